This is an optimization exercise on Yosys and OpenROAD, whose aim is small area and a short achievable clock period, not a production implementation. RTL that was checked went through simulation tests only; none was proved equivalent to the original. Order is by start time. A run may have started before the one above it ended, and the first run may already hold edits. Not every run is shown, and edits may drop behaviour that the tests do not exercise. The RTL of runs 1 to 5, 7 and 10 to 12 was laid out without a check of its function. No activity file was given, so power comes from the tool's default toggle rates.

$ cat flow/design.v
package merge_stream_pkg;
  localparam logic [3:0] WT_EHDR = 4'd1;
  localparam logic [3:0] WT_CHDR = 4'd2;
  localparam logic [3:0] WT_CLUS = 4'd3;
  localparam logic [3:0] WT_TRLR = 4'd4;
  localparam logic [5:0] CRC6_POLY = 6'h03;
  localparam logic [3:0] HDR_BITS = 4'd12;
  localparam logic [3:0] CRC_BITS = 4'd6;
  localparam logic [3:0] PRE_BITS = 4'd5;
  localparam logic [3:0] MAX_CHIPS = 4'd6;
  localparam int NCLUS_HI = 10;
  localparam int NCLUS_LO = 6;
  typedef enum logic [2:0] {
    ST_HUNT = 3'd0,
    ST_PRE  = 3'd1,
    ST_EHDR = 3'd2,
    ST_CHDR = 3'd3,
    ST_CLUS = 3'd4,
    ST_CRCB = 3'd5,
    ST_TRLR = 3'd6
  } rx_state_e;
endpackage
module merge_word_fifo #(
  parameter int DEPTH = 256,
  parameter int W     = 16,
  parameter int CW    = $clog2(DEPTH) + 1
) (
  input  logic          clk_i,
  input  logic          rst_ni,
  input  logic          push_i,
  input  logic [W-1:0]  din_i,
  input  logic          pop_i,
  output logic [W-1:0]  dout_o,
  output logic [CW-1:0] count_o,
  output logic          drop_o
);
  localparam int AW = CW - 1;
  logic [W-1:0]  mem_q [DEPTH];
  logic [AW-1:0] wr_ptr_q, rd_ptr_q;
  logic [CW-1:0] count_q;
  logic          full, empty, do_push, do_pop;
  assign full    = (count_q == CW'(DEPTH));
  assign empty   = (count_q == '0);
  assign do_push = push_i && !full;
  assign do_pop  = pop_i && !empty;
  assign drop_o  = push_i && full;
  assign dout_o  = mem_q[rd_ptr_q];
  assign count_o = count_q;
  always_ff @(posedge clk_i) begin
    if (!rst_ni) begin
      wr_ptr_q <= '0;
      rd_ptr_q <= '0;
      count_q  <= '0;
    end else begin
      if (do_push) wr_ptr_q <= wr_ptr_q + 1'b1;
      if (do_pop)  rd_ptr_q <= rd_ptr_q + 1'b1;
      case ({do_push, do_pop})
        2'b10:   count_q <= count_q + 1'b1;
        2'b01:   count_q <= count_q - 1'b1;
        default: count_q <= count_q;
      endcase
    end
  end
  always_ff @(posedge clk_i) begin
    if (do_push) mem_q[wr_ptr_q] <= din_i;
  end
endmodule
import merge_stream_pkg::*;
module merge_stream_rx #(
  parameter int FIFO_DEPTH  = 256,
  parameter int FREE_THRESH = 200,
  parameter int MAX_PENDING = 4
) (
  input  logic        Clock,
  input  logic        Reset,
  input  logic        SerIn,
  input  logic [3:0]  Address,
  output logic        SendEvt,
  output logic [15:0] WordOut,
  output logic        WordValid,
  input  logic        WordReady,
  output logic        CrcErr,
  output logic        FmtErr,
  output logic        Overflow,
  output logic [7:0]  EvtCount,
  output logic [2:0]  DbgState,
  output logic [3:0]  DbgPending
);
  localparam int CW = $clog2(FIFO_DEPTH) + 1;
  function automatic logic [5:0] crc6_step(input logic [5:0] crc, input logic din);
    crc6_step = {crc[4:0], 1'b0} ^ ((crc[5] ^ din) ? CRC6_POLY : 6'h00);
  endfunction
  logic [2:0]  state_q, state_d;
  logic [3:0]  bit_cnt_q, bit_cnt_d;
  logic [11:0] shift_q, shift_d;
  logic [3:0]  chips_q, chips_d;
  logic [4:0]  clus_q, clus_d;
  logic [5:0]  crc_q, crc_d;
  logic        addr_err_q, addr_err_d;
  logic        ovf_evt_q, ovf_evt_d;
  logic        push_q, push_d;
  logic [15:0] push_word_q, push_word_d;
  logic [3:0]  pending_q, pending_d;
  logic        send_q, ovf_q;
  logic [7:0]  evt_cnt_q;
  logic [11:0]   field;
  logic [4:0]    nclus;
  logic [15:0]   abort_word;
  logic [15:0]   fifo_dout;
  logic [CW-1:0] fifo_count, free_words;
  logic          fifo_drop, trailer_push, issue;
  assign field      = {shift_q[10:0], SerIn};
  assign nclus      = field[NCLUS_HI:NCLUS_LO];
  assign abort_word = {WT_TRLR, 1'b0, addr_err_q, ovf_evt_q, 1'b1, 8'h00};
  always_comb begin
    state_d     = state_q;
    bit_cnt_d   = bit_cnt_q + 4'd1;
    shift_d     = field;
    chips_d     = chips_q;
    clus_d      = clus_q;
    crc_d       = crc6_step(crc_q, SerIn);
    addr_err_d  = addr_err_q;
    push_d      = 1'b0;
    push_word_d = push_word_q;
    unique case (state_q)
      ST_HUNT: begin
        bit_cnt_d = 4'd0;
        crc_d     = SerIn ? crc6_step(6'h00, 1'b1) : 6'h00;
        if (SerIn) begin
          state_d    = ST_PRE;
          addr_err_d = 1'b0;
        end
      end
      ST_PRE: begin
        if (bit_cnt_q == 4'd0 && SerIn) begin
          state_d     = ST_HUNT;
          push_d      = 1'b1;
          push_word_d = abort_word;
        end else if (bit_cnt_q == PRE_BITS - 4'd1) begin
          state_d    = ST_EHDR;
          bit_cnt_d  = 4'd0;
          addr_err_d = (field[3:0] != Address);
        end
      end
      ST_EHDR: begin
        if (bit_cnt_q == HDR_BITS - 4'd1) begin
          bit_cnt_d = 4'd0;
          push_d    = 1'b1;
          if (field[3:0] > MAX_CHIPS) begin
            state_d     = ST_HUNT;
            push_word_d = abort_word;
          end else begin
            push_word_d = {WT_EHDR, field};
            chips_d     = field[3:0];
            state_d     = (field[3:0] == 4'd0) ? ST_CRCB : ST_CHDR;
          end
        end
      end
      ST_CHDR: begin
        if (bit_cnt_q == HDR_BITS - 4'd1) begin
          bit_cnt_d   = 4'd0;
          push_d      = 1'b1;
          push_word_d = {WT_CHDR, field};
          if (nclus != 5'd0) begin
            clus_d  = nclus;
            state_d = ST_CLUS;
          end else if (chips_q == 4'd1) begin
            state_d = ST_CRCB;
          end else begin
            chips_d = chips_q - 4'd1;
          end
        end
      end
      ST_CLUS: begin
        if (bit_cnt_q == HDR_BITS - 4'd1) begin
          bit_cnt_d   = 4'd0;
          push_d      = 1'b1;
          push_word_d = {WT_CLUS, field};
          if (clus_q != 5'd1) begin
            clus_d = clus_q - 5'd1;
          end else if (chips_q == 4'd1) begin
            state_d = ST_CRCB;
          end else begin
            chips_d = chips_q - 4'd1;
            state_d = ST_CHDR;
          end
        end
      end
      ST_CRCB: begin
        crc_d = crc_q;
        if (bit_cnt_q == CRC_BITS - 4'd1) begin
          bit_cnt_d   = 4'd0;
          state_d     = ST_TRLR;
          push_d      = 1'b1;
          push_word_d = {WT_TRLR, (field[5:0] != crc_q), addr_err_q, ovf_evt_q,
                         1'b0, 2'b00, field[5:0]};
        end
      end
      default: begin
        state_d   = ST_HUNT;
        bit_cnt_d = 4'd0;
        crc_d     = 6'h00;
      end
    endcase
  end
  assign ovf_evt_d = (state_q == ST_HUNT && SerIn) ? 1'b0 : (ovf_evt_q | fifo_drop);
  assign trailer_push = push_q && (push_word_q[15:12] == WT_TRLR);
  assign free_words   = CW'(FIFO_DEPTH) - fifo_count;
  assign issue = (pending_q < 4'(MAX_PENDING)) && (free_words >= CW'(FREE_THRESH)) && !send_q;
  always_comb begin
    pending_d = pending_q;
    if (issue && !trailer_push)                        pending_d = pending_q + 4'd1;
    else if (!issue && trailer_push && pending_q != 0) pending_d = pending_q - 4'd1;
  end
  always_ff @(posedge Clock) begin
    if (!Reset) begin
      state_q     <= ST_HUNT;
      bit_cnt_q   <= '0;
      shift_q     <= '0;
      chips_q     <= '0;
      clus_q      <= '0;
      crc_q       <= '0;
      addr_err_q  <= 1'b0;
      ovf_evt_q   <= 1'b0;
      push_q      <= 1'b0;
      push_word_q <= '0;
      pending_q   <= '0;
      send_q      <= 1'b0;
      ovf_q       <= 1'b0;
      evt_cnt_q   <= '0;
    end else begin
      state_q     <= state_d;
      bit_cnt_q   <= bit_cnt_d;
      shift_q     <= shift_d;
      chips_q     <= chips_d;
      clus_q      <= clus_d;
      crc_q       <= crc_d;
      addr_err_q  <= addr_err_d;
      ovf_evt_q   <= ovf_evt_d;
      push_q      <= push_d;
      push_word_q <= push_word_d;
      pending_q   <= pending_d;
      send_q      <= issue;
      ovf_q       <= ovf_q | fifo_drop;
      if (trailer_push) evt_cnt_q <= evt_cnt_q + 8'd1;
    end
  end
  merge_word_fifo #(
    .DEPTH (FIFO_DEPTH),
    .W     (16),
    .CW    (CW)
  ) u_fifo (
    .clk_i   (Clock),
    .rst_ni  (Reset),
    .push_i  (push_q),
    .din_i   (push_word_q),
    .pop_i   (WordReady),
    .dout_o  (fifo_dout),
    .count_o (fifo_count),
    .drop_o  (fifo_drop)
  );
  assign WordValid  = (fifo_count != '0);
  assign WordOut    = WordValid ? fifo_dout : 16'h0000;
  assign SendEvt    = send_q;
  assign CrcErr     = trailer_push && push_word_q[11];
  assign FmtErr     = trailer_push && push_word_q[8];
  assign Overflow   = ovf_q;
  assign EvtCount   = evt_cnt_q;
  assign DbgState   = state_q;
  assign DbgPending = pending_q;
endmodule
$ cat flow/run.sh
#!/bin/bash
# synth_recipe.tcl (not shown) runs the flow's synth.tcl, then flattens the netlist and writes it again
# the make line also repeats each setting of config.mk as NAME=value (left out here)
make -C /OpenROAD-flow-scripts/flow DESIGN_CONFIG=/design/flow/config.mk WORK_HOME=/design/flow/orfs CLKGATE_MAP_FILE= SYNTH_SCRIPT=/design/flow/synth_recipe.tcl finish
$ cat flow/config.mk
export PLATFORM = sky130hd
export DESIGN_NAME = merge_stream_rx
export DESIGN_NICKNAME = merge_stream_rx
export VERILOG_FILES = /design/flow/design.v
export SDC_FILE = /design/flow/constraint.sdc
export NUM_CORES = 4
export LEC_CHECK = 0
export CAP_MARGIN = 20
export CORE_MARGIN = 2
export CORE_UTILIZATION = 40
export SLEW_MARGIN = 20
$ cat flow/constraint.sdc
create_clock -name core_clock -period 6.5 [get_ports {Clock}]
set_input_delay 1.3000 -clock core_clock [delete_from_list [all_inputs] [get_ports {Clock}]]
set_output_delay 1.3000 -clock core_clock [all_outputs]
set_load 0.01 [all_outputs]
==> results of run 1 <==
final timing paths:
| kind | startpoint | to |
|---|---|---|
| worst max-delay path | flip-flop | WordOut[6] |
| worst min-delay path | ovf_evt_q$_SDFF_PP0_ | push_word_q[9]$_SDFFE_PN0P_ |
| worst max register to register | u_fifo.count_q[1]$_SDFFE_PN0P_ | u_fifo.count_q[7]$_SDFFE_PN0P_ |
| worst min register to register | ovf_evt_q$_SDFF_PP0_ | push_word_q[9]$_SDFFE_PN0P_ |
cells in the mapped netlist (31+ instances only):
cell                       number  area [sq um]
sky130_fd_sc_hd__edfxtp_1    3840        115000
sky130_fd_sc_hd__a211oi_1      32           240
sky130_fd_sc_hd__buf_2        111           556
sky130_fd_sc_hd__buf_1         39           146
sky130_fd_sc_hd__o21ai_0       81           405
sky130_fd_sc_hd__mux4_2       915         20600
sky130_fd_sc_hd__nor4_1        49           307
sky130_fd_sc_hd__nor3_1        64           320
sky130_fd_sc_hd__nand2_1       88           330
sky130_fd_sc_hd__a22oi_1       31           233
sky130_fd_sc_hd__o22ai_1      269          1680
sky130_fd_sc_hd__mux2i_1      229          2290
sky130_fd_sc_hd__nand4_1       34           213
sky130_fd_sc_hd__o221ai_1      31           272
sky130_fd_sc_hd__clkbuf_1     193           724
sky130_fd_sc_hd__nor2_1       433          1630
sky130_fd_sc_hd__buf_4         56           420
sky130_fd_sc_hd__dfxtp_1       98          1960
sky130_fd_sc_hd__a21oi_1       66           330
sky130_fd_sc_hd__nand3_1       84           420
final cells by class:
type / instances / area [sq um]
clock buffers: 477 / 10500
clock inverters: 256 / 2770
inverters: 20 / 75.1
well taps: 4994 / 6250
diodes: 5 / 12.5
repair buffers: 542 / 4850
flip-flops and latches: 3938 / 117000
fillers: 30900 / 202000
multi-input cells: 2642 / 31500
timing repair:
action                     CTS  global route
setup endpoints to repair   10             2
hold buffers                 0             0
pin swaps                    0             0
setup buffers                0             3
resized for setup           14             2
flip-flops by register name (all words and copies together) (netlist names), named ones only:
name,flops
chips_q,4
u_fifo.rd_ptr_q,8
u_fifo.count_q,9
ovf_q,1
evt_cnt_q,8
push_q,1
pending_q,4
bit_cnt_q,4
state_q,3
ovf_evt_q,1
u_fifo.mem_q,3840
push_word_q,15
u_fifo.wr_ptr_q,8
clus_q,5
shift_q,11
crc_q,6
addr_err_q,1
send_q,1
cell families after synthesis:
| kind of cell | count (synthesis) | synth area share |
|---|---|---|
| compound gates | 574 | 0.0246 |
| xor+xnor | 40 | 0.00233 |
| buf+inv | 423 | 0.0130 |
| mux | 1146 | 0.152 |
| other cells | 1 | 0.0000249 |
| flops | 3938 | 0.779 |
| fa+ha+maj | 27 | 0.00234 |
| simple gates | 854 | 0.0260 |
routing by layer:
| layer | vias up | wire [microns] |
|---|---|---|
| li1 | 30500 | - |
| met5 | - | 51 |
| met2 | 3725 | 193000 |
| met3 | 647 | 35600 |
| met1 | 40500 | 164000 |
| met4 | 8 | 15700 |
power breakdown:
| group | total (uW) | internal [uW] | switching, uW |
|---|---|---|---|
| clock network | 23300 | 13700 | 9670 |
| registers | 30100 | 29600 | 534 |
| logic | 10700 | 4100 | 6610 |
tightest hold or removal path: stages (launching register included):
cell and delay, ps:
sky130_fd_sc_hd__dfxtp_1 310, sky130_fd_sc_hd__nand2_1 50, sky130_fd_sc_hd__a311oi_1 70
metrics by stage:
stage               hold WS [ps]  worst slack [ps]
detailed placement           478               221
global placement             458               160
global route                 517              34.2
CTS                          486              23.7
finish                       477              30.8
floorplan                    445               864
==> insert_results.sql, run 1 <==
INSERT INTO impl_metrics (metric_group, metric, value, unit) VALUES
('cells_and_area', 'flow.area_growth_from_synthesis', '15.2', '%'),
('critical_path', 'rrSetupSlack', '1710', 'ps'),
('critical_path', 'critical_path_depth', '9', ''),
('cells_and_area', 'drive_above_1_share', '0.267', ''),
('synthesis', 'mappedNetlistArea', '0.150', 'sq mm'),
('clock_network', 'worstSkewPairLatency', '980', 'ps'),
('cells_and_area', 'mostFrequentLayoutCell', 'sky130_fd_sc_hd__edfxtp_1', ''),
('cells_and_area', 'postLayoutCoreUtil', '0.462', ''),
('clock_network', 'ctsRootBufferMaster', 'sky130_fd_sc_hd__clkbuf_16', ''),
('grt', 'gr-usage-met3', '0.0364', ''),
('critical_path', 'timing_worst_setup_path_type', 'reg2out', ''),
('power_and_ir_drop', 'vdd_drop_max', '0.000352', 'V'),
('placed_design', 'portBuffers', '42', ''),
('synthesis', 'avg_synthesized_cell_area', '21.5', 'sq um'),
('hold_path', 'min_path_type', 'reg2reg', ''),
('route', 'drt_wl_total', '408', 'mm'),
('synthesis', 'gate_count_of_the_mapped_netlist', '7003', ''),
('route', 'post-route-drc-count', '0', ''),
('power_and_ir_drop', 'leakagePower', '0.0513', 'uW'),
('sta', 'grt_setup_unrepaired', 'false', ''),
('power_and_ir_drop', 'cellPowerDensity', '370', 'mW/mm^2'),
('sta', 'setup-violations-final', '0', ''),
('route', 'antenna_left', '0', ''),
('power_and_ir_drop', 'post-layout-total-power', '64200', 'uW'),
('sta', 'fin_crit_sh', '0.995', ''),
('critical_path', 'path_cells', 'buf_12, buf_12, buf_4, mux4_2, o22ai_1, nor4_1, nand3_1, nand4_1, buf_4', ''),
('grt', 'grt_max_degree', '181', ''),
('placed_design', 'place_hpwl', '248', 'mm'),
('synthesis', 'synth-seq-area-share', '0.779', ''),
('grt', 'antenna_violations_before_repair', '18', ''),
('grt', 'grt_use_met2', '0.332', ''),
('sta', 'maxSlewHeadroom', '0.178', ''),
('sta', 'report.final.hold_viol_count', '0', ''),
('floorplanning', 'initial_core_util', '0.401', ''),
('critical_path', 'timing.critical_path.arrival', '5170', 'ps'),
('grt', 'gr_busiest_metal', 'met2', ''),
('sta', 'report.final.slew_viol_count', '0', ''),
('floorplanning', 'io-pin-count', '44', ''),
('outcome', 'outcome', 'complete, no violations', ''),
('cells_and_area', 'layout.cells.most_common_list', 'sky130_fd_sc_hd__edfxtp_1 (3840), sky130_fd_sc_hd__mux4_2 (915), sky130_fd_sc_hd__buf_4 (456)', ''),
('synthesis', 'synth_edf_count', '3840', ''),
('cells_and_area', 'layoutNonFillerInstCount', '12900', ''),
('clock_network', 'clock_path_buffers', '4', ''),
('grt', 'grt_pass1_wl', '575', 'mm'),
('hold_path', 'min_path_cells', '2', ''),
('job', 'max_cap_violations', '0', ''),
('critical_path', 'crit_buf_inv', '4', ''),
('critical_path', 'reg2regPathDepth', '15', ''),
('critical_path', 'setup.worst_path.start_class', 'flip-flop', ''),
('floorplanning', 'core.rowCount', '225', ''),
('critical_path', 'critical_path.slowest_cell', 'sky130_fd_sc_hd__nor4_1', ''),
('grt', 'gr_overflow_total', '0', ''),
('floorplanning', 'die_w', '617', 'microns'),
('cells_and_area', 'postLayoutCellArea', '0.173', 'sq mm'),
('critical_path', 'timing.critical_path.required', '5200', 'ps'),
('grt', 'vias_in_the_first_global_route', '74800', ''),
('grt', 'grt_use_met1', '0.297', ''),
('synthesis', 'ys_types', '72', ''),
('sta', 'tns', '0', 'ps'),
('placed_design', 'gp_routability_congestion', '0.893', ''),
('synthesis', 'synthesis.yosys.warnings', '2', ''),
('critical_path', 'critical-path-top-delay-family', 'simple AND/OR/NAND/NOR gates', ''),
('route', 'drtIter0Drc', '10100', ''),
('route', 'dr_total_vias', '75400', ''),
('floorplanning', 'total_die_area', '0.381', 'sq mm'),
('clock_network', 'cts.sinks', '3938', ''),
('route', 'wl_per_cell', '31.7', 'microns'),
('synthesis', 'synthFlopType', 'sky130_fd_sc_hd__edfxtp_1', ''),
('sta', 'tightest_pin_transition', '1230', 'ps'),
('clock_network', 'htree_levels', '5', ''),
('placed_design', 'place.detailed.instances', '12100', '');
==> run 2, diff against run 1 <==
==> flow/design.v (replaced) <==
package merge_stream_pkg;
  localparam logic [3:0] WT_EHDR = 4'd1;
  localparam logic [3:0] WT_CHDR = 4'd2;
  localparam logic [3:0] WT_CLUS = 4'd3;
  localparam logic [3:0] WT_TRLR = 4'd4;
  localparam logic [5:0] CRC6_POLY = 6'h03;
  localparam logic [3:0] HDR_BITS = 4'd12;
  localparam logic [3:0] CRC_BITS = 4'd6;
  localparam logic [3:0] PRE_BITS = 4'd5;
  localparam logic [3:0] MAX_CHIPS = 4'd6;
  localparam int NCLUS_HI = 10;
  localparam int NCLUS_LO = 6;
  typedef enum logic [2:0] {
    ST_HUNT = 3'd0,
    ST_PRE  = 3'd1,
    ST_EHDR = 3'd2,
    ST_CHDR = 3'd3,
    ST_CLUS = 3'd4,
    ST_CRCB = 3'd5,
    ST_TRLR = 3'd6
  } rx_state_e;
endpackage
module merge_word_fifo (
  input  logic        clk_i,
  input  logic        rst_ni,
  input  logic        push_i,
  input  logic [13:0] din_i,
  input  logic        pop_i,
  output logic [14:0] head_o,
  output logic        valid_o,
  output logic        drop_o,
  output logic        room_o
);
  localparam int DEPTH = 256;
  localparam int W     = 14;
  logic [DEPTH*W-1:0] mem_q;
  logic [7:0]  wr_q, rd2_q;
  logic [8:0]  cnt_q, cnt_p, cnt_m;
  logic        valid_q, ge2_q, ge3_q, full_q, room_q;
  logic [13:0] nxt_q, rdata;
  logic [14:0] head_q;
  logic        push_ok, pop;
  function automatic logic [14:0] dec(input logic [13:0] w);
    dec = {(w[13:12] == 2'b00), w};
  endfunction
  assign push_ok = push_i & ~full_q;
  assign drop_o  = push_i & full_q;
  assign pop     = pop_i & valid_q;
  assign cnt_p   = cnt_q + {8'd0, push_ok};
  assign cnt_m   = cnt_p - 9'd1;
  for (genvar i = 0; i < DEPTH; i++) begin : g_row
    always_ff @(posedge clk_i) begin
      if (push_ok && wr_q == 8'(i)) mem_q[i*W +: W] <= din_i;
    end
  end
  always_comb begin
    rdata = '0;
    for (int i = 0; i < DEPTH; i++)
      rdata = rdata | (mem_q[i*W +: W] & {W{rd2_q == 8'(i)}});
  end
  always_ff @(posedge clk_i) begin
    if (pop) nxt_q <= ge3_q ? rdata : din_i;
    else     nxt_q <= ge2_q ? nxt_q : din_i;
  end
  always_ff @(posedge clk_i) begin
    if (!rst_ni) begin
      cnt_q   <= '0;
      valid_q <= 1'b0;
      ge2_q   <= 1'b0;
      ge3_q   <= 1'b0;
      full_q  <= 1'b0;
      room_q  <= 1'b1;
      wr_q    <= 8'd0;
      rd2_q   <= 8'd2;
      head_q  <= '0;
    end else begin
      if (pop) begin
        cnt_q   <= cnt_m;
        valid_q <= cnt_p >= 9'd2;
        ge2_q   <= cnt_p >= 9'd3;
        ge3_q   <= cnt_p >= 9'd4;
        full_q  <= 1'b0;
        room_q  <= cnt_p <= 9'd57;
        head_q  <= ge2_q ? dec(nxt_q) : (push_i ? dec(din_i) : '0);
      end else begin
        cnt_q   <= cnt_p;
        valid_q <= cnt_p >= 9'd1;
        ge2_q   <= cnt_p >= 9'd2;
        ge3_q   <= cnt_p >= 9'd3;
        full_q  <= cnt_p == 9'd256;
        room_q  <= cnt_p <= 9'd56;
        if (!valid_q) head_q <= push_i ? dec(din_i) : '0;
      end
      if (push_ok) wr_q <= wr_q + 8'd1;
      if (pop)     rd2_q <= rd2_q + 8'd1;
    end
  end
  assign head_o  = head_q;
  assign valid_o = valid_q;
  assign room_o  = room_q;
endmodule
import merge_stream_pkg::*;
module merge_stream_rx (
  input  logic        Clock,
  input  logic        Reset,
  input  logic        SerIn,
  input  logic [3:0]  Address,
  output logic        SendEvt,
  output logic [15:0] WordOut,
  output logic        WordValid,
  input  logic        WordReady,
  output logic        CrcErr,
  output logic        FmtErr,
  output logic        Overflow,
  output logic [7:0]  EvtCount,
  output logic [2:0]  DbgState,
  output logic [3:0]  DbgPending
);
  function automatic logic [5:0] crc6_step(input logic [5:0] crc, input logic din);
    crc6_step = {crc[4:0], 1'b0} ^ ((crc[5] ^ din) ? CRC6_POLY : 6'h00);
  endfunction
  localparam logic [1:0] T_EHDR = 2'd1;
  localparam logic [1:0] T_CHDR = 2'd2;
  localparam logic [1:0] T_CLUS = 2'd3;
  localparam logic [1:0] T_TRLR = 2'd0;
  logic [2:0]  state_q, state_d;
  logic [3:0]  bit_cnt_q, bit_cnt_d;
  logic [10:0] shift_q;
  logic [2:0]  chips_q, chips_d;
  logic [4:0]  clus_q, clus_d;
  logic [5:0]  crc_q, crc_d;
  logic        addr_err_q, addr_err_d;
  logic        ovf_evt_q;
  logic        push_q, push_d;
  logic [13:0] pw_q, pw_d;
  logic        trl_q, trl_d;
  logic        crcerr_q, crcerr_d;
  logic        fmterr_q, fmterr_d;
  logic [2:0]  pending_q;
  logic        send_q, ovf_q;
  logic [7:0]  evt_cnt_q;
  logic [11:0] field;
  logic [4:0]  nclus;
  logic [13:0] abort_word;
  logic [14:0] head;
  logic        fifo_valid, fifo_drop, fifo_room, issue;
  assign field      = {shift_q, SerIn};
  assign nclus      = field[NCLUS_HI:NCLUS_LO];
  assign abort_word = {T_TRLR, 1'b0, addr_err_q, ovf_evt_q, 1'b1, 8'h00};
  always_comb begin
    state_d    = state_q;
    bit_cnt_d  = bit_cnt_q + 4'd1;
    chips_d    = chips_q;
    clus_d     = clus_q;
    crc_d      = crc6_step(crc_q, SerIn);
    addr_err_d = addr_err_q;
    push_d     = 1'b0;
    pw_d       = abort_word;
    trl_d      = 1'b0;
    crcerr_d   = 1'b0;
    fmterr_d   = 1'b0;
    unique case (state_q)
      ST_HUNT: begin
        bit_cnt_d = 4'd0;
        crc_d     = SerIn ? 6'h03 : 6'h00;
        if (SerIn) begin
          state_d    = ST_PRE;
          addr_err_d = 1'b0;
        end
      end
      ST_PRE: begin
        if (bit_cnt_q == 4'd0 && SerIn) begin
          state_d  = ST_HUNT;
          push_d   = 1'b1;
          trl_d    = 1'b1;
          fmterr_d = 1'b1;
        end else if (bit_cnt_q == PRE_BITS - 4'd1) begin
          state_d    = ST_EHDR;
          bit_cnt_d  = 4'd0;
          addr_err_d = (field[3:0] != Address);
        end
      end
      ST_EHDR: begin
        if (field[3:0] <= MAX_CHIPS) pw_d = {T_EHDR, field};
        if (bit_cnt_q == HDR_BITS - 4'd1) begin
          bit_cnt_d = 4'd0;
          push_d    = 1'b1;
          if (field[3:0] > MAX_CHIPS) begin
            state_d  = ST_HUNT;
            trl_d    = 1'b1;
            fmterr_d = 1'b1;
          end else begin
            chips_d = field[2:0];
            state_d = (field[3:0] == 4'd0) ? ST_CRCB : ST_CHDR;
          end
        end
      end
      ST_CHDR: begin
        pw_d = {T_CHDR, field};
        if (bit_cnt_q == HDR_BITS - 4'd1) begin
          bit_cnt_d = 4'd0;
          push_d    = 1'b1;
          if (nclus != 5'd0) begin
            clus_d  = nclus;
            state_d = ST_CLUS;
          end else if (chips_q == 3'd1) begin
            state_d = ST_CRCB;
          end else begin
            chips_d = chips_q - 3'd1;
          end
        end
      end
      ST_CLUS: begin
        pw_d = {T_CLUS, field};
        if (bit_cnt_q == HDR_BITS - 4'd1) begin
          bit_cnt_d = 4'd0;
          push_d    = 1'b1;
          if (clus_q != 5'd1) begin
            clus_d = clus_q - 5'd1;
          end else if (chips_q == 3'd1) begin
            state_d = ST_CRCB;
          end else begin
            chips_d = chips_q - 3'd1;
            state_d = ST_CHDR;
          end
        end
      end
      ST_CRCB: begin
        crc_d = crc_q;
        pw_d  = {T_TRLR, (field[5:0] != crc_q), addr_err_q, ovf_evt_q, 1'b0, 2'b00, field[5:0]};
        if (bit_cnt_q == CRC_BITS - 4'd1) begin
          bit_cnt_d = 4'd0;
          state_d   = ST_TRLR;
          push_d    = 1'b1;
          trl_d     = 1'b1;
          crcerr_d  = (field[5:0] != crc_q);
        end
      end
      default: begin
        state_d   = ST_HUNT;
        bit_cnt_d = 4'd0;
        crc_d     = 6'h00;
      end
    endcase
  end
  assign issue = (pending_q != 3'd4) && fifo_room && !send_q;
  always_ff @(posedge Clock) begin
    bit_cnt_q  <= bit_cnt_d;
    shift_q    <= field[10:0];
    chips_q    <= chips_d;
    clus_q     <= clus_d;
    crc_q      <= crc_d;
    addr_err_q <= addr_err_d;
    pw_q       <= pw_d;
    ovf_evt_q  <= (state_q == ST_HUNT && SerIn) ? 1'b0 : (ovf_evt_q | fifo_drop);
  end
  always_ff @(posedge Clock) begin
    if (!Reset) begin
      state_q   <= ST_HUNT;
      push_q    <= 1'b0;
      trl_q     <= 1'b0;
      crcerr_q  <= 1'b0;
      fmterr_q  <= 1'b0;
      pending_q <= '0;
      send_q    <= 1'b0;
      ovf_q     <= 1'b0;
      evt_cnt_q <= '0;
    end else begin
      state_q   <= state_d;
      push_q    <= push_d;
      trl_q     <= trl_d;
      crcerr_q  <= crcerr_d;
      fmterr_q  <= fmterr_d;
      send_q    <= issue;
      ovf_q     <= ovf_q | fifo_drop;
      if (issue && !trl_q)                        pending_q <= pending_q + 3'd1;
      else if (!issue && trl_q && pending_q != 0) pending_q <= pending_q - 3'd1;
      if (trl_q) evt_cnt_q <= evt_cnt_q + 8'd1;
    end
  end
  merge_word_fifo u_fifo (
    .clk_i   (Clock),
    .rst_ni  (Reset),
    .push_i  (push_q),
    .din_i   (pw_q),
    .pop_i   (WordReady),
    .head_o  (head),
    .valid_o (fifo_valid),
    .drop_o  (fifo_drop),
    .room_o  (fifo_room)
  );
  assign WordOut    = {1'b0, head};
  assign WordValid  = fifo_valid;
  assign SendEvt    = send_q;
  assign CrcErr     = crcerr_q;
  assign FmtErr     = fmterr_q;
  assign Overflow   = ovf_q;
  assign EvtCount   = evt_cnt_q;
  assign DbgState   = state_q;
  assign DbgPending = {1'b0, pending_q};
endmodule
--- a/flow/config.mk
+++ b/flow/config.mk
@@ -7,5 +7,8 @@
 export LEC_CHECK = 0
+export ABC_CLOCK_PERIOD_IN_PS = 2500
 export CAP_MARGIN = 20
 export CORE_MARGIN = 2
-export CORE_UTILIZATION = 40
+export CORE_UTILIZATION = 60
+export PLACE_DENSITY = 0.72
+export SETUP_SLACK_MARGIN = 3.7
 export SLEW_MARGIN = 20
==> insert_results.sql, run 2 <==
INSERT INTO impl_metrics (metric_group, metric, value, unit) VALUES
('synthesis', 'yosys.area.top_type', 'sky130_fd_sc_hd__edfxtp_1', ''),
('grt', 'grt_pass1_wl', '1470', 'mm'),
('clock_network', 'ctsRootBufferMaster', 'sky130_fd_sc_hd__clkbuf_16', ''),
('synthesis', 'synth_seq_cells', '3708', ''),
('outcome', 'outcome', 'aborted with a tool error', ''),
('synthesis', 'synthesis.yosys.warnings', '2', ''),
('clock_network', 'cts-buffers-inserted', '379', ''),
('synthesis', 'ys_top_cells_by_area', 'sky130_fd_sc_hd__edfxtp_1 (78%), sky130_fd_sc_hd__a22oi_1 (5.5%), sky130_fd_sc_hd__nor2_1 (1.5%)', ''),
('synthesis', 'synthFlopType', 'sky130_fd_sc_hd__edfxtp_1', ''),
('synthesis', 'async_reset_ff_frac', '0', ''),
('grt', 'groute.usage.overall', '0.955', ''),
('synthesis', 'ys_types', '92', ''),
('outcome', 'haltStage', 'global routing (5_1_grt)', ''),
('clock_network', 'htree_levels', '5', ''),
('synthesis', 'synth.most_common_cell', 'sky130_fd_sc_hd__edfxtp_1', ''),
('grt', 'grt_max_degree', '169', ''),
('synthesis', 'synthDominantCellAreaShare', '0.780', ''),
('floorplanning', 'core.rowCount', '176', ''),
('synthesis', 'synth_edf_count', '3613', ''),
('floorplanning', 'io-pin-count', '44', ''),
('floorplanning', 'die_w', '486', 'microns'),
('outcome', 'error_message', '[ERROR GRT-0116] Global routing finished with congestion. Check the congestion regions in the DRC Viewer.', ''),
('clock_network', 'cts.sinks', '3708', ''),
('floorplanning', 'initial_core_util', '0.604', ''),
('placed_design', 'place_hpwl', '639', 'mm'),
('synthesis', 'avg_synthesized_cell_area', '16.9', 'sq um'),
('placed_design', 'portBuffers', '41', ''),
('grt', 'vias_in_the_first_global_route', '131000', ''),
('clock_network', 'clock_path_buffers', '4', ''),
('synthesis', 'synth-seq-area-share', '0.794', ''),
('synthesis', 'mappedNetlistArea', '0.139', 'sq mm'),
('synthesis', 'gate_count_of_the_mapped_netlist', '8221', ''),
('placed_design', 'gp_routability_congestion', '1.42', ''),
('clock_network', 'cts_hold_buffers', '0', ''),
('synthesis', 'synthTopCellsByCount', 'sky130_fd_sc_hd__edfxtp_1 (3613), sky130_fd_sc_hd__a22oi_1 (1019), sky130_fd_sc_hd__nor2_1 (561), sky130_fd_sc_hd__nand3_1 (291), sky130_fd_sc_hd__clkbuf_1 (240)', ''),
('grt', 'gr_overflow_total', '6836', ''),
('floorplanning', 'die_h', '486', 'microns');
## run 2: power by group through the flow
stage	Sequential [uW]	Clock (uW)	Combinational, uW
detailed placement	28400	0	3800
CTS	27900	20600	4430
global placement	28400	0	3690
floorplan	28600	0	1120
## run 2: how the worst min path moves through the flow
stage,endpoint,cells past startpoint
2_1_floorplan,shift_q[1]$_DFF_P_,0
3_3_place_gp,shift_q[4]$_DFF_P_,0
3_5_place_dp,shift_q[7]$_DFF_P_,0
4_1_cts,shift_q[7]$_DFF_P_,0
## run 2: logic make-up after synthesis
kind of cell,count (synthesis),share of synthesized area
mux,67,0.00499
compound gates,1999,0.110
fa+ha+maj,23,0.00212
simple gates,1874,0.0700
other cells,1,0.0000270
buf+inv,501,0.0166
flops,3708,0.794
xor+xnor,48,0.00302
## run 2: through the flow
stage	area, sq um	hold WS, ps	instances	worst slack, ps
4_1_cts	170000	382	12800	2620
3_5_place_dp	151000	372	11600	691
3_3_place_gp	150000	372	11600	702
2_1_floorplan	139000	329	8222	3680
## run 2: timing repair
action | 4_1_cts
pin swaps | 251
setup buffers | 439
gates cloned | 29
gates resized for setup | 905
endpoints found under the setup margin | 3424
## run 2: layer usage
layer  overflow  global-route usage
met5        169               0.848
met2       2882                1.01
met3       1084               0.920
met4       1586               0.931
met1       1115               0.947
==> run 3, diff against run 2 <==
--- a/flow/design.v
+++ b/flow/design.v
@@ -35,3 +35,3 @@
   localparam int W     = 14;
-  logic [DEPTH*W-1:0] mem_q;
+  logic [W-1:0] mem_q [DEPTH];
   logic [7:0]  wr_q, rd2_q;
@@ -50,12 +50,6 @@
   assign cnt_m   = cnt_p - 9'd1;
-  for (genvar i = 0; i < DEPTH; i++) begin : g_row
-    always_ff @(posedge clk_i) begin
-      if (push_ok && wr_q == 8'(i)) mem_q[i*W +: W] <= din_i;
-    end
-  end
-  always_comb begin
-    rdata = '0;
-    for (int i = 0; i < DEPTH; i++)
-      rdata = rdata | (mem_q[i*W +: W] & {W{rd2_q == 8'(i)}});
-  end
+  always_ff @(posedge clk_i) begin
+    if (push_ok) mem_q[wr_q] <= din_i;
+  end
+  assign rdata = mem_q[rd2_q];
   always_ff @(posedge clk_i) begin
--- a/flow/config.mk
+++ b/flow/config.mk
@@ -7,8 +7,7 @@
 export LEC_CHECK = 0
-export ABC_CLOCK_PERIOD_IN_PS = 2500
+export ABC_CLOCK_PERIOD_IN_PS = 2800
 export CAP_MARGIN = 20
 export CORE_MARGIN = 2
-export CORE_UTILIZATION = 60
-export PLACE_DENSITY = 0.72
-export SETUP_SLACK_MARGIN = 3.7
+export CORE_UTILIZATION = 40
+export SETUP_SLACK_MARGIN = 3.5
 export SLEW_MARGIN = 20
==> insert_results.sql, run 3 <==
INSERT INTO impl_metrics (metric_group, metric, value, unit) VALUES
('clock_network', 'cts.sinks', '3716', ''),
('route', 'dr_total_vias', '76400', ''),
('cells_and_area', 'layout.nets', '7751', ''),
('clock_network', 'cts_hold_buffers', '0', ''),
('sta', 'max_freq', '0.309', 'GHz'),
('outcome', 'outcome', 'complete, no violations', ''),
('cells_and_area', 'mostFrequentLayoutCell', 'sky130_fd_sc_hd__edfxtp_1', ''),
('synthesis', 'ys_types', '80', ''),
('placed_design', 'place_hpwl', '243', 'mm'),
('floorplanning', 'die_w', '606', 'microns'),
('cells_and_area', 'seq_area', '0.111', 'sq mm'),
('critical_path', 'critical_path.endpoint_type', 'flip-flop', ''),
('synthesis', 'synthDominantCellAreaShare', '0.748', ''),
('grt', 'antenna_violations_before_repair', '13', ''),
('synthesis', 'synthTopCellsByCount', 'sky130_fd_sc_hd__edfxtp_1 (3613), sky130_fd_sc_hd__mux4_2 (632), sky130_fd_sc_hd__mux2i_1 (440), sky130_fd_sc_hd__nor2_1 (350), sky130_fd_sc_hd__nand2_1 (245)', ''),
('sta', 'clock_skew', '76.1', 'ps'),
('sta', 'tns', '0', 'ps'),
('critical_path', 'critical_path.slowest_cell', 'sky130_fd_sc_hd__mux4_1', ''),
('power_and_ir_drop', 'leakagePower', '0.0549', 'uW'),
('grt', 'grt_pass1_wl', '583', 'mm'),
('floorplanning', 'total_die_area', '0.367', 'sq mm'),
('clock_network', 'worstSkewPairLatency', '970', 'ps'),
('grt', 'gr_overflow_total', '0', ''),
('synthesis', 'async_reset_ff_frac', '0', ''),
('synthesis', 'synth_seq_cells', '3716', ''),
('critical_path', 'path_cells', 'buf_12, buf_16, buf_16, buf_16, buf_4, mux4_1, nand2_1, a21oi_1, a2111oi_4, a211o_1, a2111oi_2, a211o_1', ''),
('sta', 'timing.hold.ws', '397', 'ps'),
('cells_and_area', 'final.fill_count', '29600', ''),
('sta', 'maxSlewHeadroom', '0.173', ''),
('floorplanning', 'fp.coreArea', '0.362', 'sq mm'),
('critical_path', 'timing.critical_path.fanout_max', '8', ''),
('synthesis', 'gate_count_of_the_mapped_netlist', '7063', ''),
('cells_and_area', 'drive_above_1_share', '0.271', ''),
('critical_path', 'setup.worst_path.start_class', 'flip-flop', ''),
('cells_and_area', 'biggestRegsByFlops', 'u_fifo.mem_q: 3584 flops, u_fifo.head_q: 15 flops', ''),
('route', 'met3_length', '41.5', 'mm'),
('floorplanning', 'io-pin-count', '44', ''),
('route', 'route.top_layer_used', 'met5', ''),
('route', 'drt_pre_antenna_iters', '8', ''),
('sta', 'tightest_pin_transition', '1240', 'ps'),
('sta', 'setup-violations-final', '0', ''),
('clock_network', 'clk_pin_slew', '60', 'ps'),
('sta', 'period_minus_slack', '3240', 'ps'),
('hold_path', 'min_path_type', 'reg2reg', ''),
('route', 'drtIter0Drc', '10500', ''),
('placed_design', 'portBuffers', '41', ''),
('clock_network', 'tritoncts_clock_tree', 'done', ''),
('route', 'drt_wl_total', '423', 'mm'),
('clock_network', 'clock_path_buffers', '4', ''),
('critical_path', 'timing.critical_path.arrival', '3950', 'ps'),
('sta', 'fin_crit_sh', '0.498', ''),
('synthesis', 'synthFlopType', 'sky130_fd_sc_hd__edfxtp_1', ''),
('route', 'm1WireLength', '165', 'mm'),
('critical_path', 'cpMostUsedCell', 'sky130_fd_sc_hd__buf_16', ''),
('grt', 'groute.usage.overall', '0.225', ''),
('grt', 'grt_max_degree', '215', ''),
('floorplanning', 'die_h', '606', 'microns'),
('floorplanning', 'initial_core_util', '0.401', ''),
('synthesis', 'synth.most_common_cell', 'sky130_fd_sc_hd__edfxtp_1', ''),
('clock_network', 'htree_levels', '5', ''),
('synthesis', 'synthesis.yosys.warnings', '2', ''),
('clock_network', 'ctsRootBufferMaster', 'sky130_fd_sc_hd__clkbuf_16', ''),
('cells_and_area', 'layout.cells.most_common_list', 'sky130_fd_sc_hd__edfxtp_1 (3613), sky130_fd_sc_hd__mux4_2 (649), sky130_fd_sc_hd__buf_4 (443)', ''),
('job', 'max_cap_violations', '0', ''),
('route', 'post-route-drc-count', '0', ''),
('cells_and_area', 'flow.area_growth_from_synthesis', '17.7', '%'),
('critical_path', 'timing.critical_path.required', '7210', 'ps'),
('placed_design', 'gp_routability_congestion', '0.942', ''),
('synthesis', 'synth-seq-area-share', '0.762', ''),
('grt', 'vias_in_the_first_global_route', '74300', ''),
('route', 'vias_per_cell', '5.95', ''),
('power_and_ir_drop', 'vdd_drop_max', '0.000296', 'V'),
('power_and_ir_drop', 'cellPowerDensity', '351', 'mW/mm^2'),
('cells_and_area', 'layoutNonFillerInstCount', '12800', ''),
('sta', 'report.final.slew_viol_count', '0', ''),
('cells_and_area', 'largest-register', 'u_fifo.mem_q', ''),
('route', 'detailroute.wirelength.met2', '197', 'mm'),
('sta', 'report.final.hold_viol_count', '0', ''),
('synthesis', 'yosys.area.top_type', 'sky130_fd_sc_hd__edfxtp_1', ''),
('route', 'wl_per_cell', '33.0', 'microns'),
('critical_path', 'max_stage_delay', '540', 'ps'),
('critical_path', 'timing_worst_setup_path_type', 'reg2reg', ''),
('sta', 'grt_setup_unrepaired', 'true', ''),
('cells_and_area', 'area_occupied_by_multi_input_gates', '0.0336', 'sq mm'),
('route', 'antenna_left', '0', ''),
('floorplanning', 'core.rowCount', '221', ''),
('synthesis', 'mappedNetlistArea', '0.145', 'sq mm'),
('cells_and_area', 'largest_register_ff_count', '3584', ''),
('placed_design', 'place.detailed.instances', '11900', ''),
('synthesis', 'ys_top_cells_by_area', 'sky130_fd_sc_hd__edfxtp_1 (75%), sky130_fd_sc_hd__mux4_2 (9.8%), sky130_fd_sc_hd__mux2i_1 (3.0%)', ''),
('clock_network', 'cts-buffers-inserted', '386', ''),
('synthesis', 'avg_synthesized_cell_area', '20.5', 'sq um'),
('synthesis', 'synth_edf_count', '3613', '');
run 3: cell types whose count changed after synthesis, moves of 85 or more:
cell,delta
sky130_fd_sc_hd__and3_1,-152
sky130_fd_sc_hd__nand4_1,-188
sky130_fd_sc_hd__clkbuf_1,-85
sky130_fd_sc_hd__mux2i_1,+392
sky130_fd_sc_hd__a22oi_1,-960
sky130_fd_sc_hd__a32oi_1,-157
sky130_fd_sc_hd__mux4_1,+110
sky130_fd_sc_hd__nor2_1,-211
sky130_fd_sc_hd__mux4_2,+632
sky130_fd_sc_hd__nand3_1,-183
sky130_fd_sc_hd__a22o_1,-118
run 3: cell families after synthesis:
| kind of cell | synth area share |
|---|---|
| adder cells (fa/ha/maj) | 0.00195 |
| AND/OR/NAND/NOR | 0.0300 |
| flip-flops | 0.762 |
| other | 0.0000259 |
| multiplexers | 0.149 |
| XOR/XNOR | 0.00290 |
| AO/OA/AOI/OAI | 0.0336 |
| buffers and inverters | 0.0208 |
run 3: path summary, 6_finish.rpt:
path | start | endpoint | slack [ps] | cells after the start
max reg2reg | flip-flop | u_fifo.nxt_q[5]$_DFFE_PP_ | 3260 | 12
min reg2reg | shift_q[3]$_DFF_P_ | shift_q[4]$_DFF_P_ | 400 | 0
max | flip-flop | u_fifo.nxt_q[5]$_DFFE_PP_ | 3260 | 12
min | shift_q[3]$_DFF_P_ | shift_q[4]$_DFF_P_ | 400 | 0
run 3: area by class of cell:
class                      instances  share of cell area
sequential                      3716               0.648
multi-input combinational       2919               0.197
clock buffer                     477              0.0593
timing repair buffer             681              0.0468
tap                             4794              0.0351
clock inverter                   230              0.0129
inverter                          17            0.000491
antenna                            7            0.000103
run 3: timing repair:
action	in CTS	in global routing
gates cloned	48	8
pin swaps	53	53
resized for setup	508	156
endpoints found under the setup margin	3071	352
endpoints found under the hold margin	0	0
setup buffers	125	39
run 3: per-stage QoR:
step	power (uW)	worst slack (ps)	utilization	area, sq um
3_5_place_dp	37000	1540	0.421	152000
3_3_place_gp	36800	594	0.421	152000
6_report	59800	3260	0.472	171000
4_1_cts	59700	3230	0.468	169000
5_1_grt	61400	3300	0.472	171000
2_1_floorplan	34400	3520	-	145000
run 3: critical path, delay by kind of cell, from the launching register on:
kind,cells,cell delay [ps]
compound gates,5,1160
buf+inv,5,750
mux,1,540
flops,1,400
simple gates,1,110
run 3: routing by layer:
layer  vias up  GRT usage
met5         -          0
met4         2     0.0995
met3       684     0.0455
met2      4171      0.351
met1     40800      0.308
li1      30800          -
run 3: report_power, final:
part | switching [uW] | total (uW) | internal (uW)
registers | 681 | 28600 | 27900
logic | 5600 | 9740 | 4140
clock network | 9400 | 21500 | 12100
==> run 4, diff against run 3 <==
--- a/flow/config.mk
+++ b/flow/config.mk
@@ -10,3 +10,4 @@
 export CORE_MARGIN = 2
-export CORE_UTILIZATION = 40
+export CORE_UTILIZATION = 55
+export PLACE_DENSITY = 0.65
 export SETUP_SLACK_MARGIN = 3.5
==> insert_results.sql, run 4 <==
INSERT INTO impl_metrics (metric_group, metric, value, unit) VALUES
('outcome', 'outcome', 'complete, no violations', ''),
('synthesis', 'synth_edf_count', '3613', ''),
('route', 'drtIter0Drc', '12700', ''),
('power_and_ir_drop', 'power_share_of_the_combinational_group', '0.153', ''),
('floorplanning', 'fp.coreArea', '0.262', 'sq mm'),
('clock_network', 'htree_levels', '5', ''),
('cells_and_area', 'layout.cells.most_common_list', 'sky130_fd_sc_hd__edfxtp_1 (3613), sky130_fd_sc_hd__mux4_2 (633), sky130_fd_sc_hd__buf_4 (472)', ''),
('clock_network', 'clk_pin_slew', '60', 'ps'),
('floorplanning', 'io-pin-count', '44', ''),
('synthesis', 'avg_synthesized_cell_area', '20.5', 'sq um'),
('synthesis', 'mappedNetlistArea', '0.145', 'sq mm'),
('route', 'vias_per_cell', '6.68', ''),
('sta', 'setup-violations-final', '0', ''),
('power_and_ir_drop', 'p_clk_frac', '0.361', ''),
('grt', 'groute.usage.overall', '0.305', ''),
('clock_network', 'clock_path_buffers', '4', ''),
('synthesis', 'synth.most_common_cell', 'sky130_fd_sc_hd__edfxtp_1', ''),
('clock_network', 'tritoncts_clock_tree', 'done', ''),
('clock_network', 'ctsRootBufferMaster', 'sky130_fd_sc_hd__clkbuf_16', ''),
('clock_network', 'cts-buffers-inserted', '372', ''),
('power_and_ir_drop', 'seq_power_share', '0.487', ''),
('floorplanning', 'die_w', '518', 'microns'),
('route', 'wl_per_cell', '36.2', 'microns'),
('sta', 'tightest_pin_transition', '1190', 'ps'),
('synthesis', 'synthTopCellsByCount', 'sky130_fd_sc_hd__edfxtp_1 (3613), sky130_fd_sc_hd__mux4_2 (632), sky130_fd_sc_hd__mux2i_1 (440), sky130_fd_sc_hd__nor2_1 (350), sky130_fd_sc_hd__nand2_1 (245)', ''),
('sta', 'grt_setup_unrepaired', 'true', ''),
('placed_design', 'portBuffers', '41', ''),
('grt', 'grt_pass1_wl', '575', 'mm'),
('sta', 'maxSlewHeadroom', '0.209', ''),
('route', 'dr_total_vias', '76700', ''),
('route', 'drt_pre_antenna_iters', '8', ''),
('sta', 'fin_crit_sh', '0.526', ''),
('job', 'max_cap_violations', '0', ''),
('floorplanning', 'total_die_area', '0.268', 'sq mm'),
('floorplanning', 'die_h', '518', 'microns'),
('synthesis', 'ys_types', '80', ''),
('synthesis', 'ys_top_cells_by_area', 'sky130_fd_sc_hd__edfxtp_1 (75%), sky130_fd_sc_hd__mux4_2 (9.8%), sky130_fd_sc_hd__mux2i_1 (3.0%)', ''),
('grt', 'antenna_violations_before_repair', '17', ''),
('power_and_ir_drop', 'cellPowerDensity', '354', 'mW/mm^2'),
('sta', 'report.final.slew_viol_count', '0', ''),
('power_and_ir_drop', 'leakagePower', '0.0541', 'uW'),
('route', 'drt_wl_total', '415', 'mm'),
('placed_design', 'place_hpwl', '245', 'mm'),
('hold_path', 'min_path_type', 'reg2reg', ''),
('critical_path', 'timing.critical_path.arrival', '4060', 'ps'),
('synthesis', 'synthDominantCellAreaShare', '0.748', ''),
('cells_and_area', 'mostFrequentLayoutCell', 'sky130_fd_sc_hd__edfxtp_1', ''),
('synthesis', 'synth_seq_cells', '3716', ''),
('critical_path', 'timing.critical_path.fanout_max', '21', ''),
('critical_path', 'timing.critical_path.required', '7140', 'ps'),
('cells_and_area', 'drive_above_1_share', '0.245', ''),
('cells_and_area', 'largest_register_ff_count', '3584', ''),
('critical_path', 'timing_worst_setup_path_type', 'reg2reg', ''),
('power_and_ir_drop', 'post-layout-total-power', '58800', 'uW'),
('cells_and_area', 'layout.nets', '7686', ''),
('sta', 'report.final.hold_viol_count', '0', ''),
('placed_design', 'gp_routability_congestion', '1.00', ''),
('sta', 'tns', '0', 'ps'),
('critical_path', 'rrSetupSlack', '3080', 'ps'),
('critical_path', 'critical_path.endpoint_type', 'flip-flop', ''),
('clock_network', 'worstSkewPairLatency', '950', 'ps'),
('synthesis', 'async_reset_ff_frac', '0', ''),
('sta', 'max_freq', '0.293', 'GHz'),
('grt', 'grt_max_degree', '187', ''),
('grt', 'gr_overflow_total', '0', ''),
('synthesis', 'synthesis.yosys.warnings', '2', ''),
('cells_and_area', 'biggestRegsByFlops', 'u_fifo.mem_q: 3584 flops, u_fifo.head_q: 15 flops', ''),
('power_and_ir_drop', 'sw_frac_of_total', '0.257', ''),
('route', 'antenna_left', '0', ''),
('sta', 'period_minus_slack', '3420', 'ps'),
('power_and_ir_drop', 'switchingPower', '15100', 'uW'),
('clock_network', 'cts_hold_buffers', '0', ''),
('clock_network', 'cts.sinks', '3716', ''),
('floorplanning', 'initial_core_util', '0.553', ''),
('cells_and_area', 'largest-register', 'u_fifo.mem_q', ''),
('sta', 'clock_skew', '60.0', 'ps'),
('cells_and_area', 'final.fill_count', '17500', ''),
('grt', 'vias_in_the_first_global_route', '74000', ''),
('route', 'post-route-drc-count', '0', ''),
('power_and_ir_drop', 'p_int', '43700', 'uW'),
('synthesis', 'synth-seq-area-share', '0.762', ''),
('cells_and_area', 'flow.area_growth_from_synthesis', '14.6', '%'),
('power_and_ir_drop', 'vdd_drop_max', '0.000247', 'V'),
('critical_path', 'setup.worst_path.start_class', 'flip-flop', ''),
('floorplanning', 'core.rowCount', '188', ''),
('synthesis', 'gate_count_of_the_mapped_netlist', '7063', ''),
('synthesis', 'synthFlopType', 'sky130_fd_sc_hd__edfxtp_1', ''),
('synthesis', 'yosys.area.top_type', 'sky130_fd_sc_hd__edfxtp_1', '');
-- run 4: cell types whose count changed in the layout (fill, tap and decap cells not counted), sizes merged, moves of 3 or more --
cell           before  now
clkinvlp           10    7
dlygate4sd2        31   34
bufbuf             22   14
bufinv             24   35
clkdlybuf4s15       3    0
clkbuf            486  473
buf               610  570
clkinv            186  156
-- run 4: metrics by stage --
step	util	hold slack (ps)	worst slack (ps)	std cells	cell area, sq um
after floorplan	-	329	3520	7064	145000
after global placement	0.575	377	1580	10700	151000
after detailed placement	0.575	375	1890	10700	151000
after CTS	0.631	386	3250	11400	165000
after global routing	0.634	397	3160	11500	166000
final	0.634	381	3080	11500	166000
-- run 4: worst max-delay path, stage by stage (launching register included) --
cell,delay [ps]
sky130_fd_sc_hd__dfxtp_1,310
sky130_fd_sc_hd__buf_4,390
sky130_fd_sc_hd__clkinv_2,310
sky130_fd_sc_hd__nor2_1,310
sky130_fd_sc_hd__buf_4,340
sky130_fd_sc_hd__nand2_2,310
sky130_fd_sc_hd__a211oi_2,380
sky130_fd_sc_hd__a311oi_2,120
sky130_fd_sc_hd__nand4_1,420
sky130_fd_sc_hd__o311ai_2,200
-- run 4: path summary, 6_finish.rpt --
path | cells past startpoint | endpoint | from
worst max-delay path | 9 | u_fifo.nxt_q[9]$_DFFE_PP_ | flip-flop
worst min-delay path | 0 | shift_q[7]$_DFF_P_ | shift_q[6]$_DFF_P_
worst max register to register | 9 | u_fifo.nxt_q[9]$_DFFE_PP_ | flip-flop
worst min register to register | 0 | shift_q[7]$_DFF_P_ | shift_q[6]$_DFF_P_
-- run 4: final cells by class --
type	instances	area (sq um)	share of cell area
inverters	17	77.6	0.000467
flip-flops and latches	3716	111000	0.666
clock buffers	466	9790	0.0589
well taps	3515	4400	0.0265
multi-input cells	2918	32700	0.197
diodes	8	20.0	0.000120
repair buffers	631	6480	0.0390
clock inverters	208	2160	0.0130
-- run 4: power groups by stage --
stage / sequential [uW] / clock, uW / combinational [uW]
CTS: 28600 / 21400 / 8710
detailed placement: 29200 / 0 / 7800
finish: 28600 / 21200 / 8970
floorplan: 29400 / 0 / 5010
global route: 28600 / 22300 / 9370
global placement: 29100 / 0 / 7640
-- run 4: layer usage --
| metal | GRT usage | up-vias | wire length, microns |
|---|---|---|---|
| met1 | 0.432 | 40400 | 157000 |
| met5 | 0 | - | 80 |
| met3 | 0.0703 | 830 | 47400 |
| li1 | - | 30600 | - |
| met4 | 0.134 | 12 | 20900 |
| met2 | 0.459 | 4853 | 190000 |
-- run 4: logic make-up after synthesis --
| kind of cell | after synthesis | share of synthesized area |
|---|---|---|
| AND/OR/NAND/NOR | 963 | 0.0300 |
| XOR/XNOR | 48 | 0.00290 |
| flip-flops | 3716 | 0.762 |
| other | 1 | 0.0000259 |
| AO/OA/AOI/OAI | 697 | 0.0336 |
| buffers and inverters | 432 | 0.0208 |
| adder cells (fa/ha/maj) | 22 | 0.00195 |
| multiplexers | 1184 | 0.149 |
-- run 4: repair_timing --
action,in CTS,in global routing
gates resized for setup,278,73
endpoints found under the setup margin,2553,828
pin swaps,25,17
cloned,26,6
setup buffers,72,29
==> run 5, diff against run 4 <==
--- a/flow/config.mk
+++ b/flow/config.mk
@@ -10,4 +10,5 @@
 export CORE_MARGIN = 2
-export CORE_UTILIZATION = 55
-export PLACE_DENSITY = 0.65
+export CORE_UTILIZATION = 40
+export CTS_CLUSTER_DIAMETER = 150
+export CTS_CLUSTER_SIZE = 30
 export SETUP_SLACK_MARGIN = 3.5
==> insert_results.sql, run 5 <==
INSERT INTO impl_metrics (metric_group, metric, value, unit) VALUES
('outcome', 'outcome', 'complete, no violations', ''),
('cells_and_area', 'seq_area', '0.111', 'sq mm'),
('synthesis', 'gate_count_of_the_mapped_netlist', '7063', ''),
('critical_path', 'timing.critical_path.fanout_max', '14', ''),
('floorplanning', 'die_w', '606', 'microns'),
('route', 'drt_wl_total', '416', 'mm'),
('cells_and_area', 'final.fill_count', '30400', ''),
('critical_path', 'timing_worst_setup_path_type', 'reg2reg', ''),
('clock_network', 'clock_path_buffers', '4', ''),
('sta', 'report.final.slew_viol_count', '0', ''),
('clock_network', 'cts.sinks', '3716', ''),
('cells_and_area', 'flow.area_growth_from_synthesis', '11.5', '%'),
('synthesis', 'synthDominantCellAreaShare', '0.748', ''),
('route', 'antenna_left', '0', ''),
('route', 'drt_pre_antenna_iters', '6', ''),
('cells_and_area', 'postLayoutCoreUtil', '0.447', ''),
('cells_and_area', 'mostFrequentLayoutCell', 'sky130_fd_sc_hd__edfxtp_1', ''),
('placed_design', 'place_hpwl', '243', 'mm'),
('power_and_ir_drop', 'vdd_drop_max', '0.000267', 'V'),
('synthesis', 'avg_synthesized_cell_area', '20.5', 'sq um'),
('synthesis', 'synthesis.yosys.warnings', '2', ''),
('cells_and_area', 'layoutNonFillerInstCount', '12300', ''),
('clock_network', 'tritoncts_clock_tree', 'done', ''),
('floorplanning', 'total_die_area', '0.367', 'sq mm'),
('synthesis', 'ys_top_cells_by_area', 'sky130_fd_sc_hd__edfxtp_1 (75%), sky130_fd_sc_hd__mux4_2 (9.8%), sky130_fd_sc_hd__mux2i_1 (3.0%)', ''),
('power_and_ir_drop', 'cellPowerDensity', '306', 'mW/mm^2'),
('critical_path', 'timing.critical_path.arrival', '3980', 'ps'),
('cells_and_area', 'layout.cells.most_common_list', 'sky130_fd_sc_hd__edfxtp_1 (3613), sky130_fd_sc_hd__mux4_2 (647), sky130_fd_sc_hd__buf_4 (437)', ''),
('synthesis', 'mappedNetlistArea', '0.145', 'sq mm'),
('grt', 'groute.usage.overall', '0.222', ''),
('synthesis', 'yosys.area.top_type', 'sky130_fd_sc_hd__edfxtp_1', ''),
('critical_path', 'timing.critical_path.required', '7230', 'ps'),
('power_and_ir_drop', 'leakagePower', '0.0506', 'uW'),
('sta', 'setup_ws', '3250', 'ps'),
('grt', 'gr_overflow_total', '0', ''),
('sta', 'grt_setup_unrepaired', 'true', ''),
('clock_network', 'cts-buffers-inserted', '146', ''),
('sta', 'max_freq', '0.308', 'GHz'),
('floorplanning', 'die_h', '606', 'microns'),
('critical_path', 'critical_path.endpoint_type', 'flip-flop', ''),
('floorplanning', 'io-pin-count', '44', ''),
('placed_design', 'gp_routability_congestion', '0.942', ''),
('route', 'vias_per_cell', '6.03', ''),
('critical_path', 'reg2regPathDepth', '9', ''),
('job', 'max_cap_violations', '0', ''),
('clock_network', 'ctsRootBufferMaster', 'sky130_fd_sc_hd__clkbuf_16', ''),
('synthesis', 'ys_types', '80', ''),
('sta', 'timing.hold.ws', '400', 'ps'),
('floorplanning', 'fp.coreArea', '0.362', 'sq mm'),
('cells_and_area', 'drive_above_1_share', '0.235', ''),
('grt', 'vias_in_the_first_global_route', '71400', ''),
('placed_design', 'preCtsSetupSlack', '1540', 'ps'),
('grt', 'grt_max_degree', '215', ''),
('grt', 'antenna_violations_before_repair', '17', ''),
('clock_network', 'cts_hold_buffers', '0', ''),
('hold_path', 'min_path_type', 'reg2reg', ''),
('clock_network', 'clk_pin_slew', '120', 'ps'),
('sta', 'report.final.hold_viol_count', '0', ''),
('floorplanning', 'core.rowCount', '221', ''),
('cells_and_area', 'largest-register', 'u_fifo.mem_q', ''),
('cells_and_area', 'area_occupied_by_multi_input_gates', '0.0335', 'sq mm'),
('placed_design', 'place.detailed.instances', '11900', ''),
('cells_and_area', 'layout.nets', '7480', ''),
('clock_network', 'worstSkewPairLatency', '900', 'ps'),
('route', 'post-route-drc-count', '0', ''),
('critical_path', 'setup.worst_path.start_class', 'flip-flop', ''),
('synthesis', 'async_reset_ff_frac', '0', ''),
('route', 'dr_total_vias', '74100', ''),
('synthesis', 'synth_seq_cells', '3716', ''),
('grt', 'grt_pass1_wl', '573', 'mm'),
('synthesis', 'synth-seq-area-share', '0.762', ''),
('hold_path', 'min_path_cells', '0', ''),
('synthesis', 'synth_edf_count', '3613', ''),
('sta', 'maxSlewHeadroom', '0.190', ''),
('floorplanning', 'initial_core_util', '0.401', ''),
('synthesis', 'synth.most_common_cell', 'sky130_fd_sc_hd__edfxtp_1', ''),
('route', 'wl_per_cell', '33.8', 'microns'),
('clock_network', 'htree_levels', '4', ''),
('sta', 'period_minus_slack', '3250', 'ps'),
('sta', 'tightest_pin_transition', '1220', 'ps'),
('synthesis', 'synthTopCellsByCount', 'sky130_fd_sc_hd__edfxtp_1 (3613), sky130_fd_sc_hd__mux4_2 (632), sky130_fd_sc_hd__mux2i_1 (440), sky130_fd_sc_hd__nor2_1 (350), sky130_fd_sc_hd__nand2_1 (245)', ''),
('sta', 'fin_crit_sh', '0.500', ''),
('placed_design', 'portBuffers', '41', ''),
('synthesis', 'synthFlopType', 'sky130_fd_sc_hd__edfxtp_1', ''),
('sta', 'clock_skew', '56.6', 'ps'),
('cells_and_area', 'biggestRegsByFlops', 'u_fifo.mem_q: 3584 flops, u_fifo.head_q: 15 flops', ''),
('cells_and_area', 'largest_register_ff_count', '3584', ''),
('sta', 'tns', '0', 'ps'),
('sta', 'setup-violations-final', '0', ''),
('route', 'drtIter0Drc', '10600', '');
run 5: stage by stage:
step           power [uW]  area, sq um
6_report            49400       162000
5_1_grt             50700       162000
4_1_cts             49400       161000
3_5_place_dp        37000       152000
3_3_place_gp        36800       152000
2_1_floorplan       34400       145000
run 5: cell families after synthesis:
kind of cell | Yosys count | synth area share
DFF | 3716 | 0.762
muxes | 1184 | 0.149
and+or+nand+nor | 963 | 0.0300
AOI/OAI and AO/OA | 697 | 0.0336
buffers and inverters | 432 | 0.0208
xor gates and xnor gates | 48 | 0.00290
adders and majority gates | 22 | 0.00195
other | 1 | 0.0000259
run 5: per-layer routing:
metal	global-route usage	share of wire
met1	0.308	0.40
met2	0.351	0.47
met3	0.0398	0.091
met4	0.0823	0.044
met5	0	0.000051
run 5: cell type report:
type                    count  share of cell area
clock buffers             180              0.0238
multi-input cells        2919               0.207
clock inverters             9            0.000843
flip-flops and latches   3716               0.684
repair buffers            650              0.0462
diodes                      8            0.000124
inverters                  17            0.000542
well taps                4794              0.0371
run 5: what timing repair did:
item / CTS / global route
hold endpoints to repair: 0 / 0
gates cloned: 47 / 5
resized for setup: 510 / 101
setup buffers: 112 / 25
pin swaps: 55 / 32
setup endpoints to repair: 3031 / 563
run 5: path summary, 6_finish.rpt:
check                              endpoint  slack, ps               start
setup / recovery  u_fifo.nxt_q[2]$_DFFE_PP_       3250           flip-flop
hold / removal           shift_q[4]$_DFF_P_        400  shift_q[3]$_DFF_P_
hold reg to reg          shift_q[4]$_DFF_P_        400  shift_q[3]$_DFF_P_
setup reg to reg  u_fifo.nxt_q[2]$_DFFE_PP_       3250           flip-flop
run 5: worst max-delay path: stages (launching register included):
cell and delay, ps:
sky130_fd_sc_hd__dfxtp_4 380, sky130_fd_sc_hd__buf_12 170, sky130_fd_sc_hd__buf_12 170, sky130_fd_sc_hd__buf_4 150, sky130_fd_sc_hd__buf_16 160, sky130_fd_sc_hd__mux4_2 350, sky130_fd_sc_hd__mux2i_1 140, sky130_fd_sc_hd__o21ai_0 740
sky130_fd_sc_hd__nand3_1 400, sky130_fd_sc_hd__o311ai_1 370
run 5: report_power, final:
group          switching, uW  leakage, uW  internal [uW]
Clock                   7080      0.00194           4320
Combinational           5490       0.0145           3990
Sequential               670       0.0341          27900
==> run 6, diff against run 5 <==
--- a/flow/design.v
+++ b/flow/design.v
@@ -33,11 +33,20 @@
 );
-  localparam int DEPTH = 256;
-  localparam int W     = 14;
-  logic [W-1:0] mem_q [DEPTH];
-  logic [7:0]  wr_q, rd2_q;
-  logic [8:0]  cnt_q, cnt_p, cnt_m;
-  logic        valid_q, ge2_q, ge3_q, full_q, room_q;
-  logic [13:0] nxt_q, rdata;
-  logic [14:0] head_q;
-  logic        push_ok, pop;
+  localparam int W = 14;
+  logic [W-1:0] mem0_q [64];
+  logic [W-1:0] mem1_q [64];
+  logic [W-1:0] mem2_q [64];
+  logic [W-1:0] mem3_q [64];
+  logic [7:0]   wp_q, ra_q;
+  logic [8:0]   cnt_q, cnt_p, cnt_m;
+  logic         valid_q, full_q, room_q;
+  logic [W-1:0] s0_q, s1_q, s2_q, s3_q, rword;
+  logic [1:0]   ssel_q;
+  logic         sv_q;
+  logic [14:0]  q0_q;
+  logic [W-1:0] q1_q, q2_q;
+  logic         qv1_q, qv2_q, qv3_q;       
+  logic         qa0, qa1, qa2, qa_ge1, qa_ge2, qa_ge3, m_ge1, m_eq2;
+  logic         qv1_d, qv2_d, qv3_d;
+  logic         push_ok, pop, fetched, space, issue, bypass;
+  logic [W-1:0] e0, e1, e2, in1, n0, n1, n2;
   function automatic logic [14:0] dec(input logic [13:0] w);
@@ -51,8 +60,49 @@
   always_ff @(posedge clk_i) begin
-    if (push_ok) mem_q[wr_q] <= din_i;
+    if (push_ok && wp_q[7:6] == 2'd0) mem0_q[wp_q[5:0]] <= din_i;
+    if (push_ok && wp_q[7:6] == 2'd1) mem1_q[wp_q[5:0]] <= din_i;
+    if (push_ok && wp_q[7:6] == 2'd2) mem2_q[wp_q[5:0]] <= din_i;
+    if (push_ok && wp_q[7:6] == 2'd3) mem3_q[wp_q[5:0]] <= din_i;
   end
-  assign rdata = mem_q[rd2_q];
+  assign fetched = (ra_q == wp_q);
+  assign space   = pop || !(qv3_q || (qv2_q && sv_q));
+  assign issue   = !fetched && space;
+  assign bypass  = fetched && push_ok && space;
   always_ff @(posedge clk_i) begin
-    if (pop) nxt_q <= ge3_q ? rdata : din_i;
-    else     nxt_q <= ge2_q ? nxt_q : din_i;
+    s0_q   <= mem0_q[ra_q[5:0]];
+    s1_q   <= mem1_q[ra_q[5:0]];
+    s2_q   <= mem2_q[ra_q[5:0]];
+    s3_q   <= mem3_q[ra_q[5:0]];
+    ssel_q <= ra_q[7:6];
+  end
+  always_comb begin
+    case (ssel_q)
+      2'd0:    rword = s0_q;
+      2'd1:    rword = s1_q;
+      2'd2:    rword = s2_q;
+      default: rword = s3_q;
+    endcase
+  end
+  assign qa_ge1 = pop ? qv2_q : qv1_q;
+  assign qa_ge2 = pop ? qv3_q : qv2_q;
+  assign qa_ge3 = pop ? 1'b0  : qv3_q;
+  assign qa0    = !qa_ge1;
+  assign qa1    = qa_ge1 && !qa_ge2;
+  assign qa2    = qa_ge2 && !qa_ge3;
+  assign m_ge1  = sv_q || bypass;
+  assign m_eq2  = sv_q && bypass;
+  assign qv1_d  = qa_ge1 || m_ge1;
+  assign qv2_d  = qa_ge2 || (qa_ge1 && m_ge1) || m_eq2;
+  assign qv3_d  = qa_ge3 || (qa_ge2 && m_ge1) || (qa_ge1 && m_eq2);
+  assign in1 = sv_q ? rword : din_i;
+  assign e0  = pop ? q1_q : q0_q[13:0];
+  assign e1  = pop ? q2_q : q1_q;
+  assign e2  = q2_q;
+  always_comb begin
+    n0 = qa0 ? in1 : e0;
+    n1 = qa1 ? in1 : (qa0 ? din_i : e1);
+    n2 = qa2 ? in1 : (qa1 ? din_i : e2);
+  end
+  always_ff @(posedge clk_i) begin
+    q1_q <= n1;
+    q2_q <= n2;
   end
@@ -62,9 +112,11 @@
       valid_q <= 1'b0;
-      ge2_q   <= 1'b0;
-      ge3_q   <= 1'b0;
       full_q  <= 1'b0;
       room_q  <= 1'b1;
-      wr_q    <= 8'd0;
-      rd2_q   <= 8'd2;
-      head_q  <= '0;
+      wp_q    <= 8'd0;
+      ra_q    <= 8'd0;
+      sv_q    <= 1'b0;
+      qv1_q   <= 1'b0;
+      qv2_q   <= 1'b0;
+      qv3_q   <= 1'b0;
+      q0_q    <= '0;
     end else begin
@@ -73,7 +125,4 @@
         valid_q <= cnt_p >= 9'd2;
-        ge2_q   <= cnt_p >= 9'd3;
-        ge3_q   <= cnt_p >= 9'd4;
         full_q  <= 1'b0;
         room_q  <= cnt_p <= 9'd57;
-        head_q  <= ge2_q ? dec(nxt_q) : (push_i ? dec(din_i) : '0);
       end else begin
@@ -81,13 +130,15 @@
         valid_q <= cnt_p >= 9'd1;
-        ge2_q   <= cnt_p >= 9'd2;
-        ge3_q   <= cnt_p >= 9'd3;
         full_q  <= cnt_p == 9'd256;
         room_q  <= cnt_p <= 9'd56;
-        if (!valid_q) head_q <= push_i ? dec(din_i) : '0;
       end
-      if (push_ok) wr_q <= wr_q + 8'd1;
-      if (pop)     rd2_q <= rd2_q + 8'd1;
+      if (push_ok)         wp_q <= wp_q + 8'd1;
+      if (issue || bypass) ra_q <= ra_q + 8'd1;
+      sv_q <= issue;
+      qv1_q <= qv1_d;
+      qv2_q <= qv2_d;
+      qv3_q <= qv3_d;
+      q0_q  <= qv1_d ? dec(n0) : '0;
     end
   end
-  assign head_o  = head_q;
+  assign head_o  = q0_q;
   assign valid_o = valid_q;
--- a/flow/config.mk
+++ b/flow/config.mk
@@ -11,5 +11,5 @@
 export CORE_UTILIZATION = 40
-export CTS_CLUSTER_DIAMETER = 150
-export CTS_CLUSTER_SIZE = 30
-export SETUP_SLACK_MARGIN = 3.5
+export CTS_CLUSTER_DIAMETER = 120
+export CTS_CLUSTER_SIZE = 24
+export SETUP_SLACK_MARGIN = 3.7
 export SLEW_MARGIN = 20
==> insert_results.sql, run 6 <==
INSERT INTO impl_metrics (metric_group, metric, value, unit) VALUES
('route', 'post-route-drc-count', '0', ''),
('sta', 'report.final.hold_viol_count', '0', ''),
('grt', 'gr_overflow_total', '0', ''),
('synthesis', 'synth_edf_count', '3627', ''),
('job', 'max_cap_violations', '0', ''),
('floorplanning', 'fp.coreArea', '0.363', 'sq mm'),
('power_and_ir_drop', 'vdd_drop_max', '0.000218', 'V'),
('synthesis', 'synth.most_common_cell', 'sky130_fd_sc_hd__edfxtp_1', ''),
('clock_network', 'cts_hold_buffers', '0', ''),
('synthesis', 'yosys.area.top_type', 'sky130_fd_sc_hd__edfxtp_1', ''),
('clock_network', 'cts-buffers-inserted', '180', ''),
('power_and_ir_drop', 'p_clk_frac', '0.233', ''),
('power_and_ir_drop', 'cellPowerDensity', '340', 'mW/mm^2'),
('floorplanning', 'die_w', '608', 'microns'),
('power_and_ir_drop', 'post-layout-total-power', '55100', 'uW'),
('synthesis', 'mappedNetlistArea', '0.146', 'sq mm'),
('grt', 'gr_busiest_metal', 'met2', ''),
('clock_network', 'worstSkewPairLatency', '930', 'ps'),
('power_and_ir_drop', 'leakagePower', '0.0491', 'uW'),
('sta', 'tns', '0', 'ps'),
('sta', 'setup-violations-final', '0', ''),
('grt', 'antenna_violations_before_repair', '35', ''),
('clock_network', 'tritoncts_clock_tree', 'done', ''),
('power_and_ir_drop', 'power_share_of_the_combinational_group', '0.235', ''),
('critical_path', 'setup.worst_path.start_class', 'flip-flop', ''),
('sta', 'period_minus_slack', '2920', 'ps'),
('cells_and_area', 'layout.cells.most_common_list', 'sky130_fd_sc_hd__edfxtp_1 (3627), sky130_fd_sc_hd__mux4_2 (946), sky130_fd_sc_hd__nor2_1 (371)', ''),
('grt', 'vias_in_the_first_global_route', '70700', ''),
('placed_design', 'place_hpwl', '238', 'mm'),
('grt', 'grt_use_met1', '0.303', ''),
('floorplanning', 'die_h', '608', 'microns'),
('route', 'wl_per_cell', '34.1', 'microns'),
('clock_network', 'htree_levels', '4', ''),
('sta', 'tightest_pin_transition', '1210', 'ps'),
('sta', 'fin_crit_sh', '0.449', ''),
('critical_path', 'critical_path.slowest_cell', 'sky130_fd_sc_hd__dfxtp_1', ''),
('clock_network', 'clk_pin_slew', '100', 'ps'),
('floorplanning', 'io-pin-count', '44', ''),
('grt', 'grt_use_met2', '0.346', ''),
('power_and_ir_drop', 'switchingPower', '15500', 'uW'),
('critical_path', 'path_cells', 'and3_1, nand2_1, nor2_1, buf_4', ''),
('route', 'dr_total_vias', '72700', ''),
('synthesis', 'synth-seq-area-share', '0.768', ''),
('route', 'drt_pre_antenna_iters', '7', ''),
('synthesis', 'synth_seq_cells', '3782', ''),
('grt', 'groute.usage.overall', '0.218', ''),
('outcome', 'outcome', 'complete, no violations', ''),
('floorplanning', 'total_die_area', '0.369', 'sq mm'),
('cells_and_area', 'mostFrequentLayoutCell', 'sky130_fd_sc_hd__edfxtp_1', ''),
('critical_path', 'critical_path.endpoint_type', 'flip-flop', ''),
('synthesis', 'avg_synthesized_cell_area', '21.4', 'sq um'),
('synthesis', 'synthFlopType', 'sky130_fd_sc_hd__edfxtp_1', ''),
('grt', 'gr-usage-met3', '0.0438', ''),
('critical_path', 'max_stage_delay', '670', 'ps'),
('critical_path', 'timing.critical_path.fanout_max', '14', ''),
('placed_design', 'gp_routability_congestion', '0.878', ''),
('synthesis', 'synthesis.yosys.warnings', '2', ''),
('route', 'vias_per_cell', '6.02', ''),
('sta', 'grt_setup_unrepaired', 'true', ''),
('clock_network', 'cts.sinks', '3782', ''),
('sta', 'clock_skew', '60.5', 'ps'),
('synthesis', 'ys_top_cells_by_area', 'sky130_fd_sc_hd__edfxtp_1 (75%), sky130_fd_sc_hd__mux4_2 (15%), sky130_fd_sc_hd__dfxtp_1 (2.1%)', ''),
('power_and_ir_drop', 'seq_power_share', '0.532', ''),
('cells_and_area', 'layout.nets', '7167', ''),
('critical_path', 'timing_worst_setup_path_type', 'reg2reg', ''),
('synthesis', 'synthDominantCellAreaShare', '0.747', ''),
('critical_path', 'timing.critical_path.required', '7090', 'ps'),
('grt', 'grt_pass1_wl', '570', 'mm'),
('cells_and_area', 'flow.area_growth_from_synthesis', '11.1', '%'),
('floorplanning', 'initial_core_util', '0.402', ''),
('hold_path', 'min_path_type', 'reg2reg', ''),
('synthesis', 'gate_count_of_the_mapped_netlist', '6819', ''),
('placed_design', 'portBuffers', '41', ''),
('route', 'drtIter0Drc', '10800', ''),
('power_and_ir_drop', 'sw_frac_of_total', '0.281', ''),
('synthesis', 'synthTopCellsByCount', 'sky130_fd_sc_hd__edfxtp_1 (3627), sky130_fd_sc_hd__mux4_2 (946), sky130_fd_sc_hd__nor2_1 (412), sky130_fd_sc_hd__mux2i_1 (215), sky130_fd_sc_hd__nand2_1 (202)', ''),
('clock_network', 'clock_path_buffers', '4', ''),
('floorplanning', 'core.rowCount', '221', ''),
('critical_path', 'timing.critical_path.arrival', '3510', 'ps'),
('route', 'drt_wl_total', '412', 'mm'),
('grt', 'grt_max_degree', '209', ''),
('route', 'antenna_left', '0', ''),
('power_and_ir_drop', 'p_int', '39600', 'uW'),
('sta', 'max_freq', '0.343', 'GHz'),
('synthesis', 'ys_types', '70', ''),
('sta', 'maxSlewHeadroom', '0.191', ''),
('synthesis', 'async_reset_ff_frac', '0', ''),
('sta', 'report.final.slew_viol_count', '0', ''),
('clock_network', 'ctsRootBufferMaster', 'sky130_fd_sc_hd__clkbuf_16', ''),
('cells_and_area', 'drive_above_1_share', '0.268', '');
## run 6: area by class of cell
class                      count  area, sq um
multi-input combinational   2627        32700
clock inverter                12          161
inverter                      21         97.6
fill                       30100       201000
tap                         4794         6000
sequential                  3782       112000
antenna                       31         77.6
clock buffer                 292         4950
timing repair buffer         530         5830
## run 6: metrics by stage
step,utilization,setup WS (ps),cells,hold slack (ps),instance area [sq um]
6_report,0.447,3580,12100,377,162000
3_5_place_dp,0.424,2080,11600,374,154000
4_1_cts,0.445,3550,12000,377,161000
3_3_place_gp,0.424,2140,11600,375,154000
2_1_floorplan,-,3660,6820,329,146000
5_1_grt,0.447,3560,12100,392,162000
## run 6: kinds of logic (layout without fill, tap and decap cells)
| logic type | after synthesis | in the layout | synth area share |
|---|---|---|---|
| AO/OA/AOI/OAI | 494 | 495 | 0.0224 |
| adder cells (fa/ha/maj) | 19 | 19 | 0.00165 |
| buffers and inverters | 412 | 855 | 0.0135 |
| AND/OR/NAND/NOR | 825 | 825 | 0.0246 |
| other | 1 | 33 | 0.0000257 |
| XOR/XNOR | 64 | 64 | 0.00384 |
| multiplexers | 1222 | 1222 | 0.166 |
| flip-flops | 3782 | 3782 | 0.768 |
## run 6: worst max-delay path: cells and delay by family, from the launching register on
kind	cells	cell delay, ps
buffers and inverters	1	320
flip-flops	1	670
AND/OR/NAND/NOR	3	1560
## run 6: path summary, 6_finish.rpt
path / slack (ps) / depth (start not counted) / end / from
setup / recovery: 3580 / 4 / u_fifo.mem0_q[23][12]$_DFFE_PP_ / u_fifo.wp_q[0]$_SDFFE_PN0N_
hold / removal: 380 / 0 / shift_q[7]$_DFF_P_ / shift_q[6]$_DFF_P_
setup reg to reg: 3580 / 4 / u_fifo.mem0_q[23][12]$_DFFE_PP_ / u_fifo.wp_q[0]$_SDFFE_PN0N_
hold reg to reg: 380 / 0 / shift_q[7]$_DFF_P_ / shift_q[6]$_DFF_P_
## run 6: what timing repair did
action	CTS	global route
setup buffers	70	28
gates resized for setup	384	71
setup endpoints to repair	2777	1622
pin swaps	7	12
cloned	24	3
## run 6: power by group through the flow
stage / clock network (uW) / registers [uW] / logic [uW]
2_1_floorplan: 0 / 30000 / 7400
3_3_place_gp: 0 / 30000 / 11100
3_5_place_dp: 0 / 30100 / 11200
4_1_cts: 13000 / 29400 / 12800
5_1_grt: 13800 / 29400 / 13600
6_report: 12800 / 29300 / 12900
## run 6: per-layer routing
metal,share of wire,wire length [microns]
met4,0.041,17100
met5,0.000087,36
met1,0.39,162000
met3,0.095,39000
met2,0.47,194000
==> run 7, diff against run 6 <==
--- a/flow/design.v
+++ b/flow/design.v
@@ -34,6 +34,6 @@
   localparam int W = 14;
-  logic [W-1:0] mem0_q [64];
-  logic [W-1:0] mem1_q [64];
-  logic [W-1:0] mem2_q [64];
-  logic [W-1:0] mem3_q [64];
+  logic [256*W-1:0] mem_q;
+  logic [15:0]  wlo_q, whi_q;    
+  logic [15:0]  wlo_en;
+  logic [5:0]   ra0_q, ra1_q, ra2_q, ra3_q;  
   logic [7:0]   wp_q, ra_q;
@@ -59,8 +59,23 @@
   assign cnt_m   = cnt_p - 9'd1;
-  always_ff @(posedge clk_i) begin
-    if (push_ok && wp_q[7:6] == 2'd0) mem0_q[wp_q[5:0]] <= din_i;
-    if (push_ok && wp_q[7:6] == 2'd1) mem1_q[wp_q[5:0]] <= din_i;
-    if (push_ok && wp_q[7:6] == 2'd2) mem2_q[wp_q[5:0]] <= din_i;
-    if (push_ok && wp_q[7:6] == 2'd3) mem3_q[wp_q[5:0]] <= din_i;
+  assign wlo_en = wlo_q & {16{push_ok}};
+  for (genvar h = 0; h < 16; h++) begin : g_hi
+    for (genvar l = 0; l < 16; l++) begin : g_lo
+      always_ff @(posedge clk_i) begin
+        if (wlo_en[l] && whi_q[h]) mem_q[(16*h+l)*W +: W] <= din_i;
+      end
+    end
   end
+  function automatic logic [W-1:0] rd64(input logic [64*W-1:0] m, input logic [5:0] a);
+    logic [32*W-1:0] l1;
+    logic [16*W-1:0] l2;
+    logic [8*W-1:0]  l3;
+    logic [4*W-1:0]  l4;
+    logic [2*W-1:0]  l5;
+    for (int i = 0; i < 32; i++) l1[i*W +: W] = a[0] ? m[(2*i+1)*W +: W]  : m[2*i*W +: W];
+    for (int i = 0; i < 16; i++) l2[i*W +: W] = a[1] ? l1[(2*i+1)*W +: W] : l1[2*i*W +: W];
+    for (int i = 0; i < 8; i++)  l3[i*W +: W] = a[2] ? l2[(2*i+1)*W +: W] : l2[2*i*W +: W];
+    for (int i = 0; i < 4; i++)  l4[i*W +: W] = a[3] ? l3[(2*i+1)*W +: W] : l3[2*i*W +: W];
+    for (int i = 0; i < 2; i++)  l5[i*W +: W] = a[4] ? l4[(2*i+1)*W +: W] : l4[2*i*W +: W];
+    rd64 = a[5] ? l5[W +: W] : l5[0 +: W];
+  endfunction
   assign fetched = (ra_q == wp_q);
@@ -70,6 +85,6 @@
   always_ff @(posedge clk_i) begin
-    s0_q   <= mem0_q[ra_q[5:0]];
-    s1_q   <= mem1_q[ra_q[5:0]];
-    s2_q   <= mem2_q[ra_q[5:0]];
-    s3_q   <= mem3_q[ra_q[5:0]];
+    s0_q   <= rd64(mem_q[0*64*W +: 64*W], ra0_q);
+    s1_q   <= rd64(mem_q[1*64*W +: 64*W], ra1_q);
+    s2_q   <= rd64(mem_q[2*64*W +: 64*W], ra2_q);
+    s3_q   <= rd64(mem_q[3*64*W +: 64*W], ra3_q);
     ssel_q <= ra_q[7:6];
@@ -115,3 +130,9 @@
       wp_q    <= 8'd0;
+      wlo_q   <= 16'd1;
+      whi_q   <= 16'd1;
       ra_q    <= 8'd0;
+      ra0_q   <= 6'd0;
+      ra1_q   <= 6'd0;
+      ra2_q   <= 6'd0;
+      ra3_q   <= 6'd0;
       sv_q    <= 1'b0;
@@ -133,4 +154,14 @@
       end
-      if (push_ok)         wp_q <= wp_q + 8'd1;
-      if (issue || bypass) ra_q <= ra_q + 8'd1;
+      if (push_ok) begin
+        wp_q  <= wp_q + 8'd1;
+        wlo_q <= {wlo_q[14:0], wlo_q[15]};
+        if (wlo_q[15]) whi_q <= {whi_q[14:0], whi_q[15]};
+      end
+      if (issue || bypass) begin
+        ra_q  <= ra_q + 8'd1;
+        ra0_q <= ra0_q + 6'd1;
+        ra1_q <= ra1_q + 6'd1;
+        ra2_q <= ra2_q + 6'd1;
+        ra3_q <= ra3_q + 6'd1;
+      end
       sv_q <= issue;
==> insert_results.sql, run 7 <==
INSERT INTO impl_metrics (metric_group, metric, value, unit) VALUES
('cells_and_area', 'flow.area_growth_from_synthesis', '8.96', '%'),
('synthesis', 'synth_edf_count', '3627', ''),
('cells_and_area', 'mostFrequentLayoutCell', 'sky130_fd_sc_hd__edfxtp_1', ''),
('power_and_ir_drop', 'vdd_drop_max', '0.000216', 'V'),
('floorplanning', 'initial_core_util', '0.401', ''),
('route', 'wl_per_cell', '32.0', 'microns'),
('critical_path', 'setup.worst_path.start_class', 'flip-flop', ''),
('clock_network', 'clk_pin_slew', '100', 'ps'),
('synthesis', 'synthDominantCellAreaShare', '0.730', ''),
('synthesis', 'synthFlopType', 'sky130_fd_sc_hd__edfxtp_1', ''),
('grt', 'groute.usage.overall', '0.208', ''),
('sta', 'report.final.slew_viol_count', '0', ''),
('clock_network', 'cts.sinks', '3838', ''),
('grt', 'antenna_violations_before_repair', '41', ''),
('synthesis', 'synthesis.yosys.warnings', '2', ''),
('synthesis', 'avg_synthesized_cell_area', '19.8', 'sq um'),
('sta', 'clock_skew', '72.1', 'ps'),
('clock_network', 'tritoncts_clock_tree', 'done', ''),
('synthesis', 'ys_types', '85', ''),
('sta', 'period_minus_slack', '2890', 'ps'),
('floorplanning', 'die_h', '615', 'microns'),
('outcome', 'outcome', 'complete, no violations', ''),
('cells_and_area', 'layout.cells.most_common_list', 'sky130_fd_sc_hd__edfxtp_1 (3627), sky130_fd_sc_hd__mux4_2 (680), sky130_fd_sc_hd__mux2i_1 (598)', ''),
('route', 'drt_pre_antenna_iters', '6', ''),
('floorplanning', 'core.rowCount', '224', ''),
('sta', 'setup-violations-final', '0', ''),
('placed_design', 'portBuffers', '41', ''),
('cells_and_area', 'layoutNonFillerInstCount', '12700', ''),
('floorplanning', 'fp.coreArea', '0.372', 'sq mm'),
('placed_design', 'place.detailed.instances', '12200', ''),
('synthesis', 'yosys.area.top_type', 'sky130_fd_sc_hd__edfxtp_1', ''),
('synthesis', 'gate_count_of_the_mapped_netlist', '7532', ''),
('clock_network', 'ctsRootBufferMaster', 'sky130_fd_sc_hd__clkbuf_16', ''),
('sta', 'timing.hold.ws', '393', 'ps'),
('clock_network', 'cts-buffers-inserted', '182', ''),
('sta', 'maxSlewHeadroom', '0.0858', ''),
('cells_and_area', 'area_occupied_by_multi_input_gates', '0.0341', 'sq mm'),
('cells_and_area', 'drive_above_1_share', '0.200', ''),
('clock_network', 'htree_levels', '4', ''),
('synthesis', 'mappedNetlistArea', '0.149', 'sq mm'),
('floorplanning', 'total_die_area', '0.378', 'sq mm'),
('sta', 'max_freq', '0.347', 'GHz'),
('route', 'antenna_left', '0', ''),
('grt', 'grt_pass1_wl', '568', 'mm'),
('synthesis', 'synth-seq-area-share', '0.758', ''),
('synthesis', 'ys_top_cells_by_area', 'sky130_fd_sc_hd__edfxtp_1 (73%), sky130_fd_sc_hd__mux4_2 (10%), sky130_fd_sc_hd__mux2i_1 (4.1%)', ''),
('cells_and_area', 'largest_register_ff_count', '3584', ''),
('cells_and_area', 'layout.nets', '7554', ''),
('critical_path', 'critical_path.endpoint_type', 'flip-flop', ''),
('grt', 'grt_max_degree', '175', ''),
('cells_and_area', 'final.fill_count', '31700', ''),
('grt', 'gr_overflow_total', '0', ''),
('floorplanning', 'die_w', '615', 'microns'),
('power_and_ir_drop', 'cellPowerDensity', '308', 'mW/mm^2'),
('synthesis', 'async_reset_ff_frac', '0', ''),
('sta', 'tns', '0', 'ps'),
('critical_path', 'timing_worst_setup_path_type', 'reg2reg', ''),
('placed_design', 'place_hpwl', '230', 'mm'),
('clock_network', 'cts_hold_buffers', '0', ''),
('cells_and_area', 'biggestRegsByFlops', 'u_fifo.mem_q: 3584 flops, u_fifo.whi_q: 16 flops, u_fifo.wlo_q: 16 flops', ''),
('hold_path', 'min_path_type', 'reg2reg', ''),
('power_and_ir_drop', 'leakagePower', '0.0485', 'uW'),
('cells_and_area', 'postLayoutCoreUtil', '0.437', ''),
('clock_network', 'worstSkewPairLatency', '930', 'ps'),
('sta', 'tightest_pin_transition', '1370', 'ps'),
('floorplanning', 'io-pin-count', '44', ''),
('synthesis', 'synthTopCellsByCount', 'sky130_fd_sc_hd__edfxtp_1 (3627), sky130_fd_sc_hd__mux4_2 (680), sky130_fd_sc_hd__mux2i_1 (606), sky130_fd_sc_hd__and3_1 (251), sky130_fd_sc_hd__dfxtp_1 (211)', ''),
('job', 'max_cap_violations', '0', ''),
('power_and_ir_drop', 'post-layout-total-power', '50000', 'uW'),
('critical_path', 'timing.critical_path.fanout_max', '175', ''),
('critical_path', 'timing.critical_path.arrival', '3460', 'ps'),
('sta', 'grt_setup_unrepaired', 'true', ''),
('route', 'drt_wl_total', '406', 'mm'),
('synthesis', 'synth.most_common_cell', 'sky130_fd_sc_hd__edfxtp_1', ''),
('sta', 'fin_crit_sh', '0.444', ''),
('cells_and_area', 'largest-register', 'u_fifo.mem_q', ''),
('critical_path', 'timing.critical_path.required', '7070', 'ps'),
('cells_and_area', 'seq_area', '0.113', 'sq mm'),
('placed_design', 'gp_routability_congestion', '0.844', ''),
('sta', 'report.final.hold_viol_count', '0', ''),
('synthesis', 'synth_seq_cells', '3838', ''),
('clock_network', 'clock_path_buffers', '4', ''),
('grt', 'vias_in_the_first_global_route', '73000', ''),
('route', 'vias_per_cell', '5.99', ''),
('route', 'dr_total_vias', '75900', ''),
('route', 'post-route-drc-count', '0', ''),
('route', 'drtIter0Drc', '11600', '');
-- run 7: layer usage --
layer  GRT usage  up-vias  part of all wire
met5           0        -           0.00017
met4      0.0526       10             0.024
met3      0.0300      455             0.088
met2       0.329     3795              0.48
met1       0.305    40700              0.41
li1            -    31000                 -
-- run 7: per-stage QoR --
| stage | instance area [sq um] | setup WS [ps] |
|---|---|---|
| CTS | 162000 | 3580 |
| detailed placement | 155000 | 2450 |
| global route | 162000 | 3630 |
| global placement | 155000 | 2530 |
| finish | 163000 | 3620 |
| floorplan | 149000 | 3670 |
-- run 7: final timing paths --
check                startpoint                            to  slack (ps)  cells after the start
max           push_q$_SDFF_PN0_  u_fifo.mem_q[2688]$_DFFE_PP_        3620                      4
min          shift_q[6]$_DFF_P_            shift_q[7]$_DFF_P_         390                      0
max reg2reg   push_q$_SDFF_PN0_  u_fifo.mem_q[2688]$_DFFE_PP_        3620                      4
min reg2reg  shift_q[6]$_DFF_P_            shift_q[7]$_DFF_P_         390                      0
-- run 7: kinds of logic after synthesis --
kind of cell,after synthesis,share of synthesized area
xor gates and xnor gates,55,0.00323
muxes,1337,0.147
other,1,0.0000251
buffers and inverters,508,0.0173
DFF,3838,0.758
and+or+nand+nor,867,0.0312
AOI/OAI and AO/OA,904,0.0407
adders and majority gates,22,0.00188
-- run 7: where the power goes --
group | switching, uW | total (uW) | internal [uW] | leakage [uW]
Combinational | 4930 | 8530 | 3600 | 0.0116
Sequential | 751 | 28500 | 27700 | 0.0344
Clock | 7630 | 13000 | 5410 | 0.00248
Total | 13300 | 50000 | 36700 | 0.0485
-- run 7: final cells by class --
type | count | share of cell area
diodes | 65 | 0.00100
clock buffers | 292 | 0.0310
clock inverters | 11 | 0.000885
inverters | 43 | 0.00132
multi-input cells | 3190 | 0.210
flip-flops and latches | 3838 | 0.698
well taps | 4972 | 0.0383
repair buffers | 269 | 0.0200
repair inverters | 1 | 0.0000539
-- run 7: critical path: stages, from the launching register on --
cell	delay [ps]
sky130_fd_sc_hd__dfxtp_1	490
sky130_fd_sc_hd__nand2b_4	200
sky130_fd_sc_hd__inv_16	210
sky130_fd_sc_hd__buf_16	350
sky130_fd_sc_hd__and3_2	650
-- run 7: repair_timing --
item,4_1_cts,5_1_grt
endpoints found under the setup margin,3785,1879
cloned,19,3
pin swaps,4,2
setup buffers,59,18
resized for setup,494,50
==> run 8, diff against run 7 <==
--- a/flow/design.v
+++ b/flow/design.v
@@ -37,3 +37,2 @@
   logic [15:0]  wlo_en;
-  logic [5:0]   ra0_q, ra1_q, ra2_q, ra3_q;  
   logic [7:0]   wp_q, ra_q;
@@ -85,6 +84,6 @@
   always_ff @(posedge clk_i) begin
-    s0_q   <= rd64(mem_q[0*64*W +: 64*W], ra0_q);
-    s1_q   <= rd64(mem_q[1*64*W +: 64*W], ra1_q);
-    s2_q   <= rd64(mem_q[2*64*W +: 64*W], ra2_q);
-    s3_q   <= rd64(mem_q[3*64*W +: 64*W], ra3_q);
+    s0_q   <= rd64(mem_q[0*64*W +: 64*W], ra_q[5:0]);
+    s1_q   <= rd64(mem_q[1*64*W +: 64*W], ra_q[5:0]);
+    s2_q   <= rd64(mem_q[2*64*W +: 64*W], ra_q[5:0]);
+    s3_q   <= rd64(mem_q[3*64*W +: 64*W], ra_q[5:0]);
     ssel_q <= ra_q[7:6];
@@ -133,6 +132,2 @@
       ra_q    <= 8'd0;
-      ra0_q   <= 6'd0;
-      ra1_q   <= 6'd0;
-      ra2_q   <= 6'd0;
-      ra3_q   <= 6'd0;
       sv_q    <= 1'b0;
@@ -159,9 +154,3 @@
       end
-      if (issue || bypass) begin
-        ra_q  <= ra_q + 8'd1;
-        ra0_q <= ra0_q + 6'd1;
-        ra1_q <= ra1_q + 6'd1;
-        ra2_q <= ra2_q + 6'd1;
-        ra3_q <= ra3_q + 6'd1;
-      end
+      if (issue || bypass) ra_q <= ra_q + 8'd1;
       sv_q <= issue;
==> insert_results.sql, run 8 <==
INSERT INTO impl_metrics (metric_group, metric, value, unit) VALUES
('outcome', 'outcome', 'complete, no violations', ''),
('sta', 'setup_ws', '3630', 'ps'),
('critical_path', 'critical_path.endpoint_type', 'flip-flop', ''),
('clock_network', 'tritoncts_clock_tree', 'done', ''),
('grt', 'grt_max_degree', '201', ''),
('synthesis', 'mappedNetlistArea', '0.147', 'sq mm'),
('clock_network', 'worstSkewPairLatency', '930', 'ps'),
('power_and_ir_drop', 'seq_power_share', '0.554', ''),
('hold_path', 'min_path_type', 'reg2reg', ''),
('placed_design', 'place_hpwl', '229', 'mm'),
('job', 'max_cap_violations', '0', ''),
('power_and_ir_drop', 'p_int', '38200', 'uW'),
('route', 'drt_pre_antenna_iters', '5', ''),
('power_and_ir_drop', 'p_clk_frac', '0.246', ''),
('critical_path', 'timing_worst_setup_path_type', 'reg2reg', ''),
('route', 'post-route-drc-count', '0', ''),
('synthesis', 'gate_count_of_the_mapped_netlist', '6915', ''),
('synthesis', 'synth-seq-area-share', '0.764', ''),
('clock_network', 'cts.sinks', '3814', ''),
('power_and_ir_drop', 'sw_frac_of_total', '0.273', ''),
('route', 'drtIter0Drc', '10300', ''),
('sta', 'period_minus_slack', '2870', 'ps'),
('synthesis', 'synth_seq_cells', '3814', ''),
('synthesis', 'synthFlopType', 'sky130_fd_sc_hd__edfxtp_1', ''),
('route', 'vias_per_cell', '6.05', ''),
('cells_and_area', 'flow.area_growth_from_synthesis', '9.52', '%'),
('power_and_ir_drop', 'vdd_drop_max', '0.000238', 'V'),
('route', 'drt_wl_total', '404', 'mm'),
('synthesis', 'synth.most_common_cell', 'sky130_fd_sc_hd__edfxtp_1', ''),
('synthesis', 'ys_types', '75', ''),
('placed_design', 'portBuffers', '41', ''),
('sta', 'report.final.slew_viol_count', '0', ''),
('floorplanning', 'fp.coreArea', '0.366', 'sq mm'),
('cells_and_area', 'final.fill_count', '30600', ''),
('cells_and_area', 'mostFrequentLayoutCell', 'sky130_fd_sc_hd__edfxtp_1', ''),
('power_and_ir_drop', 'cellPowerDensity', '326', 'mW/mm^2'),
('grt', 'groute.usage.overall', '0.212', ''),
('floorplanning', 'total_die_area', '0.374', 'sq mm'),
('floorplanning', 'initial_core_util', '0.403', ''),
('sta', 'setup-violations-final', '0', ''),
('placed_design', 'gp_routability_congestion', '0.831', ''),
('grt', 'vias_in_the_first_global_route', '70300', ''),
('grt', 'antenna_violations_before_repair', '40', ''),
('floorplanning', 'die_h', '611', 'microns'),
('floorplanning', 'die_w', '611', 'microns'),
('route', 'antenna_left', '0', ''),
('clock_network', 'cts-buffers-inserted', '181', ''),
('sta', 'maxSlewHeadroom', '0.210', ''),
('synthesis', 'synth_edf_count', '3627', ''),
('sta', 'tns', '0', 'ps'),
('power_and_ir_drop', 'switchingPower', '14400', 'uW'),
('cells_and_area', 'largest-register', 'u_fifo.mem_q', ''),
('synthesis', 'ys_top_cells_by_area', 'sky130_fd_sc_hd__edfxtp_1 (74%), sky130_fd_sc_hd__mux4_2 (14%), sky130_fd_sc_hd__dfxtp_1 (2.5%)', ''),
('grt', 'grt_pass1_wl', '562', 'mm'),
('cells_and_area', 'layout.nets', '7009', ''),
('critical_path', 'timing.critical_path.arrival', '3620', 'ps'),
('clock_network', 'cts_hold_buffers', '0', ''),
('clock_network', 'ctsRootBufferMaster', 'sky130_fd_sc_hd__clkbuf_16', ''),
('synthesis', 'synthDominantCellAreaShare', '0.739', ''),
('clock_network', 'htree_levels', '4', ''),
('critical_path', 'timing.critical_path.required', '7250', 'ps'),
('sta', 'tightest_pin_transition', '1180', 'ps'),
('sta', 'clock_skew', '54.6', 'ps'),
('cells_and_area', 'drive_above_1_share', '0.246', ''),
('synthesis', 'yosys.area.top_type', 'sky130_fd_sc_hd__edfxtp_1', ''),
('sta', 'grt_setup_unrepaired', 'true', ''),
('synthesis', 'async_reset_ff_frac', '0', ''),
('clock_network', 'clock_path_buffers', '4', ''),
('grt', 'gr_overflow_total', '0', ''),
('synthesis', 'synthTopCellsByCount', 'sky130_fd_sc_hd__edfxtp_1 (3627), sky130_fd_sc_hd__mux4_2 (945), sky130_fd_sc_hd__mux2i_1 (263), sky130_fd_sc_hd__and3_1 (250), sky130_fd_sc_hd__nand2_1 (224)', ''),
('floorplanning', 'io-pin-count', '44', ''),
('cells_and_area', 'biggestRegsByFlops', 'u_fifo.mem_q: 3584 flops, u_fifo.whi_q: 16 flops, u_fifo.wlo_q: 16 flops', ''),
('sta', 'report.final.hold_viol_count', '0', ''),
('sta', 'max_freq', '0.349', 'GHz'),
('cells_and_area', 'postLayoutCoreUtil', '0.441', ''),
('cells_and_area', 'layout.cells.most_common_list', 'sky130_fd_sc_hd__edfxtp_1 (3627), sky130_fd_sc_hd__mux4_2 (945), sky130_fd_sc_hd__mux2i_1 (241)', ''),
('route', 'dr_total_vias', '72500', ''),
('critical_path', 'path_cells', 'inv_2, buf_8, nand2_1, buf_4, a211o_1, a31oi_1, nor3_1', ''),
('critical_path', 'critical_path.slowest_cell', 'sky130_fd_sc_hd__dfxtp_2', ''),
('power_and_ir_drop', 'power_share_of_the_combinational_group', '0.200', ''),
('critical_path', 'setup.worst_path.start_class', 'flip-flop', ''),
('critical_path', 'timing.critical_path.fanout_max', '24', ''),
('synthesis', 'synthesis.yosys.warnings', '2', ''),
('clock_network', 'clk_pin_slew', '100', 'ps'),
('sta', 'fin_crit_sh', '0.441', ''),
('floorplanning', 'core.rowCount', '222', ''),
('placed_design', 'preCtsSetupSlack', '2460', 'ps'),
('power_and_ir_drop', 'leakagePower', '0.0490', 'uW'),
('route', 'wl_per_cell', '33.7', 'microns'),
('cells_and_area', 'largest_register_ff_count', '3584', ''),
('critical_path', 'max_stage_delay', '550', 'ps'),
('synthesis', 'avg_synthesized_cell_area', '21.3', 'sq um');
## run 8: layout make-up
type,instances,area [sq um],area share
Inverter,46,258,0.00160
Tap cell,4816,6030,0.0373
Clock inverter,8,90.1,0.000558
Timing Repair inverter,2,17.5,0.000108
Clock buffer,301,5090,0.0315
Multi-Input combinational cell,2638,33200,0.206
Sequential cell,3814,113000,0.698
Antenna cell,49,123,0.000759
Timing Repair Buffer,301,3860,0.0239
## run 8: per-stage QoR
step / total power, uW / cells / instance area, sq um / hold WS, ps
3_5_place_dp: 39100 / 11500 / 154000 / 374
6_report: 52600 / 12000 / 162000 / 390
4_1_cts: 52600 / 11900 / 161000 / 396
5_1_grt: 54100 / 11900 / 161000 / 403
3_3_place_gp: 39000 / 11500 / 154000 / 375
2_1_floorplan: 35600 / 6916 / 148000 / 358
## run 8: power groups by stage
| stage | clock network (uW) | registers [uW] | logic (uW) |
|---|---|---|---|
| after floorplan | 0 | 29700 | 5850 |
| after detailed placement | 0 | 29800 | 9350 |
| after global placement | 0 | 29800 | 9140 |
| after global routing | 13900 | 29100 | 11000 |
| after CTS | 13100 | 29100 | 10300 |
| final | 12900 | 29100 | 10500 |
## run 8: per-layer routing
metal,global-route usage,part of all wire,up-vias
met3,0.0393,0.096,498
met2,0.333,0.47,3912
met5,0,0.000045,-
li1,-,-,28900
met4,0.0650,0.030,2
met1,0.301,0.40,39100
## run 8: cells by family (layout without fill, tap and decap cells)
kind of cell	Yosys count	count (layout)	synth area share
compound gates	515	515	0.0225
buf+inv	465	658	0.0144
flops	3814	3814	0.764
other cells	1	51	0.0000254
simple gates	762	763	0.0262
mux	1288	1288	0.168
xor+xnor	52	52	0.00309
fa+ha+maj	18	18	0.00156
## run 8: critical path: cells and delay by family, from the launching register on
family,cells,cell delay [ps]
compound gates,2,440
flops,1,550
buf+inv,3,940
simple gates,2,700
## run 8: path summary, 6_finish.rpt
kind	start	to	slack, ps	depth (start not counted)
worst min-delay path	shift_q[6]$_DFF_P_	shift_q[7]$_DFF_P_	390	0
worst max-delay path	u_fifo.ra_q[5]$_SDFFE_PN0P_	u_fifo.s1_q[6]$_DFF_P_	3630	7
worst min register to register	shift_q[6]$_DFF_P_	shift_q[7]$_DFF_P_	390	0
worst max register to register	u_fifo.ra_q[5]$_SDFFE_PN0P_	u_fifo.s1_q[6]$_DFF_P_	3630	7
## run 8: repair_timing
item,CTS,global route
gates resized for setup,384,51
setup buffers,63,16
endpoints found under the setup margin,3828,103
pin swaps,8,7
cloned,27,9
==> run 9, diff against run 8 <==
--- a/flow/config.mk
+++ b/flow/config.mk
@@ -10,5 +10,6 @@
 export CORE_MARGIN = 2
-export CORE_UTILIZATION = 40
+export CORE_UTILIZATION = 50
 export CTS_CLUSTER_DIAMETER = 120
 export CTS_CLUSTER_SIZE = 24
+export PLACE_DENSITY = 0.65
 export SETUP_SLACK_MARGIN = 3.7
==> insert_results.sql, run 9 <==
INSERT INTO impl_metrics (metric_group, metric, value, unit) VALUES
('outcome', 'outcome', 'complete, but fails checks', ''),
('outcome', 'failed_layout_checks', 'slew limit', ''),
('critical_path', 'crit-reg2reg-capture', 'u_fifo.s3_q[7]$_DFF_P_', ''),
('sta', 'setup-violations-final', '0', ''),
('cells_and_area', 'seq_area', '0.113', 'sq mm'),
('sta', 'fin_crit_sh', '0.438', ''),
('synthesis', 'ys_types', '75', ''),
('sta', 'period_minus_slack', '2850', 'ps'),
('critical_path', 'timing_worst_setup_path_type', 'reg2reg', ''),
('critical_path', 'setup.worst_path.start_class', 'flip-flop', ''),
('clock_network', 'clock_path_buffers', '4', ''),
('placed_design', 'place.detailed.instances', '10600', ''),
('critical_path', 'critical_path.reg2reg.startpoint', 'u_fifo.ra_q[1]$_SDFFE_PN0P_', ''),
('sta', 'report.final.hold_viol_count', '0', ''),
('critical_path', 'timing.critical_path.fanout_max', '59', ''),
('critical_path', 'critical_path.startpoint', 'u_fifo.ra_q[1]$_SDFFE_PN0P_', ''),
('grt', 'gr_overflow_total', '0', ''),
('sta', 'clock_skew', '95.9', 'ps'),
('critical_path', 'path_cells', 'buf_12, buf_16, mux4_2, mux4_2, mux2i_1, a211oi_1', ''),
('power_and_ir_drop', 'power_share_of_the_combinational_group', '0.195', ''),
('sta', 'grt_setup_unrepaired', 'true', ''),
('job', 'max_cap_violations', '0', ''),
('critical_path', 'critical_path.endpoint_type', 'flip-flop', ''),
('power_and_ir_drop', 'seq_power_share', '0.557', ''),
('power_and_ir_drop', 'leakagePower', '0.0489', 'uW'),
('placed_design', 'portBuffers', '41', ''),
('route', 'drt_wl_total', '401', 'mm'),
('cells_and_area', 'layoutNonFillerInstCount', '11100', ''),
('cells_and_area', 'largest-register', 'u_fifo.mem_q', ''),
('grt', 'vias_in_the_first_global_route', '70700', ''),
('critical_path', 'timing.critical_path.arrival', '3640', 'ps'),
('placed_design', 'gp_routability_congestion', '0.855', ''),
('sta', 'timing.hold.ws', '393', 'ps'),
('critical_path', 'critical_path_depth', '6', ''),
('synthesis', 'synthTopCellsByCount', 'sky130_fd_sc_hd__edfxtp_1 (3627), sky130_fd_sc_hd__mux4_2 (945), sky130_fd_sc_hd__mux2i_1 (263), sky130_fd_sc_hd__and3_1 (250), sky130_fd_sc_hd__nand2_1 (224)', ''),
('clock_network', 'cts-buffers-inserted', '186', ''),
('cells_and_area', 'biggestRegsByFlops', 'u_fifo.mem_q: 3584 flops, u_fifo.whi_q: 16 flops, u_fifo.wlo_q: 16 flops', ''),
('cells_and_area', 'largest_register_ff_count', '3584', ''),
('synthesis', 'synthFlopType', 'sky130_fd_sc_hd__edfxtp_1', ''),
('power_and_ir_drop', 'switchingPower', '14000', 'uW'),
('clock_network', 'worstSkewPairLatency', '950', 'ps'),
('route', 'drt_pre_antenna_iters', '6', ''),
('grt', 'groute.usage.overall', '0.265', ''),
('sta', 'tightest_pin_transition', '1540', 'ps'),
('route', 'antenna_left', '0', ''),
('floorplanning', 'total_die_area', '0.299', 'sq mm'),
('floorplanning', 'core.rowCount', '199', ''),
('cells_and_area', 'drive_above_1_share', '0.256', ''),
('route', 'post-route-drc-count', '0', ''),
('sta', 'setup_ws', '3650', 'ps'),
('cells_and_area', 'postLayoutCoreUtil', '0.546', ''),
('floorplanning', 'die_h', '547', 'microns'),
('synthesis', 'ys_top_cells_by_area', 'sky130_fd_sc_hd__edfxtp_1 (74%), sky130_fd_sc_hd__mux4_2 (14%), sky130_fd_sc_hd__dfxtp_1 (2.5%)', ''),
('route', 'dr_total_vias', '73300', ''),
('power_and_ir_drop', 'sw_frac_of_total', '0.268', ''),
('critical_path', 'setup.worst_path.end', 'u_fifo.s3_q[7]$_DFF_P_', ''),
('critical_path', 'critical-path-top-delay-family', 'multiplexers', ''),
('synthesis', 'avg_synthesized_cell_area', '21.3', 'sq um'),
('power_and_ir_drop', 'p_clk_frac', '0.248', ''),
('power_and_ir_drop', 'cellPowerDensity', '326', 'mW/mm^2'),
('synthesis', 'async_reset_ff_frac', '0', ''),
('critical_path', 'rrSetupSlack', '3650', 'ps'),
('synthesis', 'gate_count_of_the_mapped_netlist', '6915', ''),
('clock_network', 'htree_levels', '4', ''),
('floorplanning', 'initial_core_util', '0.502', ''),
('synthesis', 'synth.most_common_cell', 'sky130_fd_sc_hd__edfxtp_1', ''),
('sta', 'maxSlewHeadroom', '-0.0265', ''),
('sta', 'max_freq', '0.351', 'GHz'),
('cells_and_area', 'final.fill_count', '21800', ''),
('critical_path', 'crit_buf_inv', '2', ''),
('cells_and_area', 'layout.cells.most_common_list', 'sky130_fd_sc_hd__edfxtp_1 (3627), sky130_fd_sc_hd__mux4_2 (945), sky130_fd_sc_hd__mux2i_1 (246)', ''),
('floorplanning', 'io-pin-count', '44', ''),
('clock_network', 'cts_hold_buffers', '0', ''),
('clock_network', 'ctsRootBufferMaster', 'sky130_fd_sc_hd__clkbuf_16', ''),
('synthesis', 'mappedNetlistArea', '0.147', 'sq mm'),
('power_and_ir_drop', 'vdd_drop_max', '0.000245', 'V'),
('critical_path', 'critical_path.slowest_cell', 'sky130_fd_sc_hd__mux2i_1', ''),
('synthesis', 'synth-seq-area-share', '0.764', ''),
('cells_and_area', 'area_occupied_by_multi_input_gates', '0.0334', 'sq mm'),
('floorplanning', 'die_w', '547', 'microns'),
('synthesis', 'synth_edf_count', '3627', ''),
('critical_path', 'cpMostUsedCell', 'sky130_fd_sc_hd__mux4_2', ''),
('route', 'wl_per_cell', '36.2', 'microns'),
('power_and_ir_drop', 'p_int', '38200', 'uW'),
('grt', 'grt_pass1_wl', '560', 'mm'),
('clock_network', 'cts.sinks', '3814', ''),
('critical_path', 'reg2regPathDepth', '6', ''),
('placed_design', 'preCtsSetupSlack', '2490', 'ps'),
('clock_network', 'clk_pin_slew', '100', 'ps'),
('hold_path', 'min_path_type', 'reg2reg', ''),
('sta', 'report.final.slew_viol_count', '36', ''),
('critical_path', 'timing.critical_path.required', '7290', 'ps'),
('critical_path', 'max_stage_delay', '480', 'ps'),
('synthesis', 'synthesis.yosys.warnings', '2', ''),
('synthesis', 'yosys.area.top_type', 'sky130_fd_sc_hd__edfxtp_1', ''),
('grt', 'grt_max_degree', '199', ''),
('clock_network', 'tritoncts_clock_tree', 'done', ''),
('placed_design', 'place_hpwl', '220', 'mm'),
('route', 'drtIter0Drc', '11000', ''),
('grt', 'antenna_violations_before_repair', '33', ''),
('synthesis', 'synthDominantCellAreaShare', '0.739', ''),
('synthesis', 'synth_seq_cells', '3814', ''),
('sta', 'tns', '0', 'ps'),
('route', 'vias_per_cell', '6.62', ''),
('cells_and_area', 'mostFrequentLayoutCell', 'sky130_fd_sc_hd__edfxtp_1', ''),
('floorplanning', 'fp.coreArea', '0.294', 'sq mm'),
('cells_and_area', 'flow.area_growth_from_synthesis', '8.71', '%'),
('cells_and_area', 'layout.nets', '6977', '');
[run 9: cell counts after synthesis]
No cell type changed its count.
[run 9: how the worst min path moves through the flow]
stage	slack [ps]	from	end	cells after the start
after floorplan	360	shift_q[3]$_DFF_P_	shift_q[4]$_DFF_P_	0
after global placement	380	shift_q[6]$_DFF_P_	shift_q[7]$_DFF_P_	0
after detailed placement	380	shift_q[3]$_DFF_P_	shift_q[4]$_DFF_P_	0
after CTS	400	shift_q[3]$_DFF_P_	shift_q[4]$_DFF_P_	0
after global routing	410	shift_q[3]$_DFF_P_	shift_q[4]$_DFF_P_	0
final	390	shift_q[3]$_DFF_P_	shift_q[4]$_DFF_P_	0
[run 9: what timing repair did]
| action | CTS | global route |
|---|---|---|
| resized for setup | 458 | 50 |
| endpoints found under the setup margin | 2739 | 299 |
| setup buffers | 51 | 8 |
| pin swaps | 5 | 3 |
| gates cloned | 31 | 4 |
[run 9: power groups by stage]
| stage | clock network (uW) | logic (uW) | registers [uW] |
|---|---|---|---|
| 6_report | 13000 | 10200 | 29100 |
| 5_1_grt | 13800 | 10700 | 29100 |
| 4_1_cts | 13100 | 10000 | 29100 |
| 3_5_place_dp | 0 | 9040 | 29800 |
| 3_3_place_gp | 0 | 8890 | 29700 |
| 2_1_floorplan | 0 | 5850 | 29700 |
[run 9: layout make-up]
class / instances / share of cell area
sequential: 3814 / 0.704
multi-input combinational: 2640 / 0.208
clock buffer: 286 / 0.0316
tap: 3919 / 0.0306
timing repair buffer: 263 / 0.0224
antenna: 91 / 0.00142
inverter: 46 / 0.00130
clock inverter: 8 / 0.000617
timing repair inverter: 1 / 0.0000546
[run 9: stage by stage]
step	cell area, sq um	total power, uW
6_report	160000	52200
5_1_grt	160000	53600
4_1_cts	160000	52200
3_5_place_dp	152000	38800
3_3_place_gp	152000	38600
2_1_floorplan	148000	35600
[run 9: logic make-up (layout without fill, tap and decap cells)]
| family | count (synthesis) | count (layout) | share of synthesized area |
|---|---|---|---|
| adders and majority gates | 18 | 18 | 0.00156 |
| muxes | 1288 | 1288 | 0.168 |
| xor gates and xnor gates | 52 | 52 | 0.00309 |
| and+or+nand+nor | 762 | 764 | 0.0262 |
| buffers and inverters | 465 | 604 | 0.0144 |
| DFF | 3814 | 3814 | 0.764 |
| AOI/OAI and AO/OA | 515 | 516 | 0.0225 |
| other | 1 | 93 | 0.0000254 |
[run 9: routing by layer]
| metal | vias to the layer above | global-route usage | wire length, microns |
|---|---|---|---|
| li1 | 28900 | - | - |
| met1 | 39300 | 0.373 | 153000 |
| met2 | 4430 | 0.412 | 190000 |
| met3 | 681 | 0.0518 | 41600 |
| met4 | 12 | 0.104 | 15900 |
| met5 | - | 0 | 126 |
==> run 10, diff against run 9 <==
--- a/flow/design.v
+++ b/flow/design.v
@@ -26,2 +26,3 @@
   input  logic        push_i,
+  input  logic        push_nxt_i,
   input  logic [13:0] din_i,
@@ -36,3 +37,4 @@
   logic [15:0]  wlo_q, whi_q;    
-  logic [15:0]  wlo_en;
+  logic [15:0]  wlo_d, wen_q;    
+  logic         full_d;
   logic [7:0]   wp_q, ra_q;
@@ -58,3 +60,4 @@
   assign cnt_m   = cnt_p - 9'd1;
-  assign wlo_en = wlo_q & {16{push_ok}};
+  assign wlo_d  = push_ok ? {wlo_q[14:0], wlo_q[15]} : wlo_q;
+  assign full_d = !pop && cnt_p == 9'd256;
   for (genvar h = 0; h < 16; h++) begin : g_hi
@@ -62,3 +65,3 @@
       always_ff @(posedge clk_i) begin
-        if (wlo_en[l] && whi_q[h]) mem_q[(16*h+l)*W +: W] <= din_i;
+        if (wen_q[l] && whi_q[h]) mem_q[(16*h+l)*W +: W] <= din_i;
       end
@@ -130,2 +133,3 @@
       wlo_q   <= 16'd1;
+      wen_q   <= 16'd0;
       whi_q   <= 16'd1;
@@ -141,3 +145,2 @@
         valid_q <= cnt_p >= 9'd2;
-        full_q  <= 1'b0;
         room_q  <= cnt_p <= 9'd57;
@@ -146,8 +149,9 @@
         valid_q <= cnt_p >= 9'd1;
-        full_q  <= cnt_p == 9'd256;
         room_q  <= cnt_p <= 9'd56;
       end
+      full_q <= full_d;
+      wlo_q  <= wlo_d;
+      wen_q  <= (push_nxt_i && !full_d) ? wlo_d : 16'd0;
       if (push_ok) begin
-        wp_q  <= wp_q + 8'd1;
-        wlo_q <= {wlo_q[14:0], wlo_q[15]};
+        wp_q <= wp_q + 8'd1;
         if (wlo_q[15]) whi_q <= {whi_q[14:0], whi_q[15]};
@@ -349,2 +353,3 @@
     .push_i  (push_q),
+    .push_nxt_i (push_d),
     .din_i   (pw_q),
--- a/flow/config.mk
+++ b/flow/config.mk
@@ -10,6 +10,5 @@
 export CORE_MARGIN = 2
-export CORE_UTILIZATION = 50
+export CORE_UTILIZATION = 40
 export CTS_CLUSTER_DIAMETER = 120
 export CTS_CLUSTER_SIZE = 24
-export PLACE_DENSITY = 0.65
 export SETUP_SLACK_MARGIN = 3.7
==> insert_results.sql, run 10 <==
INSERT INTO impl_metrics (metric_group, metric, value, unit) VALUES
('sta', 'fin_crit_sh', '0.441', ''),
('power_and_ir_drop', 'p_clk_frac', '0.264', ''),
('power_and_ir_drop', 'sw_frac_of_total', '0.252', ''),
('power_and_ir_drop', 'seq_power_share', '0.593', ''),
('clock_network', 'worstSkewPairLatency', '920', 'ps'),
('synthesis', 'avg_synthesized_cell_area', '21.3', 'sq um'),
('power_and_ir_drop', 'switchingPower', '12300', 'uW'),
('sta', 'report.final.hold_viol_count', '0', ''),
('critical_path', 'timing.critical_path.required', '7290', 'ps'),
('grt', 'vias_in_the_first_global_route', '69700', ''),
('placed_design', 'place_hpwl', '221', 'mm'),
('cells_and_area', 'layout.nets', '7033', ''),
('synthesis', 'synthFlopType', 'sky130_fd_sc_hd__edfxtp_1', ''),
('floorplanning', 'fp.coreArea', '0.368', 'sq mm'),
('critical_path', 'timing_worst_setup_path_type', 'reg2reg', ''),
('cells_and_area', 'drive_above_1_share', '0.237', ''),
('route', 'wl_per_cell', '33.4', 'microns'),
('power_and_ir_drop', 'p_int', '36500', 'uW'),
('clock_network', 'clock_path_buffers', '4', ''),
('grt', 'grt_max_degree', '217', ''),
('critical_path', 'timing.critical_path.arrival', '3660', 'ps'),
('critical_path', 'critical_path.slowest_cell', 'sky130_fd_sc_hd__nor2b_4', ''),
('hold_path', 'min_path_type', 'reg2reg', ''),
('floorplanning', 'io-pin-count', '44', ''),
('critical_path', 'crit_buf_inv', '2', ''),
('cells_and_area', 'area_occupied_by_multi_input_gates', '0.0334', 'sq mm'),
('clock_network', 'ctsRootBufferMaster', 'sky130_fd_sc_hd__clkbuf_16', ''),
('route', 'drtIter0Drc', '10300', ''),
('synthesis', 'mappedNetlistArea', '0.148', 'sq mm'),
('power_and_ir_drop', 'vdd_drop_max', '0.000218', 'V'),
('floorplanning', 'die_h', '612', 'microns'),
('route', 'antenna_left', '0', ''),
('power_and_ir_drop', 'power_share_of_the_combinational_group', '0.142', ''),
('route', 'post-route-drc-count', '0', ''),
('sta', 'clock_skew', '62.1', 'ps'),
('placed_design', 'place.detailed.instances', '11500', ''),
('cells_and_area', 'largest_register_ff_count', '3584', ''),
('clock_network', 'clk_pin_slew', '100', 'ps'),
('synthesis', 'yosys.area.top_type', 'sky130_fd_sc_hd__edfxtp_1', ''),
('synthesis', 'synthDominantCellAreaShare', '0.737', ''),
('grt', 'groute.usage.overall', '0.210', ''),
('cells_and_area', 'largest-register', 'u_fifo.mem_q', ''),
('clock_network', 'htree_levels', '4', ''),
('critical_path', 'critical_path.endpoint_type', 'flip-flop', ''),
('cells_and_area', 'flow.area_growth_from_synthesis', '9.62', '%'),
('sta', 'setup-violations-final', '0', ''),
('sta', 'report.final.slew_viol_count', '0', ''),
('synthesis', 'synthesis.yosys.warnings', '2', ''),
('synthesis', 'ys_types', '82', ''),
('placed_design', 'gp_routability_congestion', '0.817', ''),
('clock_network', 'cts.sinks', '3830', ''),
('synthesis', 'synth_edf_count', '3627', ''),
('route', 'drt_pre_antenna_iters', '6', ''),
('sta', 'tns', '0', 'ps'),
('critical_path', 'max_stage_delay', '490', 'ps'),
('grt', 'antenna_violations_before_repair', '39', ''),
('synthesis', 'ys_top_cells_by_area', 'sky130_fd_sc_hd__edfxtp_1 (74%), sky130_fd_sc_hd__mux4_2 (15%), sky130_fd_sc_hd__dfxtp_1 (2.8%)', ''),
('cells_and_area', 'layoutNonFillerInstCount', '12000', ''),
('route', 'vias_per_cell', '5.98', ''),
('sta', 'tightest_pin_transition', '1270', 'ps'),
('power_and_ir_drop', 'leakagePower', '0.0483', 'uW'),
('floorplanning', 'core.rowCount', '223', ''),
('outcome', 'outcome', 'complete, no violations', ''),
('synthesis', 'gate_count_of_the_mapped_netlist', '6923', ''),
('critical_path', 'timing.critical_path.fanout_max', '14', ''),
('synthesis', 'synth-seq-area-share', '0.765', ''),
('floorplanning', 'initial_core_util', '0.401', ''),
('synthesis', 'synth.most_common_cell', 'sky130_fd_sc_hd__edfxtp_1', ''),
('synthesis', 'async_reset_ff_frac', '0', ''),
('synthesis', 'synthTopCellsByCount', 'sky130_fd_sc_hd__edfxtp_1 (3627), sky130_fd_sc_hd__mux4_2 (972), sky130_fd_sc_hd__and2_1 (275), sky130_fd_sc_hd__nand2_1 (219), sky130_fd_sc_hd__dfxtp_1 (203)', ''),
('cells_and_area', 'seq_area', '0.113', 'sq mm'),
('floorplanning', 'total_die_area', '0.374', 'sq mm'),
('sta', 'grt_setup_unrepaired', 'true', ''),
('sta', 'period_minus_slack', '2860', 'ps'),
('cells_and_area', 'layout.cells.most_common_list', 'sky130_fd_sc_hd__edfxtp_1 (3627), sky130_fd_sc_hd__mux4_2 (972), sky130_fd_sc_hd__and2_1 (271)', ''),
('sta', 'max_freq', '0.349', 'GHz'),
('sta', 'maxSlewHeadroom', '0.156', ''),
('critical_path', 'critical-path-top-delay-family', 'simple AND/OR/NAND/NOR gates', ''),
('clock_network', 'cts_hold_buffers', '0', ''),
('cells_and_area', 'final.fill_count', '30900', ''),
('clock_network', 'tritoncts_clock_tree', 'done', ''),
('clock_network', 'cts-buffers-inserted', '185', ''),
('floorplanning', 'die_w', '612', 'microns'),
('grt', 'grt_pass1_wl', '554', 'mm'),
('cells_and_area', 'mostFrequentLayoutCell', 'sky130_fd_sc_hd__edfxtp_1', ''),
('route', 'dr_total_vias', '72000', ''),
('critical_path', 'path_cells', 'nor2b_4, nand2_4, buf_4, o22ai_1, a2111oi_2, buf_4, nor3_1', ''),
('job', 'max_cap_violations', '0', ''),
('route', 'drt_wl_total', '402', 'mm'),
('placed_design', 'portBuffers', '41', ''),
('critical_path', 'setup.worst_path.start_class', 'flip-flop', ''),
('synthesis', 'synth_seq_cells', '3830', ''),
('power_and_ir_drop', 'cellPowerDensity', '302', 'mW/mm^2'),
('critical_path', 'cpMostUsedCell', 'sky130_fd_sc_hd__buf_4', ''),
('grt', 'gr_overflow_total', '0', '');
-- run 10: cell count changes in the layout (fill, tap and decap cells not counted), moves of 20 or more --
cell,change
sky130_fd_sc_hd__and2_1,+250
sky130_fd_sc_hd__and3_2,-165
sky130_fd_sc_hd__and3_1,-75
sky130_fd_sc_hd__nor2_1,+69
sky130_fd_sc_hd__mux2i_1,-62
sky130_fd_sc_hd__mux2_2,-57
sky130_fd_sc_hd__nor2b_1,+49
sky130_fd_sc_hd__a21oi_1,-48
sky130_fd_sc_hd__o22ai_1,-41
sky130_fd_sc_hd__a211oi_1,+37
sky130_fd_sc_hd__a211o_1,-30
sky130_fd_sc_hd__mux4_2,+27
sky130_fd_sc_hd__inv_1,-23
sky130_fd_sc_hd__a31oi_1,+20
-- run 10: through the flow --
stage | hold slack, ps | power [uW] | worst slack [ps] | util | cell area, sq um
global route | 398 | 50200 | 3550 | 0.439 | 162000
floorplan | 329 | 33400 | 3670 | - | 148000
CTS | 389 | 48800 | 3570 | 0.437 | 161000
global placement | 369 | 35700 | 1470 | 0.418 | 154000
finish | 389 | 48800 | 3640 | 0.440 | 162000
detailed placement | 372 | 35800 | 2350 | 0.418 | 154000
-- run 10: kinds of logic (layout without fill, tap and decap cells) --
group | after synthesis | after routing | synth area share
buffers and inverters | 424 | 616 | 0.0140
adder cells (fa/ha/maj) | 17 | 17 | 0.00147
AO/OA/AOI/OAI | 510 | 510 | 0.0225
other | 1 | 89 | 0.0000254
flip-flops | 3830 | 3830 | 0.765
XOR/XNOR | 58 | 58 | 0.00344
multiplexers | 1190 | 1190 | 0.163
AND/OR/NAND/NOR | 893 | 893 | 0.0307
-- run 10: path summary, 6_finish.rpt --
| check | slack, ps | endpoint | from | cells after the start |
|---|---|---|---|---|
| max | 3640 | u_fifo.s0_q[13]$_DFF_P_ | u_fifo.ra_q[3]$_SDFFE_PN0P_ | 7 |
| min | 390 | shift_q[5]$_DFF_P_ | shift_q[4]$_DFF_P_ | 0 |
| max reg2reg | 3640 | u_fifo.s0_q[13]$_DFF_P_ | u_fifo.ra_q[3]$_SDFFE_PN0P_ | 7 |
| min reg2reg | 390 | shift_q[5]$_DFF_P_ | shift_q[4]$_DFF_P_ | 0 |
-- run 10: per-layer routing --
| layer | vias to the layer above | global-route usage | part of all wire |
|---|---|---|---|
| met5 | - | 0 | 0.00028 |
| met2 | 3433 | 0.332 | 0.48 |
| li1 | 28700 | - | - |
| met1 | 39300 | 0.299 | 0.41 |
| met3 | 515 | 0.0376 | 0.086 |
| met4 | 16 | 0.0576 | 0.028 |
-- run 10: power by group through the flow --
stage | Combinational [uW] | Sequential (uW) | Clock [uW]
finish | 6950 | 29000 | 12900
detailed placement | 6170 | 29600 | 0
global route | 7350 | 29000 | 13900
floorplan | 3710 | 29600 | 0
global placement | 6030 | 29600 | 0
CTS | 6750 | 29000 | 13100
-- run 10: area by class of cell --
class	instances	share of cell area
diodes	87	0.00134
clock buffers	291	0.0313
clock inverters	3	0.000147
inverters	20	0.000495
multi-input cells	2670	0.206
flip-flops and latches	3830	0.699
well taps	4837	0.0374
repair buffers	301	0.0246
repair inverters	1	0.0000309
-- run 10: timing repair --
action | CTS | global route
endpoints found under the setup margin | 245 | 121
gates cloned | 18 | 13
setup buffers | 66 | 12
pin swaps | 7 | 7
resized for setup | 309 | 91
==> run 11, diff against run 10 <==
--- a/flow/design.v
+++ b/flow/design.v
@@ -39,2 +39,3 @@
   logic         full_d;
+  logic [5:0]   ra0_q, ra1_q, ra2_q, ra3_q;  
   logic [7:0]   wp_q, ra_q;
@@ -87,6 +88,6 @@
   always_ff @(posedge clk_i) begin
-    s0_q   <= rd64(mem_q[0*64*W +: 64*W], ra_q[5:0]);
-    s1_q   <= rd64(mem_q[1*64*W +: 64*W], ra_q[5:0]);
-    s2_q   <= rd64(mem_q[2*64*W +: 64*W], ra_q[5:0]);
-    s3_q   <= rd64(mem_q[3*64*W +: 64*W], ra_q[5:0]);
+    s0_q   <= rd64(mem_q[0*64*W +: 64*W], ra0_q);
+    s1_q   <= rd64(mem_q[1*64*W +: 64*W], ra1_q);
+    s2_q   <= rd64(mem_q[2*64*W +: 64*W], ra2_q);
+    s3_q   <= rd64(mem_q[3*64*W +: 64*W], ra3_q);
     ssel_q <= ra_q[7:6];
@@ -136,2 +137,6 @@
       ra_q    <= 8'd0;
+      ra0_q   <= 6'd0;
+      ra1_q   <= 6'd0;
+      ra2_q   <= 6'd0;
+      ra3_q   <= 6'd0;
       sv_q    <= 1'b0;
@@ -158,3 +163,9 @@
       end
-      if (issue || bypass) ra_q <= ra_q + 8'd1;
+      if (issue || bypass) begin
+        ra_q  <= ra_q + 8'd1;
+        ra0_q <= ra0_q + 6'd1;
+        ra1_q <= ra1_q + 6'd1;
+        ra2_q <= ra2_q + 6'd1;
+        ra3_q <= ra3_q + 6'd1;
+      end
       sv_q <= issue;
==> insert_results.sql, run 11 <==
INSERT INTO impl_metrics (metric_group, metric, value, unit) VALUES
('sta', 'setup-violations-final', '0', ''),
('clock_network', 'worstSkewPairLatency', '940', 'ps'),
('sta', 'tns', '0', 'ps'),
('critical_path', 'timing.critical_path.required', '5200', 'ps'),
('clock_network', 'cts.sinks', '3854', ''),
('synthesis', 'synthDominantCellAreaShare', '0.729', ''),
('clock_network', 'cts_hold_buffers', '0', ''),
('critical_path', 'timing.critical_path.fanout_max', '2', ''),
('critical_path', 'timing.critical_path.arrival', '1550', 'ps'),
('synthesis', 'synth.most_common_cell', 'sky130_fd_sc_hd__edfxtp_1', ''),
('synthesis', 'synth_edf_count', '3627', ''),
('clock_network', 'clock_path_buffers', '4', ''),
('synthesis', 'synth_seq_cells', '3854', ''),
('grt', 'grt_pass1_wl', '553', 'mm'),
('floorplanning', 'io-pin-count', '44', ''),
('power_and_ir_drop', 'seq_power_share', '0.597', ''),
('floorplanning', 'core.rowCount', '224', ''),
('grt', 'gr_overflow_total', '0', ''),
('power_and_ir_drop', 'power_share_of_the_combinational_group', '0.126', ''),
('sta', 'clock_skew', '43.9', 'ps'),
('clock_network', 'tritoncts_clock_tree', 'done', ''),
('synthesis', 'synth-seq-area-share', '0.760', ''),
('placed_design', 'place.detailed.instances', '12100', ''),
('sta', 'period_minus_slack', '2850', 'ps'),
('synthesis', 'yosys.area.top_type', 'sky130_fd_sc_hd__edfxtp_1', ''),
('power_and_ir_drop', 'leakagePower', '0.0496', 'uW'),
('sta', 'fin_crit_sh', '0.438', ''),
('clock_network', 'cts-buffers-inserted', '183', ''),
('floorplanning', 'total_die_area', '0.378', 'sq mm'),
('critical_path', 'critical-path-top-delay-family', 'flip-flops', ''),
('synthesis', 'synthTopCellsByCount', 'sky130_fd_sc_hd__edfxtp_1 (3627), sky130_fd_sc_hd__mux4_2 (730), sky130_fd_sc_hd__mux2i_1 (556), sky130_fd_sc_hd__and2_1 (279), sky130_fd_sc_hd__dfxtp_1 (227)', ''),
('critical_path', 'path_cells', 'buf_6', ''),
('critical_path', 'critical_path.slowest_cell', 'sky130_fd_sc_hd__dfxtp_4', ''),
('placed_design', 'dpl-instance-area', '0.155', 'sq mm'),
('placed_design', 'gp_routability_congestion', '0.831', ''),
('synthesis', 'ys_top_cells_by_area', 'sky130_fd_sc_hd__edfxtp_1 (73%), sky130_fd_sc_hd__mux4_2 (11%), sky130_fd_sc_hd__mux2i_1 (3.7%)', ''),
('synthesis', 'synthesis.yosys.warnings', '2', ''),
('job', 'max_cap_violations', '0', ''),
('sta', 'report.final.slew_viol_count', '0', ''),
('sta', 'report.final.hold_viol_count', '0', ''),
('critical_path', 'setup.worst_path.start_class', 'flip-flop', ''),
('route', 'antenna_left', '0', ''),
('floorplanning', 'die_w', '615', 'microns'),
('hold_path', 'min_path_type', 'reg2reg', ''),
('critical_path', 'crit_buf_inv', '1', ''),
('sta', 'maxSlewHeadroom', '0.132', ''),
('sta', 'tightest_pin_transition', '1300', 'ps'),
('synthesis', 'async_reset_ff_frac', '0', ''),
('critical_path', 'max_stage_delay', '490', 'ps'),
('power_and_ir_drop', 'p_int', '35900', 'uW'),
('route', 'dr_total_vias', '73500', ''),
('grt', 'grt_max_degree', '152', ''),
('power_and_ir_drop', 'switchingPower', '11900', 'uW'),
('cells_and_area', 'layout.cells.most_common_list', 'sky130_fd_sc_hd__edfxtp_1 (3627), sky130_fd_sc_hd__mux4_2 (730), sky130_fd_sc_hd__mux2i_1 (548)', ''),
('route', 'drt_wl_total', '390', 'mm'),
('cells_and_area', 'largest_register_ff_count', '3584', ''),
('route', 'vias_per_cell', '5.84', ''),
('floorplanning', 'initial_core_util', '0.402', ''),
('floorplanning', 'die_h', '615', 'microns'),
('route', 'wl_per_cell', '31.0', 'microns'),
('cells_and_area', 'drive_above_1_share', '0.181', ''),
('sta', 'grt_setup_unrepaired', 'true', ''),
('power_and_ir_drop', 'p_clk_frac', '0.276', ''),
('clock_network', 'clk_pin_slew', '100', 'ps'),
('power_and_ir_drop', 'vdd_drop_max', '0.000220', 'V'),
('placed_design', 'portBuffers', '41', ''),
('synthesis', 'ys_types', '85', ''),
('route', 'post-route-drc-count', '0', ''),
('synthesis', 'mappedNetlistArea', '0.149', 'sq mm'),
('clock_network', 'ctsRootBufferMaster', 'sky130_fd_sc_hd__clkbuf_16', ''),
('power_and_ir_drop', 'sw_frac_of_total', '0.248', ''),
('cells_and_area', 'flow.area_growth_from_synthesis', '8.60', '%'),
('cells_and_area', 'mostFrequentLayoutCell', 'sky130_fd_sc_hd__edfxtp_1', ''),
('synthesis', 'gate_count_of_the_mapped_netlist', '7418', ''),
('synthesis', 'synthFlopType', 'sky130_fd_sc_hd__edfxtp_1', ''),
('grt', 'groute.usage.overall', '0.201', ''),
('placed_design', 'place_hpwl', '223', 'mm'),
('cells_and_area', 'layout.nets', '7462', ''),
('synthesis', 'avg_synthesized_cell_area', '20.1', 'sq um'),
('critical_path', 'timing_worst_setup_path_type', 'reg2out', ''),
('cells_and_area', 'layoutNonFillerInstCount', '12600', ''),
('cells_and_area', 'postLayoutCellArea', '0.162', 'sq mm'),
('floorplanning', 'fp.coreArea', '0.372', 'sq mm'),
('route', 'drtIter0Drc', '9161', ''),
('power_and_ir_drop', 'cellPowerDensity', '294', 'mW/mm^2'),
('route', 'drt_pre_antenna_iters', '8', ''),
('cells_and_area', 'largest-register', 'u_fifo.mem_q', ''),
('grt', 'antenna_violations_before_repair', '48', ''),
('grt', 'vias_in_the_first_global_route', '72000', ''),
('clock_network', 'htree_levels', '4', ''),
('critical_path', 'critical_path.endpoint_type', 'output pin', ''),
('outcome', 'outcome', 'complete, no violations', ''),
('sta', 'max_freq', '0.351', 'GHz');
run 11: cell types whose count changed after synthesis, moves of 24 or more:
cell	before	now
sky130_fd_sc_hd__o211ai_1	3	29
sky130_fd_sc_hd__dfxtp_1	203	227
sky130_fd_sc_hd__clkbuf_1	183	158
sky130_fd_sc_hd__buf_4	36	82
sky130_fd_sc_hd__a31oi_1	50	21
sky130_fd_sc_hd__o22ai_1	55	128
sky130_fd_sc_hd__a22o_1	4	38
sky130_fd_sc_hd__a22oi_1	45	76
sky130_fd_sc_hd__o221ai_1	8	38
sky130_fd_sc_hd__mux2i_1	196	556
sky130_fd_sc_hd__mux4_2	972	730
sky130_fd_sc_hd__nor2b_1	60	29
sky130_fd_sc_hd__a211oi_1	68	122
run 11: worst register-to-register path, stage by stage, from the launching register on:
cell	delay, ps
sky130_fd_sc_hd__dfxtp_1	780
sky130_fd_sc_hd__buf_4	550
sky130_fd_sc_hd__nand2_1	320
sky130_fd_sc_hd__a211oi_1	490
sky130_fd_sc_hd__a22oi_1	170
sky130_fd_sc_hd__nand2_1	240
sky130_fd_sc_hd__nor3_1	120
run 11: layout make-up:
cell class,count,area [sq um]
tap,4972,6220
antenna,56,140
inverter,23,95.1
clock buffer,305,5120
multi-input combinational,3110,33700
timing repair buffer,261,3080
sequential,3854,114000
fill,31700,210000
timing repair inverter,1,5.00
clock inverter,12,153
run 11: kinds of logic after synthesis:
family	share of synthesized area
DFF	0.760
muxes	0.150
and+or+nand+nor	0.0311
AOI/OAI and AO/OA	0.0360
buffers and inverters	0.0165
xor gates and xnor gates	0.00475
adders and majority gates	0.00186
other	0.0000251
run 11: timing repair:
item	4_1_cts	5_1_grt
resized for setup	312	29
cloned	9	2
pin swaps	4	0
setup buffers	55	15
setup endpoints to repair	163	128
run 11: routing by layer:
layer	track usage	share of wire	up-vias	routed length [microns]
met2	0.325	0.48	3125	188000
met1	0.285	0.41	39600	161000
li1	-	-	30300	-
met4	0.0596	0.030	14	11600
met3	0.0277	0.075	466	29200
met5	0	0.00024	-	95
run 11: power by group through the flow:
stage / sequential [uW] / combinational, uW / clock, uW
floorplan: 29000 / 3620 / 0
global placement: 29200 / 5390 / 0
detailed placement: 29200 / 5500 / 0
CTS: 28500 / 5990 / 13400
global route: 28500 / 6390 / 14200
finish: 28500 / 6030 / 13200
run 11: final timing paths:
kind	startpoint	slack (ps)	endpoint	cells after the start
worst max-delay path	u_fifo.q0_q[0]$_SDFFE_PN0P_	3650	WordOut[0]	1
worst min-delay path	shift_q[6]$_DFF_P_	400	shift_q[7]$_DFF_P_	0
worst max register to register	u_fifo.ra1_q[4]$_SDFFE_PN0P_	3690	u_fifo.s1_q[1]$_DFF_P_	6
worst min register to register	shift_q[6]$_DFF_P_	400	shift_q[7]$_DFF_P_	0
run 11: per-stage QoR:
step / util / hold slack, ps / setup WS [ps] / total power [uW]
floorplan: - / 354 / 3660 / 32700
global placement: 0.417 / 376 / 2390 / 34600
detailed placement: 0.417 / 381 / 2350 / 34700
CTS: 0.435 / 395 / 3580 / 47900
global route: 0.436 / 410 / 3640 / 49100
finish: 0.436 / 397 / 3650 / 47700
==> run 12, diff against run 11 <==
--- a/flow/design.v
+++ b/flow/design.v
@@ -39,3 +39,3 @@
   logic         full_d;
-  logic [5:0]   ra0_q, ra1_q, ra2_q, ra3_q;  
+  logic [4:0]   ra0_q, ra1_q, ra2_q, ra3_q;  
   logic [7:0]   wp_q, ra_q;
@@ -43,4 +43,5 @@
   logic         valid_q, full_q, room_q;
-  logic [W-1:0] s0_q, s1_q, s2_q, s3_q, rword;
-  logic [1:0]   ssel_q;
+  logic [W-1:0] s_q [8];
+  logic [W-1:0] rword;
+  logic [2:0]   ssel_q;
   logic         sv_q;
@@ -70,14 +71,12 @@
   end
-  function automatic logic [W-1:0] rd64(input logic [64*W-1:0] m, input logic [5:0] a);
-    logic [32*W-1:0] l1;
-    logic [16*W-1:0] l2;
-    logic [8*W-1:0]  l3;
-    logic [4*W-1:0]  l4;
-    logic [2*W-1:0]  l5;
-    for (int i = 0; i < 32; i++) l1[i*W +: W] = a[0] ? m[(2*i+1)*W +: W]  : m[2*i*W +: W];
-    for (int i = 0; i < 16; i++) l2[i*W +: W] = a[1] ? l1[(2*i+1)*W +: W] : l1[2*i*W +: W];
-    for (int i = 0; i < 8; i++)  l3[i*W +: W] = a[2] ? l2[(2*i+1)*W +: W] : l2[2*i*W +: W];
-    for (int i = 0; i < 4; i++)  l4[i*W +: W] = a[3] ? l3[(2*i+1)*W +: W] : l3[2*i*W +: W];
-    for (int i = 0; i < 2; i++)  l5[i*W +: W] = a[4] ? l4[(2*i+1)*W +: W] : l4[2*i*W +: W];
-    rd64 = a[5] ? l5[W +: W] : l5[0 +: W];
+  function automatic logic [W-1:0] rd32(input logic [32*W-1:0] m, input logic [4:0] a);
+    logic [16*W-1:0] l1;
+    logic [8*W-1:0]  l2;
+    logic [4*W-1:0]  l3;
+    logic [2*W-1:0]  l4;
+    for (int i = 0; i < 16; i++) l1[i*W +: W] = a[0] ? m[(2*i+1)*W +: W]  : m[2*i*W +: W];
+    for (int i = 0; i < 8; i++)  l2[i*W +: W] = a[1] ? l1[(2*i+1)*W +: W] : l1[2*i*W +: W];
+    for (int i = 0; i < 4; i++)  l3[i*W +: W] = a[2] ? l2[(2*i+1)*W +: W] : l2[2*i*W +: W];
+    for (int i = 0; i < 2; i++)  l4[i*W +: W] = a[3] ? l3[(2*i+1)*W +: W] : l3[2*i*W +: W];
+    rd32 = a[4] ? l4[W +: W] : l4[0 +: W];
   endfunction
@@ -88,16 +87,13 @@
   always_ff @(posedge clk_i) begin
-    s0_q   <= rd64(mem_q[0*64*W +: 64*W], ra0_q);
-    s1_q   <= rd64(mem_q[1*64*W +: 64*W], ra1_q);
-    s2_q   <= rd64(mem_q[2*64*W +: 64*W], ra2_q);
-    s3_q   <= rd64(mem_q[3*64*W +: 64*W], ra3_q);
-    ssel_q <= ra_q[7:6];
-  end
-  always_comb begin
-    case (ssel_q)
-      2'd0:    rword = s0_q;
-      2'd1:    rword = s1_q;
-      2'd2:    rword = s2_q;
-      default: rword = s3_q;
-    endcase
+    s_q[0] <= rd32(mem_q[0*32*W +: 32*W], ra0_q);
+    s_q[1] <= rd32(mem_q[1*32*W +: 32*W], ra0_q);
+    s_q[2] <= rd32(mem_q[2*32*W +: 32*W], ra1_q);
+    s_q[3] <= rd32(mem_q[3*32*W +: 32*W], ra1_q);
+    s_q[4] <= rd32(mem_q[4*32*W +: 32*W], ra2_q);
+    s_q[5] <= rd32(mem_q[5*32*W +: 32*W], ra2_q);
+    s_q[6] <= rd32(mem_q[6*32*W +: 32*W], ra3_q);
+    s_q[7] <= rd32(mem_q[7*32*W +: 32*W], ra3_q);
+    ssel_q <= ra_q[7:5];
   end
+  assign rword = s_q[ssel_q];
   assign qa_ge1 = pop ? qv2_q : qv1_q;
@@ -137,6 +133,6 @@
       ra_q    <= 8'd0;
-      ra0_q   <= 6'd0;
-      ra1_q   <= 6'd0;
-      ra2_q   <= 6'd0;
-      ra3_q   <= 6'd0;
+      ra0_q   <= 5'd0;
+      ra1_q   <= 5'd0;
+      ra2_q   <= 5'd0;
+      ra3_q   <= 5'd0;
       sv_q    <= 1'b0;
@@ -165,6 +161,6 @@
         ra_q  <= ra_q + 8'd1;
-        ra0_q <= ra0_q + 6'd1;
-        ra1_q <= ra1_q + 6'd1;
-        ra2_q <= ra2_q + 6'd1;
-        ra3_q <= ra3_q + 6'd1;
+        ra0_q <= ra0_q + 5'd1;
+        ra1_q <= ra1_q + 5'd1;
+        ra2_q <= ra2_q + 5'd1;
+        ra3_q <= ra3_q + 5'd1;
       end
==> insert_results.sql, run 12 <==
INSERT INTO impl_metrics (metric_group, metric, value, unit) VALUES
('sta', 'setup_ws', '3520', 'ps'),
('placed_design', 'dpl-instance-area', '0.156', 'sq mm'),
('critical_path', 'timing_worst_setup_path_type', 'reg2reg', ''),
('route', 'drtIter0Drc', '8273', ''),
('power_and_ir_drop', 'cellPowerDensity', '349', 'mW/mm^2'),
('placed_design', 'preCtsSetupSlack', '2420', 'ps'),
('power_and_ir_drop', 'leakagePower', '0.0485', 'uW'),
('synthesis', 'yosys.area.top_type', 'sky130_fd_sc_hd__edfxtp_1', ''),
('synthesis', 'gate_count_of_the_mapped_netlist', '6640', ''),
('critical_path', 'rrSetupSlack', '3520', 'ps'),
('grt', 'grt_max_degree', '196', ''),
('cells_and_area', 'final.fill_count', '31400', ''),
('power_and_ir_drop', 'p_clk_frac', '0.231', ''),
('critical_path', 'crit-reg2reg-capture', 'u_fifo.q0_q[0]$_SDFFE_PN0P_', ''),
('power_and_ir_drop', 'sw_frac_of_total', '0.273', ''),
('placed_design', 'place_hpwl', '200', 'mm'),
('synthesis', 'synth.most_common_cell', 'sky130_fd_sc_hd__edfxtp_1', ''),
('power_and_ir_drop', 'switchingPower', '15400', 'uW'),
('floorplanning', 'core.rowCount', '224', ''),
('floorplanning', 'io-pin-count', '44', ''),
('cells_and_area', 'layoutNonFillerInstCount', '11800', ''),
('synthesis', 'synthTopCellsByCount', 'sky130_fd_sc_hd__edfxtp_1 (3627), sky130_fd_sc_hd__mux4_2 (1125), sky130_fd_sc_hd__dfxtp_1 (280), sky130_fd_sc_hd__and2_1 (277), sky130_fd_sc_hd__clkbuf_1 (225)', ''),
('clock_network', 'cts-buffers-inserted', '188', ''),
('route', 'drt_wl_total', '359', 'mm'),
('synthesis', 'synthDominantCellAreaShare', '0.726', ''),
('outcome', 'outcome', 'complete, no violations', ''),
('route', 'wl_per_cell', '30.5', 'microns'),
('floorplanning', 'initial_core_util', '0.402', ''),
('sta', 'clock_skew', '50.3', 'ps'),
('cells_and_area', 'mostFrequentLayoutCell', 'sky130_fd_sc_hd__edfxtp_1', ''),
('route', 'dr_total_vias', '68000', ''),
('cells_and_area', 'layout.cells.most_common_list', 'sky130_fd_sc_hd__edfxtp_1 (3627), sky130_fd_sc_hd__mux4_2 (1125), sky130_fd_sc_hd__and2_1 (265)', ''),
('sta', 'fin_crit_sh', '0.459', ''),
('cells_and_area', 'layout.nets', '6682', ''),
('sta', 'max_freq', '0.335', 'GHz'),
('grt', 'antenna_violations_before_repair', '28', ''),
('sta', 'setup-violations-final', '0', ''),
('clock_network', 'worstSkewPairLatency', '900', 'ps'),
('sta', 'period_minus_slack', '2980', 'ps'),
('critical_path', 'critical_path.endpoint_type', 'flip-flop', ''),
('sta', 'tns', '0', 'ps'),
('route', 'vias_per_cell', '5.78', ''),
('sta', 'grt_setup_unrepaired', 'true', ''),
('synthesis', 'synthFlopType', 'sky130_fd_sc_hd__edfxtp_1', ''),
('cells_and_area', 'drive_above_1_share', '0.261', ''),
('clock_network', 'cts.sinks', '3907', ''),
('hold_path', 'worstHoldStart', 'shift_q[3]$_DFF_P_', ''),
('hold_path', 'worst_hold_end', 'shift_q[4]$_DFF_P_', ''),
('power_and_ir_drop', 'p_int', '41200', 'uW'),
('power_and_ir_drop', 'seq_power_share', '0.548', ''),
('placed_design', 'portBuffers', '41', ''),
('hold_path', 'min_path_cells', '0', ''),
('cells_and_area', 'largest-register', 'u_fifo.mem_q', ''),
('sta', 'tightest_pin_transition', '1260', 'ps'),
('floorplanning', 'total_die_area', '0.380', 'sq mm'),
('clock_network', 'ctsRootBufferMaster', 'sky130_fd_sc_hd__clkbuf_16', ''),
('power_and_ir_drop', 'power_share_of_the_combinational_group', '0.222', ''),
('floorplanning', 'die_h', '616', 'microns'),
('clock_network', 'clock_path_buffers', '4', ''),
('cells_and_area', 'biggestRegsByFlops', 'u_fifo.mem_q: 3584 flops, u_fifo.s_q: 112 flops', ''),
('grt', 'gr_overflow_total', '0', ''),
('grt', 'grt_pass1_wl', '512', 'mm'),
('critical_path', 'setup.worst_path.start_class', 'flip-flop', ''),
('clock_network', 'htree_levels', '4', ''),
('synthesis', 'synth-seq-area-share', '0.764', ''),
('sta', 'maxSlewHeadroom', '0.155', ''),
('critical_path', 'reg2regPathDepth', '5', ''),
('critical_path', 'timing.critical_path.arrival', '3800', 'ps'),
('floorplanning', 'die_w', '616', 'microns'),
('sta', 'report.final.slew_viol_count', '0', ''),
('critical_path', 'critical_path.reg2reg.startpoint', 'u_fifo.ssel_q[2]$_DFF_P_', ''),
('power_and_ir_drop', 'vdd_drop_max', '0.000267', 'V'),
('synthesis', 'async_reset_ff_frac', '0', ''),
('clock_network', 'clk_pin_slew', '100', 'ps'),
('synthesis', 'mappedNetlistArea', '0.150', 'sq mm'),
('synthesis', 'synthesis.yosys.warnings', '3', ''),
('clock_network', 'cts_hold_buffers', '0', ''),
('grt', 'vias_in_the_first_global_route', '68500', ''),
('synthesis', 'ys_top_cells_by_area', 'sky130_fd_sc_hd__edfxtp_1 (73%), sky130_fd_sc_hd__mux4_2 (17%), sky130_fd_sc_hd__dfxtp_1 (3.7%)', ''),
('route', 'antenna_left', '0', ''),
('placed_design', 'place.detailed.instances', '11400', ''),
('critical_path', 'timing.critical_path.fanout_max', '39', ''),
('hold_path', 'min_path_type', 'reg2reg', ''),
('placed_design', 'gp_routability_congestion', '0.833', ''),
('route', 'drt_pre_antenna_iters', '7', ''),
('job', 'max_cap_violations', '0', ''),
('route', 'post-route-drc-count', '0', ''),
('sta', 'report.final.hold_viol_count', '0', ''),
('floorplanning', 'fp.coreArea', '0.373', 'sq mm'),
('cells_and_area', 'postLayoutCellArea', '0.162', 'sq mm'),
('synthesis', 'synth_seq_cells', '3907', ''),
('clock_network', 'tritoncts_clock_tree', 'done', ''),
('cells_and_area', 'largest_register_ff_count', '3584', ''),
('synthesis', 'synth_edf_count', '3627', ''),
('cells_and_area', 'flow.area_growth_from_synthesis', '8.35', '%'),
('critical_path', 'timing.critical_path.required', '7320', 'ps'),
('grt', 'groute.usage.overall', '0.186', ''),
('synthesis', 'avg_synthesized_cell_area', '22.6', 'sq um'),
('synthesis', 'ys_types', '84', '');
run 12: cell count changes in the layout (fill, tap and decap cells not counted), sizes merged, moves of 74 or more:
cell	change
a211oi	-116
nor2	-96
o22ai	-120
mux4	+395
nand2	-97
mux2	+83
a22oi	-74
mux2i	-515
run 12: logic make-up after synthesis:
family / count (synthesis) / synth area share
flops: 3907 / 0.764
mux: 1284 / 0.181
compound gates: 283 / 0.0130
buf+inv: 416 / 0.0128
simple gates: 670 / 0.0248
xor+xnor: 58 / 0.00339
fa+ha+maj: 21 / 0.00179
other cells: 1 / 0.0000250
run 12: worst max-delay path by stage:
| stage | startpoint | endpoint | cells past startpoint |
|---|---|---|---|
| 2_1_floorplan | pw_q[5]$_DFF_P_ | u_fifo.q1_q[5]$_DFFE_PP_ | 3 |
| 3_3_place_gp | WordReady | u_fifo.q1_q[6]$_DFFE_PP_ | 6 |
| 3_5_place_dp | WordReady | u_fifo.q1_q[6]$_DFFE_PP_ | 6 |
| 4_1_cts | state_q[2]$_SDFFE_PN0P_ | DbgState[2] | 1 |
| 5_1_grt | u_fifo.full_q$_SDFF_PN0_ | u_fifo.cnt_q[8]$_SDFF_PN0_ | 10 |
| 6_report | u_fifo.ssel_q[2]$_DFF_P_ | u_fifo.q0_q[0]$_SDFFE_PN0P_ | 5 |
run 12: per-stage QoR:
step	utilization	hold WS, ps	total power, uW
3_5_place_dp	0.419	371	43600
4_1_cts	0.435	386	56800
2_1_floorplan	-	329	39700
3_3_place_gp	0.418	370	43300
6_report	0.436	381	56700
5_1_grt	0.436	401	58700
run 12: what timing repair did:
| action | CTS | global route |
|---|---|---|
| endpoints found under the setup margin | 250 | 188 |
| cloned | 9 | 5 |
| pin swaps | 2 | 0 |
| setup buffers | 36 | 8 |
| gates resized for setup | 212 | 20 |
run 12: power groups by stage:
stage | clock (uW) | sequential [uW] | combinational (uW)
6_report | 13100 | 31000 | 12600
5_1_grt | 14100 | 31100 | 13400
4_1_cts | 13300 | 31100 | 12400
3_5_place_dp | 0 | 31900 | 11700
3_3_place_gp | 0 | 31800 | 11400
2_1_floorplan | 0 | 31900 | 7810
run 12: critical path, stage by stage (launching register included):
cell,delay [ps]
sky130_fd_sc_hd__dfxtp_2,490
sky130_fd_sc_hd__buf_4,520
sky130_fd_sc_hd__a21boi_0,1050
sky130_fd_sc_hd__o32a_1,450
sky130_fd_sc_hd__nand3_1,150
sky130_fd_sc_hd__a21oi_1,190
run 12: final cells by class:
class	instances	area [sq um]	area share
tap	4972	6220	0.0383
antenna	30	75.1	0.000462
sequential	3907	115000	0.706
clock inverter	4	33.8	0.000208
multi-input combinational	2319	33700	0.207
timing repair buffer	202	2430	0.0150
inverter	35	138	0.000847
clock buffer	295	5170	0.0318
timing repair inverter	1	5.00	0.0000308
run 12: layer usage:
metal	track usage	vias up	wire length (microns)
li1	-	27700	-
met1	0.268	37400	152000
met2	0.304	2512	176000
met3	0.0237	347	23800
met4	0.0402	0	7330
met5	0	-	0
==> run 13, diff against run 12 <==
--- a/flow/design.v
+++ b/flow/design.v
@@ -26,3 +26,2 @@
   input  logic        push_i,
-  input  logic        push_nxt_i,
   input  logic [13:0] din_i,
@@ -37,5 +36,3 @@
   logic [15:0]  wlo_q, whi_q;    
-  logic [15:0]  wlo_d, wen_q;    
-  logic         full_d;
-  logic [4:0]   ra0_q, ra1_q, ra2_q, ra3_q;  
+  logic [15:0]  wlo_en;
   logic [7:0]   wp_q, ra_q;
@@ -43,5 +40,4 @@
   logic         valid_q, full_q, room_q;
-  logic [W-1:0] s_q [8];
-  logic [W-1:0] rword;
-  logic [2:0]   ssel_q;
+  logic [W-1:0] s0_q, s1_q, s2_q, s3_q, rword;
+  logic [1:0]   ssel_q;
   logic         sv_q;
@@ -59,7 +55,6 @@
   assign drop_o  = push_i & full_q;
-  assign pop     = pop_i & valid_q;
+  assign pop     = pop_i & qv1_q;         
   assign cnt_p   = cnt_q + {8'd0, push_ok};
   assign cnt_m   = cnt_p - 9'd1;
-  assign wlo_d  = push_ok ? {wlo_q[14:0], wlo_q[15]} : wlo_q;
-  assign full_d = !pop && cnt_p == 9'd256;
+  assign wlo_en = wlo_q & {16{push_ok}};
   for (genvar h = 0; h < 16; h++) begin : g_hi
@@ -67,3 +62,3 @@
       always_ff @(posedge clk_i) begin
-        if (wen_q[l] && whi_q[h]) mem_q[(16*h+l)*W +: W] <= din_i;
+        if (wlo_en[l] && whi_q[h]) mem_q[(16*h+l)*W +: W] <= din_i;
       end
@@ -71,12 +66,14 @@
   end
-  function automatic logic [W-1:0] rd32(input logic [32*W-1:0] m, input logic [4:0] a);
-    logic [16*W-1:0] l1;
-    logic [8*W-1:0]  l2;
-    logic [4*W-1:0]  l3;
-    logic [2*W-1:0]  l4;
-    for (int i = 0; i < 16; i++) l1[i*W +: W] = a[0] ? m[(2*i+1)*W +: W]  : m[2*i*W +: W];
-    for (int i = 0; i < 8; i++)  l2[i*W +: W] = a[1] ? l1[(2*i+1)*W +: W] : l1[2*i*W +: W];
-    for (int i = 0; i < 4; i++)  l3[i*W +: W] = a[2] ? l2[(2*i+1)*W +: W] : l2[2*i*W +: W];
-    for (int i = 0; i < 2; i++)  l4[i*W +: W] = a[3] ? l3[(2*i+1)*W +: W] : l3[2*i*W +: W];
-    rd32 = a[4] ? l4[W +: W] : l4[0 +: W];
+  function automatic logic [W-1:0] rd64(input logic [64*W-1:0] m, input logic [5:0] a);
+    logic [32*W-1:0] l1;
+    logic [16*W-1:0] l2;
+    logic [8*W-1:0]  l3;
+    logic [4*W-1:0]  l4;
+    logic [2*W-1:0]  l5;
+    for (int i = 0; i < 32; i++) l1[i*W +: W] = a[0] ? m[(2*i+1)*W +: W]  : m[2*i*W +: W];
+    for (int i = 0; i < 16; i++) l2[i*W +: W] = a[1] ? l1[(2*i+1)*W +: W] : l1[2*i*W +: W];
+    for (int i = 0; i < 8; i++)  l3[i*W +: W] = a[2] ? l2[(2*i+1)*W +: W] : l2[2*i*W +: W];
+    for (int i = 0; i < 4; i++)  l4[i*W +: W] = a[3] ? l3[(2*i+1)*W +: W] : l3[2*i*W +: W];
+    for (int i = 0; i < 2; i++)  l5[i*W +: W] = a[4] ? l4[(2*i+1)*W +: W] : l4[2*i*W +: W];
+    rd64 = a[5] ? l5[W +: W] : l5[0 +: W];
   endfunction
@@ -87,13 +84,16 @@
   always_ff @(posedge clk_i) begin
-    s_q[0] <= rd32(mem_q[0*32*W +: 32*W], ra0_q);
-    s_q[1] <= rd32(mem_q[1*32*W +: 32*W], ra0_q);
-    s_q[2] <= rd32(mem_q[2*32*W +: 32*W], ra1_q);
-    s_q[3] <= rd32(mem_q[3*32*W +: 32*W], ra1_q);
-    s_q[4] <= rd32(mem_q[4*32*W +: 32*W], ra2_q);
-    s_q[5] <= rd32(mem_q[5*32*W +: 32*W], ra2_q);
-    s_q[6] <= rd32(mem_q[6*32*W +: 32*W], ra3_q);
-    s_q[7] <= rd32(mem_q[7*32*W +: 32*W], ra3_q);
-    ssel_q <= ra_q[7:5];
+    s0_q   <= rd64(mem_q[0*64*W +: 64*W], ra_q[5:0]);
+    s1_q   <= rd64(mem_q[1*64*W +: 64*W], ra_q[5:0]);
+    s2_q   <= rd64(mem_q[2*64*W +: 64*W], ra_q[5:0]);
+    s3_q   <= rd64(mem_q[3*64*W +: 64*W], ra_q[5:0]);
+    ssel_q <= ra_q[7:6];
+  end
+  always_comb begin
+    case (ssel_q)
+      2'd0:    rword = s0_q;
+      2'd1:    rword = s1_q;
+      2'd2:    rword = s2_q;
+      default: rword = s3_q;
+    endcase
   end
-  assign rword = s_q[ssel_q];
   assign qa_ge1 = pop ? qv2_q : qv1_q;
@@ -110,3 +110,3 @@
   assign in1 = sv_q ? rword : din_i;
-  assign e0  = pop ? q1_q : q0_q[13:0];
+  assign e0  = q1_q;    
   assign e1  = pop ? q2_q : q1_q;
@@ -130,9 +130,4 @@
       wlo_q   <= 16'd1;
-      wen_q   <= 16'd0;
       whi_q   <= 16'd1;
       ra_q    <= 8'd0;
-      ra0_q   <= 5'd0;
-      ra1_q   <= 5'd0;
-      ra2_q   <= 5'd0;
-      ra3_q   <= 5'd0;
       sv_q    <= 1'b0;
@@ -146,2 +141,3 @@
         valid_q <= cnt_p >= 9'd2;
+        full_q  <= 1'b0;
         room_q  <= cnt_p <= 9'd57;
@@ -150,18 +146,11 @@
         valid_q <= cnt_p >= 9'd1;
+        full_q  <= cnt_p == 9'd256;
         room_q  <= cnt_p <= 9'd56;
       end
-      full_q <= full_d;
-      wlo_q  <= wlo_d;
-      wen_q  <= (push_nxt_i && !full_d) ? wlo_d : 16'd0;
       if (push_ok) begin
-        wp_q <= wp_q + 8'd1;
+        wp_q  <= wp_q + 8'd1;
+        wlo_q <= {wlo_q[14:0], wlo_q[15]};
         if (wlo_q[15]) whi_q <= {whi_q[14:0], whi_q[15]};
       end
-      if (issue || bypass) begin
-        ra_q  <= ra_q + 8'd1;
-        ra0_q <= ra0_q + 5'd1;
-        ra1_q <= ra1_q + 5'd1;
-        ra2_q <= ra2_q + 5'd1;
-        ra3_q <= ra3_q + 5'd1;
-      end
+      if (issue || bypass) ra_q <= ra_q + 8'd1;
       sv_q <= issue;
@@ -170,3 +159,3 @@
       qv3_q <= qv3_d;
-      q0_q  <= qv1_d ? dec(n0) : '0;
+      if (pop || !qv1_q) q0_q <= qv1_d ? dec(n0) : '0;
     end
@@ -360,3 +349,2 @@
     .push_i  (push_q),
-    .push_nxt_i (push_d),
     .din_i   (pw_q),
==> insert_results.sql, run 13 <==
INSERT INTO impl_metrics (metric_group, metric, value, unit) VALUES
('cells_and_area', 'mostFrequentLayoutCell', 'sky130_fd_sc_hd__edfxtp_1', ''),
('critical_path', 'timing.critical_path.fanout_max', '6', ''),
('cells_and_area', 'postLayoutCoreUtil', '0.447', ''),
('synthesis', 'gate_count_of_the_mapped_netlist', '6988', ''),
('critical_path', 'setup.worst_path.start_class', 'flip-flop', ''),
('synthesis', 'synth_edf_count', '3627', ''),
('synthesis', 'synth_mux_area_frac', '0.160', ''),
('synthesis', 'synth-compound-area-share', '0.0250', ''),
('grt', 'grt_max_degree', '221', ''),
('critical_path', 'critical_path.endpoint_type', 'flip-flop', ''),
('placed_design', 'place_hpwl', '230', 'mm'),
('job', 'max_cap_violations', '0', ''),
('clock_network', 'clk_pin_slew', '100', 'ps'),
('sta', 'maxSlewHeadroom', '0.168', ''),
('route', 'post-route-drc-count', '0', ''),
('route', 'antenna_left', '0', ''),
('cells_and_area', 'seq_area', '0.113', 'sq mm'),
('synthesis', 'yosys.area.top_type', 'sky130_fd_sc_hd__edfxtp_1', ''),
('synthesis', 'synth_adder_area_share', '0.00163', ''),
('hold_path', 'min_path_type', 'reg2reg', ''),
('synthesis', 'async_reset_ff_frac', '0', ''),
('power_and_ir_drop', 'switchingPower', '13900', 'uW'),
('critical_path', 'timing.critical_path.required', '7310', 'ps'),
('cells_and_area', 'largest-register', 'u_fifo.mem_q', ''),
('sta', 'setup-violations-final', '0', ''),
('synthesis', 'synth.most_common_cell', 'sky130_fd_sc_hd__edfxtp_1', ''),
('sta', 'timing.hold.ws', '380', 'ps'),
('cells_and_area', 'area_occupied_by_multi_input_gates', '0.0337', 'sq mm'),
('cells_and_area', 'drive_above_1_share', '0.261', ''),
('critical_path', 'timing.critical_path.arrival', '3830', 'ps'),
('clock_network', 'cts-buffers-inserted', '182', ''),
('placed_design', 'place.detailed.instances', '11600', ''),
('grt', 'grt_use_met1', '0.304', ''),
('synthesis', 'synthSimpleGateAreaFrac', '0.0294', ''),
('power_and_ir_drop', 'seq_power_share', '0.544', ''),
('synthesis', 'ys_top_cells_by_area', 'sky130_fd_sc_hd__edfxtp_1 (74%), sky130_fd_sc_hd__mux4_2 (15%), sky130_fd_sc_hd__dfxtp_1 (2.5%)', ''),
('sta', 'tns', '0', 'ps'),
('synthesis', 'synth_seq_cells', '3814', ''),
('floorplanning', 'core.rowCount', '222', ''),
('clock_network', 'worstSkewPairLatency', '970', 'ps'),
('placed_design', 'portBuffers', '41', ''),
('synthesis', 'synthTopCellsByCount', 'sky130_fd_sc_hd__edfxtp_1 (3627), sky130_fd_sc_hd__mux4_2 (950), sky130_fd_sc_hd__nand2_1 (318), sky130_fd_sc_hd__and3_1 (245), sky130_fd_sc_hd__mux2i_1 (213)', ''),
('synthesis', 'synth_comb_area_leader', 'multiplexers', ''),
('sta', 'report.final.hold_viol_count', '0', ''),
('grt', 'gr_overflow_total', '0', ''),
('sta', 'clock_skew', '93.0', 'ps'),
('power_and_ir_drop', 'p_clk_frac', '0.254', ''),
('synthesis', 'synthesis.yosys.warnings', '2', ''),
('cells_and_area', 'final.fill_count', '30400', ''),
('placed_design', 'preCtsSetupSlack', '2300', 'ps'),
('sta', 'grt_setup_unrepaired', 'true', ''),
('clock_network', 'htree_levels', '4', ''),
('clock_network', 'tritoncts_clock_tree', 'done', ''),
('synthesis', 'synth_xor_xnor_area_share', '0.00362', ''),
('power_and_ir_drop', 'power_share_of_the_combinational_group', '0.202', ''),
('grt', 'grt_pass1_wl', '572', 'mm'),
('critical_path', 'timing_worst_setup_path_type', 'reg2reg', ''),
('route', 'vias_per_cell', '6.09', ''),
('floorplanning', 'initial_core_util', '0.402', ''),
('outcome', 'outcome', 'complete, no violations', ''),
('power_and_ir_drop', 'cellPowerDensity', '315', 'mW/mm^2'),
('synthesis', 'synthDominantCellAreaShare', '0.739', ''),
('grt', 'gr_busiest_metal', 'met2', ''),
('floorplanning', 'die_h', '611', 'microns'),
('sta', 'tightest_pin_transition', '1250', 'ps'),
('synthesis', 'mappedNetlistArea', '0.147', 'sq mm'),
('sta', 'period_minus_slack', '3020', 'ps'),
('route', 'dr_total_vias', '74000', ''),
('grt', 'gr-usage-met3', '0.0431', ''),
('synthesis', 'avg_synthesized_cell_area', '21.1', 'sq um'),
('power_and_ir_drop', 'p_int', '37700', 'uW'),
('clock_network', 'cts.sinks', '3814', ''),
('power_and_ir_drop', 'sw_frac_of_total', '0.269', ''),
('cells_and_area', 'flow.area_growth_from_synthesis', '11.0', '%'),
('synthesis', 'synth-seq-area-share', '0.764', ''),
('floorplanning', 'io-pin-count', '44', ''),
('cells_and_area', 'largest_register_ff_count', '3584', ''),
('floorplanning', 'die_w', '611', 'microns'),
('floorplanning', 'total_die_area', '0.374', 'sq mm'),
('grt', 'antenna_violations_before_repair', '39', ''),
('sta', 'setup_ws', '3480', 'ps'),
('grt', 'groute.usage.overall', '0.217', ''),
('grt', 'grt_use_met2', '0.342', ''),
('grt', 'vias_in_the_first_global_route', '70900', ''),
('sta', 'fin_crit_sh', '0.465', ''),
('synthesis', 'synthFlopType', 'sky130_fd_sc_hd__edfxtp_1', ''),
('route', 'drt_pre_antenna_iters', '7', ''),
('power_and_ir_drop', 'leakagePower', '0.0513', 'uW'),
('sta', 'max_freq', '0.331', 'GHz'),
('sta', 'report.final.slew_viol_count', '0', ''),
('cells_and_area', 'layout.cells.most_common_list', 'sky130_fd_sc_hd__edfxtp_1 (3627), sky130_fd_sc_hd__mux4_2 (950), sky130_fd_sc_hd__nand2_1 (312)', ''),
('cells_and_area', 'layoutNonFillerInstCount', '12100', ''),
('cells_and_area', 'biggestRegsByFlops', 'u_fifo.mem_q: 3584 flops, u_fifo.whi_q: 16 flops, u_fifo.wlo_q: 16 flops', ''),
('synthesis', 'ys_types', '74', ''),
('clock_network', 'ctsRootBufferMaster', 'sky130_fd_sc_hd__clkbuf_16', ''),
('clock_network', 'clock_path_buffers', '4', ''),
('cells_and_area', 'layout.nets', '7167', ''),
('route', 'drtIter0Drc', '11200', ''),
('power_and_ir_drop', 'vdd_drop_max', '0.000250', 'V'),
('route', 'drt_wl_total', '417', 'mm'),
('route', 'wl_per_cell', '34.3', 'microns'),
('floorplanning', 'fp.coreArea', '0.366', 'sq mm'),
('placed_design', 'gp_routability_congestion', '0.847', '');
-- run 13: layout make-up --
cell class	count	area share
sequential	3814	0.689
multi-input combinational	2709	0.206
tap	4816	0.0368
timing repair buffer	401	0.0346
clock buffer	298	0.0306
inverter	33	0.00121
clock inverter	12	0.00102
antenna	55	0.000841
timing repair inverter	1	0.0000535
-- run 13: cells by family (layout without fill, tap and decap cells) --
logic type	Yosys count	count (layout)
adders and majority gates	19	19
xor gates and xnor gates	61	61
AOI/OAI and AO/OA	562	562
muxes	1172	1172
DFF	3814	3814
other	1	57
buffers and inverters	467	745
and+or+nand+nor	892	893
-- run 13: final timing paths --
path / from / endpoint / slack, ps / cells after the start
worst max-delay path: u_fifo.ra_q[0]$_SDFFE_PN0P_ / u_fifo.s3_q[3]$_DFF_P_ / 3480 / 10
worst min-delay path: shift_q[3]$_DFF_P_ / shift_q[4]$_DFF_P_ / 380 / 0
worst max register to register: u_fifo.ra_q[0]$_SDFFE_PN0P_ / u_fifo.s3_q[3]$_DFF_P_ / 3480 / 10
worst min register to register: shift_q[3]$_DFF_P_ / shift_q[4]$_DFF_P_ / 380 / 0
-- run 13: critical path, cell delays in order, from the launching register on --
cell                       delay [ps]
sky130_fd_sc_hd__dfxtp_4          410
sky130_fd_sc_hd__buf_12           140
sky130_fd_sc_hd__buf_16           160
sky130_fd_sc_hd__buf_12           130
sky130_fd_sc_hd__buf_6            100
sky130_fd_sc_hd__buf_16           120
sky130_fd_sc_hd__buf_12           100
sky130_fd_sc_hd__mux4_2           470
sky130_fd_sc_hd__mux4_2           500
sky130_fd_sc_hd__a22oi_2          520
sky130_fd_sc_hd__o221ai_2         180
-- run 13: timing repair --
action / 4_1_cts / 5_1_grt
setup buffers: 93 / 62
gates resized for setup: 589 / 120
gates cloned: 39 / 20
pin swaps: 14 / 17
hold buffers: 0 / 0
setup endpoints to repair: 2402 / 166
-- run 13: per-stage QoR --
stage | instance area, sq um | total power, uW
6_report | 164000 | 51500
3_5_place_dp | 153000 | 37000
2_1_floorplan | 148000 | 34200
3_3_place_gp | 153000 | 36900
4_1_cts | 162000 | 51100
5_1_grt | 164000 | 52900
-- run 13: per-layer routing --
layer | wire [microns] | vias to the layer above
met5 | 27 | -
met4 | 14500 | 4
met3 | 41000 | 603
met2 | 196000 | 4082
met1 | 166000 | 40000
li1 | - | 29300
-- run 13: power by group through the flow --
| stage | Combinational, uW | Sequential (uW) | Clock, uW |
|---|---|---|---|
| floorplan | 5570 | 28600 | 0 |
| global placement | 8240 | 28700 | 0 |
| detailed placement | 8320 | 28700 | 0 |
| CTS | 9810 | 28000 | 13200 |
| global route | 10800 | 28100 | 14000 |
| finish | 10400 | 28100 | 13100 |

[re-timing with driven ports]
In the flow no input, the clock included, has a driving cell. The finished layouts below were timed again as built, in two steps. Step 1 (the two cells are an assumption about what drives the block):
set clk [get_ports {Clock}]
set_driving_cell -lib_cell sky130_fd_sc_hd__clkbuf_16 $clk
set_driving_cell -lib_cell sky130_fd_sc_hd__buf_2 [delete_from_list [all_inputs] $clk]
Step 2 moves the port delays by t, midway between the first and last clock arrival at a register: inputs arrive t later, outputs are due t later. That takes back most of the time a late clock gives input paths. Three values: ideal ports, drivers, drivers and shift; two values: the first two.
run | shift t [ns] | setup slack, ns | hold slack, ns | worst setup path after step 2
run 1 | 1.048 | 0.031 / -0.074 / 0.974 | 0.477 / 0.477 / 0.477 | register to output
run 3 | 1.043 | 3.260 / 3.260 / 2.406 | 0.397 / 0.397 / 0.397 | input to register
run 4 | 1.018 | 3.081 / 3.081 / 2.186 | 0.381 / 0.381 / 0.381 | input to register
run 5 | 0.995 | 3.251 / 3.251 / 2.410 | 0.400 / 0.400 / 0.400 | input to register
run 6 | 1.011 | 3.583 / 3.583 / 2.920 | 0.377 / 0.377 / 0.377 | input to register
run 7 | 0.993 | 3.615 / 3.579 / 2.677 | 0.393 / 0.393 / 0.393 | input to register
run 8 | 1.012 | 3.633 / 3.620 / 2.820 | 0.390 / 0.390 / 0.390 | input to register
run 9 | 1.002 | 3.650 / 3.646 / 2.926 | 0.393 / 0.393 / 0.393 | input to register
run 10 | 0.986 | 3.636 / 3.636 / 2.897 | 0.389 / 0.389 / 0.389 | input to register
run 11 | 1.007 | 3.650 / 3.554 / 2.673 | 0.397 / 0.397 / 0.397 | input to register
run 12 | 0.968 | 3.518 / 3.518 / 2.799 | 0.381 / 0.381 / 0.381 | input to register
run 13 | 1.031 | 3.475 / 3.475 / 2.825 | 0.380 / 0.380 / 0.380 | input to register
The setup slack of run 11, which loses most, moves by -0.096 ns with the drivers and by -0.977 ns with both steps.
